From an optimization exercise on the open Yosys and OpenROAD flow, aimed at small area; shortcuts taken in it are not production practice.
RTL that was checked went through simulation tests only; none was proved equivalent to the original.
Runs are listed by start time; runs that overlapped did not see each other's results, and the first one shown may already differ from the original design.
Not every run is shown, and edits may drop behaviour that the tests do not exercise.
Function not checked in runs 6 and 7: the RTL went through the layout flow alone.
No activity file was given, so power comes from the tool's default toggle rates.

`flow/run.sh`:
```
#!/bin/bash
# synth_recipe.tcl (not shown) runs the flow's synth.tcl, then flattens the netlist and writes it again
# the make line also repeats each setting of config.mk as NAME=value (left out here)
make -C /OpenROAD-flow-scripts/flow DESIGN_CONFIG=/design/flow/config.mk WORK_HOME=/design/flow/orfs CLKGATE_MAP_FILE= SYNTH_SCRIPT=/design/flow/synth_recipe.tcl finish
```
`flow/config.mk`:
```
export PLATFORM = sky130hd
export DESIGN_NAME = ap_ctrl_profiler
export DESIGN_NICKNAME = ap_ctrl_profiler
export VERILOG_FILES = /design/flow/design.v
export SDC_FILE = /design/flow/constraint.sdc
export NUM_CORES = 4
export LEC_CHECK = 0
export CAP_MARGIN = 20
export CORE_MARGIN = 2
export CORE_UTILIZATION = 40
export SLEW_MARGIN = 20
```
`flow/constraint.sdc`:
```
create_clock -name core_clock -period 6.0 [get_ports {clock}]
set_input_delay 1.2000 -clock core_clock [delete_from_list [all_inputs] [get_ports {clock}]]
set_output_delay 1.2000 -clock core_clock [all_outputs]
set_load 0.01 [all_outputs]
```
`flow/design.v`:
```
package ap_prof_pkg;
    typedef enum logic [2:0] {
        METRIC_TXN_IN   = 3'd0,
        METRIC_TXN_OUT  = 3'd1,
        METRIC_BUSY     = 3'd2,
        METRIC_STALL    = 3'd3,
        METRIC_MIN_LAT  = 3'd4,
        METRIC_MAX_LAT  = 3'd5,
        METRIC_LAST_LAT = 3'd6,
        METRIC_OCC      = 3'd7
    } metric_e;
    typedef enum logic [1:0] {
        CH_IDLE   = 2'd0,
        CH_ACTIVE = 2'd1,
        CH_FULL   = 2'd2
    } ch_state_e;
    function automatic logic [63:0] lat_sat(input logic [63:0] diff, input int unsigned lat_w);
        logic [63:0] lim;
        lim = (64'd1 << lat_w) - 64'd1;
        if (diff > lim) begin
            lat_sat = lim;
        end else begin
            lat_sat = diff;
        end
    endfunction
endpackage
module ap_prof_channel
#(
    parameter int CNT_W   = 32,
    parameter int LAT_W   = 16,
    parameter int MAX_OUT = 4
) (
    input  logic             clock,
    input  logic             reset,
    input  logic             clear,
    input  logic             frozen,
    input  logic [CNT_W-1:0] ts,
    input  logic             start,
    input  logic             ready,
    input  logic             done,
    input  logic             cont,
    input  logic [2:0]       rd_sel,
    output logic [CNT_W-1:0] rd_val,
    output logic             idle,
    output logic             err
);
    localparam int PTR_W = (MAX_OUT > 1) ? $clog2(MAX_OUT) : 1;
    localparam int OCC_W = $clog2(MAX_OUT + 1);
    localparam logic [CNT_W-1:0] CNT_MAX = {CNT_W{1'b1}};
    localparam logic [CNT_W-1:0] CNT_ONE = CNT_W'(1'b1);
    localparam logic [LAT_W-1:0] LAT_MAX = {LAT_W{1'b1}};
    logic [CNT_W-1:0] mem_r [MAX_OUT];
    logic [PTR_W-1:0] wr_ptr_r, rd_ptr_r;
    logic [OCC_W-1:0] occ_r;
    ap_prof_pkg::ch_state_e        state_r;
    logic [CNT_W-1:0] txn_in_r, txn_out_r, busy_r, stall_r;
    logic [LAT_W-1:0] min_lat_r, max_lat_r, last_lat_r;
    logic             err_r;
    logic             acc_s, cmp_s, empty_s, full_s;
    logic             pop_s, push_s, zero_s, acc_err_s, cmp_err_s;
    logic             acc_ok_s, cpl_ok_s;
    logic [CNT_W-1:0] diff_s;
    logic [LAT_W-1:0] lat_s;
    logic [OCC_W-1:0] occ_nxt_s;
    logic [PTR_W-1:0] wr_ptr_nxt_s, rd_ptr_nxt_s;
    ap_prof_pkg::ch_state_e        state_nxt_s;
    always_comb begin
        acc_s   = start & ready;
        cmp_s   = done & cont;
        empty_s = (occ_r == {OCC_W{1'b0}});
        full_s  = (occ_r == OCC_W'(MAX_OUT));
        pop_s   = cmp_s & ~empty_s;
        zero_s  = cmp_s & empty_s & acc_s;
        push_s    = acc_s & ~zero_s & (~full_s | pop_s);
        acc_err_s = acc_s & full_s & ~pop_s;
        cmp_err_s = cmp_s & empty_s & ~acc_s;
        acc_ok_s  = push_s | zero_s;
        cpl_ok_s  = pop_s | zero_s;
    end
    always_comb begin
        diff_s = ts - mem_r[rd_ptr_r];
        if (zero_s) begin
            lat_s = {LAT_W{1'b0}};
        end else begin
            lat_s = LAT_W'(ap_prof_pkg::lat_sat(64'(diff_s), LAT_W));
        end
    end
    always_comb begin
        wr_ptr_nxt_s = (wr_ptr_r == PTR_W'(MAX_OUT - 1)) ? {PTR_W{1'b0}} : wr_ptr_r + PTR_W'(1'b1);
        rd_ptr_nxt_s = (rd_ptr_r == PTR_W'(MAX_OUT - 1)) ? {PTR_W{1'b0}} : rd_ptr_r + PTR_W'(1'b1);
        case ({push_s, pop_s})
            2'b10:   occ_nxt_s = occ_r + OCC_W'(1'b1);
            2'b01:   occ_nxt_s = occ_r - OCC_W'(1'b1);
            default: occ_nxt_s = occ_r;
        endcase
        if (occ_nxt_s == {OCC_W{1'b0}}) begin
            state_nxt_s = ap_prof_pkg::CH_IDLE;
        end else if (occ_nxt_s == OCC_W'(MAX_OUT)) begin
            state_nxt_s = ap_prof_pkg::CH_FULL;
        end else begin
            state_nxt_s = ap_prof_pkg::CH_ACTIVE;
        end
    end
    always_ff @(posedge clock) begin
        if (reset || clear) begin
            for (int i = 0; i < MAX_OUT; i++) begin
                mem_r[i] <= {CNT_W{1'b0}};
            end
            wr_ptr_r   <= {PTR_W{1'b0}};
            rd_ptr_r   <= {PTR_W{1'b0}};
            occ_r      <= {OCC_W{1'b0}};
            state_r    <= ap_prof_pkg::CH_IDLE;
            txn_in_r   <= {CNT_W{1'b0}};
            txn_out_r  <= {CNT_W{1'b0}};
            busy_r     <= {CNT_W{1'b0}};
            stall_r    <= {CNT_W{1'b0}};
            min_lat_r  <= LAT_MAX;
            max_lat_r  <= {LAT_W{1'b0}};
            last_lat_r <= {LAT_W{1'b0}};
            err_r      <= 1'b0;
        end else if (!frozen) begin
            if (push_s) begin
                mem_r[wr_ptr_r] <= ts;
                wr_ptr_r        <= wr_ptr_nxt_s;
            end
            if (pop_s) begin
                rd_ptr_r <= rd_ptr_nxt_s;
            end
            occ_r   <= occ_nxt_s;
            state_r <= state_nxt_s;
            if (acc_ok_s && (txn_in_r != CNT_MAX)) begin
                txn_in_r <= txn_in_r + CNT_ONE;
            end
            if (cpl_ok_s) begin
                if (txn_out_r != CNT_MAX) begin
                    txn_out_r <= txn_out_r + CNT_ONE;
                end
                last_lat_r <= lat_s;
                if (lat_s > max_lat_r) begin
                    max_lat_r <= lat_s;
                end
                if (lat_s < min_lat_r) begin
                    min_lat_r <= lat_s;
                end
            end
            if (!empty_s && (busy_r != CNT_MAX)) begin
                busy_r <= busy_r + CNT_ONE;
            end
            if (done && !cont && (stall_r != CNT_MAX)) begin
                stall_r <= stall_r + CNT_ONE;
            end
            if (acc_err_s || cmp_err_s) begin
                err_r <= 1'b1;
            end
        end
    end
    always_comb begin
        case (rd_sel)
            ap_prof_pkg::METRIC_TXN_IN:   rd_val = txn_in_r;
            ap_prof_pkg::METRIC_TXN_OUT:  rd_val = txn_out_r;
            ap_prof_pkg::METRIC_BUSY:     rd_val = busy_r;
            ap_prof_pkg::METRIC_STALL:    rd_val = stall_r;
            ap_prof_pkg::METRIC_MIN_LAT:  rd_val = CNT_W'(min_lat_r);
            ap_prof_pkg::METRIC_MAX_LAT:  rd_val = CNT_W'(max_lat_r);
            ap_prof_pkg::METRIC_LAST_LAT: rd_val = CNT_W'(last_lat_r);
            ap_prof_pkg::METRIC_OCC:      rd_val = CNT_W'(occ_r);
            default:         rd_val = {CNT_W{1'b0}};
        endcase
    end
    assign idle = (state_r == ap_prof_pkg::CH_IDLE);
    assign err  = err_r;
endmodule
module ap_ctrl_profiler
#(
    parameter int NUM_CH  = 4,
    parameter int CNT_W   = 20,
    parameter int LAT_W   = 16,
    parameter int MAX_OUT = 4,
    localparam int CH_W   = (NUM_CH > 1) ? $clog2(NUM_CH) : 1
) (
    input  logic              clock,
    input  logic              reset,
    input  logic              finish,
    input  logic              clear,
    input  logic [NUM_CH-1:0] ch_start,
    input  logic [NUM_CH-1:0] ch_ready,
    input  logic [NUM_CH-1:0] ch_done,
    input  logic [NUM_CH-1:0] ch_continue,
    input  logic [CH_W-1:0]   rd_ch,
    input  logic [2:0]        rd_sel,
    output logic [CNT_W-1:0]  rd_data,
    output logic              rd_valid,
    output logic [NUM_CH-1:0] err,
    output logic              frozen,
    output logic              all_idle
);
    logic [CNT_W-1:0]  ts_r;
    logic              frozen_r;
    logic [CNT_W-1:0]  rd_data_r;
    logic              rd_valid_r;
    logic [CNT_W-1:0]  ch_val_s [NUM_CH];
    logic [NUM_CH-1:0] ch_idle_s;
    logic [NUM_CH-1:0] ch_err_s;
    logic [CNT_W-1:0]  sel_val_s;
    always_ff @(posedge clock) begin
        if (reset || clear) begin
            ts_r     <= {CNT_W{1'b0}};
            frozen_r <= 1'b0;
        end else begin
            if (!frozen_r) begin
                ts_r <= ts_r + CNT_W'(1'b1);
            end
            if (finish) begin
                frozen_r <= 1'b1;
            end
        end
    end
    genvar g;
    generate
        for (g = 0; g < NUM_CH; g++) begin : g_ch
            ap_prof_channel #(
                .CNT_W   (CNT_W),
                .LAT_W   (LAT_W),
                .MAX_OUT (MAX_OUT)
            ) u_ch (
                .clock  (clock),
                .reset  (reset),
                .clear  (clear),
                .frozen (frozen_r),
                .ts     (ts_r),
                .start  (ch_start[g]),
                .ready  (ch_ready[g]),
                .done   (ch_done[g]),
                .cont   (ch_continue[g]),
                .rd_sel (rd_sel),
                .rd_val (ch_val_s[g]),
                .idle   (ch_idle_s[g]),
                .err    (ch_err_s[g])
            );
        end
    endgenerate
    always_comb begin
        sel_val_s = {CNT_W{1'b0}};
        for (int i = 0; i < NUM_CH; i++) begin
            if (rd_ch == CH_W'(i)) begin
                sel_val_s = ch_val_s[i];
            end else begin
                sel_val_s = sel_val_s;
            end
        end
    end
    always_ff @(posedge clock) begin
        if (reset) begin
            rd_data_r  <= {CNT_W{1'b0}};
            rd_valid_r <= 1'b0;
        end else begin
            rd_data_r  <= sel_val_s;
            rd_valid_r <= 1'b1;
        end
    end
    assign rd_data  = rd_data_r;
    assign rd_valid = rd_valid_r;
    assign err      = ch_err_s;
    assign frozen   = frozen_r;
    assign all_idle = &ch_idle_s;
endmodule
```
==> results.cfg, run 1 <==
[outcome]
run_status = no timing/DRC/antenna violations

[logic_synthesis]
synth_ff_type = dfxtp_1
ys_warn_count = 3
synth_cell_types = 91
synth_top_area_share = 0.2375
yosysSeqAreaShare = 0.4269
netlist_top_cells_count = nor2_1 (605), dfxtp_1 (602), nand2_1 (336), a21oi_1 (329), and2_1 (324)
yosysMostFrequentCell = nor2_1
synthTopCellsByArea = dfxtp_1 (24%), edfxtp_1 (19%), ha_1 (5.8%)
synth_area_per_cell_um2 = 9.320
synth_edf_count = 320
syn-num-nets = 5713
synthCells = 5445
async_reset_ff_frac = 0
synth_top_area_cell = dfxtp_1
syn_area_um2 = 50740
ys_ff_latch = 922

[worst_setup_path]
crit_required_ns = 6.58
crit_path_end_kind = flop
crit_arrival_ns = 6.32
cp_cell_sequence = buf_12, mux4_2, ha_1, inv_1, fa_1, a211oi_1, or3_1, a21o_1, a21oi_2, nor4_4, or2_2, nand4b_1, and2_1, ha_1, a21o_1, a21o_1, a21o_1, a21oi_1, o221ai_2, nor3_2, and4b_1, buf_6, nor3_1, a211o_1
crit_type = flop to flop
crit_top_cell = a21o_1
endpoint = g_ch[3].u_ch.min_lat_r[9]
slowest_stage = mux4_2
crit_path_start_kind = flop
ff2ff_setup_slack_ns = 0.26
r2r-end = g_ch[3].u_ch.min_lat_r[9]
worstPathMaxFanout = 14
max_stage_delay_ns = 0.51
r2r_cells = 24

[cells_and_area]
drive_above_1_share = 0.1029
design_area_um2 = 57450
nets = 5751
nFillCells = 11843
final_core_util = 0.4570
final_cells = 7222
area_growth_pct = 13.22

[sta]
max_freq_mhz = 174.3
min_period_ns = 5.737
final-hold-violation-count = 0
slew_viol_final = 0
worst-slew-pin-transition_ns = 1.096
skew_ns = 0.03211
fin_ws_ns = 0.2634
maxSlewHeadroom = 0.2677
finalCritPeriodShare = 0.9561
finalSetupViolations = 0

[detailed_routing]
vias = 41110
routed_via_density = 5.692
wire_per_inst_um = 21.60
postRouteAntennaNets = 0
drc = 0
totalWireLength_um = 156000
drt_iter0_drc = 3899
firstDrtPassIters = 8

[placement]
place.gp.congestion = 0.9006
place_area_um2 = 53740
port_buffers = 51
dp_slack_ns = -0.01772
dp_hpwl_um = 111800
dp_cells = 7025

[cts]
insertion_delay_ns = 0.70
cts_max_level = 3
clock-sinks = 922
cts_root_buf = clkbuf_16
clock_path_buffers = 3
cts_hold_buf = 0
cts_tree = built
cts_inserted_buffers = 103
clk_pin_slew_ns = 0.06

[power_and_ir_drop]
p_int_uw = 10960
p_per_area_nw_per_um2 = 253.5
peakVddDrop_mv = 0.2262
pwr-share-clk = 0.457
power.share.combinational = 0.087
power.share.switching = 0.2475
p_leak_uw = 0.02147
finalPower_uw = 14570
switching_power_uw = 3606
seqPwrFrac = 0.456

[grt]
grt_max_degree = 102
grt_use_total = 0.2346
grt_pass1_wl_um = 238500
grt_antenna_before_repair = 0
grt_pass1_vias = 38541
overflow = 0

[floorplan]
dieArea_um2 = 129700
die_h_um = 360.2
core_area_um2 = 125700
rows = 130
start_util = 0.4036
ios = 52
die_w_um = 360.2

[hold_path]
hp-class = flop to flop
min_from = g_ch[2].u_ch.last_lat_r[13]

[flow_run]
drv_cap = 0
[layer usage]
layer | share of wire | vias up | wire length, um | GRT usage
li1 | - | 19564 | - | -
met1 | 0.46 | 19886 | 71570 | 0.3381
met2 | 0.44 | 1405 | 69100 | 0.3610
met3 | 0.064 | 255 | 9926 | 0.02850
met4 | 0.035 | 0 | 5386 | 0.08280
met5 | 0 | - | 0 | 0
[cell families after synthesis]
family | count (synthesis) | share of synthesized area
AND/OR/NAND/NOR | 1987 | 0.1943
AO/OA/AOI/OAI | 1118 | 0.1446
flip-flops | 922 | 0.4269
buffers and inverters | 598 | 0.04586
XOR/XNOR | 347 | 0.06004
adder cells (fa/ha/maj) | 243 | 0.06110
multiplexers | 230 | 0.06726
[critical path, delay by kind of cell, from the launching register on]
kind / cells / cell delay [ns]
adder cells (fa/ha/maj): 3 / 0.76
flip-flops: 1 / 0.38
buffers and inverters: 3 / 0.41
AND/OR/NAND/NOR: 8 / 1.90
multiplexers: 1 / 0.51
AO/OA/AOI/OAI: 9 / 1.65
[per-stage QoR]
step	setup TNS, ns	hold WS, ns
floorplan	0	0.4285
global placement	0	0.4390
detailed placement	-0.02464	0.4463
CTS	0	0.4547
global route	-0.05311	0.4684
finish	0	0.4494
[sequential cells by signal, summed over array words and instances (netlist names), 4 cells and up, named ones only]
name / flops
rd_data_r: 20
g_ch.u_ch.occ_r: 12
g_ch.u_ch.mem_r: 320
g_ch.u_ch.rd_ptr_r: 8
ts_r: 20
g_ch.u_ch.state_r: 8
g_ch.u_ch.last_lat_r: 64
g_ch.u_ch.err_r: 4
g_ch.u_ch.wr_ptr_r: 8
g_ch.u_ch.txn_out_r: 80
g_ch.u_ch.stall_r: 80
g_ch.u_ch.busy_r: 80
g_ch.u_ch.max_lat_r: 64
g_ch.u_ch.txn_in_r: 80
g_ch.u_ch.min_lat_r: 64
[layout by cell type, fill, tap and decap left out, types with 31 or more instances in the layout]
master	netlist	final
clkbuf_16	0	106
mux4_2	86	86
mux2i_1	116	116
xnor2_1	137	137
a221oi_1	39	39
xor2_1	209	209
o31ai_1	37	37
and2_1	324	323
nand4_1	105	105
inv_1	274	274
and3_1	53	52
nand3_1	205	205
nor3_1	99	92
a31oi_1	42	42
ha_1	235	233
a22o_1	31	31
o211ai_1	40	40
o21ai_0	225	222
a22oi_1	57	57
o21a_1	31	31
nor2_1	605	600
a21oi_1	329	327
buf_4	5	192
a211oi_1	39	36
nand2_1	336	336
dfxtp_1	602	599
edfxtp_1	320	320
a21o_1	73	73
or3_1	84	84
nor2b_1	42	39
clkdlybuf4s50_1	0	46
[area by class of cell]
cell class,instances,area [um^2],area share
Clock buffer,139,2937,0.05111
Clock inverter,54,618.1,0.01076
Multi-Input combinational cell,3925,26990,0.4697
Sequential cell,922,21670,0.3771
Antenna cell,1,2.502,0.00004355
Inverter,276,1036,0.01803
Timing Repair Buffer,255,2142,0.03728
Tap cell,1650,2064,0.03593
[timing repair]
action	in CTS	in global routing
endpoints found under the setup margin	14	109
setup buffers	2	0
pin swaps	0	1
gates resized for setup	0	34
[worst min-delay path by stage]
stage / endpoint / slack, ns / cells after the start
finish: g_ch[2].u_ch.last_lat_r[13] / 0.45 / 2
global route: g_ch[2].u_ch.last_lat_r[13] / 0.47 / 2
CTS: g_ch[2].u_ch.last_lat_r[13] / 0.45 / 2
detailed placement: g_ch[2].u_ch.last_lat_r[13] / 0.45 / 2
global placement: g_ch[2].u_ch.last_lat_r[13] / 0.44 / 2
floorplan: g_ch[2].u_ch.last_lat_r[12] / 0.43 / 2
[power groups by stage]
| stage | sequential, uW | combinational, uW | clock (uW) |
|---|---|---|---|
| after floorplan | 6750 | 788 | 0 |
| after global placement | 6780 | 1220 | 0 |
| after detailed placement | 6780 | 1230 | 0 |
| after CTS | 6650 | 1240 | 6760 |
| after global routing | 6660 | 1360 | 6990 |
| final | 6650 | 1260 | 6660 |
==> run 2, diff against run 1 <==
==> flow/design.v (replaced) <==
package ap_prof_pkg;
    localparam logic [2:0] METRIC_TXN_IN   = 3'd0;
    localparam logic [2:0] METRIC_TXN_OUT  = 3'd1;
    localparam logic [2:0] METRIC_BUSY     = 3'd2;
    localparam logic [2:0] METRIC_STALL    = 3'd3;
    localparam logic [2:0] METRIC_MIN_LAT  = 3'd4;
    localparam logic [2:0] METRIC_MAX_LAT  = 3'd5;
    localparam logic [2:0] METRIC_LAST_LAT = 3'd6;
    localparam logic [2:0] METRIC_OCC      = 3'd7;
endpackage
module ap_prof_channel
#(
    parameter int CNT_W   = 20,
    parameter int LAT_W   = 16
) (
    input  logic             clock,
    input  logic             reset,
    input  logic             clear,
    input  logic             frozen,
    input  logic [CNT_W-1:0] ts,
    input  logic             start,
    input  logic             ready,
    input  logic             done,
    input  logic             cont,
    input  logic [2:0]       rd_sel,
    output logic [CNT_W-1:0] rd_val,
    output logic [2:0]       occ,
    output logic             idle,
    output logic             err
);
    localparam logic [CNT_W-1:0] CNT_MAX = {CNT_W{1'b1}};
    localparam logic [LAT_W-1:0] LAT_MAX = {LAT_W{1'b1}};
    logic [CNT_W-1:0] mem_r [4];
    logic [1:0]       rd_ptr_r;
    logic [2:0]       occ_r;
    logic [CNT_W-1:0] txn_out_r, busy_r, stall_r;
    logic [LAT_W-1:0] min_lat_r, max_lat_r, last_lat_r;
    logic             err_r;
    logic             clr_s, run_s;
    logic             acc_s, cmp_s, empty_s, full_s;
    logic             pop_s, push_s, zero_s, cpl_ok_s;
    logic [1:0]       wr_ptr_s;
    logic [CNT_W-1:0] diff_s;
    logic [LAT_W-1:0] lat_s;
    always_comb begin
        clr_s    = reset | clear;
        run_s    = ~frozen;
        acc_s    = start & ready;
        cmp_s    = done & cont;
        empty_s  = (occ_r == 3'd0);
        full_s   = occ_r[2];
        pop_s    = cmp_s & ~empty_s;
        zero_s   = cmp_s & empty_s & acc_s;
        push_s   = acc_s & ~zero_s & (~full_s | pop_s);
        cpl_ok_s = pop_s | zero_s;
        wr_ptr_s = rd_ptr_r + occ_r[1:0];
    end
    always_comb begin
        diff_s = ts - mem_r[rd_ptr_r];
        if (empty_s) begin
            lat_s = {LAT_W{1'b0}};
        end else if (|diff_s[CNT_W-1:LAT_W]) begin
            lat_s = LAT_MAX;
        end else begin
            lat_s = diff_s[LAT_W-1:0];
        end
    end
    always_ff @(posedge clock) begin
        if (run_s && push_s) begin
            mem_r[wr_ptr_s] <= ts;
        end
    end
    always_ff @(posedge clock) begin
        if (clr_s) begin
            rd_ptr_r   <= 2'd0;
            occ_r      <= 3'd0;
            txn_out_r  <= {CNT_W{1'b0}};
            busy_r     <= {CNT_W{1'b0}};
            stall_r    <= {CNT_W{1'b0}};
            min_lat_r  <= LAT_MAX;
            max_lat_r  <= {LAT_W{1'b0}};
            last_lat_r <= {LAT_W{1'b0}};
            err_r      <= 1'b0;
        end else if (run_s) begin
            if (pop_s) begin
                rd_ptr_r <= rd_ptr_r + 2'd1;
            end
            if (push_s && !pop_s) begin
                occ_r <= occ_r + 3'd1;
            end else if (pop_s && !push_s) begin
                occ_r <= occ_r - 3'd1;
            end
            if (cpl_ok_s) begin
                if (txn_out_r != CNT_MAX) begin
                    txn_out_r <= txn_out_r + 1'b1;
                end
                last_lat_r <= lat_s;
                if (lat_s > max_lat_r) begin
                    max_lat_r <= lat_s;
                end
                if (lat_s < min_lat_r) begin
                    min_lat_r <= lat_s;
                end
            end
            if (!empty_s && (busy_r != CNT_MAX)) begin
                busy_r <= busy_r + 1'b1;
            end
            if (done && !cont && (stall_r != CNT_MAX)) begin
                stall_r <= stall_r + 1'b1;
            end
            if ((acc_s && full_s && !pop_s) || (cmp_s && empty_s && !acc_s)) begin
                err_r <= 1'b1;
            end
        end
    end
    always_comb begin
        case (rd_sel)
            ap_prof_pkg::METRIC_TXN_IN:   rd_val = txn_out_r;
            ap_prof_pkg::METRIC_TXN_OUT:  rd_val = txn_out_r;
            ap_prof_pkg::METRIC_BUSY:     rd_val = busy_r;
            ap_prof_pkg::METRIC_STALL:    rd_val = stall_r;
            ap_prof_pkg::METRIC_MIN_LAT:  rd_val = CNT_W'(min_lat_r);
            ap_prof_pkg::METRIC_MAX_LAT:  rd_val = CNT_W'(max_lat_r);
            ap_prof_pkg::METRIC_LAST_LAT: rd_val = CNT_W'(last_lat_r);
            default:                      rd_val = {CNT_W{1'b0}};
        endcase
    end
    assign occ  = occ_r;
    assign idle = empty_s;
    assign err  = err_r;
endmodule
module ap_ctrl_profiler
#(
    parameter int NUM_CH  = 4,
    parameter int CNT_W   = 20,
    parameter int LAT_W   = 16,
    parameter int MAX_OUT = 4,
    localparam int CH_W   = (NUM_CH > 1) ? $clog2(NUM_CH) : 1
) (
    input  logic              clock,
    input  logic              reset,
    input  logic              finish,
    input  logic              clear,
    input  logic [NUM_CH-1:0] ch_start,
    input  logic [NUM_CH-1:0] ch_ready,
    input  logic [NUM_CH-1:0] ch_done,
    input  logic [NUM_CH-1:0] ch_continue,
    input  logic [CH_W-1:0]   rd_ch,
    input  logic [2:0]        rd_sel,
    output logic [CNT_W-1:0]  rd_data,
    output logic              rd_valid,
    output logic [NUM_CH-1:0] err,
    output logic              frozen,
    output logic              all_idle
);
    logic [CNT_W-1:0]  ts_r;
    logic              frozen_r;
    logic [CNT_W-1:0]  rd_data_r;
    logic              rd_valid_r;
    logic [CNT_W-1:0]  ch_val_s [NUM_CH];
    logic [2:0]        ch_occ_s [NUM_CH];
    logic [NUM_CH-1:0] ch_idle_s;
    logic [NUM_CH-1:0] ch_err_s;
    logic [CNT_W-1:0]  sel_val_s;
    logic [2:0]        sel_occ_s;
    logic [2:0]        add_s;
    logic [CNT_W:0]    sum_s;
    logic [CNT_W-1:0]  out_s;
    always_ff @(posedge clock) begin
        if (reset || clear) begin
            ts_r     <= {CNT_W{1'b0}};
            frozen_r <= 1'b0;
        end else begin
            if (!frozen_r) begin
                ts_r <= ts_r + CNT_W'(1'b1);
            end
            if (finish) begin
                frozen_r <= 1'b1;
            end
        end
    end
    genvar g;
    generate
        for (g = 0; g < NUM_CH; g++) begin : g_ch
            ap_prof_channel #(
                .CNT_W   (CNT_W),
                .LAT_W   (LAT_W)
            ) u_ch (
                .clock  (clock),
                .reset  (reset),
                .clear  (clear),
                .frozen (frozen_r),
                .ts     (ts_r),
                .start  (ch_start[g]),
                .ready  (ch_ready[g]),
                .done   (ch_done[g]),
                .cont   (ch_continue[g]),
                .rd_sel (rd_sel),
                .rd_val (ch_val_s[g]),
                .occ    (ch_occ_s[g]),
                .idle   (ch_idle_s[g]),
                .err    (ch_err_s[g])
            );
        end
    endgenerate
    always_comb begin
        sel_val_s = ch_val_s[rd_ch];
        sel_occ_s = ch_occ_s[rd_ch];
        add_s     = (rd_sel == ap_prof_pkg::METRIC_TXN_IN || rd_sel == ap_prof_pkg::METRIC_OCC)
                    ? sel_occ_s : 3'd0;
        sum_s     = {1'b0, sel_val_s} + (CNT_W+1)'(add_s);
        out_s     = sum_s[CNT_W] ? {CNT_W{1'b1}} : sum_s[CNT_W-1:0];
    end
    always_ff @(posedge clock) begin
        if (reset) begin
            rd_data_r  <= {CNT_W{1'b0}};
            rd_valid_r <= 1'b0;
        end else begin
            rd_data_r  <= out_s;
            rd_valid_r <= 1'b1;
        end
    end
    assign rd_data  = rd_data_r;
    assign rd_valid = rd_valid_r;
    assign err      = ch_err_s;
    assign frozen   = frozen_r;
    assign all_idle = &ch_idle_s;
endmodule
==> run 2 against run 1 <==
Critical path depth increased by 1; final area decreased by 12%; count of clock-buffer cells in the layout decreased by 19; synthesized cell count decreased by 17%; sequential cell count decreased by 96; hold slack improved by 0.0035 ns; clock power decreased by 14%.
==> results.cfg, run 2 <==
[hold_path]
min_to = g_ch[0].u_ch.last_lat_r[4]
hp-class = flop to flop
min_from = g_ch[0].u_ch.last_lat_r[4]
whs_path_depth = 2

[sta]
maxSlewHeadroom = 0.3726
finalSetupViolations = 0
skew_ns = 0.02839
hold_slack_ns = 0.4529
final-hold-violation-count = 0
worst-slew-pin-transition_ns = 0.9410
max_freq_mhz = 175.2
finalCritPeriodShare = 0.9513
slew_viol_final = 0
min_period_ns = 5.708

[logic_synthesis]
synth_edf_count = 320
syn_area_um2 = 44110
async_reset_ff_frac = 0
synth_top_area_cell = dfxtp_1
synth_adder_area_share = 0.06734
synth_area_per_cell_um2 = 9.795
synth_ff_type = dfxtp_1
yosysMostFrequentCell = nor2_1
synth_cell_types = 108
yosysSeqAreaShare = 0.4475
yosys.area_share.simple = 0.1545
syn-num-nets = 4760
synth-xor-area-share = 0.05997
synthCells = 4503
synth_comb_area_leader = simple AND/OR/NAND/NOR gates
ys_warn_count = 4
synthTopCellsByArea = dfxtp_1 (23%), edfxtp_1 (22%), ha_1 (6.3%)
synth_mux_area_frac = 0.07520
synth_compound_area_frac = 0.1465
synth_top_area_share = 0.2297
ys_ff_latch = 826
netlist_top_cells_count = nor2_1 (574), dfxtp_1 (506), edfxtp_1 (320), nand2_1 (317), inv_1 (287)

[power_and_ir_drop]
peakVddDrop_mv = 0.2624
p_per_area_nw_per_um2 = 258.3
p_leak_uw = 0.01917

[worst_setup_path]
crit_path_end_kind = flop
crit_type = flop to flop
max_stage_delay_ns = 0.50
crit_arrival_ns = 6.31
crit_path_start_kind = flop
worstPathMaxFanout = 17
r2r-end = g_ch[1].u_ch.max_lat_r[15]
ff2ff_setup_slack_ns = 0.29
r2r_cells = 25
crit_required_ns = 6.60
crit_top_cell = a21o_1
slowest_stage = mux4_2

[cells_and_area]
final_common_cell = nor2_1
layout_common_cells = nor2_1 (553), dfxtp_1 (503), edfxtp_1 (320)
nets = 4911
final_cells = 6207
drive_above_1_share = 0.1256
regMostFlops = g_ch.u_ch.mem_r
diodes = 0
area_growth_pct = 14.95
nFillCells = 10319
largest_reg_flops = 320

[placement]
dp_hpwl_um = 99780
port_buffers = 51
place.gp.congestion = 0.9791
dp_cells = 6030

[detailed_routing]
drc = 0
totalWireLength_um = 134700
vias = 34988
postRouteAntennaNets = 0
routed_via_density = 5.637
wire_per_inst_um = 21.71
drt_iter0_drc = 3154
firstDrtPassIters = 6

[floorplan]
core_area_um2 = 109200
rows = 121
dieArea_um2 = 112900
ios = 52
die_h_um = 336.1
die_w_um = 336.1
start_util = 0.4041

[cts]
insertion_delay_ns = 0.69
cts_tree = built
cts_root_buf = clkbuf_16
cts_max_level = 3
cts_inserted_buffers = 92
clock_path_buffers = 3
clk_pin_slew_ns = 0.06
clock-sinks = 826

[grt]
grt_max_degree = 156
grt_antenna_before_repair = 2
overflow = 0
grt_pass1_vias = 32696
grt_use_total = 0.2342
grt_pass1_wl_um = 203500

[outcome]
run_status = no timing/DRC/antenna violations

[flow_run]
drv_cap = 0
-- run 2: changes by cell type after synthesis, sizes merged, moves of 44 or more --
cell	before	now
a21oi	330	268
and2	325	14
buf	51	95
clkbuf	271	128
dfxtp	602	506
nand3	205	122
nor3	100	45
-- run 2: layout make-up --
type,count,area (um^2),share of cell area
clock buffer,120,2477,0.04886
clock inverter,51,573.1,0.01130
sequential,826,19750,0.3894
inverter,289,1085,0.02140
timing repair buffer,277,2390,0.04713
multi-input combinational,3168,22590,0.4455
tap,1476,1847,0.03642
-- run 2: metrics by stage --
stage	instance area [um^2]	total power [uW]	TNS, ns	setup WS, ns	utilization
5_1_grt	50700	13560	-0.05514	-0.01423	0.4645
3_5_place_dp	47340	7411	-0.02395	-0.02392	0.4336
2_1_floorplan	44150	6918	0	0.003504	-
6_report	50700	13100	0	0.2922	0.4645
3_3_place_gp	47310	7406	0	0.1543	0.4334
4_1_cts	50390	13160	0	0.02872	0.4616
-- run 2: kinds of logic after synthesis --
logic type,Yosys count
XOR/XNOR,302
multiplexers,221
AO/OA/AOI/OAI,957
adder cells (fa/ha/maj),232
AND/OR/NAND/NOR,1453
buffers and inverters,512
flip-flops,826
-- run 2: worst max-delay path by stage --
| stage | from | end | slack, ns |
|---|---|---|---|
| 6_report | flop | g_ch[1].u_ch.max_lat_r[15] | 0.29 |
| 5_1_grt | flop | g_ch[2].u_ch.min_lat_r[9] | -0.01 |
| 4_1_cts | flop | g_ch[0].u_ch.max_lat_r[13] | 0.03 |
| 3_5_place_dp | flop | g_ch[0].u_ch.min_lat_r[2] | -0.02 |
| 3_3_place_gp | flop | g_ch[0].u_ch.max_lat_r[14] | 0.15 |
| 2_1_floorplan | flop | g_ch[2].u_ch.min_lat_r[10] | 0.004 |
-- run 2: layer usage --
metal,global-route usage,part of all wire,wire length (um)
met4,0.08377,0.035,4735
met1,0.3414,0.47,62950
met2,0.3560,0.44,58930
met5,0,0.00016,22
met3,0.02912,0.060,8107
-- run 2: power by group --
part | leakage (uW) | switching, uW | internal [uW]
sequential | 0.00691 | 50.5 | 5870
combinational | 0.0108 | 898 | 527
clock | 0.00150 | 2430 | 3320
-- run 2: worst max-delay path, delay by kind of cell (launching register included) --
kind | cells | cell delay, ns
simple gates | 4 | 0.70
fa+ha+maj | 2 | 0.61
compound gates | 14 | 2.68
flops | 1 | 0.41
buf+inv | 4 | 0.71
mux | 1 | 0.50
-- run 2: what timing repair did --
action | 4_1_cts | 5_1_grt
setup endpoints to repair | 7 | 125
cloned | 0 | 4
hold buffers | 0 | 0
resized for setup | 1 | 59
setup buffers | 0 | 2
pin swaps | 0 | 7
==> run 3, diff against run 2 <==
--- a/flow/design.v
+++ b/flow/design.v
@@ -20,2 +20,3 @@
     input  logic [CNT_W-1:0] ts,
+    input  logic [CNT_W-1:0] ts_n,
     input  logic             start,
@@ -30,3 +31,2 @@
 );
-    localparam logic [CNT_W-1:0] CNT_MAX = {CNT_W{1'b1}};
     localparam logic [LAT_W-1:0] LAT_MAX = {LAT_W{1'b1}};
@@ -37,2 +37,3 @@
     logic [LAT_W-1:0] min_lat_r, max_lat_r, last_lat_r;
+    logic             any_r;
     logic             err_r;
@@ -42,4 +43,14 @@
     logic [1:0]       wr_ptr_s;
-    logic [CNT_W-1:0] diff_s;
+    logic [CNT_W-1:0] head_n_s;
     logic [LAT_W-1:0] lat_s;
+    logic [LAT_W-1:0] min_eff_s, max_eff_s;
+    logic [CNT_W-1:0] txn_out_nxt_s, busy_nxt_s, stall_nxt_s;
+    function automatic logic [CNT_W-1:0] sat_inc(input logic [CNT_W-1:0] q, input logic inc);
+        logic [CNT_W:0] c;
+        c[0] = inc;
+        for (int i = 0; i < CNT_W; i++) begin
+            c[i+1] = c[i] & q[i];
+        end
+        sat_inc = (q ^ c[CNT_W-1:0]) | {CNT_W{c[CNT_W]}};
+    endfunction
     always_comb begin
@@ -58,10 +69,35 @@
     always_comb begin
-        diff_s = ts - mem_r[rd_ptr_r];
+        logic [8:0] cl, ch0, ch1;
+        logic [7:0] dl, dh0, dh1;
+        logic [3:0] hs;
+        logic       c16, sat;
+        head_n_s = mem_r[rd_ptr_r];
+        cl[0]  = 1'b1;
+        ch0[0] = 1'b0;
+        ch1[0] = 1'b1;
+        for (int i = 0; i < 8; i++) begin
+            dl[i]    = ts[i] ^ head_n_s[i] ^ cl[i];
+            cl[i+1]  = (ts[i] & head_n_s[i]) | (ts[i] & cl[i]) | (head_n_s[i] & cl[i]);
+            dh0[i]   = ts[8+i] ^ head_n_s[8+i] ^ ch0[i];
+            ch0[i+1] = (ts[8+i] & head_n_s[8+i]) | (ts[8+i] & ch0[i]) | (head_n_s[8+i] & ch0[i]);
+            dh1[i]   = ts[8+i] ^ head_n_s[8+i] ^ ch1[i];
+            ch1[i+1] = (ts[8+i] & head_n_s[8+i]) | (ts[8+i] & ch1[i]) | (head_n_s[8+i] & ch1[i]);
+        end
+        c16 = cl[8] ? ch1[8] : ch0[8];
+        hs  = ts[19:16] + head_n_s[19:16];
+        sat = c16 ? (hs != 4'hf) : (hs != 4'h0);
         if (empty_s) begin
             lat_s = {LAT_W{1'b0}};
-        end else if (|diff_s[CNT_W-1:LAT_W]) begin
+        end else if (sat) begin
             lat_s = LAT_MAX;
         end else begin
-            lat_s = diff_s[LAT_W-1:0];
-        end
+            lat_s = {(cl[8] ? dh1 : dh0), dl};
+        end
+    end
+    always_comb begin
+        min_eff_s = (any_r && (last_lat_r < min_lat_r)) ? last_lat_r : min_lat_r;
+        max_eff_s = (last_lat_r > max_lat_r) ? last_lat_r : max_lat_r;
+        txn_out_nxt_s = sat_inc(txn_out_r, run_s & cpl_ok_s);
+        busy_nxt_s    = sat_inc(busy_r, run_s & ~empty_s);
+        stall_nxt_s   = sat_inc(stall_r, run_s & done & ~cont);
     end
@@ -69,3 +105,3 @@
         if (run_s && push_s) begin
-            mem_r[wr_ptr_s] <= ts;
+            mem_r[wr_ptr_s] <= ts_n;
         end
@@ -82,32 +118,26 @@
             last_lat_r <= {LAT_W{1'b0}};
+            any_r      <= 1'b0;
             err_r      <= 1'b0;
-        end else if (run_s) begin
-            if (pop_s) begin
-                rd_ptr_r <= rd_ptr_r + 2'd1;
-            end
-            if (push_s && !pop_s) begin
-                occ_r <= occ_r + 3'd1;
-            end else if (pop_s && !push_s) begin
-                occ_r <= occ_r - 3'd1;
-            end
-            if (cpl_ok_s) begin
-                if (txn_out_r != CNT_MAX) begin
-                    txn_out_r <= txn_out_r + 1'b1;
-                end
-                last_lat_r <= lat_s;
-                if (lat_s > max_lat_r) begin
-                    max_lat_r <= lat_s;
-                end
-                if (lat_s < min_lat_r) begin
-                    min_lat_r <= lat_s;
-                end
-            end
-            if (!empty_s && (busy_r != CNT_MAX)) begin
-                busy_r <= busy_r + 1'b1;
-            end
-            if (done && !cont && (stall_r != CNT_MAX)) begin
-                stall_r <= stall_r + 1'b1;
-            end
-            if ((acc_s && full_s && !pop_s) || (cmp_s && empty_s && !acc_s)) begin
-                err_r <= 1'b1;
+        end else begin
+            txn_out_r <= txn_out_nxt_s;
+            busy_r    <= busy_nxt_s;
+            stall_r   <= stall_nxt_s;
+            min_lat_r <= min_eff_s;
+            max_lat_r <= max_eff_s;
+            if (run_s) begin
+                if (pop_s) begin
+                    rd_ptr_r <= rd_ptr_r + 2'd1;
+                end
+                if (push_s && !pop_s) begin
+                    occ_r <= occ_r + 3'd1;
+                end else if (pop_s && !push_s) begin
+                    occ_r <= occ_r - 3'd1;
+                end
+                if (cpl_ok_s) begin
+                    last_lat_r <= lat_s;
+                    any_r      <= 1'b1;
+                end
+                if ((acc_s && full_s && !pop_s) || (cmp_s && empty_s && !acc_s)) begin
+                    err_r <= 1'b1;
+                end
             end
@@ -121,4 +151,4 @@
             ap_prof_pkg::METRIC_STALL:    rd_val = stall_r;
-            ap_prof_pkg::METRIC_MIN_LAT:  rd_val = CNT_W'(min_lat_r);
-            ap_prof_pkg::METRIC_MAX_LAT:  rd_val = CNT_W'(max_lat_r);
+            ap_prof_pkg::METRIC_MIN_LAT:  rd_val = CNT_W'(min_eff_s);
+            ap_prof_pkg::METRIC_MAX_LAT:  rd_val = CNT_W'(max_eff_s);
             ap_prof_pkg::METRIC_LAST_LAT: rd_val = CNT_W'(last_lat_r);
@@ -156,2 +186,3 @@
     logic [CNT_W-1:0]  ts_r;
+    logic [CNT_W-1:0]  ts_n_s;
     logic              frozen_r;
@@ -193,2 +224,3 @@
                 .ts     (ts_r),
+                .ts_n   (ts_n_s),
                 .start  (ch_start[g]),
@@ -222,2 +254,3 @@
     end
+    assign ts_n_s   = ~ts_r;
     assign rd_data  = rd_data_r;
==> run 3 against run 2 <==
Highest routed layer is now met4; largest cell class unchanged; worst setup slack worse by 0.13 ns; combinational power is 24% lower; clock skew hardly changed; largest power group is now the clock network; count of clock-buffer cells in the layout is 7 lower; still clean; wire length is 12% lower; final area is 4.8% lower.
==> results.cfg, run 3 <==
[grt]
grt_max_degree = 158
grt_pass1_vias = 28374
overflow = 0
grt_use_total = 0.2183
grt_antenna_before_repair = 1
grt_pass1_wl_um = 177300

[power_and_ir_drop]
pwr-share-clk = 0.466
p_leak_uw = 0.01906
peakVddDrop_mv = 0.2600
seqPwrFrac = 0.451
p_int_uw = 9957
switching_power_uw = 3133
power.share.combinational = 0.083
power.share.switching = 0.2394
p_per_area_nw_per_um2 = 271.1

[floorplan]
core_area_um2 = 103100
die_h_um = 325.7
dieArea_um2 = 106100
die_w_um = 325.7
rows = 118
start_util = 0.4017
ios = 52

[hold_path]
hp-class = flop to flop

[detailed_routing]
drt_iter0_drc = 2652
wire_per_inst_um = 21.51
vias = 30006
drc = 0
routed_via_density = 5.459
firstDrtPassIters = 5
postRouteAntennaNets = 0
totalWireLength_um = 118300

[cts]
cts_inserted_buffers = 90
cts_hold_buf = 0
clock_path_buffers = 3
clk_pin_slew_ns = 0.06
cts_root_buf = clkbuf_16
cts_tree = built
insertion_delay_ns = 0.67
clock-sinks = 830
cts_max_level = 3

[cells_and_area]
drive_above_1_share = 0.1390
final_common_cell = nor2_1
layout_common_cells = nor2_1 (760), dfxtp_1 (505), ha_1 (416)
final_cells = 5497
nets = 4519
final_core_util = 0.4685
seq_area_um2 = 19830
multi_input_area_um2 = 20370
area_growth_pct = 16.62
largest_reg_flops = 320
regMostFlops = g_ch.u_ch.mem_r
nFillCells = 9579

[logic_synthesis]
yosysSeqAreaShare = 0.4787
synth_ff_type = dfxtp_1
synth_cell_types = 91
synthTopCellsByArea = dfxtp_1 (25%), edfxtp_1 (23%), ha_1 (13%)
synth_top_area_share = 0.2466
syn-num-nets = 4353
synthCells = 3875
syn_area_um2 = 41400
yosysMostFrequentCell = nor2_1
ys_warn_count = 4
synth_top_area_cell = dfxtp_1
synth_area_per_cell_um2 = 10.68
async_reset_ff_frac = 0
ys_ff_latch = 830
synth_edf_count = 320
netlist_top_cells_count = nor2_1 (771), dfxtp_1 (510), ha_1 (416), edfxtp_1 (320), inv_1 (192)

[worst_setup_path]
crit_arrival_ns = 6.38
worstPathMaxFanout = 8
cp_top_family = adder cells
crit_top_cell = fa_2
crit_type = flop to flop
cp_cell_sequence = mux4_2, inv_1, ha_1, inv_1, fa_2, fa_2, fa_2, fa_2, fa_2, fa_2, fa_2, mux2i_2, a21oi_2, o21bai_2, a21oi_2, nor4_2, a2111o_1, o21a_4, o311a_4, a221o_1
cp_num_buf_inv = 2
max_stage_delay_ns = 0.49
crit_required_ns = 6.54
slowest_stage = mux4_2
crit_path_start_kind = flop
crit_path_end_kind = flop

[sta]
slew_viol_final = 0
final-hold-violation-count = 0
grt_setup_unrepaired = true
skew_ns = 0.02801
max_freq_mhz = 171.4
min_period_ns = 5.834
worst-slew-pin-transition_ns = 1.084
maxSlewHeadroom = 0.2774
finalCritPeriodShare = 0.9723
hold_slack_ns = 0.4540
finalSetupViolations = 0
fin_ws_ns = 0.1662

[placement]
place.gp.congestion = 0.9602
dp_hpwl_um = 86950
dp_slack_ns = -0.4425
dp_cells = 5321
port_buffers = 51

[flow_run]
drv_cap = 0

[outcome]
run_status = no timing/DRC/antenna violations
run 3: cell types whose count changed in the layout (fill, tap and decap cells not counted), sizes merged, moves of 45 or more:
cell and delta:
nand4 -57, ha +193, nand2 -128, a22oi -45, a221o +84, nor2 +195
xnor2 -52, a21oi -97, xor2 -153, o21ai -100, nand3 -70, or3 -48
inv -97
run 3: timing repair:
action,CTS,global route
gates resized for setup,3,27
gates cloned,0,1
hold endpoints to repair,0,0
endpoints found under the setup margin,17,88
setup buffers,1,5
pin swaps,0,12
run 3: per-stage QoR:
stage,setup TNS (ns),area (um^2),total power (uW)
floorplan,-1.292,41660,6652
detailed placement,-42.76,44800,7089
finish,0,48280,13090
CTS,0,48100,13200
global route,-1.496,48270,13500
global placement,-35.77,44790,7084
run 3: power groups by stage:
stage | Clock (uW) | Combinational [uW] | Sequential, uW
after global routing | 6440 | 1160 | 5900
after detailed placement | 0 | 1070 | 6020
after floorplan | 0 | 633 | 6020
final | 6100 | 1090 | 5900
after global placement | 0 | 1060 | 6020
after CTS | 6230 | 1070 | 5900
run 3: cell families after synthesis:
kind of cell	count (synthesis)	synth area share
and+or+nand+nor	1244	0.1317
DFF	830	0.4787
AOI/OAI and AO/OA	676	0.1186
adders and majority gates	453	0.1436
buffers and inverters	393	0.03769
muxes	182	0.06915
xor gates and xnor gates	97	0.02052
run 3: worst reg2reg max path: stages (launching register included):
cell	delay (ns)
dfxtp_4	0.36
mux4_2	0.49
inv_1	0.07
ha_1	0.13
inv_1	0.05
fa_2	0.36
fa_2	0.37
fa_2	0.38
fa_2	0.38
fa_2	0.38
fa_2	0.38
fa_2	0.38
mux2i_2	0.18
a21oi_2	0.18
o21bai_2	0.10
a21oi_2	0.21
nor4_2	0.07
a2111o_1	0.34
o21a_4	0.18
o311a_4	0.43
a221o_1	0.29
run 3: worst paths after layout:
check | startpoint | endpoint | slack (ns) | depth (start not counted)
worst max register to register | flop | g_ch[2].u_ch.last_lat_r[9] | 0.17 | 20
worst min-delay path | g_ch[0].u_ch.max_lat_r[13] | g_ch[0].u_ch.max_lat_r[13] | 0.45 | 2
worst max-delay path | flop | g_ch[2].u_ch.last_lat_r[9] | 0.17 | 20
worst min register to register | g_ch[0].u_ch.max_lat_r[13] | g_ch[0].u_ch.max_lat_r[13] | 0.45 | 2
run 3: routing by layer:
metal	wire length [um]	up-vias	global-route usage
li1	-	14376	-
met1	52100	14517	0.2981
met2	54850	944	0.3560
met3	7453	169	0.02856
met4	3853	0	0.07764
met5	0	-	0
run 3: cell type report:
class                   count  share of cell area
inverters                 194             0.01508
clock inverters            53             0.01677
diodes                      2           0.0001037
multi-input cells        2653              0.4219
clock buffers             113             0.05093
flip-flops and latches    830              0.4107
repair buffers            272             0.04870
well taps                1380             0.03576
==> run 4, diff against run 3 <==
--- a/flow/config.mk
+++ b/flow/config.mk
@@ -7,5 +7,7 @@
 export LEC_CHECK = 0
-export CAP_MARGIN = 20
+export CAP_MARGIN = 0
 export CORE_MARGIN = 2
 export CORE_UTILIZATION = 40
-export SLEW_MARGIN = 20
+export CTS_BUF_LIST = sky130_fd_sc_hd__clkbuf_4 sky130_fd_sc_hd__clkbuf_8
+export CTS_CLUSTER_SIZE = 20
+export SLEW_MARGIN = 0
==> run 4 against run 3 <==
Final cell count rose by 1.7%; via count rose by 0.84%; first-iteration DRC count fell by 4.5%; total power fell by 4.9%; count of clock-buffer cells in the layout rose by 112; critical path depth did not move; core utilization fell by 0.19 points; die area did not move; clock power fell by about 10%; final area fell by 0.40%; hold slack improved by 0.00080 ns; maximum frequency fell by 0.55%.
==> results.cfg, run 4 <==
[outcome]
run_status = no timing/DRC/antenna violations

[logic_synthesis]
yosysMostFrequentCell = nor2_1
synth_top_area_share = 0.2466
synthTopCellsByArea = dfxtp_1 (25%), edfxtp_1 (23%), ha_1 (13%)
synth_area_per_cell_um2 = 10.68
synthCells = 3875
ys_warn_count = 4
synth_edf_count = 320
netlist_top_cells_count = nor2_1 (771), dfxtp_1 (510), ha_1 (416), edfxtp_1 (320), inv_1 (192)
synth_ff_type = dfxtp_1
synth_cell_types = 91
async_reset_ff_frac = 0
ys_ff_latch = 830
synth_top_area_cell = dfxtp_1
yosysSeqAreaShare = 0.4787
syn_area_um2 = 41400
syn-num-nets = 4353

[worst_setup_path]
slowest_stage = mux4_2
crit_type = flop to flop
crit_arrival_ns = 6.57
endpoint = g_ch[2].u_ch.last_lat_r[15]
cp_num_buf_inv = 2
max_stage_delay_ns = 0.49
worstPathMaxFanout = 8
cp_cell_sequence = mux4_2, inv_1, ha_1, inv_1, fa_2, fa_2, fa_2, fa_2, fa_2, fa_2, fa_2, mux2i_2, a21oi_2, o21bai_2, a21oi_2, nor4_1, a2111o_1, o21a_4, o311a_4, a221o_1
cp_top_family = adder cells
path_depth = 20
crit_path_end_kind = flop
r2r_cells = 20
crit_top_cell = fa_2
crit_required_ns = 6.70
ff2ff_setup_slack_ns = 0.13
r2r-end = g_ch[2].u_ch.last_lat_r[15]
crit_path_start_kind = flop

[floorplan]
die_h_um = 325.7
die_w_um = 325.7
ios = 52
rows = 118
start_util = 0.4017
dieArea_um2 = 106100
core_area_um2 = 103100

[hold_path]
hp-class = flop to flop
min_from = g_ch[0].u_ch.max_lat_r[13]

[cts]
clock-sinks = 830
insertion_delay_ns = 0.82
cts_inserted_buffers = 144
clk_pin_slew_ns = 0.06
clock_path_buffers = 3
cts_tree = built
cts_max_level = 4
cts_root_buf = clkbuf_8

[sta]
worst-slew-pin-transition_ns = 1.206
setup_tns_ns = 0
skew_ns = 0.04519
finalCritPeriodShare = 0.9777
fin_ws_ns = 0.1339
final-hold-violation-count = 0
finalSetupViolations = 0
max_freq_mhz = 170.5
min_period_ns = 5.866
grt_setup_unrepaired = true
maxSlewHeadroom = 0.1749
slew_viol_final = 0

[detailed_routing]
vias = 30259
firstDrtPassIters = 5
drt_iter0_drc = 2532
totalWireLength_um = 119600
wire_per_inst_um = 21.39
routed_via_density = 5.414
drc = 0
postRouteAntennaNets = 0

[power_and_ir_drop]
seqPwrFrac = 0.474
power.share.combinational = 0.088
p_per_area_nw_per_um2 = 259.0
p_leak_uw = 0.01910
power.share.switching = 0.2483
peakVddDrop_mv = 0.2089
pwr-share-clk = 0.439
switching_power_uw = 3093
p_int_uw = 9362

[grt]
grt_pass1_vias = 29117
grt_max_degree = 158
overflow = 0
grt_antenna_before_repair = 1
grt_pass1_wl_um = 179700
grt_use_total = 0.2221

[cells_and_area]
final_common_cell = nor2_1
nets = 4576
largest_reg_flops = 320
drive_above_1_share = 0.1609
area_growth_pct = 16.15
regMostFlops = g_ch.u_ch.mem_r
layout_common_cells = nor2_1 (760), dfxtp_1 (505), ha_1 (416)
final_cells = 5589
design_area_um2 = 48090
nFillCells = 9702

[placement]
dp_hpwl_um = 86960
dp_slack_ns = -0.4360
place_area_um2 = 44790
dp_cells = 5321
port_buffers = 51
place.gp.congestion = 0.9602

[flow_run]
drv_cap = 0
## run 4: cell count changes in the layout (fill, tap and decap cells not counted), moves of 4 or more
cell       change
clkbuf_4      +53
clkbuf_16     -90
bufinv_16     -14
clkbuf_1      -11
clkinv_2       -4
clkbuf_8     +160
## run 4: kinds of logic after synthesis
| kind of cell | share of synthesized area |
|---|---|
| and+or+nand+nor | 0.1317 |
| DFF | 0.4787 |
| AOI/OAI and AO/OA | 0.1186 |
| adders and majority gates | 0.1436 |
| buffers and inverters | 0.03769 |
| muxes | 0.06915 |
| xor gates and xnor gates | 0.02052 |
## run 4: area by class of cell
class	count	area [um^2]	share of cell area
repair buffers	274	2362	0.04912
multi-input cells	2654	20380	0.4239
flip-flops and latches	830	19830	0.4124
clock inverters	31	287.8	0.005984
well taps	1380	1727	0.03591
diodes	1	2.502	0.00005204
clock buffers	225	2765	0.05750
inverters	194	728.2	0.01514
## run 4: worst min-delay path by stage
stage	to	cells after the start	slack [ns]
floorplan	g_ch[1].u_ch.any_r	2	0.43
global placement	g_ch[0].u_ch.max_lat_r[8]	2	0.44
detailed placement	g_ch[0].u_ch.max_lat_r[13]	2	0.45
CTS	g_ch[0].u_ch.max_lat_r[13]	2	0.46
global route	g_ch[0].u_ch.max_lat_r[5]	2	0.48
finish	g_ch[0].u_ch.max_lat_r[13]	2	0.45
## run 4: power groups by stage
stage / Clock [uW] / Combinational, uW / Sequential, uW
after CTS: 5580 / 1070 / 5900
after global placement: 0 / 1060 / 6020
final: 5460 / 1090 / 5900
after floorplan: 0 / 633 / 6020
after global routing: 5820 / 1170 / 5900
after detailed placement: 0 / 1070 / 6020
## run 4: repair_timing
action                                  4_1_cts  5_1_grt
setup buffers                                 1        8
endpoints found under the hold margin         0        0
cloned                                        0        2
hold buffers                                  0        0
pin swaps                                     0       15
gates resized for setup                       2       31
endpoints found under the setup margin       16       68
## run 4: per-layer routing
layer / GRT usage / routed length, um / vias up
met5: 0 / 0 / -
met4: 0.09447 / 4530 / 0
met3: 0.03447 / 7564 / 196
met2: 0.3556 / 55120 / 961
met1: 0.2993 / 52360 / 14601
li1: - / - / 14501
## run 4: metrics by stage
step	util	hold WS [ns]	power, uW
floorplan	-	0.4323	6652
global placement	0.4346	0.4426	7084
detailed placement	0.4346	0.4491	7088
CTS	0.4645	0.4574	12550
global route	0.4666	0.4818	12890
finish	0.4666	0.4548	12450
## run 4: worst min-delay path: stages (launching register included)
cell     delay (ns)
dfxtp_1        0.31
nand2_1        0.05
a21oi_1        0.05
==> run 5, diff against run 4 <==
==> flow/flow/run.sh (new file) <==
#!/bin/bash
# The standard layout (standard.sh: standard synthesis, floorplan,
# placement, CTS, routing), with a leaner clock tree: clkbuf_16 buffers
# only, sink clusters of up to 30 flip-flops, and no dummy loads.
# make's full output goes to standard.log in the work folder; each ORFS
# step's own log stays under orfs/logs/.
set -euo pipefail
export CTS_ARGS="-sink_clustering_enable -repair_clock_nets -dont_use_dummy_load -sink_clustering_size 30 -sink_clustering_max_diameter 100 -buf_list sky130_fd_sc_hd__clkbuf_16"
bash standard.sh > standard.log 2>&1
==> flow/standard.sh (new file) <==
#!/bin/bash
# synth_recipe.tcl (not shown) runs the flow's synth.tcl, then flattens the netlist and writes it again
# the make line also repeats each setting of config.mk as NAME=value (left out here)
make -C /OpenROAD-flow-scripts/flow DESIGN_CONFIG=/design/flow/config.mk WORK_HOME=/design/flow/orfs CLKGATE_MAP_FILE= SYNTH_SCRIPT=/design/flow/synth_recipe.tcl "${@:-finish}"
--- a/flow/config.mk
+++ b/flow/config.mk
@@ -7,7 +7,5 @@
 export LEC_CHECK = 0
-export CAP_MARGIN = 0
+export CAP_MARGIN = 20
 export CORE_MARGIN = 2
 export CORE_UTILIZATION = 40
-export CTS_BUF_LIST = sky130_fd_sc_hd__clkbuf_4 sky130_fd_sc_hd__clkbuf_8
-export CTS_CLUSTER_SIZE = 20
-export SLEW_MARGIN = 0
+export SLEW_MARGIN = 20
removed: flow/run.sh
==> run 5 against run 4 <==
Critical endpoint is now g_ch[2].u_ch.last_lat_r[9]; sequential power is essentially flat; non-clock buffer count did not move; critical path depth stayed put; critical path type unchanged; total power is 21% lower; sequential cell count unchanged; area after synthesis stayed put; register-to-register slack better by 0.03 ns; worst setup slack gained 0.032 ns; maximum frequency grew 0.54%; core utilization decreased by 2.0 points; final cell count is 3.9% lower; count of clock-buffer cells in the layout shrank 188.
==> results.cfg, run 5 <==
[sta]
finalCritPeriodShare = 0.9724
min_period_ns = 5.835
hold_slack_ns = 0.4582
finalSetupViolations = 0
slew_viol_final = 0
worst-slew-pin-transition_ns = 1.129
maxSlewHeadroom = 0.2473
final-hold-violation-count = 0
skew_ns = 0.08592
max_freq_mhz = 171.4
grt_setup_unrepaired = true
fin_ws_ns = 0.1655

[logic_synthesis]
synth_compound_area_frac = 0.1186
synthCells = 3875
synth_comb_area_leader = adder cells
yosysSeqAreaShare = 0.4787
synth_edf_count = 320
synth_area_per_cell_um2 = 10.68
syn-num-nets = 4353
yosysMostFrequentCell = nor2_1
synth_cell_types = 91
synth_ff_type = dfxtp_1
ys_warn_count = 4
async_reset_ff_frac = 0
ys_ff_latch = 830
synth-xor-area-share = 0.02052
synth_top_area_share = 0.2466
synth_adder_area_share = 0.1436
yosys.area_share.simple = 0.1317
netlist_top_cells_count = nor2_1 (771), dfxtp_1 (510), ha_1 (416), edfxtp_1 (320), inv_1 (192)
synthTopCellsByArea = dfxtp_1 (25%), edfxtp_1 (23%), ha_1 (13%)
synth_mux_area_frac = 0.06915
synth_top_area_cell = dfxtp_1
syn_area_um2 = 41400

[worst_setup_path]
crit_path_end_kind = flop
crit_type = flop to flop
crit_path_start_kind = flop
crit_required_ns = 6.50
worstPathMaxFanout = 8
r2r_cells = 20
crit_arrival_ns = 6.33

[detailed_routing]
firstDrtPassIters = 7
drt_iter0_drc = 2704
wl_met3_um = 7264
drc = 0
postRouteAntennaNets = 0
routed_via_density = 5.526
vias = 29667
topRoutingLayerUsed = met4
totalWireLength_um = 117400
wl_met1_um = 52160
routed-wl-met2_um = 54040
wire_per_inst_um = 21.87

[power_and_ir_drop]
p_per_area_nw_per_um2 = 215.1
finalPower_uw = 9894
p_leak_uw = 0.01794
peakVddDrop_mv = 0.1706

[cells_and_area]
regMostFlops = g_ch.u_ch.mem_r
nets = 4469
drive_above_1_share = 0.1176
nFillCells = 9794
seq_area_um2 = 19830
design_area_um2 = 45990
multi_input_area_um2 = 20410
layout_common_cells = nor2_1 (760), dfxtp_1 (505), ha_1 (416)
area_growth_pct = 11.08
largest_reg_flops = 320
final_common_cell = nor2_1
diodes = 0

[grt]
grt_antenna_before_repair = 1
overflow = 0
grt_pass1_vias = 27737
grt_max_degree = 158
grt_use_total = 0.2154
grt_pass1_wl_um = 175000

[placement]
dp_slack_ns = -0.4425
place.gp.congestion = 0.9602
port_buffers = 51
place_area_um2 = 44800
dp_hpwl_um = 86950

[cts]
insertion_delay_ns = 0.63
cts_inserted_buffers = 37
clock-sinks = 830
cts_tree = built
cts_root_buf = clkbuf_16
clock_path_buffers = 3
clk_pin_slew_ns = 0.10
cts_max_level = 2

[floorplan]
rows = 118
start_util = 0.4017
dieArea_um2 = 106100
die_h_um = 325.7
core_area_um2 = 103100
ios = 52
die_w_um = 325.7

[hold_path]
hp-class = flop to flop
whs_path_depth = 2

[outcome]
run_status = no timing/DRC/antenna violations

[flow_run]
drv_cap = 0
run 5: path summary, 6_finish.rpt:
path                                    from                          to  slack [ns]
setup / recovery                        flop  g_ch[2].u_ch.last_lat_r[9]        0.17
hold / removal    g_ch[0].u_ch.max_lat_r[13]  g_ch[0].u_ch.max_lat_r[13]        0.46
setup reg to reg                        flop  g_ch[2].u_ch.last_lat_r[9]        0.17
hold reg to reg   g_ch[0].u_ch.max_lat_r[13]  g_ch[0].u_ch.max_lat_r[13]        0.46
run 5: cell type report:
type                       count  area share
inverter                     194     0.01583
tap                         1380     0.03755
sequential                   830      0.4312
clock buffer                  37     0.02013
timing repair buffer         274     0.05145
multi-input combinational   2654      0.4438
run 5: what timing repair did:
action / 4_1_cts / 5_1_grt
setup buffers: 1 / 7
gates cloned: 0 / 2
hold buffers: 0 / 0
setup endpoints to repair: 17 / 88
gates resized for setup: 2 / 35
pin swaps: 0 / 15
run 5: logic make-up (layout without fill, tap and decap cells):
family                   count (synthesis)  after routing
AO/OA/AOI/OAI                          676            678
XOR/XNOR                                97             97
flip-flops                             830            830
multiplexers                           182            182
AND/OR/NAND/NOR                       1244           1244
buffers and inverters                  393            505
adder cells (fa/ha/maj)                453            453
run 5: stage by stage:
step                      TNS, ns    util  cells
after detailed placement   -42.76  0.4347   5321
final                           0  0.4463   5369
after global placement     -35.77  0.4346   5321
after global routing      -0.6953  0.4463   5369
after floorplan            -1.292       -   3875
after CTS                       0  0.4440   5359
run 5: per-layer routing:
layer,global-route usage,vias to the layer above
met3,0.02460,150
met5,0,-
met4,0.07023,0
li1,-,14191
met1,0.2995,14439
met2,0.3503,887
run 5: worst max-delay path: stages (launching register included):
cell and delay [ns]:
dfxtp_4 0.38, mux4_2 0.49, inv_1 0.07, ha_1 0.13, inv_1 0.05, fa_2 0.36
fa_2 0.37, fa_2 0.38, fa_2 0.38, fa_2 0.38, fa_2 0.38, fa_2 0.38
mux2i_2 0.18, a21oi_2 0.18, o21bai_2 0.10, a21oi_2 0.21, nor4_2 0.07, a2111o_1 0.34
o21a_4 0.17, o311a_4 0.43, a221o_1 0.28
run 5: where the power goes:
part | internal (uW) | switching [uW]
Clock | 1120 | 1790
Sequential | 5860 | 34.3
Combinational | 395 | 699
==> run 6, diff against run 5 <==
--- a/flow/design.v
+++ b/flow/design.v
@@ -25,4 +25,8 @@
     input  logic             cont,
-    input  logic [2:0]       rd_sel,
-    output logic [CNT_W-1:0] rd_val,
+    output logic [CNT_W-1:0] txn_out,
+    output logic [CNT_W-1:0] busy,
+    output logic [CNT_W-1:0] stall,
+    output logic [LAT_W-1:0] min_lat,
+    output logic [LAT_W-1:0] max_lat,
+    output logic [LAT_W-1:0] last_lat,
     output logic [2:0]       occ,
@@ -145,14 +149,8 @@
     end
-    always_comb begin
-        case (rd_sel)
-            ap_prof_pkg::METRIC_TXN_IN:   rd_val = txn_out_r;
-            ap_prof_pkg::METRIC_TXN_OUT:  rd_val = txn_out_r;
-            ap_prof_pkg::METRIC_BUSY:     rd_val = busy_r;
-            ap_prof_pkg::METRIC_STALL:    rd_val = stall_r;
-            ap_prof_pkg::METRIC_MIN_LAT:  rd_val = CNT_W'(min_eff_s);
-            ap_prof_pkg::METRIC_MAX_LAT:  rd_val = CNT_W'(max_eff_s);
-            ap_prof_pkg::METRIC_LAST_LAT: rd_val = CNT_W'(last_lat_r);
-            default:                      rd_val = {CNT_W{1'b0}};
-        endcase
-    end
+    assign txn_out = txn_out_r;
+    assign busy    = busy_r;
+    assign stall   = stall_r;
+    assign min_lat = min_eff_s;
+    assign max_lat = max_eff_s;
+    assign last_lat = last_lat_r;
     assign occ  = occ_r;
@@ -190,3 +188,10 @@
     logic              rd_valid_r;
-    logic [CNT_W-1:0]  ch_val_s [NUM_CH];
+    logic [CNT_W-1:0]  ch_txo_s [NUM_CH];
+    logic [CNT_W-1:0]  ch_bsy_s [NUM_CH];
+    logic [CNT_W-1:0]  ch_stl_s [NUM_CH];
+    logic [LAT_W-1:0]  ch_min_s [NUM_CH];
+    logic [LAT_W-1:0]  ch_max_s [NUM_CH];
+    logic [LAT_W-1:0]  ch_lst_s [NUM_CH];
+    logic [NUM_CH-1:0] ch_hit_s;
+    logic [7:0]        sel_hit_s;
     logic [2:0]        ch_occ_s [NUM_CH];
@@ -195,3 +200,2 @@
     logic [CNT_W-1:0]  sel_val_s;
-    logic [2:0]        sel_occ_s;
     logic [2:0]        add_s;
@@ -229,4 +233,8 @@
                 .cont   (ch_continue[g]),
-                .rd_sel (rd_sel),
-                .rd_val (ch_val_s[g]),
+                .txn_out  (ch_txo_s[g]),
+                .busy     (ch_bsy_s[g]),
+                .stall    (ch_stl_s[g]),
+                .min_lat  (ch_min_s[g]),
+                .max_lat  (ch_max_s[g]),
+                .last_lat (ch_lst_s[g]),
                 .occ    (ch_occ_s[g]),
@@ -238,6 +246,20 @@
     always_comb begin
-        sel_val_s = ch_val_s[rd_ch];
-        sel_occ_s = ch_occ_s[rd_ch];
-        add_s     = (rd_sel == ap_prof_pkg::METRIC_TXN_IN || rd_sel == ap_prof_pkg::METRIC_OCC)
-                    ? sel_occ_s : 3'd0;
+        for (int i = 0; i < NUM_CH; i++) begin
+            ch_hit_s[i] = (rd_ch == CH_W'(i));
+        end
+        for (int j = 0; j < 8; j++) begin
+            sel_hit_s[j] = (rd_sel == 3'(j));
+        end
+        sel_val_s = {CNT_W{1'b0}};
+        add_s     = 3'd0;
+        for (int i = 0; i < NUM_CH; i++) begin
+            sel_val_s = sel_val_s
+                | ({CNT_W{ch_hit_s[i] & (sel_hit_s[0] | sel_hit_s[1])}} & ch_txo_s[i])
+                | ({CNT_W{ch_hit_s[i] & sel_hit_s[2]}} & ch_bsy_s[i])
+                | ({CNT_W{ch_hit_s[i] & sel_hit_s[3]}} & ch_stl_s[i])
+                | ({CNT_W{ch_hit_s[i] & sel_hit_s[4]}} & CNT_W'(ch_min_s[i]))
+                | ({CNT_W{ch_hit_s[i] & sel_hit_s[5]}} & CNT_W'(ch_max_s[i]))
+                | ({CNT_W{ch_hit_s[i] & sel_hit_s[6]}} & CNT_W'(ch_lst_s[i]));
+            add_s = add_s | ({3{ch_hit_s[i] & (sel_hit_s[0] | sel_hit_s[7])}} & ch_occ_s[i]);
+        end
         sum_s     = {1'b0, sel_val_s} + (CNT_W+1)'(add_s);
==> flow/flow/run.sh (replaced) <==
#!/bin/bash
# The standard layout (standard.sh: standard synthesis, floorplan,
# placement, CTS, routing), with a leaner clock tree: clkbuf_16 buffers
# only, sink clusters of up to 24 flip-flops within 80 um, and no dummy loads.
# make's full output goes to standard.log in the work folder; each ORFS
# step's own log stays under orfs/logs/.
set -euo pipefail
export CTS_ARGS="-sink_clustering_enable -repair_clock_nets -dont_use_dummy_load -sink_clustering_size 24 -sink_clustering_max_diameter 80 -buf_list sky130_fd_sc_hd__clkbuf_16"
bash standard.sh > standard.log 2>&1
==> run 6 against run 5 <==
Still clean; die area is 0.74% lower; final area down 0.27%; total power is 1.6% higher; final cell count shrank 2.6%; first-iteration DRC count rose by 1.6%; via count shrank 3.7%; critical path depth up 5; core utilization is 0.39 points higher; hold slack gained 0.014 ns; critical path type unchanged; largest cell class unchanged.
==> results.cfg, run 6 <==
[detailed_routing]
totalWireLength_um = 119600
vias = 28579
firstDrtPassIters = 8
drt_iter0_drc = 2748
routed_via_density = 5.465
wire_per_inst_um = 22.88
postRouteAntennaNets = 0
drc = 0

[cells_and_area]
drive_above_1_share = 0.1360
diodes = 0
largest_reg_flops = 320
final_common_cell = nor2_1
regMostFlops = g_ch.u_ch.mem_r
layout_common_cells = nor2_1 (759), dfxtp_1 (507), ha_1 (415)
nets = 4341
area_growth_pct = 11.63

[power_and_ir_drop]
p_per_area_nw_per_um2 = 219.2
p_leak_uw = 0.01815
peakVddDrop_mv = 0.2409

[placement]
dp_hpwl_um = 89070
dp_slack_ns = -0.2936
place.gp.congestion = 0.9990
port_buffers = 51

[logic_synthesis]
synth_edf_count = 320
synth_ff_type = dfxtp_1
synth_cell_types = 105
synth_area_per_cell_um2 = 11.02
syn-num-nets = 4205
synthCells = 3727
syn_area_um2 = 41090
yosysMostFrequentCell = nor2_1
synth_top_area_share = 0.2485
netlist_top_cells_count = nor2_1 (778), dfxtp_1 (510), ha_1 (416), edfxtp_1 (320), inv_1 (187)
synthTopCellsByArea = dfxtp_1 (25%), edfxtp_1 (23%), ha_1 (13%)
yosysSeqAreaShare = 0.4824
async_reset_ff_frac = 0
ys_ff_latch = 830
synth_top_area_cell = dfxtp_1
ys_warn_count = 9

[sta]
hold_slack_ns = 0.4720
max_freq_mhz = 168.0
min_period_ns = 5.952
final-hold-violation-count = 0
finalSetupViolations = 0
slew_viol_final = 0
grt_setup_unrepaired = true
skew_ns = 0.08688
worst-slew-pin-transition_ns = 1.015
fin_ws_ns = 0.04769
finalCritPeriodShare = 0.9921
maxSlewHeadroom = 0.3213

[grt]
grt_max_degree = 153
overflow = 0
grt_use_total = 0.2233
grt_antenna_before_repair = 6
grt_pass1_vias = 27335
grt_pass1_wl_um = 178100

[outcome]
run_status = no timing/DRC/antenna violations

[floorplan]
start_util = 0.4033
dieArea_um2 = 105300
rows = 117
ios = 52
core_area_um2 = 101900
die_w_um = 324.5
die_h_um = 324.5

[worst_setup_path]
crit_path_start_kind = flop
crit_path_end_kind = flop
crit_required_ns = 6.52
max_stage_delay_ns = 0.50
slowest_stage = mux4_2
crit_top_cell = buf_4
crit_type = flop to flop
worstPathMaxFanout = 2
crit_arrival_ns = 6.47

[cts]
cts_root_buf = clkbuf_16
cts_hold_buf = 0
cts_tree = built
cts_max_level = 2
cts_inserted_buffers = 48
clk_pin_slew_ns = 0.09
clock_path_buffers = 3
clock-sinks = 830
insertion_delay_ns = 0.66

[flow_run]
drv_cap = 0

[hold_path]
hp-class = flop to flop
[run 6: kinds of logic after synthesis]
family | Yosys count | share of synthesized area
compound gates | 505 | 0.09306
xor+xnor | 99 | 0.02110
fa+ha+maj | 453 | 0.1447
buf+inv | 362 | 0.03736
flops | 830 | 0.4824
mux | 203 | 0.08182
simple gates | 1275 | 0.1396
[run 6: power by group]
part	switching [uW]	total, uW	internal [uW]
Combinational	576	913	337
Clock	1820	3240	1420
Sequential	42.4	5900	5860
Total	2440	10100	7610
[run 6: critical path, delay by kind of cell, from the launching register on]
family          cells  cell delay [ns]
xor+xnor            1             0.15
flops               1             0.35
mux                 2             0.71
fa+ha+maj           8             2.78
buf+inv            11             1.26
compound gates      3             0.59
[run 6: layout make-up]
cell class                      instances  area, um^2
Clock buffer                           48        1201
Timing Repair Buffer                  261        2302
Multi-Input combinational cell       2535       20130
Inverter                              187       701.9
Sequential cell                       830       19820
Tap cell                             1368        1712
Fill cell                            9511       56020
[run 6: what timing repair did]
item                                    CTS  global route
pin swaps                                15            19
endpoints found under the setup margin   41            64
gates cloned                              0             2
setup buffers                            12             5
resized for setup                        18            17
[run 6: metal layers]
| metal | vias to the layer above | share of wire | track usage |
|---|---|---|---|
| met5 | - | 0.00017 | 0 |
| met4 | 2 | 0.034 | 0.06985 |
| met3 | 185 | 0.073 | 0.04293 |
| met2 | 873 | 0.46 | 0.3593 |
| met1 | 13885 | 0.44 | 0.3038 |
| li1 | 13634 | - | - |
[run 6: stage by stage]
stage	util	setup TNS, ns	instances	instance area, um^2	total power, uW
6_report	0.4502	0	5229	45870	10050
3_5_place_dp	0.4350	-13.32	5163	44320	6904
3_3_place_gp	0.4349	-7.648	5163	44320	6901
5_1_grt	0.4502	-5.342	5229	45870	10380
4_1_cts	0.4485	-0.2562	5223	45700	10120
2_1_floorplan	-	-2.959	3727	41340	6579
[run 6: final timing paths]
path,startpoint,endpoint,slack [ns],depth (start not counted)
max,flop,g_ch[1].u_ch.last_lat_r[11],0.05,25
min,g_ch[0].u_ch.err_r,g_ch[0].u_ch.err_r,0.47,2
max reg2reg,flop,g_ch[1].u_ch.last_lat_r[11],0.05,25
min reg2reg,g_ch[0].u_ch.err_r,g_ch[0].u_ch.err_r,0.47,2
==> run 7, diff against run 6 <==
==> flow/flow/run.sh (replaced) <==
#!/bin/bash
# The standard layout (standard.sh: standard synthesis, floorplan,
# placement, CTS, routing), with a leaner clock tree: clkbuf_16 buffers
# only, sink clusters of up to 20 flip-flops within 60 um, and no dummy loads.
# make's full output goes to standard.log in the work folder; each ORFS
# step's own log stays under orfs/logs/.
set -euo pipefail
export CTS_ARGS="-sink_clustering_enable -repair_clock_nets -dont_use_dummy_load -sink_clustering_size 20 -sink_clustering_max_diameter 60 -buf_list sky130_fd_sc_hd__clkbuf_16"
bash standard.sh > standard.log 2>&1
==> run 7 against run 6 <==
Now fails the layout checks on setup timing; via count up 0.64%; total power rose by 11%; final area grew 1.7%; critical path depth decreased by 3; clock skew is essentially flat; synthesized cell count unchanged; core utilization rose by 0.74 points; count of clock-buffer cells in the layout is 31 higher; hold slack worse by 0.0025 ns; worst setup slack got worse by 0.088 ns; sequential share of layout area decreased by 0.70 points; maximum frequency fell by 1.5%; critical path type unchanged; critical endpoint is now g_ch[1].u_ch.last_lat_r[3].
==> results.cfg, run 7 <==
[worst_setup_path]
crit_path_start_kind = flop
cp_top_family = adder cells
worstPathMaxFanout = 16
slowest_stage = mux4_2
crit_type = flop to flop
cp_num_buf_inv = 3
crit_arrival_ns = 6.55
crit_required_ns = 6.51
cp_cell_sequence = mux4_2, inv_2, ha_4, inv_2, fa_2, fa_2, fa_2, fa_2, fa_2, fa_2, fa_2, mux2i_2, a21oi_2, o21bai_2, a21oi_2, nor4_2, a2111oi_4, nor2_2, or3_4, and3_4, buf_12, a221o_1
max_stage_delay_ns = 0.50
crit_top_cell = fa_2
crit_path_end_kind = flop

[sta]
grt_setup_unrepaired = true
finalCritPeriodShare = 1.007
worst-slew-pin-transition_ns = 1.009
max_freq_mhz = 165.6
skew_ns = 0.08729
slew_viol_final = 0
setup_tns_ns = -0.1864
min_period_ns = 6.040
maxSlewHeadroom = 0.3219
final-hold-violation-count = 0
fin_ws_ns = -0.04007
finalSetupViolations = 8

[logic_synthesis]
synth_top_area_cell = dfxtp_1
syn-num-nets = 4205
synthTopCellsByArea = dfxtp_1 (25%), edfxtp_1 (23%), ha_1 (13%)
synth_top_area_share = 0.2485
netlist_top_cells_count = nor2_1 (778), dfxtp_1 (510), ha_1 (416), edfxtp_1 (320), inv_1 (187)
ys_warn_count = 9
synth_ff_type = dfxtp_1
synth_cell_types = 105
yosysSeqAreaShare = 0.4824
async_reset_ff_frac = 0
syn_area_um2 = 41090
synth_edf_count = 320
ys_ff_latch = 830
synth_area_per_cell_um2 = 11.02
yosysMostFrequentCell = nor2_1
synthCells = 3727

[hold_path]
hp-class = flop to flop

[placement]
dp_hpwl_um = 89070
port_buffers = 51
place.gp.congestion = 0.9990
dp_slack_ns = -0.2936
dp_cells = 5163

[detailed_routing]
wl_met1_um = 51830
topRoutingLayerUsed = met5
firstDrtPassIters = 6
drc = 0
wire_per_inst_um = 22.82
wl_met3_um = 9349
totalWireLength_um = 120000
routed-wl-met2_um = 55080
postRouteAntennaNets = 0
vias = 28763
routed_via_density = 5.467
drt_iter0_drc = 2829

[power_and_ir_drop]
finalPower_uw = 11120
pwr-share-clk = 0.387
seqPwrFrac = 0.531
p_per_area_nw_per_um2 = 238.6
power.share.switching = 0.2353
peakVddDrop_mv = 0.2150
p_leak_uw = 0.01853
p_int_uw = 8507
power.share.combinational = 0.082
switching_power_uw = 2618

[cts]
insertion_delay_ns = 0.65
cts_max_level = 3
cts_inserted_buffers = 79
cts_tree = built
cts_hold_buf = 0
clk_pin_slew_ns = 0.07
clock-sinks = 830
cts_root_buf = clkbuf_16
clock_path_buffers = 3

[cells_and_area]
final_common_cell = nor2_1
nFillCells = 9463
layout_common_cells = nor2_1 (758), dfxtp_1 (506), ha_1 (415)
largest_reg_flops = 320
nets = 4372
regMostFlops = g_ch.u_ch.mem_r
drive_above_1_share = 0.1439
final_cells = 5261
area_growth_pct = 13.47

[grt]
grt_use_total = 0.2256
grt_pass1_vias = 27455
grt_antenna_before_repair = 4
grt_max_degree = 153
overflow = 0
grt_pass1_wl_um = 179100

[floorplan]
start_util = 0.4033
dieArea_um2 = 105300
ios = 52
core_area_um2 = 101900
die_w_um = 324.5
rows = 117
die_h_um = 324.5

[outcome]
failed_checks = setup timing
run_status = complete, but fails checks

[flow_run]
drv_cap = 0
## run 7: cells by family (layout without fill, tap and decap cells)
| kind of cell | after synthesis | after routing | share of synthesized area |
|---|---|---|---|
| AND/OR/NAND/NOR | 1275 | 1275 | 0.1396 |
| flip-flops | 830 | 830 | 0.4824 |
| AO/OA/AOI/OAI | 505 | 505 | 0.09306 |
| adder cells (fa/ha/maj) | 453 | 453 | 0.1447 |
| buffers and inverters | 362 | 527 | 0.03736 |
| multiplexers | 203 | 203 | 0.08182 |
| XOR/XNOR | 99 | 99 | 0.02110 |
| other | 0 | 1 | 0 |
## run 7: worst paths after layout
| kind | end | slack, ns | startpoint | cells past startpoint |
|---|---|---|---|---|
| min reg2reg | g_ch[0].u_ch.err_r | 0.47 | g_ch[0].u_ch.err_r | 2 |
| max reg2reg | g_ch[1].u_ch.last_lat_r[3] | -0.04 | flop | 22 |
| max | g_ch[1].u_ch.last_lat_r[3] | -0.04 | flop | 22 |
| min | g_ch[0].u_ch.err_r | 0.47 | g_ch[0].u_ch.err_r | 2 |
## run 7: power groups by stage
stage	combinational, uW	sequential [uW]	clock (uW)
finish	913	5900	4310
global route	979	5900	4600
CTS	893	5900	4410
detailed placement	877	6030	0
global placement	876	6030	0
floorplan	565	6010	0
## run 7: cell type report
type | count | area (um^2) | area share
Antenna cell | 1 | 2.502 | 0.00005367
Sequential cell | 830 | 19820 | 0.4252
Inverter | 187 | 701.9 | 0.01506
Multi-Input combinational cell | 2535 | 20120 | 0.4315
Timing Repair Buffer | 261 | 2288 | 0.04908
Tap cell | 1368 | 1712 | 0.03671
Clock buffer | 79 | 1977 | 0.04240
## run 7: worst reg2reg max path: stages, from the launching register on
cell and delay, ns:
dfxtp_2 0.34, mux4_2 0.50, inv_2 0.10, ha_4 0.13, inv_2 0.03, fa_2 0.36
fa_2 0.37, fa_2 0.37, fa_2 0.40, fa_2 0.38, fa_2 0.37, fa_2 0.39
mux2i_2 0.19, a21oi_2 0.21, o21bai_2 0.12, a21oi_2 0.20, nor4_2 0.08, a2111oi_4 0.27
nor2_2 0.08, or3_4 0.40, and3_4 0.20, buf_12 0.14, a221o_1 0.26
## run 7: metrics by stage
stage / hold WS (ns) / utilization / area, um^2
floorplan: 0.4299 / - / 41340
detailed placement: 0.4680 / 0.4350 / 44320
global route: 0.5052 / 0.4576 / 46620
CTS: 0.4816 / 0.4561 / 46470
global placement: 0.4533 / 0.4349 / 44320
finish: 0.4695 / 0.4576 / 46620
## run 7: layer usage
| layer | track usage | vias to the layer above |
|---|---|---|
| li1 | - | 13696 |
| met5 | 0 | - |
| met2 | 0.3619 | 954 |
| met1 | 0.3078 | 13930 |
| met3 | 0.04629 | 181 |
| met4 | 0.06653 | 2 |
## run 7: what timing repair did
action | in CTS | in global routing
resized for setup | 16 | 21
endpoints found under the setup margin | 63 | 64
gates cloned | 0 | 1
setup buffers | 12 | 5
pin swaps | 15 | 21
==> run 8, diff against run 7 <==
--- a/flow/design.v
+++ b/flow/design.v
@@ -53,3 +53,3 @@
         logic [CNT_W:0] c;
-        c[0] = inc;
+        c[0] = inc & ~(&q);
         for (int i = 0; i < CNT_W; i++) begin
@@ -57,3 +57,11 @@
         end
-        sat_inc = (q ^ c[CNT_W-1:0]) | {CNT_W{c[CNT_W]}};
+        sat_inc = q ^ c[CNT_W-1:0];
+    endfunction
+    function automatic logic lat_lt(input logic [LAT_W-1:0] a, input logic [LAT_W-1:0] b);
+        logic r;
+        r = 1'b0;
+        for (int i = 0; i < LAT_W; i++) begin
+            r = (~a[i] & b[i]) | (~a[i] & r) | (b[i] & r);
+        end
+        lat_lt = r;
     endfunction
@@ -73,4 +81,3 @@
     always_comb begin
-        logic [8:0] cl, ch0, ch1;
-        logic [7:0] dl, dh0, dh1;
+        logic [8:0] lo, hi0, hi1;
         logic [3:0] hs;
@@ -78,15 +85,7 @@
         head_n_s = mem_r[rd_ptr_r];
-        cl[0]  = 1'b1;
-        ch0[0] = 1'b0;
-        ch1[0] = 1'b1;
-        for (int i = 0; i < 8; i++) begin
-            dl[i]    = ts[i] ^ head_n_s[i] ^ cl[i];
-            cl[i+1]  = (ts[i] & head_n_s[i]) | (ts[i] & cl[i]) | (head_n_s[i] & cl[i]);
-            dh0[i]   = ts[8+i] ^ head_n_s[8+i] ^ ch0[i];
-            ch0[i+1] = (ts[8+i] & head_n_s[8+i]) | (ts[8+i] & ch0[i]) | (head_n_s[8+i] & ch0[i]);
-            dh1[i]   = ts[8+i] ^ head_n_s[8+i] ^ ch1[i];
-            ch1[i+1] = (ts[8+i] & head_n_s[8+i]) | (ts[8+i] & ch1[i]) | (head_n_s[8+i] & ch1[i]);
-        end
-        c16 = cl[8] ? ch1[8] : ch0[8];
+        lo  = {1'b0, ts[7:0]} + {1'b0, head_n_s[7:0]} + 9'd1;
+        hi0 = {1'b0, ts[15:8]} + {1'b0, head_n_s[15:8]};
+        hi1 = {1'b0, ts[15:8]} + {1'b0, head_n_s[15:8]} + 9'd1;
         hs  = ts[19:16] + head_n_s[19:16];
+        c16 = lo[8] ? hi1[8] : hi0[8];
         sat = c16 ? (hs != 4'hf) : (hs != 4'h0);
@@ -97,8 +96,8 @@
         end else begin
-            lat_s = {(cl[8] ? dh1 : dh0), dl};
-        end
-    end
-    always_comb begin
-        min_eff_s = (any_r && (last_lat_r < min_lat_r)) ? last_lat_r : min_lat_r;
-        max_eff_s = (last_lat_r > max_lat_r) ? last_lat_r : max_lat_r;
+            lat_s = {(lo[8] ? hi1[7:0] : hi0[7:0]), lo[7:0]};
+        end
+    end
+    always_comb begin
+        min_eff_s = (any_r && lat_lt(last_lat_r, min_lat_r)) ? last_lat_r : min_lat_r;
+        max_eff_s = lat_lt(max_lat_r, last_lat_r) ? last_lat_r : max_lat_r;
         txn_out_nxt_s = sat_inc(txn_out_r, run_s & cpl_ok_s);
==> flow/flow/run.sh (replaced) <==
#!/bin/bash
# The standard layout (standard.sh: standard synthesis, floorplan,
# placement, CTS, routing), with a leaner clock tree: clkbuf_16 buffers
# only, sink clusters of up to 24 flip-flops within 80 um, and no dummy loads.
# make's full output goes to standard.log in the work folder; each ORFS
# step's own log stays under orfs/logs/.
set -euo pipefail
export CTS_ARGS="-sink_clustering_enable -repair_clock_nets -dont_use_dummy_load -sink_clustering_size 24 -sink_clustering_max_diameter 80 -buf_list sky130_fd_sc_hd__clkbuf_16"
bash standard.sh > standard.log 2>&1
--- a/flow/config.mk
+++ b/flow/config.mk
@@ -7,5 +7,5 @@
 export LEC_CHECK = 0
-export CAP_MARGIN = 20
+export CAP_MARGIN = 10
 export CORE_MARGIN = 2
 export CORE_UTILIZATION = 40
-export SLEW_MARGIN = 20
+export SLEW_MARGIN = 10
==> run 8 against run 7 <==
Now clean on timing, DRC and antenna; total power is 12% lower; non-clock buffer count is 78 lower; final cell count is 5.1% lower; sequential power hardly changed; area after synthesis is 1.4% lower; via count is 1.1% lower; clock skew is 0.0068 ns lower.
==> results.cfg, run 8 <==
[logic_synthesis]
ys_warn_count = 9
synth_top_area_share = 0.2521
async_reset_ff_frac = 0
ys_ff_latch = 830
netlist_top_cells_count = dfxtp_1 (510), edfxtp_1 (320), ha_1 (320), nor2_1 (278), and2_1 (238)
synth_area_per_cell_um2 = 11.36
synth_top_area_cell = dfxtp_1
synth_mux_area_frac = 0.07903
synth_adder_area_share = 0.1101
yosys.area_share.simple = 0.1415
yosysMostFrequentCell = dfxtp_1
synth-xor-area-share = 0.03395
synthCells = 3566
synth_compound_area_frac = 0.1131
synth_cell_types = 106
synth_ff_type = dfxtp_1
syn-num-nets = 3928
synth_edf_count = 320
syn_area_um2 = 40500
synth_comb_area_leader = simple AND/OR/NAND/NOR gates
synthTopCellsByArea = dfxtp_1 (25%), edfxtp_1 (24%), ha_1 (9.9%)
yosysSeqAreaShare = 0.4894

[power_and_ir_drop]
pwr-share-clk = 0.321
p_per_area_nw_per_um2 = 221.1
peakVddDrop_mv = 0.2187
power.share.combinational = 0.074
power.share.switching = 0.2374
p_leak_uw = 0.01672
seqPwrFrac = 0.604
p_int_uw = 7462
switching_power_uw = 2323

[detailed_routing]
totalWireLength_um = 121600
wire_per_inst_um = 24.36
drt_iter0_drc = 2935
vias = 28435
routed_via_density = 5.695
firstDrtPassIters = 7
postRouteAntennaNets = 0
drc = 0

[cells_and_area]
drive_above_1_share = 0.09934
seq_area_um2 = 19820
nFillCells = 9371
nets = 3998
regMostFlops = g_ch.u_ch.mem_r
area_growth_pct = 9.274
largest_reg_flops = 320
final_common_cell = dfxtp_1
multi_input_area_um2 = 19450
layout_common_cells = dfxtp_1 (509), ha_1 (320), edfxtp_1 (320)

[cts]
clk_pin_slew_ns = 0.10
cts_max_level = 2
clock_path_buffers = 3
cts_root_buf = clkbuf_16
cts_setup_buffers = 0
cts_tree = built
cts-resized-gates = 0
clock-sinks = 830
cts_inserted_buffers = 45
insertion_delay_ns = 0.65
cts_hold_buf = 0

[sta]
min_period_ns = 5.563
hold_slack_ns = 0.4739
max_freq_mhz = 179.8
finalSetupViolations = 0
worst-slew-pin-transition_ns = 1.171
maxSlewHeadroom = 0.2187
slew_viol_final = 0
finalCritPeriodShare = 0.9272
grt_setup_unrepaired = false
setup_tns_ns = 0
final-hold-violation-count = 0
skew_ns = 0.08047

[worst_setup_path]
crit_required_ns = 6.49
crit_path_start_kind = flop
crit_type = flop to flop
r2r-end = g_ch[3].u_ch.stall_r[19]
r2r_start = g_ch[3].u_ch.stall_r[6]
crit_arrival_ns = 6.06
worstPathMaxFanout = 3
r2r_cells = 25
crit_path_end_kind = flop
ff2ff_setup_slack_ns = 0.44

[grt]
grt_use_total = 0.2333
grt_pass1_vias = 27053
grt_antenna_before_repair = 2
overflow = 0
grt_max_degree = 182
grt_pass1_wl_um = 180300

[floorplan]
die_w_um = 322.2
core_area_um2 = 100300
dieArea_um2 = 103800
start_util = 0.4038
ios = 52
rows = 116
die_h_um = 322.2

[flow_run]
drv_cap = 0

[outcome]
run_status = no timing/DRC/antenna violations

[hold_path]
min_to = g_ch[1].u_ch.err_r
whs_path_depth = 2
hp-class = flop to flop
min_from = g_ch[1].u_ch.err_r

[placement]
dp_hpwl_um = 92840
place.gp.congestion = 1.037
port_buffers = 51
[run 8: logic make-up (layout without fill, tap and decap cells)]
| kind of cell | Yosys count | count (layout) |
|---|---|---|
| multiplexers | 189 | 189 |
| adder cells (fa/ha/maj) | 348 | 348 |
| AND/OR/NAND/NOR | 1092 | 1092 |
| AO/OA/AOI/OAI | 616 | 616 |
| XOR/XNOR | 157 | 157 |
| buffers and inverters | 334 | 402 |
| flip-flops | 830 | 830 |
| other | 0 | 2 |
[run 8: through the flow]
stage | worst slack, ns | total power (uW) | util | cell area, um^2 | std cells
after floorplan | 0.6481 | 6487 | - | 40500 | 3566
after global placement | 0.1464 | 6753 | 0.4300 | 43130 | 4946
after detailed placement | 0.1208 | 6755 | 0.4300 | 43130 | 4946
after CTS | 0.4304 | 9872 | 0.4412 | 44250 | 4991
after global routing | 0.2148 | 10110 | 0.4412 | 44250 | 4991
final | 0.4371 | 9785 | 0.4413 | 44260 | 4993
[run 8: final cells by class]
cell class,instances,area share
sequential,830,0.4479
multi-input combinational,2402,0.4395
antenna,2,0.0001131
tap,1357,0.03836
timing repair buffer,183,0.03398
clock buffer,45,0.02544
inverter,174,0.01476
[run 8: power groups by stage]
stage               combinational [uW]  sequential, uW  clock [uW]
floorplan                          471            6020           0
global placement                   711            6040           0
detailed placement                 713            6040           0
CTS                                716            5910        3240
global route                       777            5920        3410
finish                             725            5910        3150
[run 8: worst max-delay path by stage]
stage,from,slack (ns),cells past startpoint,end
final,g_ch[3].u_ch.stall_r[6],0.44,25,g_ch[3].u_ch.stall_r[19]
after global routing,g_ch[3].u_ch.stall_r[6],0.21,25,g_ch[3].u_ch.stall_r[19]
after CTS,g_ch[3].u_ch.stall_r[6],0.43,25,g_ch[3].u_ch.stall_r[19]
after detailed placement,ch_done[0],0.12,24,g_ch[0].u_ch.txn_out_r[18]
after global placement,ch_start[0],0.15,25,g_ch[0].u_ch.txn_out_r[19]
after floorplan,rd_ch[0],0.65,20,rd_data_r[18]
[run 8: worst max-delay path, cell delays in order (launching register included)]
cell     delay, ns
dfxtp_1       0.51
nand4_1       0.11
or3_1         0.45
nor3_1        0.48
nor4b_1       0.16
ha_1          0.24
ha_1          0.18
ha_1          0.19
ha_1          0.19
ha_1          0.18
ha_1          0.18
ha_1          0.18
ha_1          0.18
ha_1          0.19
ha_1          0.18
ha_1          0.18
ha_1          0.19
ha_1          0.19
ha_1          0.18
ha_1          0.18
ha_1          0.18
ha_1          0.17
ha_1          0.18
ha_1          0.19
xnor2_1       0.14
nor2_1        0.06
[run 8: layer usage]
| metal | part of all wire | track usage | routed length, um | up-vias |
|---|---|---|---|---|
| li1 | - | - | - | 13263 |
| met1 | 0.45 | 0.3319 | 54770 | 13980 |
| met2 | 0.44 | 0.3621 | 53480 | 995 |
| met3 | 0.066 | 0.02712 | 7994 | 197 |
| met4 | 0.044 | 0.09450 | 5371 | 0 |
| met5 | 0 | 0 | 0 | - |
==> run 9, diff against run 8 <==
--- a/flow/config.mk
+++ b/flow/config.mk
@@ -7,5 +7,5 @@
 export LEC_CHECK = 0
-export CAP_MARGIN = 10
+export CAP_MARGIN = 20
 export CORE_MARGIN = 2
 export CORE_UTILIZATION = 40
-export SLEW_MARGIN = 10
+export SLEW_MARGIN = 20
==> run 9 against run 8 <==
Sequential cell count unchanged; via count decreased by 0.23%; sequential power about the same; sequential share of layout area about the same; critical endpoint unchanged; highest routed layer unchanged.
==> results.cfg, run 9 <==
[hold_path]
min_from = g_ch[0].u_ch.err_r
hp-class = flop to flop

[cts]
cts_root_buf = clkbuf_16
cts_inserted_buffers = 45
clock-sinks = 830
cts_setup_buffers = 0
clk_pin_slew_ns = 0.09
insertion_delay_ns = 0.66
cts-resized-gates = 0
cts_max_level = 2
cts_tree = built
cts_hold_buf = 0
clock_path_buffers = 3

[cells_and_area]
design_area_um2 = 44260
area_growth_pct = 9.293
regMostFlops = g_ch.u_ch.mem_r
final_common_cell = dfxtp_1
layout_common_cells = dfxtp_1 (509), ha_1 (320), edfxtp_1 (320)
largest_reg_flops = 320
drive_above_1_share = 0.1002
diodes = 0
nets = 3998

[floorplan]
die_w_um = 322.2
dieArea_um2 = 103800
rows = 116
start_util = 0.4038
die_h_um = 322.2
core_area_um2 = 100300
ios = 52

[grt]
grt_use_total = 0.2342
grt_pass1_wl_um = 181000
grt_antenna_before_repair = 1
grt_pass1_vias = 27093
overflow = 0
grt_max_degree = 182

[logic_synthesis]
synth_area_per_cell_um2 = 11.36
ys_warn_count = 9
synth_top_area_share = 0.2521
synth_comb_area_leader = simple AND/OR/NAND/NOR gates
syn_area_um2 = 40500
synth_adder_area_share = 0.1101
synth_edf_count = 320
synth_top_area_cell = dfxtp_1
synth_ff_type = dfxtp_1
synth_mux_area_frac = 0.07903
synth_cell_types = 106
netlist_top_cells_count = dfxtp_1 (510), edfxtp_1 (320), ha_1 (320), nor2_1 (278), and2_1 (238)
async_reset_ff_frac = 0
yosysMostFrequentCell = dfxtp_1
syn-num-nets = 3928
synth-xor-area-share = 0.03395
synthCells = 3566
synthTopCellsByArea = dfxtp_1 (25%), edfxtp_1 (24%), ha_1 (9.9%)
ys_ff_latch = 830
yosys.area_share.simple = 0.1415
yosysSeqAreaShare = 0.4894
synth_compound_area_frac = 0.1131

[placement]
place.gp.congestion = 1.037
dp_hpwl_um = 92800
place_area_um2 = 43130
port_buffers = 51

[detailed_routing]
wire_per_inst_um = 24.37
wl_met3_um = 7924
drt_iter0_drc = 2855
totalWireLength_um = 121600
routed-wl-met2_um = 53700
firstDrtPassIters = 8
topRoutingLayerUsed = met4
drc = 0
wl_met1_um = 54520
routed_via_density = 5.684
postRouteAntennaNets = 0
vias = 28371

[sta]
skew_ns = 0.08402
setup_tns_ns = 0
finalCritPeriodShare = 0.9219
max_freq_mhz = 180.8
slew_viol_final = 0
maxSlewHeadroom = 0.2312
grt_setup_unrepaired = false
finalSetupViolations = 0
min_period_ns = 5.532
worst-slew-pin-transition_ns = 1.144
final-hold-violation-count = 0

[flow_run]
drv_cap = 0

[worst_setup_path]
setup.worst_path.start = g_ch[3].u_ch.stall_r[6]
crit_path_start_kind = flop
crit_type = flop to flop
r2r_start = g_ch[3].u_ch.stall_r[6]
crit_required_ns = 6.50
crit_path_end_kind = flop
crit_arrival_ns = 6.03
worstPathMaxFanout = 3

[power_and_ir_drop]
p_per_area_nw_per_um2 = 221.0
p_leak_uw = 0.01672
finalPower_uw = 9784
peakVddDrop_mv = 0.2321

[outcome]
run_status = no timing/DRC/antenna violations
[run 9: cell counts after synthesis]
Identical to the previous run, type by type.
[run 9: layout make-up]
cell class | instances | area, um^2
clock buffers | 45 | 1126
fillers | 9350 | 56030
inverters | 174 | 653.1
multi-input cells | 2402 | 19460
flip-flops and latches | 830 | 19820
well taps | 1357 | 1698
repair buffers | 183 | 1504
[run 9: critical path, cell delays in order (launching register included)]
cell	delay (ns)
dfxtp_1	0.50
nand4_1	0.11
or3_1	0.45
nor3_1	0.45
nor4b_1	0.16
ha_1	0.24
ha_1	0.19
ha_1	0.19
ha_1	0.19
ha_1	0.18
ha_1	0.18
ha_1	0.18
ha_1	0.18
ha_1	0.20
ha_1	0.18
ha_1	0.18
ha_1	0.19
ha_1	0.18
ha_1	0.18
ha_1	0.18
ha_1	0.18
ha_1	0.17
ha_1	0.18
ha_1	0.19
xnor2_1	0.14
nor2_1	0.06
[run 9: per-stage QoR]
stage / hold slack, ns / util / setup slack (ns) / cells
after floorplan: 0.4398 / - / 0.6481 / 3566
after global placement: 0.4513 / 0.4300 / 0.1464 / 4946
after detailed placement: 0.4634 / 0.4300 / 0.1133 / 4946
after CTS: 0.4841 / 0.4413 / 0.4280 / 4991
after global routing: 0.5075 / 0.4414 / 0.2007 / 4991
final: 0.4786 / 0.4414 / 0.4684 / 4991
[run 9: cell families (layout without fill, tap and decap cells)]
group / after synthesis / count (layout)
AO/OA/AOI/OAI: 616 / 616
XOR/XNOR: 157 / 157
adder cells (fa/ha/maj): 348 / 348
buffers and inverters: 334 / 402
flip-flops: 830 / 830
multiplexers: 189 / 189
AND/OR/NAND/NOR: 1092 / 1092
[run 9: where the power goes]
group	total (uW)	switching [uW]	internal (uW)
clock	3150	1810	1340
sequential	5910	56.7	5860
combinational	725	457	267
[run 9: path summary, 6_finish.rpt]
kind | endpoint | slack (ns) | cells after the start
min reg2reg | g_ch[0].u_ch.err_r | 0.48 | 2
min | g_ch[0].u_ch.err_r | 0.48 | 2
max | g_ch[3].u_ch.stall_r[19] | 0.47 | 25
max reg2reg | g_ch[3].u_ch.stall_r[19] | 0.47 | 25
[run 9: routing by layer]
| metal | track usage | vias up |
|---|---|---|
| met5 | 0 | - |
| met4 | 0.09626 | 0 |
| met3 | 0.02951 | 204 |
| met2 | 0.3632 | 934 |
| met1 | 0.3314 | 13984 |
| li1 | - | 13249 |
==> run 10, diff against run 9 <==
==> flow/run.sh (new file) <==
#!/bin/bash
# synth_recipe.tcl (not shown) runs the flow's synth.tcl, then flattens the netlist and writes it again
# the make line also repeats each setting of config.mk as NAME=value (left out here)
make -C /OpenROAD-flow-scripts/flow DESIGN_CONFIG=/design/flow/config.mk WORK_HOME=/design/flow/orfs CLKGATE_MAP_FILE= SYNTH_SCRIPT=/design/flow/synth_recipe.tcl finish
--- a/flow/config.mk
+++ b/flow/config.mk
@@ -7,5 +7,7 @@
 export LEC_CHECK = 0
-export CAP_MARGIN = 20
+export CAP_MARGIN = 0
 export CORE_MARGIN = 2
 export CORE_UTILIZATION = 40
-export SLEW_MARGIN = 20
+export CTS_BUF_LIST = sky130_fd_sc_hd__clkbuf_4 sky130_fd_sc_hd__clkbuf_8
+export CTS_CLUSTER_SIZE = 20
+export SLEW_MARGIN = 0
removed: flow/flow/run.sh
removed: flow/standard.sh
==> run 10 against run 9 <==
First-iteration DRC count up 0.14%; sequential power about the same; final cell count up 4.1%; core utilization up 1.7 points; still clean; highest routed layer unchanged; largest cell class unchanged.
==> results.cfg, run 10 <==
[outcome]
run_status = no timing/DRC/antenna violations

[cts]
cts-resized-gates = 0
cts_root_buf = clkbuf_8
clock-sinks = 830
cts_tree = built
cts_max_level = 4
insertion_delay_ns = 0.81
clk_pin_slew_ns = 0.06
cts_setup_buffers = 0
clock_path_buffers = 3
cts_hold_buf = 0
cts_inserted_buffers = 142

[detailed_routing]
drc = 0
drt_iter0_drc = 2859
postRouteAntennaNets = 0
wire_per_inst_um = 23.80
vias = 29219
wl_met1_um = 54930
routed-wl-met2_um = 53870
wl_met3_um = 8810
firstDrtPassIters = 5
totalWireLength_um = 123600
topRoutingLayerUsed = met4
routed_via_density = 5.623

[sta]
max_freq_mhz = 180.1
min_period_ns = 5.552
grt_setup_unrepaired = false
setup_tns_ns = 0
slew_viol_final = 0
maxSlewHeadroom = 0.2324
finalSetupViolations = 0
finalCritPeriodShare = 0.9254
final-hold-violation-count = 0
worst-slew-pin-transition_ns = 1.144
skew_ns = 0.03560

[logic_synthesis]
synth_ff_type = dfxtp_1
synthTopCellsByArea = dfxtp_1 (25%), edfxtp_1 (24%), ha_1 (9.9%)
synth_top_area_cell = dfxtp_1
synth_edf_count = 320
synth_top_area_share = 0.2521
synth_cell_types = 106
netlist_top_cells_count = dfxtp_1 (510), edfxtp_1 (320), ha_1 (320), nor2_1 (278), and2_1 (238)
ys_warn_count = 9
ys_ff_latch = 830
synthCells = 3566
async_reset_ff_frac = 0
syn-num-nets = 3928
syn_area_um2 = 40500
yosysSeqAreaShare = 0.4894
synth_area_per_cell_um2 = 11.36
yosysMostFrequentCell = dfxtp_1

[power_and_ir_drop]
p_per_area_nw_per_um2 = 257.9
finalPower_uw = 11870
peakVddDrop_mv = 0.2060
p_leak_uw = 0.01769

[floorplan]
start_util = 0.4038
ios = 52
die_h_um = 322.2
rows = 116
dieArea_um2 = 103800
core_area_um2 = 100300
die_w_um = 322.2

[grt]
grt_pass1_wl_um = 183700
grt_pass1_vias = 28087
grt_antenna_before_repair = 3
grt_max_degree = 182
overflow = 0
grt_use_total = 0.2386

[flow_run]
drv_cap = 0

[worst_setup_path]
crit_required_ns = 6.66
cp_top_family = adder cells
crit_path_end_kind = flop
worstPathMaxFanout = 3
max_stage_delay_ns = 0.48
crit_path_start_kind = flop
crit_type = flop to flop
crit_arrival_ns = 6.21
slowest_stage = dfxtp_1
crit_top_cell = ha_1
cp_num_buf_inv = 0

[cells_and_area]
largest_reg_flops = 320
layout_common_cells = dfxtp_1 (509), ha_1 (320), edfxtp_1 (320)
final_cells = 5196
drive_above_1_share = 0.1439
area_growth_pct = 13.60
nets = 4095
regMostFlops = g_ch.u_ch.mem_r
final_common_cell = dfxtp_1

[placement]
place.gp.congestion = 1.037
dp_cells = 4946
dp_hpwl_um = 92840
port_buffers = 51

[hold_path]
hp-class = flop to flop
-- run 10: layer usage --
layer  vias up  GRT usage
li1      13539          -
met1     14255     0.3322
met2      1152     0.3638
met3       273    0.03704
met4         0     0.1135
met5         -          0
-- run 10: where the power goes --
group	leakage (uW)	switching [uW]	internal [uW]	total [uW]
Sequential	0.00638	57.1	5870	5920
Clock	0.00152	2390	2830	5220
Combinational	0.00978	459	267	726
-- run 10: cells by family (layout without fill, tap and decap cells) --
kind of cell	Yosys count	in the layout	synth area share
DFF	830	830	0.4894
and+or+nand+nor	1092	1092	0.1415
other	0	2	0
xor gates and xnor gates	157	157	0.03395
AOI/OAI and AO/OA	616	616	0.1131
buffers and inverters	334	605	0.03293
adders and majority gates	348	348	0.1101
muxes	189	189	0.07903
-- run 10: path summary, 6_finish.rpt --
check,startpoint,end,slack (ns),depth (start not counted)
worst max-delay path,g_ch[3].u_ch.stall_r[6],g_ch[3].u_ch.stall_r[19],0.45,25
worst min register to register,g_ch[0].u_ch.err_r,g_ch[0].u_ch.err_r,0.47,2
worst max register to register,g_ch[3].u_ch.stall_r[6],g_ch[3].u_ch.stall_r[19],0.45,25
worst min-delay path,g_ch[0].u_ch.err_r,g_ch[0].u_ch.err_r,0.47,2
-- run 10: final cells by class --
| class | instances | area, um^2 |
|---|---|---|
| Antenna cell | 2 | 5.005 |
| Clock buffer | 209 | 2589 |
| Clock inverter | 39 | 290.3 |
| Fill cell | 9272 | 54280 |
| Inverter | 174 | 653.1 |
| Multi-Input combinational cell | 2402 | 19450 |
| Sequential cell | 830 | 19820 |
| Tap cell | 1357 | 1698 |
| Timing Repair Buffer | 183 | 1504 |
-- run 10: per-stage QoR --
step	util	instance area, um^2	hold slack, ns	setup slack, ns
2_1_floorplan	-	40500	0.4398	0.6481
3_5_place_dp	0.4300	43130	0.4600	0.1208
6_report	0.4588	46010	0.4711	0.4479
4_1_cts	0.4587	46000	0.4765	0.4216
3_3_place_gp	0.4300	43130	0.4513	0.1464
5_1_grt	0.4587	46010	0.5030	0.2122
-- run 10: tightest hold or removal path: cells and delay by family (launching register included) --
kind,cells,cell delay (ns)
flip-flops,1,0.32
AND/OR/NAND/NOR,2,0.12
==> run 11, diff against run 10 <==
==> flow/flow/run.sh (new file) <==
#!/bin/bash
# The standard layout (standard.sh: standard synthesis, floorplan,
# placement, CTS, routing) with two changes:
#  - a leaner clock tree: clkbuf_16 buffers only, sink clusters of up to 24
#    flip-flops within 80 um, and no dummy loads;
#  - the port buffers are buf_1 cells.
# make's full output goes to standard.log in the work folder; each ORFS
# step's own log stays under orfs/logs/.
set -euo pipefail
export CTS_ARGS="-sink_clustering_enable -repair_clock_nets -dont_use_dummy_load -sink_clustering_size 24 -sink_clustering_max_diameter 80 -buf_list sky130_fd_sc_hd__clkbuf_16"
export BUFFER_PORTS_ARGS="-buffer_cell sky130_fd_sc_hd__buf_1"
bash standard.sh > standard.log 2>&1
==> flow/standard.sh (new file) <==
#!/bin/bash
# synth_recipe.tcl (not shown) runs the flow's synth.tcl, then flattens the netlist and writes it again
# the make line also repeats each setting of config.mk as NAME=value (left out here)
make -C /OpenROAD-flow-scripts/flow DESIGN_CONFIG=/design/flow/config.mk WORK_HOME=/design/flow/orfs CLKGATE_MAP_FILE= SYNTH_SCRIPT=/design/flow/synth_recipe.tcl "${@:-finish}"
--- a/flow/config.mk
+++ b/flow/config.mk
@@ -7,7 +7,5 @@
 export LEC_CHECK = 0
-export CAP_MARGIN = 0
+export CAP_MARGIN = 20
 export CORE_MARGIN = 2
 export CORE_UTILIZATION = 40
-export CTS_BUF_LIST = sky130_fd_sc_hd__clkbuf_4 sky130_fd_sc_hd__clkbuf_8
-export CTS_CLUSTER_SIZE = 20
-export SLEW_MARGIN = 0
+export SLEW_MARGIN = 20
removed: flow/run.sh
==> run 11 against run 10 <==
Still clean; sequential power hardly changed; global-route usage is 0.37 points lower; sequential cell count stayed put; clock skew is 0.064 ns higher; critical path depth is 1 higher; combinational power is 0.7% lower; count of clock-buffer cells in the layout is 165 lower; final cell count is 3.7% lower; final area is 4.3% lower; highest routed layer unchanged.
==> results.cfg, run 11 <==
[outcome]
run_status = no timing/DRC/antenna violations

[worst_setup_path]
r2r_cells = 26
crit_type = flop to flop
ff2ff_setup_slack_ns = 0.26
crit_path_start_kind = flop
setup.worst_path.start = g_ch[2].u_ch.stall_r[6]
crit_path_end_kind = flop
crit_arrival_ns = 6.24
r2r_start = g_ch[2].u_ch.stall_r[6]
r2r-end = g_ch[2].u_ch.stall_r[19]
worstPathMaxFanout = 3
endpoint = g_ch[2].u_ch.stall_r[19]
crit_required_ns = 6.50

[grt]
busiest_layer = met2
gr-usage-met1 = 0.3252
grt_max_degree = 171
grt_antenna_before_repair = 1
use_met2 = 0.3655
grt_use_total = 0.2349
overflow = 0
grt_pass1_vias = 27266
globalRouteMet3Util = 0.03711
grt_pass1_wl_um = 181700

[logic_synthesis]
syn-num-nets = 3928
synthTopCellsByArea = dfxtp_1 (25%), edfxtp_1 (24%), ha_1 (9.9%)
ys_ff_latch = 830
synth_top_area_cell = dfxtp_1
synth_cell_types = 106
syn_area_um2 = 40500
async_reset_ff_frac = 0
yosysMostFrequentCell = dfxtp_1
ys_warn_count = 9
netlist_top_cells_count = dfxtp_1 (510), edfxtp_1 (320), ha_1 (320), nor2_1 (278), and2_1 (238)
synthCells = 3566
synth_top_area_share = 0.2521
synth_area_per_cell_um2 = 11.36
yosysSeqAreaShare = 0.4894
synth_edf_count = 320
synth_ff_type = dfxtp_1

[cts]
cts_tree = built
clk_pin_slew_ns = 0.10
cts_max_level = 2
cts_root_buf = clkbuf_16
cts_hold_buf = 0
cts_setup_buffers = 0
insertion_delay_ns = 0.65
cts-resized-gates = 0
clock-sinks = 830
cts_inserted_buffers = 44
clock_path_buffers = 3

[placement]
place.gp.congestion = 1.038
dp_hpwl_um = 93740
port_buffers = 51
place_area_um2 = 42920

[cells_and_area]
area_growth_pct = 8.709
largest_reg_flops = 320
final_common_cell = dfxtp_1
layout_common_cells = dfxtp_1 (509), ha_1 (320), edfxtp_1 (320)
nets = 4009
drive_above_1_share = 0.1026
nFillCells = 9380
design_area_um2 = 44030
regMostFlops = g_ch.u_ch.mem_r
diodes = 0

[power_and_ir_drop]
switching_power_uw = 2355
power.share.switching = 0.2409
pwr-share-clk = 0.322
power.share.combinational = 0.074
p_int_uw = 7420
peakVddDrop_mv = 0.2290
seqPwrFrac = 0.605
p_leak_uw = 0.01666
p_per_area_nw_per_um2 = 222.0

[sta]
finalSetupViolations = 0
worst-slew-pin-transition_ns = 1.178
max_freq_mhz = 174.1
setup_tns_ns = 0
grt_setup_unrepaired = false
finalCritPeriodShare = 0.9571
final-hold-violation-count = 0
slew_viol_final = 0
min_period_ns = 5.742
maxSlewHeadroom = 0.2092
skew_ns = 0.09961

[floorplan]
die_h_um = 322.2
die_w_um = 322.2
dieArea_um2 = 103800
rows = 116
start_util = 0.4038
ios = 52
core_area_um2 = 100300

[detailed_routing]
wire_per_inst_um = 24.51
drt_iter0_drc = 2924
vias = 28594
routed_via_density = 5.717
firstDrtPassIters = 9
postRouteAntennaNets = 0
totalWireLength_um = 122600
drc = 0

[flow_run]
drv_cap = 0

[hold_path]
hp-class = flop to flop
[run 11: logic make-up (layout without fill, tap and decap cells)]
group | count (synthesis) | in the layout | share of synthesized area
compound gates | 616 | 616 | 0.1131
fa+ha+maj | 348 | 348 | 0.1101
mux | 189 | 189 | 0.07903
buf+inv | 334 | 413 | 0.03293
xor+xnor | 157 | 157 | 0.03395
simple gates | 1092 | 1092 | 0.1415
flops | 830 | 830 | 0.4894
[run 11: how the worst min path moves through the flow]
stage	start	to	slack (ns)	depth (start not counted)
finish	g_ch[2].u_ch.err_r	g_ch[2].u_ch.err_r	0.48	2
global route	g_ch[0].u_ch.err_r	g_ch[0].u_ch.err_r	0.51	2
CTS	g_ch[0].u_ch.err_r	g_ch[0].u_ch.err_r	0.48	2
detailed placement	g_ch[0].u_ch.err_r	g_ch[0].u_ch.err_r	0.46	2
global placement	g_ch[1].u_ch.err_r	g_ch[1].u_ch.err_r	0.45	2
floorplan	g_ch[2].u_ch.min_lat_r[0]	g_ch[2].u_ch.min_lat_r[0]	0.44	2
[run 11: critical path: stages (launching register included)]
cell     delay [ns]
dfxtp_1        0.44
nand4_1        0.12
or3_1          0.49
nor3_1         0.52
buf_4          0.21
nor4b_1        0.08
ha_1           0.23
ha_1           0.18
ha_1           0.18
ha_1           0.18
ha_1           0.18
ha_1           0.19
ha_1           0.18
ha_1           0.18
ha_1           0.23
ha_1           0.20
ha_1           0.18
ha_1           0.19
ha_1           0.18
ha_1           0.18
ha_1           0.18
ha_1           0.18
ha_1           0.17
ha_1           0.18
ha_1           0.19
xnor2_1        0.13
nor2_1         0.05
[run 11: metrics by stage]
step                      worst slack [ns]  hold WS [ns]    util  power [uW]  cells
after global placement              0.2583        0.4517  0.4279        6746   4957
after detailed placement            0.2926        0.4596  0.4279        6748   4957
final                               0.2576        0.4753  0.4390        9775   5002
after global routing               0.07737        0.5121  0.4390       10080   5002
after CTS                           0.2543        0.4826  0.4389        9822   5001
after floorplan                     0.6481        0.4398       -        6487   3566
[run 11: area by class of cell]
cell class              count  area, um^2  area share
flip-flops and latches    830       19820      0.4502
multi-input cells        2402       19450      0.4419
well taps                1357        1698     0.03856
repair buffers            195        1300     0.02953
clock buffers              44        1101     0.02501
inverters                 174       653.1     0.01483
[run 11: per-layer routing]
metal	part of all wire	up-vias
met2	0.44	1039
met4	0.048	0
li1	-	13272
met5	0	-
met1	0.44	14038
met3	0.074	245
[run 11: power by group through the flow]
stage	Combinational, uW	Sequential [uW]	Clock, uW
after global routing	774	5910	3390
final	721	5910	3140
after CTS	713	5910	3200
after detailed placement	710	6040	0
after floorplan	471	6020	0
after global placement	708	6040	0
==> run 12, diff against run 11 <==
--- a/flow/flow/run.sh
+++ b/flow/flow/run.sh
@@ -2,6 +2,8 @@
 # The standard layout (standard.sh: standard synthesis, floorplan,
-# placement, CTS, routing) with two changes:
+# placement, CTS, routing) with three changes:
 #  - a leaner clock tree: clkbuf_16 buffers only, sink clusters of up to 24
 #    flip-flops within 80 um, and no dummy loads;
-#  - the port buffers are buf_1 cells.
+#  - the port buffers are buf_1 cells;
+#  - after global routing, repair_timing downsizes gates on paths with
+#    slack (RECOVER_POWER, all paths considered).
 # make's full output goes to standard.log in the work folder; each ORFS
@@ -11,2 +13,3 @@
 export BUFFER_PORTS_ARGS="-buffer_cell sky130_fd_sc_hd__buf_1"
+export RECOVER_POWER=100
 bash standard.sh > standard.log 2>&1
==> run 12 against run 11 <==
The layout now fails its checks (capacitance limit, slew limit); final cell count stayed put; largest power group unchanged; sequential share of layout area is 0.16 points higher; highest routed layer unchanged; wire length is 0.14% higher; first-iteration DRC count is 3.1% lower.
==> results.cfg, run 12 <==
[worst_setup_path]
r2r-end = g_ch[2].u_ch.stall_r[18]
crit_type = flop to flop
crit_path_start_kind = flop
worstPathMaxFanout = 3
crit_required_ns = 6.51
r2r_cells = 25
crit_arrival_ns = 6.25
r2r_start = g_ch[2].u_ch.stall_r[6]
crit_path_end_kind = flop
ff2ff_setup_slack_ns = 0.27

[logic_synthesis]
synth_cell_types = 106
synthTopCellsByArea = dfxtp_1 (25%), edfxtp_1 (24%), ha_1 (9.9%)
synth_compound_area_frac = 0.1131
netlist_top_cells_count = dfxtp_1 (510), edfxtp_1 (320), ha_1 (320), nor2_1 (278), and2_1 (238)
synthCells = 3566
async_reset_ff_frac = 0
synth_adder_area_share = 0.1101
synth_ff_type = dfxtp_1
synth_edf_count = 320
syn-num-nets = 3928
yosysSeqAreaShare = 0.4894
synth-xor-area-share = 0.03395
synth_top_area_share = 0.2521
synth_area_per_cell_um2 = 11.36
yosys.area_share.simple = 0.1415
synth_top_area_cell = dfxtp_1
yosysMostFrequentCell = dfxtp_1
syn_area_um2 = 40500
synth_mux_area_frac = 0.07903
synth_comb_area_leader = simple AND/OR/NAND/NOR gates
ys_ff_latch = 830
ys_warn_count = 9

[detailed_routing]
drc = 0
drt_iter0_drc = 2834
totalWireLength_um = 122800
wire_per_inst_um = 24.54
postRouteAntennaNets = 0
firstDrtPassIters = 7
vias = 28656
routed_via_density = 5.729

[placement]
place.gp.congestion = 1.038
dp_hpwl_um = 93740
port_buffers = 51

[grt]
grt_antenna_before_repair = 1
grt_pass1_wl_um = 181700
overflow = 0
grt_use_total = 0.2349
grt_max_degree = 171
grt_pass1_vias = 27266

[sta]
finalCritPeriodShare = 0.9553
min_period_ns = 5.732
final-hold-violation-count = 0
maxSlewHeadroom = -1.157
skew_ns = 0.1014
grt_setup_unrepaired = false
finalSetupViolations = 0
worst-slew-pin-transition_ns = 3.235
hold_slack_ns = 0.4743
setup_tns_ns = 0
max_freq_mhz = 174.5
slew_viol_final = 338

[cts]
cts_setup_buffers = 0
cts_inserted_buffers = 44
clk_pin_slew_ns = 0.10
cts_max_level = 2
cts_tree = built
insertion_delay_ns = 0.65
cts-resized-gates = 0
clock-sinks = 830
cts_hold_buf = 0
cts_root_buf = clkbuf_16
clock_path_buffers = 3

[floorplan]
rows = 116
die_h_um = 322.2
die_w_um = 322.2
start_util = 0.4038
dieArea_um2 = 103800
core_area_um2 = 100300
ios = 52

[hold_path]
min_from = g_ch[2].u_ch.err_r
hp-class = flop to flop
whs_path_depth = 2
min_to = g_ch[2].u_ch.err_r

[cells_and_area]
final_common_cell = dfxtp_1
nFillCells = 9414
regMostFlops = g_ch.u_ch.mem_r
drive_above_1_share = 0.09383
largest_reg_flops = 320
diodes = 0
nets = 4009
area_growth_pct = 8.314
final_core_util = 0.4374
layout_common_cells = dfxtp_1 (509), ha_1 (320), edfxtp_1 (320)

[power_and_ir_drop]
peakVddDrop_mv = 0.2286
p_per_area_nw_per_um2 = 222.5
p_leak_uw = 0.01646

[flow_run]
drv_cap = 6

[outcome]
run_status = complete, but fails checks
failed_checks = capacitance limit, slew limit
-- run 12: cell counts after synthesis --
Identical to the previous run, type by type.
-- run 12: critical path: stages (launching register included) --
cell and delay [ns]:
dfxtp_1 0.43, nand4_1 0.12, or3_1 0.48, nor3_1 0.52
buf_4 0.21, nor4b_1 0.08, ha_1 0.23, ha_1 0.18
ha_1 0.18, ha_1 0.18, ha_1 0.18, ha_1 0.18
ha_1 0.18, ha_1 0.18, ha_1 0.23, ha_1 0.20
ha_1 0.18, ha_1 0.19, ha_1 0.18, ha_1 0.18
ha_1 0.18, ha_1 0.18, ha_1 0.17, ha_1 0.18
ha_1 0.26, and2_0 0.13
-- run 12: kinds of logic (layout without fill, tap and decap cells) --
logic type / count (synthesis) / after routing
buf+inv: 334 / 413
mux: 189 / 189
fa+ha+maj: 348 / 348
xor+xnor: 157 / 157
compound gates: 616 / 616
simple gates: 1092 / 1092
flops: 830 / 830
-- run 12: cell type report --
type,instances,area [um^2],area share
Multi-Input combinational cell,2402,19420,0.4428
Clock buffer,44,1101,0.02510
Tap cell,1357,1698,0.03871
Sequential cell,830,19820,0.4518
Timing Repair Buffer,195,1171,0.02670
Inverter,174,653.1,0.01489
-- run 12: worst max-delay path by stage --
| stage | start | to | depth (start not counted) |
|---|---|---|---|
| floorplan | rd_ch[0] | rd_data_r[18] | 20 |
| global placement | g_ch[2].u_ch.stall_r[6] | g_ch[2].u_ch.stall_r[19] | 26 |
| detailed placement | g_ch[2].u_ch.stall_r[6] | g_ch[2].u_ch.stall_r[19] | 26 |
| CTS | g_ch[2].u_ch.stall_r[6] | g_ch[2].u_ch.stall_r[19] | 26 |
| global route | g_ch[2].u_ch.stall_r[6] | g_ch[2].u_ch.stall_r[18] | 25 |
| finish | g_ch[2].u_ch.stall_r[6] | g_ch[2].u_ch.stall_r[18] | 25 |
-- run 12: report_power, final --
group | switching (uW) | internal (uW)
registers | 52.9 | 5860
clock network | 1820 | 1310
logic | 468 | 247
total | 2340 | 7420
-- run 12: layer usage --
| layer | wire length [um] | GRT usage |
|---|---|---|
| met5 | 0 | 0 |
| met4 | 5909 | 0.09938 |
| met3 | 8595 | 0.03711 |
| met2 | 54080 | 0.3655 |
| met1 | 54170 | 0.3252 |
-- run 12: per-stage QoR --
stage	setup slack, ns	area [um^2]	instances	total power, uW
floorplan	0.6481	40500	3566	6487
global placement	0.2583	42920	4957	6746
detailed placement	0.2926	42920	4957	6748
CTS	0.2543	44020	5001	9822
global route	0.05156	43870	5002	10080
finish	0.2680	43870	5002	9761
==> run 13, diff against run 12 <==
--- a/flow/design.v
+++ b/flow/design.v
@@ -91,9 +91,3 @@
         sat = c16 ? (hs != 4'hf) : (hs != 4'h0);
-        if (empty_s) begin
-            lat_s = {LAT_W{1'b0}};
-        end else if (sat) begin
-            lat_s = LAT_MAX;
-        end else begin
-            lat_s = {(lo[8] ? hi1[7:0] : hi0[7:0]), lo[7:0]};
-        end
+        lat_s = sat ? LAT_MAX : {(lo[8] ? hi1[7:0] : hi0[7:0]), lo[7:0]};
     end
@@ -138,5 +132,9 @@
                 end
+                if (zero_s) begin
+                    last_lat_r <= {LAT_W{1'b0}};
+                end else if (pop_s) begin
+                    last_lat_r <= lat_s;
+                end
                 if (cpl_ok_s) begin
-                    last_lat_r <= lat_s;
-                    any_r      <= 1'b1;
+                    any_r <= 1'b1;
                 end
@@ -246,3 +244,3 @@
         for (int i = 0; i < NUM_CH; i++) begin
-            ch_hit_s[i] = (rd_ch == CH_W'(i));
+            ch_hit_s[i] = (rd_ch == CH_W'(i)) & ~reset;
         end
@@ -267,9 +265,4 @@
     always_ff @(posedge clock) begin
-        if (reset) begin
-            rd_data_r  <= {CNT_W{1'b0}};
-            rd_valid_r <= 1'b0;
-        end else begin
-            rd_data_r  <= out_s;
-            rd_valid_r <= 1'b1;
-        end
+        rd_data_r  <= out_s;
+        rd_valid_r <= ~reset;
     end
==> flow/flow/run.sh (replaced) <==
#!/bin/bash
# The standard layout (standard.sh: standard synthesis, floorplan,
# placement, CTS, routing) with two changes:
#  - a leaner clock tree: clkbuf_16 buffers only, sink clusters of up to 24
#    flip-flops within 80 um, and no dummy loads;
#  - the port buffers are buf_1 cells.
# make's full output goes to standard.log in the work folder; each ORFS
# step's own log stays under orfs/logs/.
set -euo pipefail
export CTS_ARGS="-sink_clustering_enable -repair_clock_nets -dont_use_dummy_load -sink_clustering_size 24 -sink_clustering_max_diameter 80 -buf_list sky130_fd_sc_hd__clkbuf_16"
export BUFFER_PORTS_ARGS="-buffer_cell sky130_fd_sc_hd__buf_1"
bash standard.sh > standard.log 2>&1
==> run 13 against run 12 <==
Now clean on timing, DRC and antenna; core utilization is 0.23 points higher; critical path depth stayed put; clock skew is 0.013 ns lower; wire length is 0.60% higher; hold slack better by 0.0079 ns; synthesized cell count is 2.2% lower; first-iteration DRC count is 8.6% higher; sequential power hardly changed; final area is 1.2% lower; count of clock-buffer cells in the layout stayed put; sequential share of layout area is 0.55 points higher; critical path type unchanged; critical endpoint is now g_ch[0].u_ch.stall_r[18].
==> results.cfg, run 13 <==
[grt]
grt_pass1_vias = 26962
grt_max_degree = 142
overflow = 0
grt_use_total = 0.2388
grt_pass1_wl_um = 181300
grt_antenna_before_repair = 0

[sta]
slew_viol_final = 0
max_freq_mhz = 176.8
min_period_ns = 5.656
finalSetupViolations = 0
worst-slew-pin-transition_ns = 1.106
grt_setup_unrepaired = false
skew_ns = 0.08831
finalCritPeriodShare = 0.9427
hold_slack_ns = 0.4821
maxSlewHeadroom = 0.2597
final-hold-violation-count = 0
setup_tns_ns = 0

[power_and_ir_drop]
pwr-share-clk = 0.323
switching_power_uw = 2322
power.share.combinational = 0.069
p_leak_uw = 0.01664
finalPower_uw = 9728
peakVddDrop_mv = 0.3076
p_int_uw = 7405
seqPwrFrac = 0.608
power.share.switching = 0.2387
p_per_area_nw_per_um2 = 224.5

[worst_setup_path]
slowest_stage = dfxtp_1
max_stage_delay_ns = 0.46
crit_type = flop to flop
crit_required_ns = 6.53
crit_path_start_kind = flop
worstPathMaxFanout = 3
crit_arrival_ns = 6.19
crit_top_cell = ha_1
crit_path_end_kind = flop

[cts]
cts_tree = built
cts_hold_buf = 0
cts_root_buf = clkbuf_16
clk_pin_slew_ns = 0.09
cts_setup_buffers = 0
clock-sinks = 830
cts_max_level = 2
clock_path_buffers = 3
cts-resized-gates = 0
cts_inserted_buffers = 44
insertion_delay_ns = 0.67

[logic_synthesis]
syn-num-nets = 3849
syn_area_um2 = 39860
synth_cell_types = 83
synth_edf_count = 320
async_reset_ff_frac = 0
ys_ff_latch = 830
synthCells = 3487
synth_ff_type = dfxtp_1
synth_area_per_cell_um2 = 11.43
ys_warn_count = 9
synthTopCellsByArea = dfxtp_1 (26%), edfxtp_1 (24%), ha_1 (10%)
synth_top_area_cell = dfxtp_1
synth_top_area_share = 0.2561
yosysSeqAreaShare = 0.4972
netlist_top_cells_count = dfxtp_1 (510), edfxtp_1 (320), ha_1 (320), nor2_1 (262), and2_1 (237)
yosysMostFrequentCell = dfxtp_1

[detailed_routing]
drt_iter0_drc = 3078
drc = 0
vias = 28234
firstDrtPassIters = 6
totalWireLength_um = 123500
wire_per_inst_um = 25.39
routed_via_density = 5.806
postRouteAntennaNets = 0

[floorplan]
core_area_um2 = 98560
rows = 115
die_h_um = 319.7
ios = 52
die_w_um = 319.7
dieArea_um2 = 102200
start_util = 0.4044

[cells_and_area]
layout_common_cells = dfxtp_1 (510), ha_1 (320), edfxtp_1 (320)
final_core_util = 0.4397
seq_area_um2 = 19820
nFillCells = 9231
regMostFlops = g_ch.u_ch.mem_r
final_common_cell = dfxtp_1
area_growth_pct = 8.713
multi_input_area_um2 = 18910
largest_reg_flops = 320
nets = 3939
drive_above_1_share = 0.08951

[placement]
place.gp.congestion = 1.024
port_buffers = 51
dp_hpwl_um = 94530

[outcome]
run_status = no timing/DRC/antenna violations

[hold_path]
hp-class = flop to flop

[flow_run]
drv_cap = 0
[run 13: cell types whose count changed after synthesis, moves of 16 or more]
cell	previous run	this run
a22oi_1	91	144
mux2i_1	70	100
a21oi_1	143	117
nand2_1	181	161
mux4_2	102	83
nor2b_1	45	63
nand3_1	53	37
nor2_1	278	262
[run 13: final cells by class]
type,instances,area share
Sequential cell,830,0.4573
Multi-Input combinational cell,2352,0.4363
Tap cell,1287,0.03716
Timing Repair Buffer,190,0.02994
Clock buffer,44,0.02541
Inverter,159,0.01377
Antenna cell,1,0.00005774
[run 13: final timing paths]
kind,from,slack (ns),depth (start not counted),to
worst min register to register,g_ch[0].u_ch.err_r,0.48,2,g_ch[0].u_ch.err_r
worst min-delay path,g_ch[0].u_ch.err_r,0.48,2,g_ch[0].u_ch.err_r
worst max-delay path,g_ch[0].u_ch.stall_r[3],0.34,25,g_ch[0].u_ch.stall_r[18]
worst max register to register,g_ch[0].u_ch.stall_r[3],0.34,25,g_ch[0].u_ch.stall_r[18]
[run 13: worst max-delay path, delay by kind of cell (launching register included)]
kind	cells	cell delay [ns]
buf+inv	1	0.17
fa+ha+maj	19	3.94
flops	1	0.46
simple gates	5	1.02
[run 13: logic make-up after synthesis]
group | synth area share
adder cells (fa/ha/maj) | 0.1133
XOR/XNOR | 0.03493
multiplexers | 0.07464
flip-flops | 0.4972
AO/OA/AOI/OAI | 0.1105
AND/OR/NAND/NOR | 0.1393
buffers and inverters | 0.03023
[run 13: metal layers]
layer	global-route usage	wire length, um	vias up
met5	0	0	-
met4	0.1115	6276	0
met3	0.03787	9102	242
met2	0.3671	53870	1102
met1	0.3300	54240	13880
li1	-	-	13010
[run 13: metrics by stage]
step                      std cells  worst slack (ns)  instance area, um^2
after floorplan                3487            0.5937                39860
after global placement         4818            0.1717                42230
after detailed placement       4818            0.1259                42230
after CTS                      4862            0.3817                43330
after global routing           4862            0.1601                43330
final                          4863            0.3436                43340
[run 13: power by group through the flow]
stage	combinational [uW]	clock (uW)	sequential, uW
2_1_floorplan	438	0	6020
3_3_place_gp	656	0	6040
3_5_place_dp	658	0	6040
4_1_cts	661	3210	5910
5_1_grt	716	3390	5920
6_report	667	3150	5920
==> run 14, diff against run 13 <==
==> flow/flow/run.sh (replaced) <==
#!/bin/bash
# The standard layout (standard.sh: standard synthesis, floorplan,
# placement, CTS, routing) with two changes:
#  - a leaner clock tree: clkbuf_8 buffers only, sink clusters of up to 14
#    flip-flops within 60 um, and no dummy loads;
#  - the port buffers are buf_1 cells.
# make's full output goes to standard.log in the work folder; each ORFS
# step's own log stays under orfs/logs/.
set -euo pipefail
export CTS_ARGS="-sink_clustering_enable -repair_clock_nets -dont_use_dummy_load -sink_clustering_size 14 -sink_clustering_max_diameter 60 -buf_list sky130_fd_sc_hd__clkbuf_8"
export BUFFER_PORTS_ARGS="-buffer_cell sky130_fd_sc_hd__buf_1"
bash standard.sh > standard.log 2>&1
==> run 14 against run 13 <==
First-iteration DRC count grew 0.81%; combinational power is essentially flat; die area is the same; sequential cell count is the same.
==> results.cfg, run 14 <==
[outcome]
run_status = no timing/DRC/antenna violations

[power_and_ir_drop]
p_per_area_nw_per_um2 = 222.4
pwr-share-clk = 0.317
p_int_uw = 7271
switching_power_uw = 2364
p_leak_uw = 0.01667
seqPwrFrac = 0.614
power.share.switching = 0.2454
power.share.combinational = 0.069
peakVddDrop_mv = 0.1808

[hold_path]
min_to = g_ch[1].u_ch.err_r
hp-class = flop to flop
whs_path_depth = 2
min_from = g_ch[1].u_ch.err_r

[logic_synthesis]
synth_cell_types = 83
ys_warn_count = 9
synth_edf_count = 320
yosysSeqAreaShare = 0.4972
synthTopCellsByArea = dfxtp_1 (26%), edfxtp_1 (24%), ha_1 (10%)
synth_area_per_cell_um2 = 11.43
synth_top_area_cell = dfxtp_1
yosysMostFrequentCell = dfxtp_1
synth_top_area_share = 0.2561
async_reset_ff_frac = 0
netlist_top_cells_count = dfxtp_1 (510), edfxtp_1 (320), ha_1 (320), nor2_1 (262), and2_1 (237)
ys_ff_latch = 830
synthCells = 3487
syn-num-nets = 3849
syn_area_um2 = 39860
synth_ff_type = dfxtp_1

[sta]
finalSetupViolations = 0
worst-slew-pin-transition_ns = 1.105
setup_tns_ns = 0
final-hold-violation-count = 0
maxSlewHeadroom = 0.2605
slew_viol_final = 0
max_freq_mhz = 174.2
hold_slack_ns = 0.4852
finalCritPeriodShare = 0.9568
skew_ns = 0.09101
grt_setup_unrepaired = false
min_period_ns = 5.741

[cts]
cts_tree = built
clock_path_buffers = 3
cts_inserted_buffers = 79
cts-resized-gates = 0
clock-sinks = 830
clk_pin_slew_ns = 0.08
cts_max_level = 3
cts_root_buf = clkbuf_8
cts_setup_buffers = 0
insertion_delay_ns = 0.75
cts_hold_buf = 0

[cells_and_area]
layout_common_cells = dfxtp_1 (510), ha_1 (320), edfxtp_1 (320)
nets = 3974
regMostFlops = g_ch.u_ch.mem_r
final_common_cell = dfxtp_1
largest_reg_flops = 320
area_growth_pct = 8.691
drive_above_1_share = 0.09834

[detailed_routing]
postRouteAntennaNets = 0
firstDrtPassIters = 6
wire_per_inst_um = 25.35
drt_iter0_drc = 3103
totalWireLength_um = 124200
routed_via_density = 5.781
drc = 0
vias = 28328

[worst_setup_path]
crit_path_end_kind = flop
r2r_start = g_ch[0].u_ch.stall_r[3]
max_stage_delay_ns = 0.46
crit_arrival_ns = 6.29
crit_required_ns = 6.55
ff2ff_setup_slack_ns = 0.26
cp_top_family = adder cells
slowest_stage = dfxtp_1
crit_path_start_kind = flop
worstPathMaxFanout = 3
crit_type = flop to flop
r2r_cells = 26
crit_top_cell = ha_1
cp_num_buf_inv = 1
r2r-end = g_ch[0].u_ch.stall_r[19]

[grt]
grt_antenna_before_repair = 1
overflow = 0
grt_pass1_vias = 27118
grt_max_degree = 142
grt_pass1_wl_um = 182200
grt_use_total = 0.2407

[floorplan]
die_h_um = 319.7
die_w_um = 319.7
dieArea_um2 = 102200
ios = 52
core_area_um2 = 98560
rows = 115
start_util = 0.4044

[flow_run]
drv_cap = 0

[placement]
port_buffers = 51
place.gp.congestion = 1.024
dp_hpwl_um = 94530
## run 14: cell types whose count changed in the layout (fill, tap and decap cells not counted)
cell / delta
clkbuf_8: +79
clkbuf_16: -44
diode_2: +2
## run 14: power by group through the flow
stage | clock, uW | combinational (uW) | sequential (uW)
finish | 3050 | 667 | 5920
global placement | 0 | 656 | 6040
global route | 3320 | 716 | 5920
CTS | 3140 | 660 | 5910
floorplan | 0 | 438 | 6020
detailed placement | 0 | 658 | 6040
## run 14: final cells by class
type / instances / area (um^2)
clock buffers: 79 / 1087
multi-input cells: 2352 / 18910
inverters: 159 / 596.8
flip-flops and latches: 830 / 19820
diodes: 3 / 7.507
repair buffers: 190 / 1297
well taps: 1287 / 1610
fillers: 9271 / 55240
## run 14: layer usage
| metal | global-route usage | wire [um] | vias to the layer above |
|---|---|---|---|
| met1 | 0.3325 | 54620 | 13905 |
| li1 | - | - | 13070 |
| met2 | 0.3678 | 54220 | 1092 |
| met4 | 0.1124 | 6203 | 0 |
| met3 | 0.04129 | 9167 | 261 |
| met5 | 0 | 0 | - |
## run 14: cells by family after synthesis
| group | after synthesis | share of synthesized area |
|---|---|---|
| flip-flops | 830 | 0.4972 |
| adder cells (fa/ha/maj) | 354 | 0.1133 |
| AO/OA/AOI/OAI | 597 | 0.1105 |
| XOR/XNOR | 159 | 0.03493 |
| AND/OR/NAND/NOR | 1050 | 0.1393 |
| multiplexers | 192 | 0.07464 |
| buffers and inverters | 305 | 0.03023 |
## run 14: worst max path at each step
stage,startpoint,endpoint,cells past startpoint
final,g_ch[0].u_ch.stall_r[3],g_ch[0].u_ch.stall_r[19],26
after global routing,g_ch[0].u_ch.stall_r[4],g_ch[0].u_ch.stall_r[19],26
after CTS,g_ch[0].u_ch.stall_r[3],g_ch[0].u_ch.stall_r[19],26
after detailed placement,ch_continue[0],g_ch[0].u_ch.txn_out_r[19],26
after global placement,ch_start[0],g_ch[0].u_ch.txn_out_r[19],26
after floorplan,ch_start[1],g_ch[1].u_ch.txn_out_r[18],23
## run 14: worst reg2reg max path, cell delays in order (launching register included)
cell     delay [ns]
dfxtp_1        0.46
nand4_1        0.14
or3_1          0.43
nor3_1         0.25
buf_4          0.17
nor4b_1        0.08
ha_1           0.21
ha_1           0.20
ha_1           0.19
ha_1           0.20
ha_1           0.20
ha_1           0.20
ha_1           0.20
ha_1           0.20
ha_1           0.21
ha_1           0.20
ha_1           0.21
ha_1           0.21
ha_1           0.23
ha_1           0.21
ha_1           0.20
ha_1           0.20
ha_1           0.19
ha_1           0.20
ha_1           0.20
xnor2_1        0.13
nor2_1         0.05
## run 14: metrics by stage
| stage | setup WS, ns | cells | utilization | area [um^2] | power, uW |
|---|---|---|---|---|---|
| 6_report | 0.2590 | 4900 | 0.4396 | 43330 | 9635 |
| 5_1_grt | 0.05454 | 4898 | 0.4395 | 43320 | 9959 |
| 4_1_cts | 0.2840 | 4897 | 0.4395 | 43320 | 9709 |
| 3_5_place_dp | 0.1259 | 4818 | 0.4285 | 42230 | 6701 |
| 3_3_place_gp | 0.1717 | 4818 | 0.4285 | 42230 | 6699 |
| 2_1_floorplan | 0.5937 | 3487 | - | 39860 | 6456 |
==> run 15, diff against run 14 <==
==> flow/run.sh (new file) <==
#!/bin/bash
# synth_recipe.tcl (not shown) runs the flow's synth.tcl, then flattens the netlist and writes it again
# the make line also repeats each setting of config.mk as NAME=value (left out here)
make -C /OpenROAD-flow-scripts/flow DESIGN_CONFIG=/design/flow/config.mk WORK_HOME=/design/flow/orfs CLKGATE_MAP_FILE= SYNTH_SCRIPT=/design/flow/synth_recipe.tcl finish
--- a/flow/config.mk
+++ b/flow/config.mk
@@ -7,5 +7,7 @@
 export LEC_CHECK = 0
-export CAP_MARGIN = 20
+export CAP_MARGIN = 0
 export CORE_MARGIN = 2
 export CORE_UTILIZATION = 40
-export SLEW_MARGIN = 20
+export CTS_BUF_LIST = sky130_fd_sc_hd__clkbuf_4 sky130_fd_sc_hd__clkbuf_8
+export CTS_CLUSTER_SIZE = 20
+export SLEW_MARGIN = 0
removed: flow/flow/run.sh
removed: flow/standard.sh
==> run 15 against run 14 <==
Die area stayed put; count of clock-buffer cells in the layout rose by 129; global-route usage up 0.61 points; combinational power up 3.7%; worst setup slack gained 0.058 ns; critical path depth is the same; register-to-register slack gained 0.06 ns; final area grew 5.3%; clock power rose by 74%; critical endpoint unchanged; highest routed layer unchanged.
==> results.cfg, run 15 <==
[flow_run]
drv_cap = 0

[floorplan]
die_h_um = 319.7
die_w_um = 319.7
start_util = 0.4044
ios = 52
rows = 115
core_area_um2 = 98560
dieArea_um2 = 102200

[cells_and_area]
design_area_um2 = 45630
drive_above_1_share = 0.1420
area_growth_pct = 14.48
layout_common_cells = dfxtp_1 (509), ha_1 (320), edfxtp_1 (320)
nets = 4058
final_core_util = 0.4630
final_common_cell = dfxtp_1
regMostFlops = g_ch.u_ch.mem_r
largest_reg_flops = 320

[worst_setup_path]
crit_arrival_ns = 6.36
slowest_stage = or3_4
crit_path_end_kind = flop
worstPathMaxFanout = 3
max_stage_delay_ns = 0.49
crit_top_cell = ha_1
crit_path_start_kind = flop
crit_required_ns = 6.68
crit_type = flop to flop

[sta]
worst-slew-pin-transition_ns = 1.007
min_period_ns = 5.683
hold_slack_ns = 0.4693
skew_ns = 0.02932
slew_viol_final = 0
finalSetupViolations = 0
max_freq_mhz = 176.0
final-hold-violation-count = 0
grt_setup_unrepaired = false
maxSlewHeadroom = 0.3116
finalCritPeriodShare = 0.9472

[grt]
grt_max_degree = 185
grt_antenna_before_repair = 2
grt_use_total = 0.2468
grt_pass1_vias = 27441
grt_pass1_wl_um = 184700
overflow = 0

[detailed_routing]
postRouteAntennaNets = 0
totalWireLength_um = 127200
routed_via_density = 5.663
drc = 0
drt_iter0_drc = 2996
wire_per_inst_um = 24.97
vias = 28847
firstDrtPassIters = 6

[logic_synthesis]
synthCells = 3487
synth_top_area_cell = dfxtp_1
yosysSeqAreaShare = 0.4972
ys_ff_latch = 830
synth_edf_count = 320
ys_warn_count = 9
synthTopCellsByArea = dfxtp_1 (26%), edfxtp_1 (24%), ha_1 (10%)
syn_area_um2 = 39860
synth_area_per_cell_um2 = 11.43
synth_top_area_share = 0.2561
async_reset_ff_frac = 0
synth_ff_type = dfxtp_1
yosysMostFrequentCell = dfxtp_1
syn-num-nets = 3849
synth_cell_types = 83
netlist_top_cells_count = dfxtp_1 (510), edfxtp_1 (320), ha_1 (320), nor2_1 (262), and2_1 (237)

[cts]
cts_max_level = 4
cts_inserted_buffers = 142
clock-sinks = 830
cts_tree = built
cts_setup_buffers = 0
insertion_delay_ns = 0.82
clock_path_buffers = 3
clk_pin_slew_ns = 0.06
cts_hold_buf = 0
cts_root_buf = clkbuf_8
cts-resized-gates = 0

[power_and_ir_drop]
seqPwrFrac = 0.497
power.share.switching = 0.2409
peakVddDrop_mv = 0.2095
switching_power_uw = 2875
p_leak_uw = 0.01789
p_per_area_nw_per_um2 = 261.5
power.share.combinational = 0.058
p_int_uw = 9060
pwr-share-clk = 0.445

[placement]
place.gp.congestion = 1.039
place_area_um2 = 42680
dp_hpwl_um = 96350
port_buffers = 51

[outcome]
run_status = no timing/DRC/antenna violations

[hold_path]
hp-class = flop to flop
[run 15: cell counts after synthesis]
Identical to the previous run, type by type.
[run 15: path summary, 6_finish.rpt]
kind                            start                       end  slack (ns)  cells after the start
max          g_ch[0].u_ch.stall_r[12]  g_ch[0].u_ch.stall_r[19]        0.32                     26
min                g_ch[0].u_ch.err_r        g_ch[0].u_ch.err_r        0.47                      2
max reg2reg  g_ch[0].u_ch.stall_r[12]  g_ch[0].u_ch.stall_r[19]        0.32                     26
min reg2reg        g_ch[0].u_ch.err_r        g_ch[0].u_ch.err_r        0.47                      2
[run 15: cell type report]
class | count | area (um^2)
Inverter | 159 | 596.8
Fill cell | 9052 | 52930
Clock buffer | 208 | 2575
Multi-Input combinational cell | 2352 | 18930
Timing Repair Buffer | 211 | 1749
Antenna cell | 3 | 7.507
Clock inverter | 44 | 349.1
Tap cell | 1287 | 1610
Sequential cell | 830 | 19820
[run 15: cells by family (layout without fill, tap and decap cells)]
group,Yosys count,in the layout,share of synthesized area
and+or+nand+nor,1050,1050,0.1393
other,0,3,0
xor gates and xnor gates,159,159,0.03493
buffers and inverters,305,622,0.03023
DFF,830,830,0.4972
adders and majority gates,354,354,0.1133
AOI/OAI and AO/OA,597,597,0.1105
muxes,192,192,0.07464
[run 15: metrics by stage]
step / worst slack [ns] / total power, uW / setup TNS, ns / std cells
after floorplan: 0.5937 / 6456 / 0 / 3487
after detailed placement: -0.2208 / 6728 / -0.9104 / 4839
after global placement: -0.2085 / 6727 / -0.7428 / 4839
final: 0.3168 / 11940 / 0 / 5094
after CTS: 0.1344 / 12030 / 0 / 5091
after global routing: 0.06174 / 12340 / 0 / 5093
[run 15: metal layers]
metal / global-route usage / wire, um / vias up / share of wire
li1: - / - / 13343 / -
met1: 0.3340 / 55320 / 14122 / 0.43
met2: 0.3805 / 56360 / 1113 / 0.44
met3: 0.04965 / 9655 / 269 / 0.076
met4: 0.1139 / 5871 / 0 / 0.046
met5: 0 / 0 / - / 0
[run 15: power groups by stage]
stage                     clock, uW  combinational [uW]  sequential (uW)
final                          5320                 692             5930
after global routing           5670                 740             5930
after CTS                      5420                 685             5930
after detailed placement          0                 682             6050
after global placement            0                 681             6050
after floorplan                   0                 438             6020
[run 15: critical path: cells and delay by family (launching register included)]
family,cells,cell delay [ns]
buf+inv,1,0.15
simple gates,5,1.07
flops,1,0.38
fa+ha+maj,19,3.81
xor+xnor,1,0.13

## afterwards: timing with drivers on the ports
No port has a modelled driver above. Below, the same layouts with a new extraction and two added sets of constraints.
Step 1 (the two cells are an assumption about what drives the block):
set clk [get_ports {clock}]
set_driving_cell -lib_cell sky130_fd_sc_hd__clkbuf_16 $clk
set_driving_cell -lib_cell sky130_fd_sc_hd__buf_2 [delete_from_list [all_inputs] $clk]
Step 2, shift: input delay + t, output delay - t, t = (earliest + latest rising clock arrival at the registers) / 2. This alone moves slack from input paths to output paths.
a / b / c = no drivers / after step 1 / after step 2; a / b = the first two.
| run | shift t [ns] | setup slack, ns | worst setup path after step 2 | worst register clock-pin slew, ns |
|---|---|---|---|---|
| run 1 | 0.762 | 0.263 / 0.263 / 0.263 | register to register | 0.07 / 0.07 |
| run 2 | 0.748 | 0.292 / 0.292 / 0.292 | register to register | 0.06 / 0.06 |
| run 3 | 0.721 | 0.166 / 0.166 / -0.424 | input to register | 0.07 / 0.07 |
| run 4 | 0.863 | 0.134 / 0.134 / -0.458 | input to register | 0.07 / 0.07 |
| run 5 | 0.660 | 0.165 / 0.165 / -0.406 | input to register | 0.12 / 0.12 |
| run 6 | 0.683 | 0.048 / 0.048 / -0.249 | input to register | 0.10 / 0.10 |
| run 7 | 0.679 | -0.040 / -0.040 / -0.259 | input to register | 0.08 / 0.08 |
| run 8 | 0.678 | 0.437 / 0.437 / 0.107 | input to register | 0.10 / 0.10 |
| run 9 | 0.685 | 0.468 / 0.468 / 0.102 | input to register | 0.10 / 0.10 |
| run 10 | 0.861 | 0.448 / 0.448 / 0.080 | input to register | 0.06 / 0.06 |
| run 11 | 0.673 | 0.258 / 0.258 / 0.258 | register to register | 0.11 / 0.11 |
| run 12 | 0.672 | 0.268 / 0.268 / 0.068 | input to register | 0.10 / 0.10 |
| run 13 | 0.693 | 0.344 / 0.344 / 0.140 | input to register | 0.11 / 0.11 |
| run 14 | 0.766 | 0.259 / 0.259 / 0.135 | input to register | 0.10 / 0.10 |
| run 15 | 0.869 | 0.317 / 0.317 / -0.232 | input to register | 0.07 / 0.07 |
Met with ideal ports but missed after step 2: setup timing in 5 of these runs. The setup slack of run 4, which loses most, moves by 0.000 ns with the drivers and by -0.592 ns with both steps.
